This is an optimization exercise on Yosys and OpenROAD, whose aim is small area and a short achievable clock period, not a production implementation.
At most, simulation tests tie the RTL to the original design; equivalence was not proved.
Order is by start time. A run may have started before the one above it ended, and the first run may already hold edits.
Some runs may be left out. An edit can pass the tests and still lose a function that they never use.
Only the layout flow was run in runs 3, 6 to 9, 16, 18, 19 and 21; the RTL was not checked for function there.

File: design.v
module mul_pipe #(
    parameter int unsigned XLEN    = 32,
    parameter int unsigned LATENCY = 3,
    parameter int unsigned TAG_W   = 5
) (
    input  logic             clk,
    input  logic             rst_n,
    input  logic             in_valid,
    output logic             in_ready,
    input  logic [XLEN-1:0]  a,
    input  logic [XLEN-1:0]  b,
    input  logic [2:0]       mulop,
    input  logic [TAG_W-1:0] in_tag,
    input  logic             flush,
    output logic             out_valid,
    input  logic             out_ready,
    output logic [XLEN-1:0]  f,
    output logic [TAG_W-1:0] out_tag
);
    localparam int unsigned PW   = 2 * XLEN;
    localparam int unsigned NMID = (LATENCY > 1) ? LATENCY - 1 : 1;
    localparam logic [2:0] MUL_OP     = 3'd0;
    localparam logic [2:0] MUL_OP_HSU = 3'd2;
    localparam logic [2:0] MUL_OP_HU  = 3'd3;
    localparam logic [1:0] CLS_SS = 2'd0;
    localparam logic [1:0] CLS_SU = 2'd1;
    localparam logic [1:0] CLS_UU = 2'd2;
    logic            w_stall;
    logic            w_acc;
    logic            w_hi;
    logic [1:0]      w_cls;
    logic [XLEN:0]   w_ax;
    logic [XLEN:0]   w_bx;
    logic [PW-1:0]   w_prod;
    logic            w_reuse_hit;
    logic [XLEN-1:0] w_rp_hi;
    logic [XLEN-1:0] w_rp_lo;
    logic             w_feed_vld;
    logic             w_feed_hi;
    logic [TAG_W-1:0] w_feed_tag;
    logic [PW-1:0]    w_feed_prod;
    logic [NMID-1:0]  r_vld;
    logic [NMID-1:0]  r_hi;
    logic [TAG_W-1:0] r_tag  [NMID];
    logic [PW-1:0]    r_prod [NMID];
    logic             r_out_valid;
    logic [XLEN-1:0]  r_f;
    logic [TAG_W-1:0] r_out_tag;
    always_comb begin
        w_hi  = (mulop != MUL_OP);
        w_cls = CLS_SS;
        case (mulop)
            MUL_OP_HSU: w_cls = CLS_SU;
            MUL_OP_HU:  w_cls = CLS_UU;
            default:    w_cls = CLS_SS;
        endcase
        w_ax   = {(w_cls != CLS_UU) && a[XLEN-1], a};
        w_bx   = {(w_cls == CLS_SS) && b[XLEN-1], b};
        w_prod = PW'($signed(w_ax)) * PW'($signed(w_bx));
    end
    always_comb begin
        w_stall  = r_out_valid && !out_ready;
        in_ready = !w_stall && !flush;
        w_acc    = in_valid && in_ready && !w_reuse_hit;
    end
    generate
        if (LATENCY == 1) begin : g_feed_in
            assign w_feed_vld  = w_acc;
            assign w_feed_hi   = w_hi;
            assign w_feed_tag  = in_tag;
            assign w_feed_prod = w_prod;
        end else begin : g_feed_stg
            assign w_feed_vld  = r_vld[NMID-1];
            assign w_feed_hi   = r_hi[NMID-1];
            assign w_feed_tag  = r_tag[NMID-1];
            assign w_feed_prod = r_prod[NMID-1];
        end
    endgenerate
    always_ff @(posedge clk) begin
        if (!rst_n) begin
            r_vld       <= '0;
            r_out_valid <= 1'b0;
            r_f         <= '0;
            r_out_tag   <= '0;
        end else if (flush) begin
            r_vld       <= '0;
            r_out_valid <= 1'b0;
        end else if (!w_stall) begin
            r_vld[0] <= w_acc;
            for (int i = 1; i < int'(NMID); i++) begin
                r_vld[i] <= r_vld[i-1];
            end
            r_out_valid <= w_feed_vld || w_reuse_hit;
            if (w_feed_vld) begin
                r_f       <= w_feed_hi ? w_feed_prod[PW-1:XLEN] : w_feed_prod[XLEN-1:0];
                r_out_tag <= w_feed_tag;
            end else if (w_reuse_hit) begin
                r_f       <= w_hi ? w_rp_hi : w_rp_lo;
                r_out_tag <= in_tag;
            end
        end
    end
    always_ff @(posedge clk) begin
        if (!w_stall) begin
            r_hi[0]   <= w_hi;
            r_tag[0]  <= in_tag;
            r_prod[0] <= w_prod;
            for (int i = 1; i < int'(NMID); i++) begin
                r_hi[i]   <= r_hi[i-1];
                r_tag[i]  <= r_tag[i-1];
                r_prod[i] <= r_prod[i-1];
            end
        end
    end
    assign w_reuse_hit = 1'b0;
    assign w_rp_hi = '0;
    assign w_rp_lo = '0;
    assign out_valid = r_out_valid;
    assign f         = r_f;
    assign out_tag   = r_out_tag;
endmodule
File: run.sh
#!/bin/bash
# synth_recipe.tcl (not shown) runs the flow's synth.tcl, then flattens the netlist and writes it again
# the make line also repeats each setting of config.mk as NAME=value (left out here)
make -C /OpenROAD-flow-scripts/flow DESIGN_CONFIG=/design/flow/config.mk WORK_HOME=/design/flow/orfs CLKGATE_MAP_FILE= SYNTH_SCRIPT=/design/flow/synth_recipe.tcl finish
File: config.mk
export PLATFORM = sky130hd
export DESIGN_NAME = mul_pipe
export DESIGN_NICKNAME = mul_pipe
export VERILOG_FILES = /design/flow/design.v
export SDC_FILE = /design/flow/constraint.sdc
export NUM_CORES = 4
export LEC_CHECK = 0
export CAP_MARGIN = 20
export CORE_MARGIN = 2
export CORE_UTILIZATION = 40
export SLEW_MARGIN = 20
File: constraint.sdc
create_clock -name core_clock -period 11.0 [get_ports {clk}]
set_input_delay 2.2000 -clock core_clock [delete_from_list [all_inputs] [get_ports {clk}]]
set_output_delay 2.2000 -clock core_clock [all_outputs]
set_load 0.01 [all_outputs]
==> impl_metrics.env, run 1 <==
export IMPL_tritoncts="done"
export IMPL_worstRegToRegCells=3
export IMPL_drtAntennaViolNets=0
export IMPL_synth_mux_area_fraction_pct=0.7733
export IMPL_die_area_um2=112700
export IMPL_syn_inst=4568
export IMPL_ys_ff_latch=180
export IMPL_worst_setup_path_start_kind="input port"
export IMPL_tns_ns=0
export IMPL_vias_per_cell=4.968
export IMPL_cts_made_buffers=17
export IMPL_final_cell_mix="inv_1 (1145), fa_1 (1124), nand2_1 (841)"
export IMPL_max_freq_mhz=96.04
export IMPL_grt_max_degree=79
export IMPL_rrSetupSlack_ns=8.66
export IMPL_setup_viol=0
export IMPL_synth_area_leaders="fa_1 (51%), inv_1 (9.8%), edfxtp_1 (9.6%)"
export IMPL_layout_worst_path_cycle_share_pct=94.65
export IMPL_synth_comb_area_leader="adder cells"
export IMPL_clk_path_buf_depth=2
export IMPL_grt_pass1_vias=32328
export IMPL_initial_core_util_pct=40.37
export IMPL_worst_pin_slew_ns=0.9664
export IMPL_io_pins=116
export IMPL_rsz0062_at_grt="false"
export IMPL_post_cts_resized=0
export IMPL_period_minus_slack_ns=10.41
export IMPL_areaGrowthSynthToFinish_pct=8.862
export IMPL_cp_slowest_cell="fa_1"
export IMPL_place_congestion=0.8915
export IMPL_worstPathMaxFanout=17
export IMPL_synth_avg_cell_area_um2=9.634
export IMPL_synth_simple_area_share_pct=13.22
export IMPL_grt_usage_pct=20.37
export IMPL_relSlewSlack_pct=35.37
export IMPL_setup_worst_path_end_class="register"
export IMPL_slew_viol_final=0
export IMPL_fp_row_count=121
export IMPL_yosys_area_top_type="fa_1"
export IMPL_max_stage_delay_ns=0.63
export IMPL_drv_cap=0
export IMPL_wl_per_cell_um=18.22
export IMPL_drtIter0Drc=1733
export IMPL_synth_top_flop_cell="edfxtp_1"
export IMPL_synth_area_um2=44010
export IMPL_critPathRequiredTime_ns=11.17
export IMPL_synthAdderAreaFrac_pct=57.20
export IMPL_cts_max_level=4
export IMPL_cp_arrival_ns=10.58
export IMPL_path_common_cell="fa_1"
export IMPL_route_detailed_drc=0
export IMPL_fillCellCount=10568
export IMPL_netlist_area_leader_share_pct=51.17
export IMPL_cts_hold_fix_buffers=0
export IMPL_finalClockSkew_ns=0.01382
export IMPL_drive_above_1_share_pct=4.186
export IMPL_dieWidth_um=335.7
export IMPL_via_count=29944
export IMPL_crit_type="in -> reg"
export IMPL_port_buffer_count=115
export IMPL_yosys_cell_types_count=57
export IMPL_clkTransAtPathRegs_ns=0.07
export IMPL_synth_compound_area_share_pct=4.043
export IMPL_hold_depth=0
export IMPL_async_flop_share_pct=0
export IMPL_dr_pass1_iters=5
export IMPL_core_um2=109000
export IMPL_cts_sink_count=180
export IMPL_final_common_cell="inv_1"
export IMPL_dp_final_hpwl_um=95130
export IMPL_finalWirelength_um=109800
export IMPL_synth_xor_area_share_pct=1.532
export IMPL_yosysSeqAreaShare_pct=11.37
export IMPL_die_y_um=335.7
export IMPL_grt_overflow_total=0
export IMPL_yosys_warnings=3
export IMPL_final_nets=6012
export IMPL_clk_latency_ns=0.42
export IMPL_hold_viol=0
export IMPL_grt_pass1_wl_um=180900
export IMPL_cts_setup_buffers=0
export IMPL_synth_edf_count=140
export IMPL_hold_path_class="reg -> reg"
export IMPL_clockRootBuffer="clkbuf_16"
export IMPL_antenna_found_initial=3
export IMPL_status="complete, no violations"
[cell usage after synthesis, drive strengths merged (39+ instances only)]
library cell / number
inv: 1146
fa: 1125
nand2: 841
and2: 309
clkbuf: 242
ha: 212
edfxtp: 140
a21oi: 75
nor2: 60
xnor2: 48
dfxtp: 40
o21ai: 39
[per-stage QoR]
stage / worst slack [ns] / hold WS, ns / std cells / cell area, µm² / util (%)
2_1_floorplan: 1.106 / 0.4003 / 4568 / 44010 / -
3_3_place_gp: 0.1998 / 0.4006 / 5993 / 47290 / 43.38
3_5_place_dp: 0.1621 / 0.4045 / 5993 / 47290 / 43.38
4_1_cts: 0.6008 / 0.4184 / 6025 / 47900 / 43.95
5_1_grt: 0.1439 / 0.4243 / 6027 / 47910 / 43.95
6_report: 0.5880 / 0.4202 / 6027 / 47910 / 43.95
[registers in the layout (all words and copies together), names as in the netlist]
name / flops
r_f: 32
r_hi: 2
r_out_tag: 5
r_out_valid: 1
r_prod: 128
r_tag: 10
r_vld: 2
[metal layers]
layer | part of all wire, % | track usage [%] | vias up
met3 | 4.3 | 1.669 | 110
met1 | 44 | 28.72 | 15843
met2 | 49 | 34.64 | 711
met5 | 0.015 | 0 | -
met4 | 1.7 | 3.912 | 2
li1 | - | - | 13278
[final timing paths]
path,startpoint,to
max,a[31],r_prod[0][58]
min,r_prod[0][5],r_prod[1][5]
max reg2reg,r_out_valid,r_prod[1][17]
min reg2reg,r_prod[0][5],r_prod[1][5]
[area by class of cell]
type                            count  area, µm²  share of cell area [%]
Timing Repair Buffer              255       2415                   5.040
Clock buffer                       17      425.4                  0.8879
Inverter                         1146       4307                   8.989
Antenna cell                        2      5.005                 0.01045
Tap cell                         1414       1769                   3.693
Clock inverter                     15      191.4                  0.3996
Sequential cell                   180       5005                   10.45
Multi-Input combinational cell   2998      33790                   70.53
[critical path, delay by kind of cell]
| kind | cells | cell delay (ns) |
|---|---|---|
| buffers and inverters | 6 | 1.56 |
| AOI/OAI and AO/OA | 6 | 1.59 |
| adders and majority gates | 9 | 4.44 |
| and+or+nand+nor | 3 | 0.68 |
| xor gates and xnor gates | 1 | 0.10 |
[kinds of logic (layout without fill, tap and decap cells)]
family,count (synthesis),count (layout)
buffers and inverters,1390,1433
adders and majority gates,1337,1337
and+or+nand+nor,1291,1291
AOI/OAI and AO/OA,259,259
DFF,180,180
xor gates and xnor gates,77,77
muxes,34,34
other,0,2
Power of run 1 is not shown: default switching activity piles up to over one toggle a cycle in this logic, so the estimate is an artifact.
## Run 2: large edit since run 1, in outline
design.v: 121 -> 1882 lines; modules unchanged: 0
  mul_pipe: edited, 121 -> 1863 lines, shown in part
  mul_pipe_fa: new, 10 lines
  mul_pipe_ha: new, 9 lines
==> module mul_pipe, changes in run 2, first 51 of 1935 lines <==
@@ -17,105 +17,1847 @@
     output logic [XLEN-1:0]  f,
     output logic [TAG_W-1:0] out_tag
 );
-    localparam int unsigned PW   = 2 * XLEN;
-    localparam int unsigned NMID = (LATENCY > 1) ? LATENCY - 1 : 1;
-    localparam logic [2:0] MUL_OP     = 3'd0;
-    localparam logic [2:0] MUL_OP_HSU = 3'd2;
-    localparam logic [2:0] MUL_OP_HU  = 3'd3;
-    localparam logic [1:0] CLS_SS = 2'd0;
-    localparam logic [1:0] CLS_SU = 2'd1;
-    localparam logic [1:0] CLS_UU = 2'd2;
-    logic            w_stall;
-    logic            w_acc;
-    logic            w_hi;
-    logic [1:0]      w_cls;
-    logic [XLEN:0]   w_ax;
-    logic [XLEN:0]   w_bx;
-    logic [PW-1:0]   w_prod;
-    logic            w_reuse_hit;
-    logic [XLEN-1:0] w_rp_hi;
-    logic [XLEN-1:0] w_rp_lo;
-    logic             w_feed_vld;
-    logic             w_feed_hi;
-    logic [TAG_W-1:0] w_feed_tag;
-    logic [PW-1:0]    w_feed_prod;
-    logic [NMID-1:0]  r_vld;
-    logic [NMID-1:0]  r_hi;
-    logic [TAG_W-1:0] r_tag  [NMID];
-    logic [PW-1:0]    r_prod [NMID];
-    logic             r_out_valid;
-    logic [XLEN-1:0]  r_f;
-    logic [TAG_W-1:0] r_out_tag;
+    logic             w_stall;
+    logic             w_acc;
+    logic             r1_v, r2_v, r3_v;
+    logic [31:0]      r1_a, r1_b;
+    logic             r1_ea, r1_eb, r1_hi;
+    logic [TAG_W-1:0] r1_tag, r2_tag, r3_tag;
+    logic [31:0]      r2_x, r2_y;
+    logic             r2_cin;
+    logic [31:0]      r3_f;
     always_comb begin
-        w_hi  = (mulop != MUL_OP);
-        w_cls = CLS_SS;
-        case (mulop)
-            MUL_OP_HSU: w_cls = CLS_SU;
-            MUL_OP_HU:  w_cls = CLS_UU;
-            default:    w_cls = CLS_SS;
-        endcase
-        w_ax   = {(w_cls != CLS_UU) && a[XLEN-1], a};
==> module mul_pipe_fa as of run 2 <==
module mul_pipe_fa (
    input  logic x,
    input  logic y,
    input  logic z,
    output logic s,
    output logic c
);
    assign s = x ^ y ^ z;
    assign c = (x & y) | (x & z) | (y & z);
endmodule
==> module mul_pipe_ha as of run 2 <==
module mul_pipe_ha (
    input  logic x,
    input  logic y,
    output logic s,
    output logic c
);
    assign s = x ^ y;
    assign c = x & y;
endmodule
--- a/config.mk
+++ b/config.mk
@@ -5,7 +5,9 @@
 export SDC_FILE = /design/flow/constraint.sdc
 export NUM_CORES = 4
 export LEC_CHECK = 0
+export ABC_AREA = 1
 export CAP_MARGIN = 20
 export CORE_MARGIN = 2
 export CORE_UTILIZATION = 40
 export SLEW_MARGIN = 20
+export SYNTH_HIERARCHICAL = 1
==> run 2 against run 1 <==
Still clean. Non-clock buffer count is 56 lower. Synthesized cell count is 31% lower. Utilization is 0.46 points lower. Critical path type is now reg -> reg. Largest cell class unchanged.
==> impl_metrics.env, run 2 <==
export IMPL_status="complete, no violations"
export IMPL_synth_avg_cell_area_um2=9.425
export IMPL_io_pins=116
export IMPL_final_nets=3778
export IMPL_yosys_cell_types_count=36
export IMPL_wl_per_cell_um=24.34
export IMPL_grt_pass1_vias=25009
export IMPL_setup_viol=0
export IMPL_core_um2=74200
export IMPL_yosys_area_top_type="fa_1"
export IMPL_die_area_um2=76900
export IMPL_cts_sink_count=182
export IMPL_hold_depth=0
export IMPL_relSlewSlack_pct=32.97
export IMPL_clk_path_buf_depth=2
export IMPL_final_cell_mix="xor2_1 (538), nand2_1 (497), o22ai_1 (494)"
export IMPL_final_common_cell="xor2_1"
export IMPL_synthTopCellsByCount="xor2_1 (538), nand2_1 (500), o22ai_1 (494)"
export IMPL_tritoncts="done"
export IMPL_netlist_area_leader_share_pct=32.29
export IMPL_cts_hold_fix_buffers=0
export IMPL_rrSetupSlack_ns=4.56
export IMPL_synth_edf_count=142
export IMPL_areaGrowthSynthToFinish_pct=7.994
export IMPL_cts_made_buffers=17
export IMPL_cp_arrival_ns=6.67
export IMPL_hold_path_class="reg -> reg"
export IMPL_port_buffer_count=115
export IMPL_fp_row_count=100
export IMPL_grt_overflow_total=0
export IMPL_ys_ff_latch=182
export IMPL_post_cts_resized=0
export IMPL_finalClockSkew_ns=0.02670
export IMPL_syn_inst=3170
export IMPL_hold_viol=0
export IMPL_worstRegToRegCells=18
export IMPL_yosysSeqAreaShare_pct=16.95
export IMPL_synth_area_leaders="fa_1 (32%), xor2_1 (16%), edfxtp_1 (14%)"
export IMPL_synth_area_um2=29880
export IMPL_max_freq_mhz=155.3
export IMPL_critPathRequiredTime_ns=11.23
export IMPL_synth_top_flop_cell="edfxtp_1"
export IMPL_synth_most_common_cell="xor2_1"
export IMPL_via_count=24102
export IMPL_antenna_found_initial=5
export IMPL_clk_latency_ns=0.52
export IMPL_min_from="r1_tag[1]"
export IMPL_die_y_um=277.3
export IMPL_route_detailed_drc=0
export IMPL_clockRootBuffer="clkbuf_16"
export IMPL_layout_worst_path_cycle_share_pct=58.55
export IMPL_min_to="r2_tag[1]"
export IMPL_reg2reg_to="r2_cin"
export IMPL_place_congestion=0.9123
export IMPL_slew_viol_final=0
export IMPL_dieWidth_um=277.3
export IMPL_tns_ns=0
export IMPL_drtAntennaViolNets=0
export IMPL_drive_above_1_share_pct=5.053
export IMPL_vias_per_cell=5.880
export IMPL_period_minus_slack_ns=6.441
export IMPL_async_flop_share_pct=0
export IMPL_crit_type="reg -> reg"
export IMPL_worst_setup_path_start_kind="register"
export IMPL_r2r_start="r1_b[1]"
export IMPL_grt_usage_pct=26.11
export IMPL_clkTransAtPathRegs_ns=0.10
export IMPL_grt_max_degree=82
export IMPL_finalWirelength_um=99770
export IMPL_yosys_warnings=7
export IMPL_dp_final_hpwl_um=67030
export IMPL_grt_pass1_wl_um=152600
export IMPL_setup_worst_path_end_class="register"
export IMPL_rsz0062_at_grt="false"
export IMPL_drtIter0Drc=2428
export IMPL_drv_cap=0
export IMPL_dr_pass1_iters=6
export IMPL_cts_setup_buffers=0
export IMPL_initial_core_util_pct=40.27
export IMPL_worstPathMaxFanout=37
export IMPL_cts_max_level=4
export IMPL_worst_pin_slew_ns=1.002
run 2: how the worst max path moves through the flow:
stage	cells after the start	slack, ns	start	to
3_3_place_gp	18	4.81	r1_b[1]	r2_cin
2_1_floorplan	2	5.51	out_ready	r1_a[0]
3_5_place_dp	18	4.71	r1_b[1]	r2_cin
4_1_cts	18	4.67	r1_b[1]	r2_cin
5_1_grt	18	4.38	r1_b[1]	r2_cin
6_report	18	4.56	r1_b[1]	r2_cin
run 2: routing by layer:
metal | routed length (µm) | up-vias | track usage, %
met3 | 11770 | 322 | 8.919
met5 | 13 | - | 0
li1 | - | 10493 | -
met1 | 39530 | 11872 | 33.56
met4 | 3854 | 2 | 10.40
met2 | 44600 | 1413 | 40.41
run 2: layout make-up:
type / count / area (µm²)
Multi-Input combinational cell: 2497 / 22720
Clock inverter: 15 / 239.0
Inverter: 217 / 819.5
Antenna cell: 3 / 7.507
Clock buffer: 17 / 425.4
Timing Repair Buffer: 199 / 1782
Fill cell: 7260 / 41930
Tap cell: 969 / 1212
Sequential cell: 182 / 5065
run 2: per-stage QoR:
step           setup WS (ns)  area (µm²)  utilization [%]  hold slack [ns]  cells
2_1_floorplan          5.510       29930                -           0.4003   3183
3_3_place_gp           4.814       31600            42.58           0.4042   4064
3_5_place_dp           4.710       31600            42.58           0.4056   4064
4_1_cts                4.673       32260            43.48           0.4307   4096
5_1_grt                4.380       32260            43.48           0.4347   4096
6_report               4.559       32270            43.49           0.4276   4099
run 2: modules after synthesis, one instance, submodules excluded:
module       cells  flops+latches  area [µm²]
mul_pipe      2646            182       19720
mul_pipe_fa      1              0       20.02
mul_pipe_ha      1              0       12.51
run 2: cell families after synthesis:
| family | after synthesis | synth area share, % |
|---|---|---|
| and+or+nand+nor | 688 | 8.978 |
| AOI/OAI and AO/OA | 668 | 14.27 |
| adders and majority gates | 587 | 36.69 |
| xor gates and xnor gates | 540 | 15.83 |
| buffers and inverters | 504 | 7.270 |
| DFF | 182 | 16.95 |
| other | 1 | 0.01255 |
run 2: critical path, stage by stage, from the launching register on:
cell	delay (ns)
edfxtp_1	0.34
buf_4	0.53
nor2_1	0.22
a21oi_4	0.18
buf_4	0.43
o22ai_2	0.12
xor2_1	0.28
fa_1	0.51
fa_1	0.61
fa_1	0.47
fa_1	0.45
fa_1	0.51
fa_1	0.53
ha_1	0.34
a21oi_1	0.14
o21ai_0	0.11
a21oi_1	0.14
o21a_1	0.14
a21oi_1	0.06
Power of run 2 is not shown: the default activity estimate is doubtful for this run.
==> inputs of run 3 (changes only) <==
--- a/design.v
+++ b/design.v
@@ -20,8 +20,11 @@
     logic             w_stall;
     logic             w_acc;
     logic             r1_v, r2_v, r3_v;
-    logic [31:0]      r1_a, r1_b;
-    logic             r1_ea, r1_eb, r1_hi;
+    logic [31:0]      r1_a;
+    logic [15:0]      r1_neg, r1_one, r1_two;
+    logic             r1_ea, r1_d16, r1_hi;
+    logic [15:0]      w_neg, w_one, w_two;
+    logic [32:0]      w_b;
     logic [TAG_W-1:0] r1_tag, r2_tag, r3_tag;
     logic [31:0]      r2_x, r2_y;
     logic             r2_cin;
@@ -31,54 +34,62 @@
         in_ready = !w_stall && !flush;
         w_acc    = in_valid && in_ready;
     end
-    wire bneg0 = r1_b[1];
-    wire bone0 = r1_b[0] ^ 1'b0;
-    wire btwo0 = (r1_b[1] ^ r1_b[0]) & ~(r1_b[0] ^ 1'b0);
-    wire bneg1 = r1_b[3];
-    wire bone1 = r1_b[2] ^ r1_b[1];
-    wire btwo1 = (r1_b[3] ^ r1_b[2]) & ~(r1_b[2] ^ r1_b[1]);
-    wire bneg2 = r1_b[5];
-    wire bone2 = r1_b[4] ^ r1_b[3];
-    wire btwo2 = (r1_b[5] ^ r1_b[4]) & ~(r1_b[4] ^ r1_b[3]);
-    wire bneg3 = r1_b[7];
-    wire bone3 = r1_b[6] ^ r1_b[5];
-    wire btwo3 = (r1_b[7] ^ r1_b[6]) & ~(r1_b[6] ^ r1_b[5]);
-    wire bneg4 = r1_b[9];
-    wire bone4 = r1_b[8] ^ r1_b[7];
-    wire btwo4 = (r1_b[9] ^ r1_b[8]) & ~(r1_b[8] ^ r1_b[7]);
-    wire bneg5 = r1_b[11];
-    wire bone5 = r1_b[10] ^ r1_b[9];
-    wire btwo5 = (r1_b[11] ^ r1_b[10]) & ~(r1_b[10] ^ r1_b[9]);
-    wire bneg6 = r1_b[13];
-    wire bone6 = r1_b[12] ^ r1_b[11];
-    wire btwo6 = (r1_b[13] ^ r1_b[12]) & ~(r1_b[12] ^ r1_b[11]);
-    wire bneg7 = r1_b[15];
-    wire bone7 = r1_b[14] ^ r1_b[13];
-    wire btwo7 = (r1_b[15] ^ r1_b[14]) & ~(r1_b[14] ^ r1_b[13]);
-    wire bneg8 = r1_b[17];
-    wire bone8 = r1_b[16] ^ r1_b[15];
-    wire btwo8 = (r1_b[17] ^ r1_b[16]) & ~(r1_b[16] ^ r1_b[15]);
-    wire bneg9 = r1_b[19];
-    wire bone9 = r1_b[18] ^ r1_b[17];
-    wire btwo9 = (r1_b[19] ^ r1_b[18]) & ~(r1_b[18] ^ r1_b[17]);
-    wire bneg10 = r1_b[21];
-    wire bone10 = r1_b[20] ^ r1_b[19];
-    wire btwo10 = (r1_b[21] ^ r1_b[20]) & ~(r1_b[20] ^ r1_b[19]);
-    wire bneg11 = r1_b[23];
-    wire bone11 = r1_b[22] ^ r1_b[21];
-    wire btwo11 = (r1_b[23] ^ r1_b[22]) & ~(r1_b[22] ^ r1_b[21]);
-    wire bneg12 = r1_b[25];
-    wire bone12 = r1_b[24] ^ r1_b[23];
-    wire btwo12 = (r1_b[25] ^ r1_b[24]) & ~(r1_b[24] ^ r1_b[23]);
-    wire bneg13 = r1_b[27];
-    wire bone13 = r1_b[26] ^ r1_b[25];
-    wire btwo13 = (r1_b[27] ^ r1_b[26]) & ~(r1_b[26] ^ r1_b[25]);
-    wire bneg14 = r1_b[29];
-    wire bone14 = r1_b[28] ^ r1_b[27];
-    wire btwo14 = (r1_b[29] ^ r1_b[28]) & ~(r1_b[28] ^ r1_b[27]);
-    wire bneg15 = r1_b[31];
-    wire bone15 = r1_b[30] ^ r1_b[29];
-    wire btwo15 = (r1_b[31] ^ r1_b[30]) & ~(r1_b[30] ^ r1_b[29]);
+    always_comb begin
+        w_b = {b, 1'b0};
+        for (int i = 0; i < 16; i++) begin
+            w_neg[i] = w_b[2*i+2];
+            w_one[i] = w_b[2*i+1] ^ w_b[2*i];
+            w_two[i] = (w_b[2*i+2] ^ w_b[2*i+1]) & ~(w_b[2*i+1] ^ w_b[2*i]);
+        end
+    end
+    wire bneg0 = r1_neg[0];
+    wire bone0 = r1_one[0];
+    wire btwo0 = r1_two[0];
+    wire bneg1 = r1_neg[1];
+    wire bone1 = r1_one[1];
+    wire btwo1 = r1_two[1];
+    wire bneg2 = r1_neg[2];
+    wire bone2 = r1_one[2];
+    wire btwo2 = r1_two[2];
+    wire bneg3 = r1_neg[3];
+    wire bone3 = r1_one[3];
+    wire btwo3 = r1_two[3];
+    wire bneg4 = r1_neg[4];
+    wire bone4 = r1_one[4];
+    wire btwo4 = r1_two[4];
+    wire bneg5 = r1_neg[5];
+    wire bone5 = r1_one[5];
+    wire btwo5 = r1_two[5];
+    wire bneg6 = r1_neg[6];
+    wire bone6 = r1_one[6];
+    wire btwo6 = r1_two[6];
+    wire bneg7 = r1_neg[7];
+    wire bone7 = r1_one[7];
+    wire btwo7 = r1_two[7];
+    wire bneg8 = r1_neg[8];
+    wire bone8 = r1_one[8];
+    wire btwo8 = r1_two[8];
+    wire bneg9 = r1_neg[9];
+    wire bone9 = r1_one[9];
+    wire btwo9 = r1_two[9];
+    wire bneg10 = r1_neg[10];
+    wire bone10 = r1_one[10];
+    wire btwo10 = r1_two[10];
+    wire bneg11 = r1_neg[11];
+    wire bone11 = r1_one[11];
+    wire btwo11 = r1_two[11];
+    wire bneg12 = r1_neg[12];
+    wire bone12 = r1_one[12];
+    wire btwo12 = r1_two[12];
+    wire bneg13 = r1_neg[13];
+    wire bone13 = r1_one[13];
+    wire btwo13 = r1_two[13];
+    wire bneg14 = r1_neg[14];
+    wire bone14 = r1_one[14];
+    wire btwo14 = r1_two[14];
+    wire bneg15 = r1_neg[15];
+    wire bone15 = r1_one[15];
+    wire btwo15 = r1_two[15];
     wire [33:0] pp0;
     assign pp0[0] = (bone0 & r1_a[0]) ^ bneg0;
     assign pp0[1] = ((bone0 & r1_a[1]) | (btwo0 & r1_a[0])) ^ bneg0;
@@ -639,7 +650,7 @@
     assign pp15[31] = ((bone15 & r1_a[31]) | (btwo15 & r1_a[30])) ^ bneg15;
     assign pp15[32] = ((bone15 & r1_ea) | (btwo15 & r1_a[31])) ^ bneg15;
     assign pp15[33] = ((bone15 & r1_ea) | (btwo15 & r1_ea)) ^ bneg15;
-    wire d16 = r1_b[31] & ~r1_eb;
+    wire d16 = r1_d16;
     wire hs0, hc0;
     mul_pipe_ha u_ha0 (.x(bneg12), .y(pp0[24]), .s(hs0), .c(hc0));
     wire hs1, hc1;
@@ -1846,9 +1857,11 @@
     always_ff @(posedge clk) begin
         if (!w_stall) begin
             r1_a   <= a;
-            r1_b   <= b;
+            r1_neg <= w_neg;
+            r1_one <= w_one;
+            r1_two <= w_two;
             r1_ea  <= a[31] && (mulop != 3'd3);
-            r1_eb  <= b[31] && (mulop[2] || !mulop[1]);
+            r1_d16 <= b[31] && !mulop[2] && mulop[1];
             r1_hi  <= (mulop != 3'd0);
             r1_tag <= in_tag;
             r2_x   <= w_x;
--- a/config.mk
+++ b/config.mk
@@ -9,5 +9,6 @@
 export CAP_MARGIN = 20
 export CORE_MARGIN = 2
 export CORE_UTILIZATION = 40
+export SETUP_SLACK_MARGIN = 5
 export SLEW_MARGIN = 20
 export SYNTH_HIERARCHICAL = 1
==> run 3 against run 2 <==
First-iteration DRC count increased by 3.9%. Still clean on timing, DRC and antenna. Non-clock buffer count increased by 5. Highest routed layer is now met4. Via count decreased by 1.9%. Sequential share of layout area increased by 1.2 points. Critical path type is now in -> out. Clock skew decreased by 0.0068 ns. Cell count increased by 0.44%. Flip-flop and latch count increased by 16.
==> impl_metrics.env, run 3 <==
export IMPL_rsz0062_at_grt="false"
export IMPL_cp_top_family="buffers and inverters"
export IMPL_synth_comb_area_leader="adder cells"
export IMPL_io_pins=116
export IMPL_post_cts_resized=0
export IMPL_yosys_warnings=7
export IMPL_synth_compound_area_share_pct=12.90
export IMPL_crit_type="in -> out"
export IMPL_tritoncts="done"
export IMPL_final_cell_mix="xor2_1 (555), o22ai_1 (511), nand2_1 (509)"
export IMPL_syn_inst=3184
export IMPL_cts_sink_count=198
export IMPL_synthAdderAreaFrac_pct=36.33
export IMPL_max_stage_delay_ns=0.54
export IMPL_final_nets=3799
export IMPL_grt_pass1_wl_um=152300
export IMPL_route_detailed_drc=0
export IMPL_areaGrowthSynthToFinish_pct=8.472
export IMPL_cp_slowest_cell="clkdlybuf4s50_1"
export IMPL_core_um2=74570
export IMPL_cts_hold_fix_buffers=0
export IMPL_dr_pass1_iters=6
export IMPL_slew_viol_final=0
export IMPL_critPathRequiredTime_ns=8.80
export IMPL_yosys_cell_types_count=36
export IMPL_synth_area_um2=30170
export IMPL_drv_cap=0
export IMPL_port_buffer_count=115
export IMPL_synth_mux_area_fraction_pct=0
export IMPL_async_flop_share_pct=0
export IMPL_synth_edf_count=158
export IMPL_hold_path_class="reg -> reg"
export IMPL_dp_final_hpwl_um=71340
export IMPL_cp_arrival_ns=3.41
export IMPL_diodes=0
export IMPL_status="complete, no violations"
export IMPL_place_congestion=0.9123
export IMPL_setup_ws_ns=5.390
export IMPL_cts_setup_buffers=0
export IMPL_period_minus_slack_ns=5.610
export IMPL_drtIter0Drc=2523
export IMPL_clk_latency_ns=0.51
export IMPL_synth_xor_area_share_pct=17.07
export IMPL_clkTransAtPathRegs_ns=0.09
export IMPL_layout_worst_path_cycle_share_pct=51.00
export IMPL_ys_ff_latch=198
export IMPL_relSlewSlack_pct=27.88
export IMPL_drtAntennaViolNets=0
export IMPL_yosysSeqAreaShare_pct=18.38
export IMPL_cp_num_buf_inv=2
export IMPL_netlist_area_leader_share_pct=31.98
export IMPL_yosys_area_top_type="fa_1"
export IMPL_clockRootBuffer="clkbuf_16"
export IMPL_die_y_um=278.7
export IMPL_fp_row_count=100
export IMPL_dp_worst_setup_slack_ns=5.379
export IMPL_dieWidth_um=278.7
export IMPL_synthTopCellsByCount="xor2_1 (555), o22ai_1 (511), nand2_1 (509)"
export IMPL_vias_per_cell=5.742
export IMPL_worst_pin_slew_ns=1.071
export IMPL_worstPathMaxFanout=5
export IMPL_antenna_found_initial=2
export IMPL_hold_viol=0
export IMPL_setup_viol=0
export IMPL_cp_cell_sequence="clkdlybuf4s50_1 > nor2_4 > nor2_4 > clkdlybuf4s50_1"
export IMPL_tns_ns=0
export IMPL_synth_area_leaders="fa_1 (32%), xor2_1 (16%), edfxtp_1 (16%)"
export IMPL_cts_made_buffers=17
export IMPL_synth_simple_area_share_pct=8.393
export IMPL_via_count=23641
export IMPL_synth_most_common_cell="xor2_1"
export IMPL_setup_worst_path_end_class="output pin"
export IMPL_max_freq_mhz=178.3
export IMPL_cts_max_level=4
export IMPL_finalWirelength_um=99580
export IMPL_drive_above_1_share_pct=4.257
export IMPL_initial_core_util_pct=40.46
export IMPL_grt_pass1_vias=24513
export IMPL_finalClockSkew_ns=0.01991
export IMPL_clk_path_buf_depth=2
export IMPL_synth_top_flop_cell="edfxtp_1"
export IMPL_grt_overflow_total=0
export IMPL_grt_usage_pct=26.01
export IMPL_wl_per_cell_um=24.19
export IMPL_die_area_um2=77650
export IMPL_grt_max_degree=67
export IMPL_final_common_cell="xor2_1"
export IMPL_worst_setup_path_start_kind="input port"
export IMPL_synth_avg_cell_area_um2=9.476
[run 3: cell families after synthesis]
logic type                 after synthesis
AOI/OAI and AO/OA                      634
xor gates and xnor gates               588
adders and majority gates              587
buffers and inverters                  535
DFF                                    198
other                                    1
and+or+nand+nor                        641
[run 3: final cells by class]
class	instances	area, µm²
Clock inverter	15	191.4
Clock buffer	17	425.4
Timing Repair Buffer	204	1819
Fill cell	7238	41840
Tap cell	969	1212
Multi-Input combinational cell	2464	22590
Sequential cell	198	5545
Inverter	250	943.4
[run 3: worst paths after layout]
check,startpoint,end,slack (ns),cells after the start
max,out_ready,in_ready,5.39,4
min,r1_tag[4],r2_tag[4],0.43,0
max reg2reg,r1_a[30],r2_cin,5.41,17
min reg2reg,r1_tag[4],r2_tag[4],0.43,0
[run 3: worst reg2reg max path: cells and delay by family, from the launching register on]
family	cells	cell delay, ns
compound gates	2	0.34
xor+xnor	1	0.19
fa+ha+maj	7	3.42
buf+inv	2	0.45
flops	1	0.40
simple gates	5	0.66
[run 3: layer usage]
layer / part of all wire [%] / up-vias / GRT usage [%]
li1: - / 10478 / -
met1: 41 / 11754 / 34.36
met2: 46 / 1209 / 40.92
met3: 9.7 / 200 / 6.953
met4: 3.7 / 0 / 9.801
met5: 0 / - / 0
[run 3: stage by stage]
step	instance area [µm²]	cells	utilization (%)	hold WS, ns
floorplan	30220	3197	-	0.4003
global placement	32110	4085	43.06	0.4037
detailed placement	32110	4085	43.06	0.4052
CTS	32730	4117	43.89	0.4282
global route	32730	4117	43.89	0.4325
finish	32730	4117	43.89	0.4284
[run 3: modules after synthesis, one instance, submodules excluded]
module,copies in the design,cells,flops+latches
mul_pipe,1,2660,198
mul_pipe_ha,44,1,0
mul_pipe_fa,480,1,0
Power of run 3 is left out: the tool's default activity adds up to more than one toggle a clock period on the data nets, which glitch-free logic cannot reach.
==> inputs of run 4 (changes only) <==
--- a/design.v
+++ b/design.v
@@ -27,7 +27,6 @@
     logic [32:0]      w_b;
     logic [TAG_W-1:0] r1_tag, r2_tag, r3_tag;
     logic [31:0]      r2_x, r2_y;
-    logic             r2_cin;
     logic [31:0]      r3_f;
     always_comb begin
         w_stall  = r3_v && !out_ready;
@@ -1828,11 +1827,147 @@
     assign sy[62] = fs478;
     assign sx[63] = fc478;
     assign sy[63] = fs479;
-    wire [32:0] w_lo = {1'b0, sx[31:0]} + {1'b0, sy[31:0]};
+    wire cg0 = sx[0] & sy[0];
+    wire cp0 = sx[0] | sy[0];
+    wire cg1 = sx[1] & sy[1];
+    wire cp1 = sx[1] | sy[1];
+    wire cg2 = sx[2] & sy[2];
+    wire cp2 = sx[2] | sy[2];
+    wire cg3 = sx[3] & sy[3];
+    wire cp3 = sx[3] | sy[3];
+    wire cg4 = sx[4] & sy[4];
+    wire cp4 = sx[4] | sy[4];
+    wire cg5 = sx[5] & sy[5];
+    wire cp5 = sx[5] | sy[5];
+    wire cg6 = sx[6] & sy[6];
+    wire cp6 = sx[6] | sy[6];
+    wire cg7 = sx[7] & sy[7];
+    wire cp7 = sx[7] | sy[7];
+    wire cg8 = sx[8] & sy[8];
+    wire cp8 = sx[8] | sy[8];
+    wire cg9 = sx[9] & sy[9];
+    wire cp9 = sx[9] | sy[9];
+    wire cg10 = sx[10] & sy[10];
+    wire cp10 = sx[10] | sy[10];
+    wire cg11 = sx[11] & sy[11];
+    wire cp11 = sx[11] | sy[11];
+    wire cg12 = sx[12] & sy[12];
+    wire cp12 = sx[12] | sy[12];
+    wire cg13 = sx[13] & sy[13];
+    wire cp13 = sx[13] | sy[13];
+    wire cg14 = sx[14] & sy[14];
+    wire cp14 = sx[14] | sy[14];
+    wire cg15 = sx[15] & sy[15];
+    wire cp15 = sx[15] | sy[15];
+    wire cg16 = sx[16] & sy[16];
+    wire cp16 = sx[16] | sy[16];
+    wire cg17 = sx[17] & sy[17];
+    wire cp17 = sx[17] | sy[17];
+    wire cg18 = sx[18] & sy[18];
+    wire cp18 = sx[18] | sy[18];
+    wire cg19 = sx[19] & sy[19];
+    wire cp19 = sx[19] | sy[19];
+    wire cg20 = sx[20] & sy[20];
+    wire cp20 = sx[20] | sy[20];
+    wire cg21 = sx[21] & sy[21];
+    wire cp21 = sx[21] | sy[21];
+    wire cg22 = sx[22] & sy[22];
+    wire cp22 = sx[22] | sy[22];
+    wire cg23 = sx[23] & sy[23];
+    wire cp23 = sx[23] | sy[23];
+    wire cg24 = sx[24] & sy[24];
+    wire cp24 = sx[24] | sy[24];
+    wire cg25 = sx[25] & sy[25];
+    wire cp25 = sx[25] | sy[25];
+    wire cg26 = sx[26] & sy[26];
+    wire cp26 = sx[26] | sy[26];
+    wire cg27 = sx[27] & sy[27];
+    wire cp27 = sx[27] | sy[27];
+    wire cg28 = sx[28] & sy[28];
+    wire cp28 = sx[28] | sy[28];
+    wire cg29 = sx[29] & sy[29];
+    wire cp29 = sx[29] | sy[29];
+    wire cg30 = sx[30] & sy[30];
+    wire cp30 = sx[30] | sy[30];
+    wire cg31 = sx[31] & sy[31];
+    wire cp31 = sx[31] | sy[31];
+    wire mg0 = cg1 | (cp1 & cg0);
+    wire mp0 = cp1 & cp0;
+    wire mg1 = cg2 | (cp2 & mg0);
+    wire mp1 = cp2 & mp0;
+    wire mg2 = cg3 | (cp3 & mg1);
+    wire mp2 = cp3 & mp1;
+    wire mg3 = cg4 | (cp4 & mg2);
+    wire mp3 = cp4 & mp2;
+    wire mg4 = cg6 | (cp6 & cg5);
+    wire mp4 = cp6 & cp5;
+    wire mg5 = mg4 | (mp4 & mg3);
+    wire mp5 = mp4 & mp3;
+    wire mg6 = cg7 | (cp7 & mg5);
+    wire mp6 = cp7 & mp5;
+    wire mg7 = cg9 | (cp9 & cg8);
+    wire mp7 = cp9 & cp8;
+    wire mg8 = mg7 | (mp7 & mg6);
+    wire mp8 = mp7 & mp6;
+    wire mg9 = cg10 | (cp10 & mg8);
+    wire mp9 = cp10 & mp8;
+    wire mg10 = cg12 | (cp12 & cg11);
+    wire mp10 = cp12 & cp11;
+    wire mg11 = cg14 | (cp14 & cg13);
+    wire mp11 = cp14 & cp13;
+    wire mg12 = cg16 | (cp16 & cg15);
+    wire mp12 = cp16 & cp15;
+    wire mg13 = mg10 | (mp10 & mg9);
+    wire mp13 = mp10 & mp9;
+    wire mg14 = mg12 | (mp12 & mg11);
+    wire mp14 = mp12 & mp11;
+    wire mg15 = mg14 | (mp14 & mg13);
+    wire mp15 = mp14 & mp13;
+    wire mg16 = cg18 | (cp18 & cg17);
+    wire mp16 = cp18 & cp17;
+    wire mg17 = cg20 | (cp20 & cg19);
+    wire mp17 = cp20 & cp19;
+    wire mg18 = cg22 | (cp22 & cg21);
+    wire mp18 = cp22 & cp21;
+    wire mg19 = cg24 | (cp24 & cg23);
+    wire mp19 = cp24 & cp23;
+    wire mg20 = mg16 | (mp16 & mg15);
+    wire mp20 = mp16 & mp15;
+    wire mg21 = mg18 | (mp18 & mg17);
+    wire mp21 = mp18 & mp17;
+    wire mg22 = cg25 | (cp25 & mg19);
+    wire mp22 = cp25 & mp19;
+    wire mg23 = mg21 | (mp21 & mg20);
+    wire mp23 = mp21 & mp20;
+    wire mg24 = cg26 | (cp26 & mg22);
+    wire mp24 = cp26 & mp22;
+    wire mg25 = cg28 | (cp28 & cg27);
+    wire mp25 = cp28 & cp27;
+    wire mg26 = cg30 | (cp30 & cg29);
+    wire mp26 = cp30 & cp29;
+    wire [4:0] w_sg, w_sp;
+    assign w_sg[0] = mg23;
+    assign w_sp[0] = 1'b0;
+    assign w_sg[1] = mg24;
+    assign w_sp[1] = mp24;
+    assign w_sg[2] = mg25;
+    assign w_sp[2] = mp25;
+    assign w_sg[3] = mg26;
+    assign w_sp[3] = mp26;
+    assign w_sg[4] = cg31;
+    assign w_sp[4] = cp31;
+    localparam int NSEG = 5;
     wire [31:0] w_x  = r1_hi ? sx[63:32] : sx[31:0];
     wire [31:0] w_y  = r1_hi ? sy[63:32] : sy[31:0];
-    wire        w_c  = r1_hi & w_lo[32];
-    wire [31:0] w_f = r2_x + r2_y + {31'd0, r2_cin};
+    logic [NSEG-1:0] r2_sg, r2_sp;
+    logic            r2_hi;
+    logic w_cin;
+    always_comb begin
+        w_cin = 1'b0;
+        for (int k = 0; k < NSEG; k++) w_cin = r2_sg[k] | (r2_sp[k] & w_cin);
+        w_cin = w_cin & r2_hi;
+    end
+    wire [31:0] w_f = r2_x + r2_y + {31'd0, w_cin};
     always_ff @(posedge clk) begin
         if (!rst_n) begin
             r1_v   <= 1'b0;
@@ -1866,7 +2001,9 @@
             r1_tag <= in_tag;
             r2_x   <= w_x;
             r2_y   <= w_y;
-            r2_cin <= w_c;
+            r2_sg  <= w_sg;
+            r2_sp  <= w_sp;
+            r2_hi  <= r1_hi;
             r2_tag <= r1_tag;
         end
     end
==> run 4 against run 3 <==
Cell count fell by 3.8%. Clock skew rose by 0.019 ns. Synthesized area fell by 1.1%. Still clean. Non-clock buffer count did not move. Largest cell class unchanged. Sequential share of layout area rose by 0.86 points. Global-route usage rose by 0.56 points. Via count rose by 0.28%. Maximum frequency fell by 2.9%. Highest routed layer unchanged. First-iteration DRC count fell by 2.0%. Utilization rose by 0.15 points. Critical path depth did not move.
==> impl_metrics.env, run 4 <==
export IMPL_yosys_cell_types_count=51
export IMPL_die_area_um2=76790
export IMPL_grt_max_degree=99
export IMPL_grt_pass1_wl_um=154800
export IMPL_yosys_area_top_type="fa_1"
export IMPL_r2r_start="r1_ea"
export IMPL_placed_cell_area_um2=31760
export IMPL_clk_path_buf_depth=3
export IMPL_grt_overflow_total=0
export IMPL_drv_cap=0
export IMPL_cts_made_buffers=28
export IMPL_syn_inst=3008
export IMPL_core_um2=74200
export IMPL_dr_pass1_iters=6
export IMPL_cts_setup_buffers=0
export IMPL_tns_ns=0
export IMPL_final_nets=3604
export IMPL_clockRootBuffer="clkbuf_16"
export IMPL_cp_cell_sequence="clkdlybuf4s50_1 > nor2_1 > nor2_1 > clkdlybuf4s50_1"
export IMPL_diodes=0
export IMPL_worstPathMaxFanout=5
export IMPL_grt_pass1_vias=24989
export IMPL_drtIter0Drc=2473
export IMPL_dp_final_hpwl_um=69200
export IMPL_place_congestion=0.9288
export IMPL_min_from="r1_tag[4]"
export IMPL_yosys_warnings=7
export IMPL_drtAntennaViolNets=0
export IMPL_cts_max_level=1
export IMPL_dieWidth_um=277.1
export IMPL_yosysSeqAreaShare_pct=19.49
export IMPL_port_buffer_count=115
export IMPL_final_cell_mix="xor2_1 (553), o22ai_1 (515), fa_1 (482)"
export IMPL_ys_ff_latch=207
export IMPL_finalWirelength_um=102700
export IMPL_post_cts_resized=0
export IMPL_async_flop_share_pct=0
export IMPL_drive_above_1_share_pct=6.252
export IMPL_period_minus_slack_ns=5.777
export IMPL_cp_arrival_ns=3.58
export IMPL_wl_per_cell_um=25.94
export IMPL_synth_avg_cell_area_um2=9.919
export IMPL_initial_core_util_pct=40.21
export IMPL_max_freq_mhz=173.1
export IMPL_worst_pin_slew_ns=1.055
export IMPL_synth_edf_count=167
export IMPL_antenna_found_initial=1
export IMPL_final_area_um2=32680
export IMPL_synthTopCellsByCount="xor2_1 (553), o22ai_1 (515), fa_1 (482)"
export IMPL_finalClockSkew_ns=0.03894
export IMPL_min_to="r2_tag[4]"
export IMPL_cts_hold_fix_buffers=0
export IMPL_crit_type="in -> out"
export IMPL_io_pins=116
export IMPL_vias_per_cell=5.987
export IMPL_clkTransAtPathRegs_ns=0.06
export IMPL_tritoncts="done"
export IMPL_die_y_um=277.1
export IMPL_worstRegToRegCells=13
export IMPL_hold_viol=0
export IMPL_clk_latency_ns=0.63
export IMPL_final_common_cell="xor2_1"
export IMPL_fillCellCount=7209
export IMPL_critPathRequiredTime_ns=8.80
export IMPL_slew_viol_final=0
export IMPL_fp_row_count=100
export IMPL_layout_worst_path_cycle_share_pct=52.51
export IMPL_grt_usage_pct=26.58
export IMPL_reg2reg_to="r2_y[4]"
export IMPL_synth_most_common_cell="xor2_1"
export IMPL_relSlewSlack_pct=29.56
export IMPL_max_stage_delay_ns=0.50
export IMPL_worst_hold_slack_ns=0.4183
export IMPL_cp_slowest_cell="clkdlybuf4s50_1"
export IMPL_hold_path_class="reg -> reg"
export IMPL_synth_area_leaders="fa_1 (32%), edfxtp_1 (17%), xor2_1 (16%)"
export IMPL_areaGrowthSynthToFinish_pct=9.511
export IMPL_cts_sink_count=207
export IMPL_netlist_area_leader_share_pct=32.34
export IMPL_hold_depth=0
export IMPL_setup_viol=0
export IMPL_route_detailed_drc=0
export IMPL_worst_setup_path_start_kind="input port"
export IMPL_rrSetupSlack_ns=5.53
export IMPL_rsz0062_at_grt="false"
export IMPL_via_count=23708
export IMPL_synth_top_flop_cell="edfxtp_1"
export IMPL_setup_worst_path_end_class="output pin"
export IMPL_synth_area_um2=29840
export IMPL_status="complete, no violations"
[run 4: cell count changes after synthesis, moves of 9 or more]
cell | before | now
nand2_1 | 509 | 292
o21ai_0 | 39 | 85
inv_1 | 247 | 206
ha_1 | 105 | 75
nand3_1 | 39 | 21
o21ai_1 | 0 | 10
a21oi_2 | 0 | 9
buf_2 | 58 | 49
edfxtp_1 | 158 | 167
o21bai_1 | 13 | 22
[run 4: cell type report]
class	instances	area (µm²)	share of cell area, %
Timing Repair Buffer	204	1819	5.568
Clock inverter	16	168.9	0.5169
Clock buffer	35	747.0	2.286
Multi-Input combinational cell	2312	22090	67.62
Tap cell	969	1212	3.711
Inverter	217	818.3	2.504
Sequential cell	207	5816	17.80
[run 4: how the worst max path moves through the flow]
stage / end / cells after the start / from / slack, ns
6_report: in_ready / 4 / out_ready / 5.22
5_1_grt: in_ready / 4 / out_ready / 5.14
4_1_cts: in_ready / 4 / out_ready / 5.22
3_5_place_dp: in_ready / 4 / out_ready / 5.22
3_3_place_gp: in_ready / 4 / out_ready / 5.23
2_1_floorplan: r1_a[0] / 2 / out_ready / 5.52
[run 4: cells by family after synthesis]
logic type | after synthesis | synth area share, %
other | 1 | 0.01257
and+or+nand+nor | 414 | 5.670
buffers and inverters | 502 | 6.626
DFF | 207 | 19.49
adders and majority gates | 557 | 35.48
AOI/OAI and AO/OA | 738 | 15.43
xor gates and xnor gates | 589 | 17.29
[run 4: worst max-delay path: cells and delay by family]
family,cells,cell delay (ns)
buffers and inverters,2,0.90
and+or+nand+nor,2,0.47
[run 4: Yosys stat by module (local to each module, per instance)]
module	cell area [µm²]	cells inside	flops+latches	copies in the design
mul_pipe	19680	2484	207	1
mul_pipe_fa	20.02	1	0	480
mul_pipe_ha	12.51	1	0	44
[run 4: routing by layer]
metal	GRT usage, %	up-vias	part of all wire [%]
li1	-	10093	-
met1	33.41	11757	38
met2	41.35	1489	44
met3	8.049	369	12
met4	13.71	0	5.6
met5	0	-	0
[run 4: per-stage QoR]
stage               util, %  std cells  setup slack (ns)
floorplan                 -       3021             5.522
global placement      42.80       3909             5.225
detailed placement    42.80       3909             5.223
CTS                   44.04       3960             5.224
global route          44.04       3960             5.141
finish                44.04       3960             5.223
Power of run 4 is not shown: the default activity estimate is doubtful for this run.
==> inputs of run 5 (changes only) <==
==> flow/run.sh (new file) <==
#!/bin/bash
# The standard layout, with timing repair aimed further below the clock period and
# stronger port buffers; everything else as the standard flow does it.
set -euo pipefail
bash standard.sh SETUP_SLACK_MARGIN=6.2 "BUFFER_PORTS_ARGS=-buffer_cell sky130_fd_sc_hd__buf_4" finish > standard.log 2>&1
==> standard.sh (new file) <==
#!/bin/bash
# synth_recipe.tcl (not shown) runs the flow's synth.tcl, then flattens the netlist and writes it again
# the make line also repeats each setting of config.mk as NAME=value (left out here)
make -C /OpenROAD-flow-scripts/flow DESIGN_CONFIG=/design/flow/config.mk WORK_HOME=/design/flow/orfs CLKGATE_MAP_FILE= SYNTH_SCRIPT=/design/flow/synth_recipe.tcl "${@:-finish}"
removed: run.sh
==> run 5 against run 4 <==
Still clean on timing, DRC and antenna. Register-to-register slack better by 0.73 ns. Critical path depth did not move. Synthesized cell count unchanged. Design area rose by 1.9%. Maximum frequency grew 21%. Clock skew down 0.017 ns. Via count increased by 1.9%. Hold slack better by 0.010 ns. Count of clock-buffer cells in the layout grew 3. Critical endpoint unchanged.
==> impl_metrics.env, run 5 <==
export IMPL_areaGrowthSynthToFinish_pct=11.64
export IMPL_hold_viol=0
export IMPL_cp_top_family="buffers and inverters"
export IMPL_worst_setup_path_start_kind="input port"
export IMPL_dieWidth_um=277.1
export IMPL_status="complete, no violations"
export IMPL_period_minus_slack_ns=4.769
export IMPL_core_um2=74200
export IMPL_final_nets=3653
export IMPL_worstPathMaxFanout=2
export IMPL_grt_max_degree=81
export IMPL_cp_slowest_cell="buf_6"
export IMPL_clockRootBuffer="clkbuf_16"
export IMPL_dr_pass1_iters=9
export IMPL_via_count=24169
export IMPL_cts_made_buffers=28
export IMPL_synth_top_flop_cell="edfxtp_1"
export IMPL_ys_ff_latch=207
export IMPL_async_flop_share_pct=0
export IMPL_finalClockSkew_ns=0.02163
export IMPL_cts_max_level=1
export IMPL_hold_path_class="reg -> reg"
export IMPL_critPathRequiredTime_ns=8.80
export IMPL_yosys_cell_types_count=51
export IMPL_syn_inst=3008
export IMPL_tritoncts="done"
export IMPL_grt_pass1_wl_um=157100
export IMPL_netlist_area_leader_share_pct=32.34
export IMPL_cp_arrival_ns=2.57
export IMPL_clk_path_buf_depth=3
export IMPL_final_core_util_pct=44.90
export IMPL_setup_viol=0
export IMPL_grt_usage_pct=27.00
export IMPL_synth_area_leaders="fa_1 (32%), edfxtp_1 (17%), xor2_1 (16%)"
export IMPL_cp_cell_sequence="buf_6 > nor2_4 > nor2_4 > buf_6"
export IMPL_max_freq_mhz=209.7
export IMPL_drv_cap=0
export IMPL_rsz0062_at_grt="true"
export IMPL_finalWirelength_um=105300
export IMPL_io_pins=116
export IMPL_drtIter0Drc=2757
export IMPL_drive_above_1_share_pct=12.99
export IMPL_port_buffer_count=115
export IMPL_synth_most_common_cell="xor2_1"
export IMPL_relSlewSlack_pct=31.12
export IMPL_yosysSeqAreaShare_pct=19.49
export IMPL_crit_type="in -> out"
export IMPL_die_area_um2=76790
export IMPL_clkTransAtPathRegs_ns=0.06
export IMPL_synthTopCellsByCount="xor2_1 (553), o22ai_1 (515), fa_1 (482)"
export IMPL_synth_avg_cell_area_um2=9.919
export IMPL_synth_edf_count=167
export IMPL_max_stage_delay_ns=0.11
export IMPL_dp_final_hpwl_um=70710
export IMPL_cts_hold_fix_buffers=0
export IMPL_cts_sink_count=207
export IMPL_wl_per_cell_um=26.26
export IMPL_final_cell_mix="xor2_1 (551), o22ai_1 (508), fa_1 (469)"
export IMPL_cp_num_buf_inv=2
export IMPL_layout_worst_path_cycle_share_pct=43.36
export IMPL_yosys_area_top_type="fa_1"
export IMPL_place_congestion=0.9339
export IMPL_setup_worst_path_end_class="output pin"
export IMPL_grt_overflow_total=0
export IMPL_worst_pin_slew_ns=1.022
export IMPL_die_y_um=277.1
export IMPL_route_detailed_drc=0
export IMPL_drtAntennaViolNets=0
export IMPL_vias_per_cell=6.026
export IMPL_slew_viol_final=0
export IMPL_fp_row_count=100
export IMPL_initial_core_util_pct=40.21
export IMPL_tns_ns=0
export IMPL_yosys_warnings=7
export IMPL_grt_pass1_vias=25137
export IMPL_synth_area_um2=29840
export IMPL_antenna_found_initial=1
export IMPL_clk_latency_ns=0.62
export IMPL_final_common_cell="xor2_1"
-- run 5: cell families (layout without fill, tap and decap cells) --
group           count (synthesis)  after routing  synth area share [%]
compound gates                738            738                 15.43
xor+xnor                      589            589                 17.29
fa+ha+maj                     557            557                 35.48
buf+inv                       502            522                 6.626
flops                         207            207                 19.49
other cells                     1             15               0.01257
simple gates                  414            414                 5.670
-- run 5: worst paths after layout --
path,startpoint,cells after the start,slack (ns),endpoint
min,r1_tag[1],0,0.43,r2_tag[1]
max reg2reg,r1_one[7],12,6.26,r2_y[10]
min reg2reg,r1_tag[1],0,0.43,r2_tag[1]
max,out_ready,4,6.23,in_ready
-- run 5: repair_timing --
item,CTS,global route
gates cloned,1,4
setup endpoints to repair,54,49
pin swaps,2,19
resized for setup,47,80
setup buffers,19,24
-- run 5: cell type report --
class | count | area, µm²
Inverter | 217 | 870.8
Antenna cell | 1 | 2.502
Multi-Input combinational cell | 2312 | 22210
Clock inverter | 14 | 133.9
Fill cell | 7118 | 40890
Timing Repair inverter | 3 | 15.01
Clock buffer | 38 | 790.8
Timing Repair Buffer | 250 | 2257
Tap cell | 969 | 1212
Sequential cell | 207 | 5816
-- run 5: modules after synthesis, one instance, submodules excluded --
module,cell area (µm²),flip-flops and latches,cells inside,copies in the design
mul_pipe,19680,207,2484,1
mul_pipe_fa,20.02,0,1,480
mul_pipe_ha,12.51,0,1,44
-- run 5: routing by layer --
metal | vias to the layer above | GRT usage, % | part of all wire, %
li1 | 10211 | - | -
met1 | 12029 | 34.11 | 38
met2 | 1556 | 41.55 | 44
met3 | 373 | 9.010 | 12
met4 | 0 | 13.18 | 5.4
met5 | - | 0 | 0
-- run 5: metrics by stage --
stage	setup slack [ns]	cells	instance area, µm²	hold slack [ns]
2_1_floorplan	5.778	3021	29900	0.4003
4_1_cts	6.202	3981	32780	0.4351
3_3_place_gp	5.637	3909	31480	0.4017
6_report	6.231	4011	33310	0.4287
5_1_grt	6.155	4010	33310	0.4328
3_5_place_dp	5.571	3909	31480	0.4209
Power of run 5 is not shown: the default activity estimate is doubtful for this run.
==> inputs of run 6 (changes only) <==
--- a/design.v
+++ b/design.v
@@ -723,7 +723,8 @@
     wire fs27, fc27;
     mul_pipe_fa u_fa27 (.x(pp9[17]), .y(pp10[15]), .z(pp11[13]), .s(fs27), .c(fc27));
     wire fs28, fc28;
-    mul_pipe_fa u_fa28 (.x(1'b1), .y(pp2[32]), .z(pp3[30]), .s(fs28), .c(fc28));
+    assign fs28 = ~(pp2[32] ^ pp3[30]);
+    assign fc28 = pp2[32] | pp3[30];
     wire fs29, fc29;
     mul_pipe_fa u_fa29 (.x(pp4[28]), .y(pp5[26]), .z(pp6[24]), .s(fs29), .c(fc29));
     wire fs30, fc30;
@@ -737,7 +738,8 @@
     wire fs33, fc33;
     mul_pipe_fa u_fa33 (.x(pp8[21]), .y(pp9[19]), .z(pp10[17]), .s(fs33), .c(fc33));
     wire fs34, fc34;
-    mul_pipe_fa u_fa34 (.x(1'b1), .y(pp3[32]), .z(pp4[30]), .s(fs34), .c(fc34));
+    assign fs34 = ~(pp3[32] ^ pp4[30]);
+    assign fc34 = pp3[32] | pp4[30];
     wire fs35, fc35;
     mul_pipe_fa u_fa35 (.x(pp5[28]), .y(pp6[26]), .z(pp7[24]), .s(fs35), .c(fc35));
     wire hs9, hc9;
@@ -747,13 +749,15 @@
     wire fs37, fc37;
     mul_pipe_fa u_fa37 (.x(pp6[27]), .y(pp7[25]), .z(pp8[23]), .s(fs37), .c(fc37));
     wire fs38, fc38;
-    mul_pipe_fa u_fa38 (.x(1'b1), .y(pp4[32]), .z(pp5[30]), .s(fs38), .c(fc38));
+    assign fs38 = ~(pp4[32] ^ pp5[30]);
+    assign fc38 = pp4[32] | pp5[30];
     wire hs10, hc10;
     mul_pipe_ha u_ha10 (.x(pp6[28]), .y(pp7[26]), .s(hs10), .c(hc10));
     wire fs39, fc39;
     mul_pipe_fa u_fa39 (.x(~pp4[33]), .y(pp5[31]), .z(pp6[29]), .s(fs39), .c(fc39));
     wire hs11, hc11;
-    mul_pipe_ha u_ha11 (.x(1'b1), .y(pp5[32]), .s(hs11), .c(hc11));
+    assign hs11 = ~pp5[32];
+    assign hc11 = pp5[32];
     wire hs12, hc12;
     mul_pipe_ha u_ha12 (.x(bneg8), .y(pp0[16]), .s(hs12), .c(hc12));
     wire hs13, hc13;
@@ -955,7 +959,8 @@
     wire fs131, fc131;
     mul_pipe_fa u_fa131 (.x(pp14[15]), .y(pp15[13]), .z((d16 & r1_a[11])), .s(fs131), .c(fc131));
     wire fs132, fc132;
-    mul_pipe_fa u_fa132 (.x(1'b1), .y(pp6[32]), .z(pp7[30]), .s(fs132), .c(fc132));
+    assign fs132 = ~(pp6[32] ^ pp7[30]);
+    assign fc132 = pp6[32] | pp7[30];
     wire fs133, fc133;
     mul_pipe_fa u_fa133 (.x(pp8[28]), .y(pp9[26]), .z(pp10[24]), .s(fs133), .c(fc133));
     wire fs134, fc134;
@@ -969,7 +974,8 @@
     wire fs137, fc137;
     mul_pipe_fa u_fa137 (.x(pp12[21]), .y(pp13[19]), .z(pp14[17]), .s(fs137), .c(fc137));
     wire fs138, fc138;
-    mul_pipe_fa u_fa138 (.x(1'b1), .y(pp7[32]), .z(pp8[30]), .s(fs138), .c(fc138));
+    assign fs138 = ~(pp7[32] ^ pp8[30]);
+    assign fc138 = pp7[32] | pp8[30];
     wire fs139, fc139;
     mul_pipe_fa u_fa139 (.x(pp9[28]), .y(pp10[26]), .z(pp11[24]), .s(fs139), .c(fc139));
     wire hs21, hc21;
@@ -979,13 +985,15 @@
     wire fs141, fc141;
     mul_pipe_fa u_fa141 (.x(pp10[27]), .y(pp11[25]), .z(pp12[23]), .s(fs141), .c(fc141));
     wire fs142, fc142;
-    mul_pipe_fa u_fa142 (.x(1'b1), .y(pp8[32]), .z(pp9[30]), .s(fs142), .c(fc142));
+    assign fs142 = ~(pp8[32] ^ pp9[30]);
+    assign fc142 = pp8[32] | pp9[30];
     wire hs22, hc22;
     mul_pipe_ha u_ha22 (.x(pp10[28]), .y(pp11[26]), .s(hs22), .c(hc22));
     wire fs143, fc143;
     mul_pipe_fa u_fa143 (.x(~pp8[33]), .y(pp9[31]), .z(pp10[29]), .s(fs143), .c(fc143));
     wire hs23, hc23;
-    mul_pipe_ha u_ha23 (.x(1'b1), .y(pp9[32]), .s(hs23), .c(hc23));
+    assign hs23 = ~pp9[32];
+    assign hc23 = pp9[32];
     wire hs24, hc24;
     mul_pipe_ha u_ha24 (.x(bneg5), .y(pp0[10]), .s(hs24), .c(hc24));
     wire hs25, hc25;
@@ -1227,7 +1235,8 @@
     wire fs257, fc257;
     mul_pipe_fa u_fa257 (.x(pp15[21]), .y((d16 & r1_a[19])), .z(hc23), .s(fs257), .c(fc257));
     wire fs258, fc258;
-    mul_pipe_fa u_fa258 (.x(1'b1), .y(pp10[32]), .z(pp11[30]), .s(fs258), .c(fc258));
+    assign fs258 = ~(pp10[32] ^ pp11[30]);
+    assign fc258 = pp10[32] | pp11[30];
     wire fs259, fc259;
     mul_pipe_fa u_fa259 (.x(pp12[28]), .y(pp13[26]), .z(pp14[24]), .s(fs259), .c(fc259));
     wire hs30, hc30;
@@ -1237,13 +1246,15 @@
     wire fs261, fc261;
     mul_pipe_fa u_fa261 (.x(pp13[27]), .y(pp14[25]), .z(pp15[23]), .s(fs261), .c(fc261));
     wire fs262, fc262;
-    mul_pipe_fa u_fa262 (.x(1'b1), .y(pp11[32]), .z(pp12[30]), .s(fs262), .c(fc262));
+    assign fs262 = ~(pp11[32] ^ pp12[30]);
+    assign fc262 = pp11[32] | pp12[30];
     wire hs31, hc31;
     mul_pipe_ha u_ha31 (.x(pp13[28]), .y(pp14[26]), .s(hs31), .c(hc31));
     wire fs263, fc263;
     mul_pipe_fa u_fa263 (.x(~pp11[33]), .y(pp12[31]), .z(pp13[29]), .s(fs263), .c(fc263));
     wire hs32, hc32;
-    mul_pipe_ha u_ha32 (.x(1'b1), .y(pp12[32]), .s(hs32), .c(hc32));
+    assign hs32 = ~pp12[32];
+    assign hc32 = pp12[32];
     wire hs33, hc33;
     mul_pipe_ha u_ha33 (.x(bneg3), .y(pp0[6]), .s(hs33), .c(hc33));
     wire hs34, hc34;
@@ -1449,13 +1460,15 @@
     wire fs361, fc361;
     mul_pipe_fa u_fa361 (.x(pp15[27]), .y((d16 & r1_a[25])), .z(hc32), .s(fs361), .c(fc361));
     wire fs362, fc362;
-    mul_pipe_fa u_fa362 (.x(1'b1), .y(pp13[32]), .z(pp14[30]), .s(fs362), .c(fc362));
+    assign fs362 = ~(pp13[32] ^ pp14[30]);
+    assign fc362 = pp13[32] | pp14[30];
     wire hs37, hc37;
     mul_pipe_ha u_ha37 (.x(pp15[28]), .y((d16 & r1_a[26])), .s(hs37), .c(hc37));
     wire fs363, fc363;
     mul_pipe_fa u_fa363 (.x(~pp13[33]), .y(pp14[31]), .z(pp15[29]), .s(fs363), .c(fc363));
     wire hs38, hc38;
-    mul_pipe_ha u_ha38 (.x(1'b1), .y(pp14[32]), .s(hs38), .c(hc38));
+    assign hs38 = ~pp14[32];
+    assign hc38 = pp14[32];
     wire hs39, hc39;
     mul_pipe_ha u_ha39 (.x(bneg2), .y(pp0[4]), .s(hs39), .c(hc39));
     wire hs40, hc40;
@@ -1573,7 +1586,8 @@
     wire fs419, fc419;
     mul_pipe_fa u_fa419 (.x(~pp14[33]), .y(pp15[31]), .z((d16 & r1_a[29])), .s(fs419), .c(fc419));
     wire hs41, hc41;
-    mul_pipe_ha u_ha41 (.x(1'b1), .y(pp15[32]), .s(hs41), .c(hc41));
+    assign hs41 = ~pp15[32];
+    assign hc41 = pp15[32];
     wire hs42, hc42;
     mul_pipe_ha u_ha42 (.x(bneg1), .y(pp0[2]), .s(hs42), .c(hc42));
     wire hs43, hc43;
==> flow/run.sh (replaced) <==
#!/bin/bash
# The standard layout, with timing repair aimed further below the clock period and
# the smallest port buffers (repair sizes up the ones on critical paths).
set -euo pipefail
bash standard.sh SETUP_SLACK_MARGIN=6.4 "BUFFER_PORTS_ARGS=-buffer_cell sky130_fd_sc_hd__buf_1" finish > standard.log 2>&1
--- a/config.mk
+++ b/config.mk
@@ -9,6 +9,7 @@
 export CAP_MARGIN = 20
 export CORE_MARGIN = 2
 export CORE_UTILIZATION = 40
+export CTS_BUF_LIST = sky130_fd_sc_hd__clkbuf_8
 export SETUP_SLACK_MARGIN = 5
 export SLEW_MARGIN = 20
 export SYNTH_HIERARCHICAL = 1
==> run 6 against run 5 <==
Register-to-register slack better by 0.13 ns. Clock skew is 0.041 ns higher. Flip-flop and latch count unchanged. Highest routed layer is now met5. Synthesized cell count increased by 1.6%. Utilization rose by 1.1 points. Critical path depth is the same. Hold slack got worse by 0.014 ns. Critical path type unchanged.
==> impl_metrics.env, run 6 <==
export IMPL_rsz0062_at_grt="true"
export IMPL_synth_area_leaders="fa_1 (32%), edfxtp_1 (17%), xor2_1 (17%)"
export IMPL_dr_pass1_iters=6
export IMPL_port_buffer_count=115
export IMPL_die_y_um=276.7
export IMPL_worst_setup_path_start_kind="input port"
export IMPL_cts_hold_fix_buffers=0
export IMPL_critPathRequiredTime_ns=8.80
export IMPL_max_freq_mhz=210.6
export IMPL_drive_above_1_share_pct=11.03
export IMPL_via_count=24765
export IMPL_clkTransAtPathRegs_ns=0.06
export IMPL_yosysSeqAreaShare_pct=19.56
export IMPL_hold_path_class="reg -> reg"
export IMPL_synthTopCellsByCount="xor2_1 (562), o22ai_1 (515), fa_1 (473)"
export IMPL_synth_most_common_cell="xor2_1"
export IMPL_route_detailed_drc=0
export IMPL_cp_arrival_ns=2.55
export IMPL_yosys_area_top_type="fa_1"
export IMPL_die_area_um2=76540
export IMPL_async_flop_share_pct=0
export IMPL_tns_ns=0
export IMPL_cts_made_buffers=41
export IMPL_cp_cell_sequence="buf_6 > nor2_4 > nor2_2 > buf_2"
export IMPL_vias_per_cell=6.071
export IMPL_initial_core_util_pct=40.55
export IMPL_dieWidth_um=276.7
export IMPL_grt_overflow_total=0
export IMPL_core_um2=73330
export IMPL_antenna_found_initial=3
export IMPL_final_common_cell="xor2_1"
export IMPL_finalWirelength_um=110800
export IMPL_cts_max_level=2
export IMPL_ys_ff_latch=207
export IMPL_setup_worst_path_end_class="output pin"
export IMPL_grt_pass1_wl_um=157700
export IMPL_clk_path_buf_depth=3
export IMPL_cp_slowest_cell="buf_2"
export IMPL_synth_top_flop_cell="edfxtp_1"
export IMPL_status="complete, no violations"
export IMPL_period_minus_slack_ns=4.749
export IMPL_worst_pin_slew_ns=0.9930
export IMPL_hold_viol=0
export IMPL_drtIter0Drc=3287
export IMPL_final_cell_mix="xor2_1 (559), o22ai_1 (500), fa_1 (431)"
export IMPL_yosys_warnings=7
export IMPL_place_congestion=0.9053
export IMPL_synth_edf_count=167
export IMPL_cp_num_buf_inv=2
export IMPL_grt_usage_pct=27.05
export IMPL_io_pins=116
export IMPL_grt_pass1_vias=25381
export IMPL_synth_avg_cell_area_um2=9.728
export IMPL_areaGrowthSynthToFinish_pct=13.38
export IMPL_netlist_area_leader_share_pct=31.84
export IMPL_wl_per_cell_um=27.15
export IMPL_drv_cap=0
export IMPL_clockRootBuffer="clkbuf_8"
export IMPL_grt_max_degree=100
export IMPL_syn_inst=3057
export IMPL_yosys_cell_types_count=46
export IMPL_relSlewSlack_pct=33.80
export IMPL_synth_area_um2=29740
export IMPL_layout_worst_path_cycle_share_pct=43.17
export IMPL_finalClockSkew_ns=0.06217
export IMPL_max_stage_delay_ns=0.13
export IMPL_worstPathMaxFanout=2
export IMPL_slew_viol_final=0
export IMPL_final_nets=3716
export IMPL_tritoncts="done"
export IMPL_crit_type="in -> out"
export IMPL_drtAntennaViolNets=0
export IMPL_fp_row_count=99
export IMPL_setup_viol=0
export IMPL_dp_final_hpwl_um=69150
export IMPL_clk_latency_ns=0.68
export IMPL_cp_top_family="buffers and inverters"
export IMPL_cts_sink_count=207
-- run 6: cell types whose count changed in the layout (fill, tap and decap cells not counted), moves of 14 or more --
cell,before,now
xnor2_1,36,21
buf_4,194,61
inv_1,186,238
fa_1,469,431
clkbuf_8,2,42
conb_1,14,0
buf_12,10,39
buf_1,0,113
fa_2,13,42
-- run 6: kinds of logic after synthesis --
kind of cell	Yosys count	share of synthesized area [%]
compound gates	736	15.31
xor+xnor	583	17.17
fa+ha+maj	552	35.17
buf+inv	545	6.951
flops	207	19.56
simple gates	434	5.848
-- run 6: worst paths after layout --
kind,start,end,slack (ns),depth (start not counted)
worst min-delay path,r1_tag[2],r2_tag[2],0.41,0
worst max register to register,r1_one[2],r2_y[4],6.39,14
worst min register to register,r1_tag[2],r2_tag[2],0.41,0
worst max-delay path,out_ready,in_ready,6.25,4
-- run 6: timing repair --
action	CTS	global route
endpoints found under the setup margin	65	46
gates cloned	2	20
pin swaps	7	51
setup buffers	26	20
resized for setup	115	190
-- run 6: area by class of cell --
| class | instances | area (µm²) |
|---|---|---|
| fill | 6973 | 39610 |
| timing repair buffer | 272 | 2673 |
| tap | 959 | 1200 |
| sequential | 207 | 5816 |
| clock inverter | 33 | 239.0 |
| clock buffer | 42 | 578.1 |
| multi-input combinational | 2305 | 22170 |
| antenna | 1 | 2.502 |
| inverter | 260 | 1042 |
-- run 6: stage by stage --
| step | hold WS, ns | std cells | setup slack (ns) | cell area (µm²) | utilization [%] |
|---|---|---|---|---|---|
| finish | 0.4143 | 4079 | 6.251 | 33720 | 45.98 |
| CTS | 0.4206 | 4038 | 6.225 | 32480 | 44.30 |
| global placement | 0.4054 | 3935 | 5.702 | 30960 | 42.22 |
| detailed placement | 0.4075 | 3935 | 5.563 | 30960 | 42.22 |
| floorplan | 0.4003 | 3057 | 5.778 | 29750 | - |
| global route | 0.4215 | 4079 | 6.226 | 33720 | 45.98 |
-- run 6: metal layers --
layer | GRT usage [%] | wire (µm) | up-vias
met4 | 12.70 | 6033 | 4
met3 | 10.63 | 15340 | 450
li1 | - | - | 10404
met2 | 41.57 | 48340 | 1776
met5 | 0 | 91 | -
met1 | 33.37 | 40960 | 12131
-- run 6: Yosys stat by module (local to each module, per instance) --
module / copies in the design / flip-flops and latches / cells / cell area, µm²
mul_pipe: 1 / 207 / 2547 / 19820
mul_pipe_fa: 471 / 0 / 1 / 20.02
mul_pipe_ha: 39 / 0 / 1 / 12.51
Power of run 6 is not shown: the default activity estimate is doubtful for this run.
==> inputs of run 7 (changes only) <==
--- a/design.v
+++ b/design.v
@@ -1981,7 +1981,187 @@
         for (int k = 0; k < NSEG; k++) w_cin = r2_sg[k] | (r2_sp[k] & w_cin);
         w_cin = w_cin & r2_hi;
     end
-    wire [31:0] w_f = r2_x + r2_y + {31'd0, w_cin};
+    wire [31:0] w_f;
+    wire ag0_0 = r2_x[0] & r2_y[0];
+    wire ap0_0 = r2_x[0] ^ r2_y[0];
+    wire ag1_1 = r2_x[1] & r2_y[1];
+    wire ap1_1 = r2_x[1] ^ r2_y[1];
+    wire ag2_2 = r2_x[2] & r2_y[2];
+    wire ap2_2 = r2_x[2] ^ r2_y[2];
+    wire ag3_3 = r2_x[3] & r2_y[3];
+    wire ap3_3 = r2_x[3] ^ r2_y[3];
+    wire ag4_4 = r2_x[4] & r2_y[4];
+    wire ap4_4 = r2_x[4] ^ r2_y[4];
+    wire ag5_5 = r2_x[5] & r2_y[5];
+    wire ap5_5 = r2_x[5] ^ r2_y[5];
+    wire ag6_6 = r2_x[6] & r2_y[6];
+    wire ap6_6 = r2_x[6] ^ r2_y[6];
+    wire ag7_7 = r2_x[7] & r2_y[7];
+    wire ap7_7 = r2_x[7] ^ r2_y[7];
+    wire ag8_8 = r2_x[8] & r2_y[8];
+    wire ap8_8 = r2_x[8] ^ r2_y[8];
+    wire ag9_9 = r2_x[9] & r2_y[9];
+    wire ap9_9 = r2_x[9] ^ r2_y[9];
+    wire ag10_10 = r2_x[10] & r2_y[10];
+    wire ap10_10 = r2_x[10] ^ r2_y[10];
+    wire ag11_11 = r2_x[11] & r2_y[11];
+    wire ap11_11 = r2_x[11] ^ r2_y[11];
+    wire ag12_12 = r2_x[12] & r2_y[12];
+    wire ap12_12 = r2_x[12] ^ r2_y[12];
+    wire ag13_13 = r2_x[13] & r2_y[13];
+    wire ap13_13 = r2_x[13] ^ r2_y[13];
+    wire ag14_14 = r2_x[14] & r2_y[14];
+    wire ap14_14 = r2_x[14] ^ r2_y[14];
+    wire ag15_15 = r2_x[15] & r2_y[15];
+    wire ap15_15 = r2_x[15] ^ r2_y[15];
+    wire ag16_16 = r2_x[16] & r2_y[16];
+    wire ap16_16 = r2_x[16] ^ r2_y[16];
+    wire ag17_17 = r2_x[17] & r2_y[17];
+    wire ap17_17 = r2_x[17] ^ r2_y[17];
+    wire ag18_18 = r2_x[18] & r2_y[18];
+    wire ap18_18 = r2_x[18] ^ r2_y[18];
+    wire ag19_19 = r2_x[19] & r2_y[19];
+    wire ap19_19 = r2_x[19] ^ r2_y[19];
+    wire ag20_20 = r2_x[20] & r2_y[20];
+    wire ap20_20 = r2_x[20] ^ r2_y[20];
+    wire ag21_21 = r2_x[21] & r2_y[21];
+    wire ap21_21 = r2_x[21] ^ r2_y[21];
+    wire ag22_22 = r2_x[22] & r2_y[22];
+    wire ap22_22 = r2_x[22] ^ r2_y[22];
+    wire ag23_23 = r2_x[23] & r2_y[23];
+    wire ap23_23 = r2_x[23] ^ r2_y[23];
+    wire ag24_24 = r2_x[24] & r2_y[24];
+    wire ap24_24 = r2_x[24] ^ r2_y[24];
+    wire ag25_25 = r2_x[25] & r2_y[25];
+    wire ap25_25 = r2_x[25] ^ r2_y[25];
+    wire ag26_26 = r2_x[26] & r2_y[26];
+    wire ap26_26 = r2_x[26] ^ r2_y[26];
+    wire ag27_27 = r2_x[27] & r2_y[27];
+    wire ap27_27 = r2_x[27] ^ r2_y[27];
+    wire ag28_28 = r2_x[28] & r2_y[28];
+    wire ap28_28 = r2_x[28] ^ r2_y[28];
+    wire ag29_29 = r2_x[29] & r2_y[29];
+    wire ap29_29 = r2_x[29] ^ r2_y[29];
+    wire ag30_30 = r2_x[30] & r2_y[30];
+    wire ap30_30 = r2_x[30] ^ r2_y[30];
+    wire ag31_31 = r2_x[31] & r2_y[31];
+    wire ap31_31 = r2_x[31] ^ r2_y[31];
+    wire agc0 = ag0_0 | (ap0_0 & w_cin);
+    wire ag1_0 = ag1_1 | (ap1_1 & agc0);
+    wire ag3_2 = ag3_3 | (ap3_3 & ag2_2);
+    wire ap3_2 = ap3_3 & ap2_2;
+    wire ag5_4 = ag5_5 | (ap5_5 & ag4_4);
+    wire ap5_4 = ap5_5 & ap4_4;
+    wire ag7_6 = ag7_7 | (ap7_7 & ag6_6);
+    wire ap7_6 = ap7_7 & ap6_6;
+    wire ag9_8 = ag9_9 | (ap9_9 & ag8_8);
+    wire ap9_8 = ap9_9 & ap8_8;
+    wire ag11_10 = ag11_11 | (ap11_11 & ag10_10);
+    wire ap11_10 = ap11_11 & ap10_10;
+    wire ag13_12 = ag13_13 | (ap13_13 & ag12_12);
+    wire ap13_12 = ap13_13 & ap12_12;
+    wire ag15_14 = ag15_15 | (ap15_15 & ag14_14);
+    wire ap15_14 = ap15_15 & ap14_14;
+    wire ag17_16 = ag17_17 | (ap17_17 & ag16_16);
+    wire ap17_16 = ap17_17 & ap16_16;
+    wire ag19_18 = ag19_19 | (ap19_19 & ag18_18);
+    wire ap19_18 = ap19_19 & ap18_18;
+    wire ag21_20 = ag21_21 | (ap21_21 & ag20_20);
+    wire ap21_20 = ap21_21 & ap20_20;
+    wire ag23_22 = ag23_23 | (ap23_23 & ag22_22);
+    wire ap23_22 = ap23_23 & ap22_22;
+    wire ag25_24 = ag25_25 | (ap25_25 & ag24_24);
+    wire ap25_24 = ap25_25 & ap24_24;
+    wire ag27_26 = ag27_27 | (ap27_27 & ag26_26);
+    wire ap27_26 = ap27_27 & ap26_26;
+    wire ag29_28 = ag29_29 | (ap29_29 & ag28_28);
+    wire ap29_28 = ap29_29 & ap28_28;
+    wire ag31_30 = ag31_31 | (ap31_31 & ag30_30);
+    wire ap31_30 = ap31_31 & ap30_30;
+    wire ag3_0 = ag3_2 | (ap3_2 & ag1_0);
+    wire ag7_4 = ag7_6 | (ap7_6 & ag5_4);
+    wire ap7_4 = ap7_6 & ap5_4;
+    wire ag11_8 = ag11_10 | (ap11_10 & ag9_8);
+    wire ap11_8 = ap11_10 & ap9_8;
+    wire ag15_12 = ag15_14 | (ap15_14 & ag13_12);
+    wire ap15_12 = ap15_14 & ap13_12;
+    wire ag19_16 = ag19_18 | (ap19_18 & ag17_16);
+    wire ap19_16 = ap19_18 & ap17_16;
+    wire ag23_20 = ag23_22 | (ap23_22 & ag21_20);
+    wire ap23_20 = ap23_22 & ap21_20;
+    wire ag27_24 = ag27_26 | (ap27_26 & ag25_24);
+    wire ap27_24 = ap27_26 & ap25_24;
+    wire ag31_28 = ag31_30 | (ap31_30 & ag29_28);
+    wire ap31_28 = ap31_30 & ap29_28;
+    wire ag7_0 = ag7_4 | (ap7_4 & ag3_0);
+    wire ag15_8 = ag15_12 | (ap15_12 & ag11_8);
+    wire ap15_8 = ap15_12 & ap11_8;
+    wire ag23_16 = ag23_20 | (ap23_20 & ag19_16);
+    wire ap23_16 = ap23_20 & ap19_16;
+    wire ag31_24 = ag31_28 | (ap31_28 & ag27_24);
+    wire ap31_24 = ap31_28 & ap27_24;
+    wire ag15_0 = ag15_8 | (ap15_8 & ag7_0);
+    wire ag31_16 = ag31_24 | (ap31_24 & ag23_16);
+    wire ap31_16 = ap31_24 & ap23_16;
+    wire ag31_0 = ag31_16 | (ap31_16 & ag15_0);
+    wire ag23_0 = ag23_16 | (ap23_16 & ag15_0);
+    wire ag11_0 = ag11_8 | (ap11_8 & ag7_0);
+    wire ag19_0 = ag19_16 | (ap19_16 & ag15_0);
+    wire ag27_0 = ag27_24 | (ap27_24 & ag23_0);
+    wire ag5_0 = ag5_4 | (ap5_4 & ag3_0);
+    wire ag9_0 = ag9_8 | (ap9_8 & ag7_0);
+    wire ag13_0 = ag13_12 | (ap13_12 & ag11_0);
+    wire ag17_0 = ag17_16 | (ap17_16 & ag15_0);
+    wire ag21_0 = ag21_20 | (ap21_20 & ag19_0);
+    wire ag25_0 = ag25_24 | (ap25_24 & ag23_0);
+    wire ag29_0 = ag29_28 | (ap29_28 & ag27_0);
+    wire ag2_0 = ag2_2 | (ap2_2 & ag1_0);
+    wire ag4_0 = ag4_4 | (ap4_4 & ag3_0);
+    wire ag6_0 = ag6_6 | (ap6_6 & ag5_0);
+    wire ag8_0 = ag8_8 | (ap8_8 & ag7_0);
+    wire ag10_0 = ag10_10 | (ap10_10 & ag9_0);
+    wire ag12_0 = ag12_12 | (ap12_12 & ag11_0);
+    wire ag14_0 = ag14_14 | (ap14_14 & ag13_0);
+    wire ag16_0 = ag16_16 | (ap16_16 & ag15_0);
+    wire ag18_0 = ag18_18 | (ap18_18 & ag17_0);
+    wire ag20_0 = ag20_20 | (ap20_20 & ag19_0);
+    wire ag22_0 = ag22_22 | (ap22_22 & ag21_0);
+    wire ag24_0 = ag24_24 | (ap24_24 & ag23_0);
+    wire ag26_0 = ag26_26 | (ap26_26 & ag25_0);
+    wire ag28_0 = ag28_28 | (ap28_28 & ag27_0);
+    wire ag30_0 = ag30_30 | (ap30_30 & ag29_0);
+    assign w_f[0] = ap0_0 ^ w_cin;
+    assign w_f[1] = ap1_1 ^ agc0;
+    assign w_f[2] = ap2_2 ^ ag1_0;
+    assign w_f[3] = ap3_3 ^ ag2_0;
+    assign w_f[4] = ap4_4 ^ ag3_0;
+    assign w_f[5] = ap5_5 ^ ag4_0;
+    assign w_f[6] = ap6_6 ^ ag5_0;
+    assign w_f[7] = ap7_7 ^ ag6_0;
+    assign w_f[8] = ap8_8 ^ ag7_0;
+    assign w_f[9] = ap9_9 ^ ag8_0;
+    assign w_f[10] = ap10_10 ^ ag9_0;
+    assign w_f[11] = ap11_11 ^ ag10_0;
+    assign w_f[12] = ap12_12 ^ ag11_0;
+    assign w_f[13] = ap13_13 ^ ag12_0;
+    assign w_f[14] = ap14_14 ^ ag13_0;
+    assign w_f[15] = ap15_15 ^ ag14_0;
+    assign w_f[16] = ap16_16 ^ ag15_0;
+    assign w_f[17] = ap17_17 ^ ag16_0;
+    assign w_f[18] = ap18_18 ^ ag17_0;
+    assign w_f[19] = ap19_19 ^ ag18_0;
+    assign w_f[20] = ap20_20 ^ ag19_0;
+    assign w_f[21] = ap21_21 ^ ag20_0;
+    assign w_f[22] = ap22_22 ^ ag21_0;
+    assign w_f[23] = ap23_23 ^ ag22_0;
+    assign w_f[24] = ap24_24 ^ ag23_0;
+    assign w_f[25] = ap25_25 ^ ag24_0;
+    assign w_f[26] = ap26_26 ^ ag25_0;
+    assign w_f[27] = ap27_27 ^ ag26_0;
+    assign w_f[28] = ap28_28 ^ ag27_0;
+    assign w_f[29] = ap29_29 ^ ag28_0;
+    assign w_f[30] = ap30_30 ^ ag29_0;
+    assign w_f[31] = ap31_31 ^ ag30_0;
     always_ff @(posedge clk) begin
         if (!rst_n) begin
             r1_v   <= 1'b0;
==> flow/run.sh (replaced) <==
#!/bin/bash
# The standard layout, with timing repair aimed further below the clock period and
# the smallest port buffers (repair sizes up the ones on critical paths).
set -euo pipefail
bash standard.sh SETUP_SLACK_MARGIN=6.2 "BUFFER_PORTS_ARGS=-buffer_cell sky130_fd_sc_hd__buf_1" finish > standard.log 2>&1
--- a/config.mk
+++ b/config.mk
@@ -9,7 +9,6 @@
 export CAP_MARGIN = 20
 export CORE_MARGIN = 2
 export CORE_UTILIZATION = 40
-export CTS_BUF_LIST = sky130_fd_sc_hd__clkbuf_8
 export SETUP_SLACK_MARGIN = 5
 export SLEW_MARGIN = 20
 export SYNTH_HIERARCHICAL = 1
==> run 7 against run 6 <==
Still clean on timing, DRC and antenna. Synthesized cell count is 6.7% lower. Sequential share of layout area is 1.0 points higher. Synthesized area is 2.5% lower. Cell count is 7.1% lower. Design area is 5.7% lower. Hold slack better by 0.0022 ns.
==> impl_metrics.env, run 7 <==
export IMPL_grt_overflow_total=0
export IMPL_synth_avg_cell_area_um2=10.16
export IMPL_cp_arrival_ns=2.57
export IMPL_initial_core_util_pct=40.49
export IMPL_cp_num_buf_inv=2
export IMPL_cts_sink_count=207
export IMPL_rsz0062_at_grt="true"
export IMPL_worstPathMaxFanout=2
export IMPL_fp_row_count=98
export IMPL_synth_most_common_cell="xor2_1"
export IMPL_finalWirelength_um=104600
export IMPL_dieWidth_um=273.2
export IMPL_yosys_cell_types_count=38
export IMPL_cp_cell_sequence="buf_6 > nor2_4 > nor2_4 > buf_6"
export IMPL_final_nets=3462
export IMPL_synth_top_flop_cell="edfxtp_1"
export IMPL_clk_latency_ns=0.61
export IMPL_via_count=23575
export IMPL_diodes=0
export IMPL_status="complete, no violations"
export IMPL_critPathRequiredTime_ns=8.80
export IMPL_placed_cell_area_um2=30140
export IMPL_worstRegToRegCells=12
export IMPL_wl_per_cell_um=27.58
export IMPL_dp_final_hpwl_um=67780
export IMPL_route_detailed_drc=0
export IMPL_core_um2=71610
export IMPL_grt_pass1_wl_um=155600
export IMPL_cts_max_level=1
export IMPL_synth_area_leaders="fa_1 (34%), edfxtp_1 (17%), xor2_1 (17%)"
export IMPL_drv_cap=0
export IMPL_fillCellCount=6753
export IMPL_cp_slowest_cell="buf_6"
export IMPL_worst_hold_slack_ns=0.4165
export IMPL_setup_viol=0
export IMPL_areaGrowthSynthToFinish_pct=9.657
export IMPL_yosys_warnings=7
export IMPL_ys_ff_latch=207
export IMPL_grt_max_degree=78
export IMPL_setup_worst_path_end_class="output pin"
export IMPL_finalClockSkew_ns=0.01820
export IMPL_async_flop_share_pct=0
export IMPL_final_area_um2=31800
export IMPL_min_to="r2_tag[1]"
export IMPL_drive_above_1_share_pct=6.582
export IMPL_hold_depth=0
export IMPL_io_pins=116
export IMPL_clkTransAtPathRegs_ns=0.06
export IMPL_crit_type="in -> out"
export IMPL_drtAntennaViolNets=0
export IMPL_antenna_found_initial=0
export IMPL_die_y_um=273.2
export IMPL_r2r_start="r1_one[9]"
export IMPL_tns_ns=0
export IMPL_min_from="r1_tag[1]"
export IMPL_syn_inst=2853
export IMPL_reg2reg_to="r2_y[9]"
export IMPL_worst_pin_slew_ns=0.9846
export IMPL_vias_per_cell=6.219
export IMPL_clk_path_buf_depth=3
export IMPL_synth_area_um2=29000
export IMPL_worst_setup_path_start_kind="input port"
export IMPL_hold_viol=0
export IMPL_layout_worst_path_cycle_share_pct=43.41
export IMPL_hold_path_class="reg -> reg"
export IMPL_final_common_cell="xor2_1"
export IMPL_rrSetupSlack_ns=6.30
export IMPL_final_cell_mix="xor2_1 (561), o22ai_1 (514), fa_1 (485)"
export IMPL_port_buffer_count=115
export IMPL_yosysSeqAreaShare_pct=20.06
export IMPL_yosys_area_top_type="fa_1"
export IMPL_cts_made_buffers=27
export IMPL_place_congestion=0.9079
export IMPL_max_freq_mhz=209.4
export IMPL_cp_depth=4
export IMPL_slew_viol_final=0
export IMPL_grt_usage_pct=27.56
export IMPL_max_stage_delay_ns=0.12
export IMPL_drtIter0Drc=3195
export IMPL_netlist_area_leader_share_pct=33.69
export IMPL_relSlewSlack_pct=33.96
export IMPL_grt_pass1_vias=25289
export IMPL_die_area_um2=74660
export IMPL_period_minus_slack_ns=4.775
export IMPL_synth_edf_count=167
export IMPL_clockRootBuffer="clkbuf_16"
export IMPL_dr_pass1_iters=8
export IMPL_cp_top_family="buffers and inverters"
export IMPL_synthTopCellsByCount="xor2_1 (562), o22ai_1 (515), fa_1 (488)"
export IMPL_tritoncts="done"
[run 7: cell count changes in the layout (fill, tap and decap cells not counted), moves of 18 or more]
cell | before | now
buf_12 | 39 | 21
clkbuf_8 | 42 | 4
fa_1 | 431 | 485
fa_2 | 42 | 3
inv_1 | 238 | 182
nand2_1 | 302 | 267
nor2_1 | 64 | 39
[run 7: what timing repair did]
item	in CTS	in global routing
cloned	0	6
setup buffers	5	9
pin swaps	2	4
gates resized for setup	32	120
hold buffers	0	0
endpoints found under the setup margin	43	44
[run 7: how the worst max path moves through the flow]
stage | start | end | slack (ns)
finish | out_ready | in_ready | 6.23
global placement | r1_ea | r2_y[2] | 5.70
global route | r1_a[23] | r2_y[31] | 6.18
detailed placement | r1_ea | r2_y[3] | 5.68
floorplan | out_ready | r1_a[0] | 5.73
CTS | out_ready | in_ready | 6.20
[run 7: modules after synthesis, one instance, submodules excluded]
| module | cells | flops+latches | copies in the design |
|---|---|---|---|
| mul_pipe_fa | 1 | 0 | 471 |
| mul_pipe_ha | 1 | 0 | 39 |
| mul_pipe | 2343 | 207 | 1 |
[run 7: worst register-to-register path, cell delays in order, from the launching register on]
cell      delay [ns]
edfxtp_1        0.46
inv_1           0.10
clkbuf_8        0.34
o22ai_1         0.15
xor2_1          0.18
fa_1            0.50
fa_1            0.52
fa_1            0.44
fa_1            0.46
fa_1            0.43
fa_1            0.62
nand2_1         0.12
o21ai_0         0.08
[run 7: metal layers]
metal  global-route usage [%]  share of wire [%]  wire length [µm]
met2                    42.76                 44             46270
met5                        0                  0                 0
met3                    8.491                 13             13500
met4                    14.12                5.6              5859
met1                    34.71                 37             38930
[run 7: cell type report]
class	count	area [µm²]	share of cell area, %
Multi-Input combinational cell	2161	21310	67.04
Sequential cell	207	5816	18.29
Timing Repair Buffer	223	1778	5.592
Tap cell	950	1189	3.738
Inverter	200	789.5	2.483
Clock buffer	31	690.7	2.172
Clock inverter	19	219.0	0.6887
[run 7: logic make-up after synthesis]
group / share of synthesized area (%)
AO/OA/AOI/OAI: 13.99
adder cells (fa/ha/maj): 37.02
flip-flops: 20.06
AND/OR/NAND/NOR: 4.665
XOR/XNOR: 17.73
buffers and inverters: 6.538
[run 7: stage by stage]
stage	utilization, %	setup WS [ns]	instances
after floorplan	-	5.732	2853
after global placement	42.09	5.697	3721
after detailed placement	42.09	5.684	3721
after CTS	43.58	6.196	3776
after global routing	44.40	6.178	3791
final	44.40	6.225	3791
Power of run 7 is not shown: the default activity estimate is doubtful for this run.
==> inputs of run 8 (changes only) <==
==> flow/run.sh (replaced) <==
#!/bin/bash
# The standard layout, with timing repair aimed further below the clock period and
# the smallest port buffers (repair sizes up the ones on critical paths).
set -euo pipefail
bash standard.sh SETUP_SLACK_MARGIN=5.9 "BUFFER_PORTS_ARGS=-buffer_cell sky130_fd_sc_hd__buf_1" finish > standard.log 2>&1
==> run 8 against run 7 <==
Non-clock buffer count is 18 lower. Sequential share of layout area is 0.46 points higher. Design area is 2.4% lower. Critical path depth is 8 higher. Die area stayed put. Hold slack worse by 0.0041 ns. Synthesized cell count stayed put. Via count is 0.86% lower. Maximum frequency is 5.1% lower. Critical endpoint is now r2_sg[3].
==> impl_metrics.env, run 8 <==
export IMPL_vias_per_cell=6.198
export IMPL_synth_top_flop_cell="edfxtp_1"
export IMPL_worst_pin_slew_ns=1.039
export IMPL_grt_pass1_vias=25274
export IMPL_synthTopCellsByCount="xor2_1 (562), o22ai_1 (515), fa_1 (488)"
export IMPL_slew_viol_final=0
export IMPL_drv_cap=0
export IMPL_antenna_found_initial=3
export IMPL_crit_type="reg -> reg"
export IMPL_synth_simple_area_share_pct=4.665
export IMPL_syn_inst=2853
export IMPL_clockRootBuffer="clkbuf_16"
export IMPL_place_congestion=0.9267
export IMPL_cp_depth=12
export IMPL_final_common_cell="xor2_1"
export IMPL_die_y_um=273.2
export IMPL_initial_core_util_pct=40.49
export IMPL_hold_viol=0
export IMPL_synth_edf_count=167
export IMPL_layout_worst_path_cycle_share_pct=45.76
export IMPL_cts_sink_count=207
export IMPL_cp_num_buf_inv=2
export IMPL_worst_setup_path_start_kind="register"
export IMPL_synth_area_leaders="fa_1 (34%), edfxtp_1 (17%), xor2_1 (17%)"
export IMPL_grt_max_degree=77
export IMPL_worstRegToRegCells=12
export IMPL_async_flop_share_pct=0
export IMPL_hold_path_class="reg -> reg"
export IMPL_path_common_cell="fa_1"
export IMPL_route_detailed_drc=0
export IMPL_max_freq_mhz=198.7
export IMPL_drive_above_1_share_pct=5.175
export IMPL_wl_per_cell_um=27.24
export IMPL_clk_path_buf_depth=3
export IMPL_dp_final_hpwl_um=67320
export IMPL_synth_most_common_cell="xor2_1"
export IMPL_fp_row_count=98
export IMPL_status="complete, no violations"
export IMPL_cts_max_level=1
export IMPL_drtIter0Drc=2588
export IMPL_synth_avg_cell_area_um2=10.16
export IMPL_synth_mux_area_fraction_pct=0
export IMPL_rsz0062_at_grt="true"
export IMPL_grt_pass1_wl_um=154800
export IMPL_cp_slowest_cell="fa_1"
export IMPL_yosys_warnings=7
export IMPL_max_stage_delay_ns=0.64
export IMPL_yosys_area_top_type="fa_1"
export IMPL_cts_made_buffers=26
export IMPL_areaGrowthSynthToFinish_pct=6.991
export IMPL_synth_xor_area_share_pct=17.73
export IMPL_relSlewSlack_pct=30.31
export IMPL_yosys_cell_types_count=38
export IMPL_worstPathMaxFanout=32
export IMPL_synth_compound_area_share_pct=13.99
export IMPL_hold_depth=0
export IMPL_diodes=0
export IMPL_final_area_um2=31020
export IMPL_cts_hold_fix_buffers=0
export IMPL_cp_cell_sequence="inv_1 > buf_4 > o22ai_1 > xor2_1 > fa_1 > fa_1 > fa_1 > fa_1 > fa_1 > fa_1 > nor2_1 > o31ai_1"
export IMPL_yosysSeqAreaShare_pct=20.06
export IMPL_tritoncts="done"
export IMPL_critPathRequiredTime_ns=11.38
export IMPL_final_cell_mix="xor2_1 (562), o22ai_1 (515), fa_1 (488)"
export IMPL_clk_latency_ns=0.58
export IMPL_finalClockSkew_ns=0.02999
export IMPL_clkTransAtPathRegs_ns=0.06
export IMPL_period_minus_slack_ns=5.034
export IMPL_finalWirelength_um=102700
export IMPL_dieWidth_um=273.2
export IMPL_setup_viol=0
export IMPL_die_area_um2=74660
export IMPL_cp_arrival_ns=5.41
export IMPL_placed_cell_area_um2=30140
export IMPL_via_count=23373
export IMPL_cp_top_family="adder cells"
export IMPL_core_um2=71610
export IMPL_synth_area_um2=29000
export IMPL_synthAdderAreaFrac_pct=37.02
export IMPL_grt_overflow_total=0
export IMPL_tns_ns=0
export IMPL_drtAntennaViolNets=0
export IMPL_ys_ff_latch=207
export IMPL_grt_usage_pct=27.50
export IMPL_io_pins=116
export IMPL_netlist_area_leader_share_pct=33.69
export IMPL_final_nets=3443
export IMPL_synth_comb_area_leader="adder cells"
export IMPL_port_buffer_count=115
export IMPL_setup_worst_path_end_class="register"
export IMPL_dr_pass1_iters=7
-- run 8: modules after synthesis, one instance, submodules excluded --
module | flops+latches | cells inside | times used | cell area [µm²]
mul_pipe_ha | 0 | 1 | 39 | 12.51
mul_pipe | 207 | 2343 | 1 | 19080
mul_pipe_fa | 0 | 1 | 471 | 20.02
-- run 8: what timing repair did --
action                                  CTS  global route
setup buffers                             0             3
endpoints found under the setup margin   10            12
pin swaps                                 0             0
endpoints found under the hold margin     0             0
resized for setup                         1            13
-- run 8: cells by family (layout without fill, tap and decap cells) --
logic type,Yosys count,after routing
xor+xnor,587,587
compound gates,668,668
flops,207,207
buf+inv,485,453
fa+ha+maj,565,565
simple gates,341,341
-- run 8: worst register-to-register path, delay by kind of cell, from the launching register on --
family,cells,cell delay [ns]
XOR/XNOR,1,0.20
flip-flops,1,0.41
AND/OR/NAND/NOR,1,0.10
buffers and inverters,2,0.51
AO/OA/AOI/OAI,2,0.44
adder cells (fa/ha/maj),6,3.20
-- run 8: routing by layer --
layer,vias up,wire length [µm],track usage (%)
li1,9540,-,-
met1,11638,38930,34.64
met5,-,27,0
met4,4,5679,14.45
met3,477,12430,8.658
met2,1714,45670,42.34
-- run 8: final cells by class --
class	instances	area, µm²
clock buffer	37	733.2
clock inverter	11	83.83
fill	6910	40590
inverter	200	768.2
multi-input combinational	2161	21290
sequential	207	5816
tap	950	1189
timing repair buffer	205	1141
-- run 8: stage by stage --
step	instances	utilization [%]	setup slack, ns	hold WS (ns)
5_1_grt	3771	43.32	5.882	0.4488
3_3_place_gp	3720	42.08	5.703	0.4024
2_1_floorplan	2853	-	5.732	0.4003
6_report	3771	43.32	5.966	0.4123
3_5_place_dp	3720	42.08	5.704	0.4077
4_1_cts	3768	43.23	5.964	0.4251
-- run 8: final timing paths --
path / endpoint / start / slack (ns)
worst max-delay path: r2_sg[3] / r1_a[20] / 5.97
worst min-delay path: r2_tag[0] / r1_tag[0] / 0.41
worst max register to register: r2_sg[3] / r1_a[20] / 5.97
worst min register to register: r2_tag[0] / r1_tag[0] / 0.41
Power of run 8 is not shown: the default activity estimate is doubtful for this run.
==> inputs of run 9 (changes only) <==
==> flow/run.sh (replaced) <==
#!/bin/bash
# The standard layout, with timing repair aimed further below the clock period and
# the smallest port buffers (repair sizes up the ones on critical paths).
set -euo pipefail
bash standard.sh SETUP_SLACK_MARGIN=6.2 "BUFFER_PORTS_ARGS=-buffer_cell sky130_fd_sc_hd__buf_1" finish > standard.log 2>&1
--- a/config.mk
+++ b/config.mk
@@ -8,7 +8,8 @@
 export ABC_AREA = 1
 export CAP_MARGIN = 20
 export CORE_MARGIN = 2
-export CORE_UTILIZATION = 40
+export CORE_UTILIZATION = 60
+export PLACE_DENSITY = 0.72
 export SETUP_SLACK_MARGIN = 5
 export SLEW_MARGIN = 20
 export SYNTH_HIERARCHICAL = 1
==> run 9 against run 8 <==
Still clean. Hold slack improved by 0.014 ns. Sequential share of layout area shrank 0.23 points. Synthesized area unchanged. Cell count shrank 7.9%. Non-clock buffer count increased by 36. Die area fell by 33%. Utilization increased by 22 points. Global-route usage rose by 13 points. Via count increased by 3.9%. Critical path depth stayed put. Critical path type unchanged. Flip-flop and latch count unchanged. Design area rose by 1.3%.
==> impl_metrics.env, run 9 <==
export IMPL_status="complete, no violations"
export IMPL_yosys_area_top_type="fa_1"
export IMPL_final_cell_mix="xor2_1 (562), o22ai_1 (515), fa_1 (486)"
export IMPL_grt_pass1_vias=24922
export IMPL_yosys_cell_types_count=38
export IMPL_crit_type="reg -> reg"
export IMPL_cts_made_buffers=25
export IMPL_grt_pass1_wl_um=150400
export IMPL_r2r_start="r1_two[4]"
export IMPL_grt_overflow_total=0
export IMPL_worstRegToRegCells=12
export IMPL_areaGrowthSynthToFinish_pct=8.328
export IMPL_async_flop_share_pct=0
export IMPL_hold_path_class="reg -> reg"
export IMPL_finalClockSkew_ns=0.01412
export IMPL_syn_inst=2853
export IMPL_dr_pass1_iters=7
export IMPL_initial_core_util_pct=60.73
export IMPL_dp_final_hpwl_um=66040
export IMPL_synth_avg_cell_area_um2=10.16
export IMPL_drtIter0Drc=3286
export IMPL_route_detailed_drc=0
export IMPL_rsz0062_at_grt="true"
export IMPL_clk_latency_ns=0.58
export IMPL_cts_hold_fix_buffers=0
export IMPL_synthTopCellsByCount="xor2_1 (562), o22ai_1 (515), fa_1 (488)"
export IMPL_grt_usage_pct=40.12
export IMPL_synth_top_flop_cell="edfxtp_1"
export IMPL_relSlewSlack_pct=27.61
export IMPL_ys_ff_latch=207
export IMPL_grt_max_degree=74
export IMPL_worst_setup_path_start_kind="register"
export IMPL_yosys_warnings=7
export IMPL_netlist_area_leader_share_pct=33.69
export IMPL_worstPathMaxFanout=32
export IMPL_synth_edf_count=167
export IMPL_reg2reg_to="r2_sg[3]"
export IMPL_cp_arrival_ns=5.17
export IMPL_clockRootBuffer="clkbuf_16"
export IMPL_synth_area_leaders="fa_1 (34%), edfxtp_1 (17%), xor2_1 (17%)"
export IMPL_final_common_cell="xor2_1"
export IMPL_vias_per_cell=6.997
export IMPL_drtAntennaViolNets=0
export IMPL_drv_cap=0
export IMPL_cts_max_level=1
export IMPL_clkTransAtPathRegs_ns=0.06
export IMPL_port_buffer_count=115
export IMPL_critPathRequiredTime_ns=11.39
export IMPL_critPathCapture="r2_sg[3]"
export IMPL_final_nets=3478
export IMPL_yosysSeqAreaShare_pct=20.06
export IMPL_rrSetupSlack_ns=6.22
export IMPL_synth_most_common_cell="xor2_1"
export IMPL_drive_above_1_share_pct=7.148
export IMPL_layout_worst_path_cycle_share_pct=43.44
export IMPL_die_area_um2=50100
export IMPL_slew_viol_final=0
export IMPL_die_y_um=223.8
export IMPL_place_congestion=0.9844
export IMPL_period_minus_slack_ns=4.779
export IMPL_clk_path_buf_depth=3
export IMPL_fp_row_count=80
export IMPL_final_area_um2=31410
export IMPL_tns_ns=0
export IMPL_max_freq_mhz=209.3
export IMPL_hold_viol=0
export IMPL_worst_pin_slew_ns=1.085
export IMPL_startpoint="r1_two[4]"
export IMPL_wl_per_cell_um=29.37
export IMPL_tritoncts="done"
export IMPL_placed_cell_area_um2=29720
export IMPL_antenna_found_initial=8
export IMPL_dieWidth_um=223.8
export IMPL_synth_area_um2=29000
export IMPL_cts_sink_count=207
export IMPL_via_count=24292
export IMPL_core_um2=47750
export IMPL_setup_viol=0
export IMPL_setup_worst_path_end_class="register"
export IMPL_io_pins=116
export IMPL_finalWirelength_um=102000
-- run 9: cell counts after synthesis --
No cell type changed its count.
-- run 9: per-module statistics from Yosys, one instance, submodules excluded --
module | flip-flops and latches | cell area [µm²] | cells | times used
mul_pipe_fa | 0 | 20.02 | 1 | 471
mul_pipe | 207 | 19080 | 2343 | 1
mul_pipe_ha | 0 | 12.51 | 1 | 39
-- run 9: repair_timing --
action,in CTS,in global routing
resized for setup,27,110
pin swaps,2,4
cloned,0,9
setup buffers,2,27
endpoints found under the setup margin,38,53
-- run 9: per-stage QoR --
step                util (%)  setup WS [ns]  hold slack (ns)  instances
floorplan                  -          5.732           0.4003       2853
global placement       62.25          5.770           0.4029       3386
detailed placement     62.25          5.666           0.4077       3386
CTS                    64.15          6.201           0.4252       3433
global route           65.77          6.126           0.4273       3469
finish                 65.79          6.221           0.4265       3472
-- run 9: worst min-delay path by stage --
stage / endpoint / from / depth (start not counted)
floorplan: r2_tag[0] / r1_tag[0] / 0
finish: r2_tag[4] / r1_tag[4] / 0
detailed placement: r2_tag[2] / r1_tag[2] / 0
CTS: r2_tag[4] / r1_tag[4] / 0
global route: r2_tag[4] / r1_tag[4] / 0
global placement: r2_tag[4] / r1_tag[4] / 0
-- run 9: cell type report --
cell class / instances / area, µm²
diodes: 3 / 7.507
multi-input cells: 2161 / 21300
repair buffers: 241 / 1927
clock inverters: 10 / 67.56
well taps: 615 / 769.5
flip-flops and latches: 207 / 5816
clock buffers: 35 / 724.4
inverters: 200 / 799.5
fillers: 3712 / 16340
-- run 9: worst max-delay path, cell delays in order, from the launching register on --
cell	delay (ns)
edfxtp_1	0.39
inv_1	0.09
buf_6	0.32
o22ai_1	0.14
xor2_1	0.18
fa_1	0.49
fa_1	0.60
fa_1	0.45
fa_1	0.41
fa_1	0.52
fa_1	0.64
nor2_2	0.08
o31ai_1	0.23
-- run 9: cells by family (layout without fill, tap and decap cells) --
| logic type | count (synthesis) | in the layout | synth area share (%) |
|---|---|---|---|
| AOI/OAI and AO/OA | 668 | 668 | 13.99 |
| xor gates and xnor gates | 587 | 587 | 17.73 |
| adders and majority gates | 565 | 565 | 37.02 |
| buffers and inverters | 485 | 486 | 6.538 |
| DFF | 207 | 207 | 20.06 |
| other | 0 | 3 | 0 |
| and+or+nand+nor | 341 | 341 | 4.665 |
-- run 9: metal layers --
layer	up-vias	GRT usage, %	routed length [µm]
met5	-	0	34
met4	6	19.63	6444
met3	579	16.93	16260
met2	2176	59.60	43820
met1	11936	50.73	35410
li1	9595	-	-
Power of run 9 is not shown: the default activity estimate is doubtful for this run.
## Run 10: large edit since run 9, in outline
design.v: 2226 -> 2226 lines; modules unchanged: 2
  mul_pipe: edited, 2207 -> 2207 lines, shown in part
==> module mul_pipe, changes in run 10, first 57 of 1466 lines <==
@@ -20,9 +20,9 @@
     logic             w_stall;
     logic             w_acc;
     logic             r1_v, r2_v, r3_v;
-    logic [31:0]      r1_a;
-    logic [15:0]      r1_neg, r1_one, r1_two;
-    logic             r1_ea, r1_d16, r1_hi;
+    logic [31:0]      r1_a_n;
+    logic [15:0]      r1_neg, r1_one_n, r1_two_n;
+    logic             r1_ea_n, r1_d16_n, r1_hi;
     logic [15:0]      w_neg, w_one, w_two;
     logic [32:0]      w_b;
     logic [TAG_W-1:0] r1_tag, r2_tag, r3_tag;
@@ -42,614 +42,614 @@
         end
     end
     wire bneg0 = r1_neg[0];
-    wire bone0 = r1_one[0];
-    wire btwo0 = r1_two[0];
+    wire bonen0 = r1_one_n[0];
+    wire btwon0 = r1_two_n[0];
     wire bneg1 = r1_neg[1];
-    wire bone1 = r1_one[1];
-    wire btwo1 = r1_two[1];
+    wire bonen1 = r1_one_n[1];
+    wire btwon1 = r1_two_n[1];
     wire bneg2 = r1_neg[2];
-    wire bone2 = r1_one[2];
-    wire btwo2 = r1_two[2];
+    wire bonen2 = r1_one_n[2];
+    wire btwon2 = r1_two_n[2];
     wire bneg3 = r1_neg[3];
-    wire bone3 = r1_one[3];
-    wire btwo3 = r1_two[3];
+    wire bonen3 = r1_one_n[3];
+    wire btwon3 = r1_two_n[3];
     wire bneg4 = r1_neg[4];
-    wire bone4 = r1_one[4];
-    wire btwo4 = r1_two[4];
+    wire bonen4 = r1_one_n[4];
+    wire btwon4 = r1_two_n[4];
     wire bneg5 = r1_neg[5];
-    wire bone5 = r1_one[5];
-    wire btwo5 = r1_two[5];
+    wire bonen5 = r1_one_n[5];
+    wire btwon5 = r1_two_n[5];
     wire bneg6 = r1_neg[6];
-    wire bone6 = r1_one[6];
-    wire btwo6 = r1_two[6];
+    wire bonen6 = r1_one_n[6];
+    wire btwon6 = r1_two_n[6];
     wire bneg7 = r1_neg[7];
-    wire bone7 = r1_one[7];
-    wire btwo7 = r1_two[7];
+    wire bonen7 = r1_one_n[7];
+    wire btwon7 = r1_two_n[7];
     wire bneg8 = r1_neg[8];
==> flow/run.sh (replaced) <==
#!/bin/bash
# The standard layout, with timing repair aimed further below the clock period and
# the smallest port buffers (repair sizes up the ones on critical paths).
set -euo pipefail
bash standard.sh SETUP_SLACK_MARGIN=6.3 "BUFFER_PORTS_ARGS=-buffer_cell sky130_fd_sc_hd__buf_1" finish > standard.log 2>&1
--- a/config.mk
+++ b/config.mk
@@ -8,8 +8,7 @@
 export ABC_AREA = 1
 export CAP_MARGIN = 20
 export CORE_MARGIN = 2
-export CORE_UTILIZATION = 60
-export PLACE_DENSITY = 0.72
+export CORE_UTILIZATION = 40
 export SETUP_SLACK_MARGIN = 5
 export SLEW_MARGIN = 20
 export SYNTH_HIERARCHICAL = 1
==> run 10 against run 9 <==
Maximum frequency is essentially flat. Clock skew grew 0.012 ns. Synthesized cell count down 0.18%. Count of clock-buffer cells in the layout increased by 1. Global-route usage fell by 11 points. Cell count rose by 7.0%. Hold slack worse by 0.0090 ns. Design area barely moved. Sequential share of layout area is essentially flat. Critical path depth is 8 lower. First-iteration DRC count decreased by 8.3%. Non-clock buffer count fell by 30. Critical endpoint is now in_ready.
==> impl_metrics.env, run 10 <==
export IMPL_synth_area_leaders="fa_1 (34%), edfxtp_1 (17%), xor2_1 (17%)"
export IMPL_initial_core_util_pct=40.42
export IMPL_areaGrowthSynthToFinish_pct=8.420
export IMPL_final_cell_mix="xor2_1 (559), o22ai_1 (511), fa_1 (482)"
export IMPL_synth_avg_cell_area_um2=10.16
export IMPL_dr_pass1_iters=6
export IMPL_yosys_cell_types_count=36
export IMPL_port_buffer_count=115
export IMPL_final_common_cell="xor2_1"
export IMPL_setup_worst_path_end_class="output pin"
export IMPL_yosysSeqAreaShare_pct=20.09
export IMPL_via_count=23237
export IMPL_dieWidth_um=273.0
export IMPL_clkTransAtPathRegs_ns=0.06
export IMPL_drtAntennaViolNets=0
export IMPL_rrSetupSlack_ns=6.37
export IMPL_finalWirelength_um=107600
export IMPL_crit_type="in -> out"
export IMPL_clockRootBuffer="clkbuf_16"
export IMPL_io_pins=116
export IMPL_final_core_util_pct=43.83
export IMPL_cp_arrival_ns=2.58
export IMPL_die_y_um=273.0
export IMPL_cts_hold_fix_buffers=0
export IMPL_min_to="r2_tag[3]"
export IMPL_rsz0062_at_grt="true"
export IMPL_fillCellCount=6804
export IMPL_dp_worst_setup_slack_ns=6.061
export IMPL_cts_made_buffers=28
export IMPL_route_detailed_drc=0
export IMPL_place_congestion=0.9642
export IMPL_reg2reg_to="r2_y[6]"
export IMPL_die_area_um2=74530
export IMPL_setup_ws_ns=6.223
export IMPL_tritoncts="done"
export IMPL_vias_per_cell=6.255
export IMPL_cts_max_level=1
export IMPL_clk_path_buf_depth=3
export IMPL_worstRegToRegCells=11
export IMPL_grt_overflow_total=0
export IMPL_worst_setup_path_start_kind="input port"
export IMPL_grt_max_degree=156
export IMPL_wl_per_cell_um=28.96
export IMPL_final_nets=3384
export IMPL_async_flop_share_pct=0
export IMPL_grt_usage_pct=28.77
export IMPL_finalClockSkew_ns=0.02585
export IMPL_yosys_area_top_type="fa_1"
export IMPL_hold_depth=0
export IMPL_cts_sink_count=207
export IMPL_syn_inst=2848
export IMPL_hold_viol=0
export IMPL_fp_row_count=98
export IMPL_tns_ns=0
export IMPL_cp_slowest_cell="buf_6"
export IMPL_worst_pin_slew_ns=0.9558
export IMPL_max_stage_delay_ns=0.12
export IMPL_drv_cap=0
export IMPL_cp_cell_sequence="buf_6 > nor2_4 > nor2_4 > buf_6"
export IMPL_yosys_warnings=7
export IMPL_antenna_found_initial=1
export IMPL_drive_above_1_share_pct=6.802
export IMPL_drtIter0Drc=3014
export IMPL_synthTopCellsByCount="xor2_1 (559), o22ai_1 (515), fa_1 (488)"
export IMPL_hold_path_class="reg -> reg"
export IMPL_core_um2=71610
export IMPL_r2r_start="r1_a_n[22]"
export IMPL_critPathRequiredTime_ns=8.80
export IMPL_synth_edf_count=167
export IMPL_grt_pass1_vias=24977
export IMPL_dp_final_hpwl_um=67410
export IMPL_setup_viol=0
export IMPL_clk_latency_ns=0.61
export IMPL_period_minus_slack_ns=4.777
export IMPL_synth_most_common_cell="xor2_1"
export IMPL_synth_top_flop_cell="edfxtp_1"
export IMPL_synth_area_um2=28950
export IMPL_netlist_area_leader_share_pct=33.75
export IMPL_ys_ff_latch=207
export IMPL_status="complete, no violations"
export IMPL_min_from="r1_tag[3]"
export IMPL_slew_viol_final=0
export IMPL_relSlewSlack_pct=36.28
export IMPL_layout_worst_path_cycle_share_pct=43.43
export IMPL_grt_pass1_wl_um=159800
export IMPL_worstPathMaxFanout=2
export IMPL_max_freq_mhz=209.3
## run 10: cell count changes after synthesis, moves of 4 or more
cell / delta
inv_1: -72
clkbuf_1: +62
nand2_1: -36
nor2_1: +25
a21oi_1: +15
o21ai_0: -15
inv_2: +13
buf_1: +8
buf_2: -7
nand3_1: -4
o21ai_1: +4
## run 10: how the worst max path moves through the flow
stage	end	slack, ns	cells after the start	from
3_5_place_dp	in_ready	6.06	4	out_ready
2_1_floorplan	r1_a_n[0]	5.78	2	out_ready
4_1_cts	in_ready	6.22	4	out_ready
6_report	in_ready	6.22	4	out_ready
3_3_place_gp	in_ready	6.06	4	out_ready
5_1_grt	r2_sg[0]	6.20	14	r1_a_n[21]
## run 10: per-layer routing
| metal | part of all wire (%) | track usage [%] | up-vias | routed length, µm |
|---|---|---|---|---|
| li1 | - | - | 9427 | - |
| met1 | 37 | 36.54 | 11613 | 40070 |
| met2 | 44 | 44.14 | 1786 | 47430 |
| met3 | 12 | 7.662 | 409 | 13080 |
| met4 | 6.5 | 17.01 | 2 | 6999 |
| met5 | 0.013 | 0 | - | 14 |
## run 10: final cells by class
type	instances	area, µm²	area share (%)
timing repair buffer	211	1600	5.099
clock inverter	16	152.6	0.4864
sequential	207	5816	18.53
inverter	143	544.3	1.734
antenna	1	2.502	0.007974
multi-input combinational	2151	21300	67.86
clock buffer	36	783.3	2.496
tap	950	1189	3.787
## run 10: worst max-delay path, delay by kind of cell
| kind | cells | cell delay (ns) |
|---|---|---|
| buffers and inverters | 2 | 0.22 |
| and+or+nand+nor | 2 | 0.16 |
## run 10: timing repair
action | in CTS | in global routing
pin swaps | 2 | 8
cloned | 0 | 2
endpoints found under the setup margin | 9 | 32
setup buffers | 2 | 3
gates resized for setup | 30 | 105
## run 10: modules after synthesis, one instance, submodules excluded
module       cells  flops+latches  cell area (µm²)
mul_pipe      2338            207            19030
mul_pipe_fa      1              0            20.02
mul_pipe_ha      1              0            12.51
## run 10: logic make-up after synthesis
kind of cell	after synthesis	share of synthesized area (%)
XOR/XNOR	587	17.76
adder cells (fa/ha/maj)	565	37.08
flip-flops	207	20.09
AO/OA/AOI/OAI	673	14.07
buffers and inverters	490	6.557
AND/OR/NAND/NOR	326	4.444
## run 10: through the flow
stage | area [µm²] | instances | hold WS [ns]
finish | 31380 | 3715 | 0.4176
global route | 31380 | 3714 | 0.4249
CTS | 30980 | 3709 | 0.4188
detailed placement | 29920 | 3655 | 0.4052
global placement | 29890 | 3654 | 0.4028
floorplan | 28960 | 2848 | 0.4003
Power of run 10 is not shown: the default activity estimate is doubtful for this run.
==> inputs of run 11 (changes only) <==
==> flow/run.sh (replaced) <==
#!/bin/bash
# The standard layout, with timing repair aimed further below the clock period and
# the smallest port buffers (repair sizes up the ones on critical paths).
set -euo pipefail
bash standard.sh SETUP_SLACK_MARGIN=6.3 "BUFFER_PORTS_ARGS=-buffer_cell sky130_fd_sc_hd__buf_1" "CTS_ARGS=-sink_clustering_enable -repair_clock_nets -sink_clustering_size 30 -sink_clustering_max_diameter 100 -dont_use_dummy_load" finish > standard.log 2>&1
==> run 11 against run 10 <==
Cell count decreased by 0.83%. Synthesized cell count is the same. Critical path type unchanged. Synthesized area is the same. Maximum frequency barely moved. Flip-flop and latch count stayed put. Largest cell class unchanged. Global-route usage down 0.12 points. Utilization fell by 0.52 points. Via count shrank 0.28%. Hold slack gained 0.011 ns.
==> impl_metrics.env, run 11 <==
export IMPL_status="complete, no violations"
export IMPL_netlist_area_leader_share_pct=33.75
export IMPL_cp_cell_sequence="buf_6 > nor2_4 > nor2_4 > buf_6"
export IMPL_cp_slowest_cell="buf_6"
export IMPL_use_met2_pct=43.59
export IMPL_fp_row_count=98
export IMPL_initial_core_util_pct=40.42
export IMPL_cp_arrival_ns=2.58
export IMPL_tns_ns=0
export IMPL_antenna_found_initial=1
export IMPL_clk_path_buf_depth=3
export IMPL_synth_area_um2=28950
export IMPL_hold_path_class="reg -> reg"
export IMPL_yosys_cell_types_count=36
export IMPL_worstPathMaxFanout=2
export IMPL_core_um2=71610
export IMPL_synth_top_flop_cell="edfxtp_1"
export IMPL_use_met1_pct=36.61
export IMPL_route_detailed_drc=0
export IMPL_cts_sink_count=207
export IMPL_crit_type="in -> out"
export IMPL_final_nets=3377
export IMPL_grt_usage_pct=28.65
export IMPL_synth_most_common_cell="xor2_1"
export IMPL_slew_viol_final=0
export IMPL_port_buffer_count=115
export IMPL_yosys_warnings=7
export IMPL_layout_worst_path_cycle_share_pct=43.44
export IMPL_hold_viol=0
export IMPL_period_minus_slack_ns=4.778
export IMPL_clk_latency_ns=0.60
export IMPL_drv_cap=0
export IMPL_io_pins=116
export IMPL_busiest_layer="met2"
export IMPL_setup_worst_path_end_class="output pin"
export IMPL_critPathRequiredTime_ns=8.80
export IMPL_cp_top_family="buffers and inverters"
export IMPL_vias_per_cell=6.290
export IMPL_areaGrowthSynthToFinish_pct=7.128
export IMPL_grt_pass1_vias=24856
export IMPL_drtAntennaViolNets=0
export IMPL_max_stage_delay_ns=0.12
export IMPL_yosysSeqAreaShare_pct=20.09
export IMPL_rsz0062_at_grt="true"
export IMPL_die_area_um2=74530
export IMPL_drive_above_1_share_pct=6.257
export IMPL_via_count=23172
export IMPL_max_freq_mhz=209.3
export IMPL_synth_avg_cell_area_um2=10.16
export IMPL_final_cell_mix="xor2_1 (555), o22ai_1 (506), fa_1 (483)"
export IMPL_clockRootBuffer="clkbuf_16"
export IMPL_synth_edf_count=167
export IMPL_drtIter0Drc=3090
export IMPL_grt_max_degree=156
export IMPL_cts_hold_fix_buffers=0
export IMPL_cts_max_level=1
export IMPL_dieWidth_um=273.0
export IMPL_ys_ff_latch=207
export IMPL_tritoncts="done"
export IMPL_synthTopCellsByCount="xor2_1 (559), o22ai_1 (515), fa_1 (488)"
export IMPL_final_common_cell="xor2_1"
export IMPL_place_congestion=0.9642
export IMPL_cts_made_buffers=18
export IMPL_worst_hold_slack_ns=0.4283
export IMPL_synth_area_leaders="fa_1 (34%), edfxtp_1 (17%), xor2_1 (17%)"
export IMPL_die_y_um=273.0
export IMPL_clkTransAtPathRegs_ns=0.09
export IMPL_worst_setup_path_start_kind="input port"
export IMPL_grt_use_met3_pct=7.390
export IMPL_cp_num_buf_inv=2
export IMPL_setup_viol=0
export IMPL_relSlewSlack_pct=37.13
export IMPL_async_flop_share_pct=0
export IMPL_yosys_area_top_type="fa_1"
export IMPL_syn_inst=2848
export IMPL_grt_pass1_wl_um=159100
export IMPL_final_core_util_pct=43.30
export IMPL_dp_final_hpwl_um=67410
export IMPL_finalClockSkew_ns=0.1298
export IMPL_rrSetupSlack_ns=6.25
export IMPL_wl_per_cell_um=29.24
export IMPL_dr_pass1_iters=6
export IMPL_finalWirelength_um=107700
export IMPL_worst_pin_slew_ns=0.9431
export IMPL_grt_overflow_total=0
[run 11: cell counts after synthesis]
Identical to the previous run, type by type.
[run 11: repair_timing]
action,4_1_cts,5_1_grt
pin swaps,3,14
setup buffers,2,4
setup endpoints to repair,15,25
resized for setup,40,97
cloned,0,4
[run 11: kinds of logic (layout without fill, tap and decap cells)]
group | count (synthesis) | in the layout | synth area share, %
fa+ha+maj | 565 | 565 | 37.08
buf+inv | 490 | 375 | 6.557
flops | 207 | 207 | 20.09
xor+xnor | 587 | 587 | 17.76
other cells | 0 | 1 | 0
compound gates | 673 | 673 | 14.07
simple gates | 326 | 326 | 4.444
[run 11: per-module statistics from Yosys (local to each module, per instance)]
module	flops+latches	cells inside	times used
mul_pipe_ha	0	1	39
mul_pipe	207	2338	1
mul_pipe_fa	0	1	471
[run 11: path summary, 6_finish.rpt]
| check | startpoint | endpoint | depth (start not counted) |
|---|---|---|---|
| max | out_ready | in_ready | 4 |
| min | r1_tag[2] | r2_tag[2] | 0 |
| max reg2reg | r1_a_n[18] | r2_y[7] | 11 |
| min reg2reg | r1_tag[2] | r2_tag[2] | 0 |
[run 11: stage by stage]
| stage | instances | worst slack (ns) | area (µm²) |
|---|---|---|---|
| detailed placement | 3655 | 6.061 | 29920 |
| global route | 3683 | 6.201 | 31010 |
| finish | 3684 | 6.222 | 31010 |
| global placement | 3654 | 6.056 | 29890 |
| floorplan | 2848 | 5.778 | 28960 |
| CTS | 3675 | 6.215 | 30530 |
[run 11: cell type report]
class                           count  area (µm²)
Tap cell                          950        1189
Fill cell                        6825       40600
Timing Repair Buffer              214        1645
Inverter                          143       540.5
Clock buffer                       18       450.4
Multi-Input combinational cell   2151       21370
Antenna cell                        1       2.502
Sequential cell                   207        5816
[run 11: routing by layer]
| layer | vias up | routed length (µm) | part of all wire [%] |
|---|---|---|---|
| li1 | 9367 | - | - |
| met1 | 11706 | 40340 | 37 |
| met2 | 1725 | 47710 | 44 |
| met3 | 372 | 12840 | 12 |
| met4 | 2 | 6820 | 6.3 |
| met5 | - | 14 | 0.013 |
Power of run 11 is not shown: the default activity estimate is doubtful for this run.
==> inputs of run 12 (changes only) <==
==> flow/run.sh (replaced) <==
#!/bin/bash
# The standard layout, with timing repair aimed further below the clock period and
# the smallest port buffers (repair sizes up the ones on critical paths).
set -euo pipefail
bash standard.sh SETUP_SLACK_MARGIN=6.22 "BUFFER_PORTS_ARGS=-buffer_cell sky130_fd_sc_hd__buf_1" "CTS_ARGS=-sink_clustering_enable -repair_clock_nets -sink_clustering_size 30 -sink_clustering_max_diameter 100 -dont_use_dummy_load" finish > standard.log 2>&1
--- a/config.mk
+++ b/config.mk
@@ -6,9 +6,9 @@
 export NUM_CORES = 4
 export LEC_CHECK = 0
 export ABC_AREA = 1
-export CAP_MARGIN = 20
+export CAP_MARGIN = 5
 export CORE_MARGIN = 2
 export CORE_UTILIZATION = 40
 export SETUP_SLACK_MARGIN = 5
-export SLEW_MARGIN = 20
+export SLEW_MARGIN = 5
 export SYNTH_HIERARCHICAL = 1
==> run 12 against run 11 <==
Worst setup slack gained 0.017 ns. Wire length is essentially flat. Count of clock-buffer cells in the layout grew 1. Critical path depth is the same. First-iteration DRC count shrank 6.8%. Register-to-register slack is essentially flat. Maximum frequency grew 0.35%. Synthesized area is the same. Design area shrank 0.91%. Via count is the same. Utilization shrank 0.39 points. Die area is the same.
==> impl_metrics.env, run 12 <==
export IMPL_yosysSeqAreaShare_pct=20.09
export IMPL_slew_viol_final=0
export IMPL_clk_latency_ns=0.60
export IMPL_cts_sink_count=207
export IMPL_finalClockSkew_ns=0.1197
export IMPL_max_stage_delay_ns=0.12
export IMPL_final_common_cell="xor2_1"
export IMPL_cts_made_buffers=19
export IMPL_die_area_um2=74530
export IMPL_tritoncts="done"
export IMPL_fillCellCount=6878
export IMPL_syn_inst=2848
export IMPL_antenna_found_initial=1
export IMPL_wl_per_cell_um=29.27
export IMPL_route_detailed_drc=0
export IMPL_hold_path_class="reg -> reg"
export IMPL_cts_max_level=1
export IMPL_areaGrowthSynthToFinish_pct=6.155
export IMPL_clkTransAtPathRegs_ns=0.09
export IMPL_grt_pass1_wl_um=160100
export IMPL_cp_num_buf_inv=2
export IMPL_min_from="r1_tag[2]"
export IMPL_synth_edf_count=167
export IMPL_ys_ff_latch=207
export IMPL_yosys_area_top_type="fa_1"
export IMPL_drtAntennaViolNets=0
export IMPL_setup_worst_path_end_class="output pin"
export IMPL_hold_viol=0
export IMPL_final_nets=3373
export IMPL_drv_cap=0
export IMPL_drtIter0Drc=2881
export IMPL_initial_core_util_pct=40.42
export IMPL_status="complete, no violations"
export IMPL_dr_pass1_iters=8
export IMPL_crit_type="in -> out"
export IMPL_setup_viol=0
export IMPL_yosys_cell_types_count=36
export IMPL_synthTopCellsByCount="xor2_1 (559), o22ai_1 (515), fa_1 (488)"
export IMPL_dp_final_hpwl_um=67300
export IMPL_grt_max_degree=156
export IMPL_port_buffer_count=115
export IMPL_core_um2=71610
export IMPL_final_core_util_pct=42.91
export IMPL_r2r_start="r1_neg[7]"
export IMPL_die_y_um=273.0
export IMPL_cp_arrival_ns=2.56
export IMPL_cp_top_family="buffers and inverters"
export IMPL_finalWirelength_um=107700
export IMPL_cp_cell_sequence="buf_6 > nor2_4 > nor2_4 > buf_6"
export IMPL_worstPathMaxFanout=2
export IMPL_vias_per_cell=6.298
export IMPL_relSlewSlack_pct=15.99
export IMPL_fp_row_count=98
export IMPL_worst_pin_slew_ns=1.252
export IMPL_via_count=23172
export IMPL_synth_avg_cell_area_um2=10.16
export IMPL_startpoint="out_ready"
export IMPL_dieWidth_um=273.0
export IMPL_diodes=0
export IMPL_synth_most_common_cell="xor2_1"
export IMPL_tns_ns=0
export IMPL_io_pins=116
export IMPL_netlist_area_leader_share_pct=33.75
export IMPL_layout_worst_path_cycle_share_pct=43.29
export IMPL_grt_overflow_total=0
export IMPL_cts_hold_fix_buffers=0
export IMPL_multi_input_area_um2=21280
export IMPL_clockRootBuffer="clkbuf_16"
export IMPL_clk_path_buf_depth=3
export IMPL_synth_area_leaders="fa_1 (34%), edfxtp_1 (17%), xor2_1 (17%)"
export IMPL_synth_top_flop_cell="edfxtp_1"
export IMPL_cp_slowest_cell="buf_6"
export IMPL_register_area_um2=5816
export IMPL_critPathRequiredTime_ns=8.80
export IMPL_grt_usage_pct=28.82
export IMPL_rsz0062_at_grt="true"
export IMPL_worst_setup_path_start_kind="input port"
export IMPL_grt_pass1_vias=25114
export IMPL_yosys_warnings=7
export IMPL_synth_area_um2=28950
export IMPL_period_minus_slack_ns=4.762
export IMPL_drive_above_1_share_pct=5.643
export IMPL_max_freq_mhz=210.0
export IMPL_final_cell_mix="xor2_1 (559), o22ai_1 (513), fa_1 (486)"
export IMPL_async_flop_share_pct=0
export IMPL_place_congestion=0.9642
[run 12: cell counts after synthesis]
No cell type changed its count.
[run 12: layout make-up]
type / count / area share [%]
Multi-Input combinational cell: 2151 / 69.25
Timing Repair Buffer: 209 / 4.638
Clock buffer: 19 / 1.547
Sequential cell: 207 / 18.93
Tap cell: 950 / 3.868
Inverter: 143 / 1.771
[run 12: cell families after synthesis]
kind of cell	after synthesis	synth area share (%)
AOI/OAI and AO/OA	673	14.07
and+or+nand+nor	326	4.444
DFF	207	20.09
xor gates and xnor gates	587	17.76
adders and majority gates	565	37.08
buffers and inverters	490	6.557
[run 12: timing repair]
item / 4_1_cts / 5_1_grt
endpoints found under the setup margin: 4 / 31
gates cloned: 0 / 1
resized for setup: 17 / 76
setup buffers: 2 / 3
pin swaps: 2 / 5
[run 12: final timing paths]
path	slack, ns	depth (start not counted)	end
setup reg to reg	6.24	10	r2_y[6]
hold / removal	0.43	0	r2_tag[2]
setup / recovery	6.24	4	in_ready
hold reg to reg	0.43	0	r2_tag[2]
[run 12: modules after synthesis (local to each module, per instance)]
| module | cell area, µm² | cells | flops+latches | copies in the design |
|---|---|---|---|---|
| mul_pipe_fa | 20.02 | 1 | 0 | 471 |
| mul_pipe | 19030 | 2338 | 207 | 1 |
| mul_pipe_ha | 12.51 | 1 | 0 | 39 |
[run 12: stage by stage]
stage,cells,instance area (µm²),setup slack (ns),hold slack [ns]
floorplan,2848,28960,5.778,0.4003
global placement,3654,29890,6.056,0.4028
detailed placement,3654,29890,6.062,0.4052
CTS,3675,30440,6.217,0.4302
global route,3679,30730,6.174,0.4348
finish,3679,30730,6.238,0.4283
[run 12: metal layers]
layer | vias up | global-route usage, % | share of wire, %
li1 | 9370 | - | -
met4 | 2 | 17.23 | 6.9
met5 | - | 0 | 0.013
met3 | 440 | 8.180 | 12
met2 | 1746 | 44.22 | 44
met1 | 11614 | 36.21 | 37
Power of run 12 is not shown: the default activity estimate is doubtful for this run.
==> inputs of run 13 (changes only) <==
--- a/config.mk
+++ b/config.mk
@@ -6,9 +6,9 @@
 export NUM_CORES = 4
 export LEC_CHECK = 0
 export ABC_AREA = 1
-export CAP_MARGIN = 5
+export CAP_MARGIN = 20
 export CORE_MARGIN = 2
 export CORE_UTILIZATION = 40
 export SETUP_SLACK_MARGIN = 5
-export SLEW_MARGIN = 5
+export SLEW_MARGIN = 20
 export SYNTH_HIERARCHICAL = 1
==> run 13 against run 12 <==
Still clean on timing, DRC and antenna. Maximum frequency decreased by 0.35%. Cell count barely moved. Die area unchanged. Hold slack is essentially flat. Utilization decreased by 0.052 points. Design area shrank 0.12%. Count of clock-buffer cells in the layout shrank 1. Global-route usage down 0.18 points. Critical path depth unchanged. First-iteration DRC count fell by 4.7%. Highest routed layer unchanged.
==> impl_metrics.env, run 13 <==
export IMPL_grt_overflow_total=0
export IMPL_synth_avg_cell_area_um2=10.16
export IMPL_fp_row_count=98
export IMPL_yosys_warnings=7
export IMPL_max_freq_mhz=209.3
export IMPL_tns_ns=0
export IMPL_synth_area_leaders="fa_1 (34%), edfxtp_1 (17%), xor2_1 (17%)"
export IMPL_grt_pass1_vias=24793
export IMPL_worst_pin_slew_ns=0.9533
export IMPL_areaGrowthSynthToFinish_pct=6.026
export IMPL_drtAntennaViolNets=0
export IMPL_period_minus_slack_ns=4.778
export IMPL_critPathRequiredTime_ns=8.80
export IMPL_cp_arrival_ns=2.58
export IMPL_synth_top_flop_cell="edfxtp_1"
export IMPL_clockRootBuffer="clkbuf_16"
export IMPL_diodes=0
export IMPL_finalClockSkew_ns=0.1259
export IMPL_max_stage_delay_ns=0.12
export IMPL_netlist_area_leader_share_pct=33.75
export IMPL_synth_edf_count=167
export IMPL_tritoncts="done"
export IMPL_clk_path_buf_depth=3
export IMPL_dr_wl_met3_um=12820
export IMPL_cts_max_level=1
export IMPL_final_cell_mix="xor2_1 (558), o22ai_1 (510), fa_1 (485)"
export IMPL_yosysSeqAreaShare_pct=20.09
export IMPL_clkTransAtPathRegs_ns=0.09
export IMPL_drv_cap=0
export IMPL_hold_path_class="reg -> reg"
export IMPL_place_congestion=0.9642
export IMPL_cp_cell_sequence="buf_6 > nor2_4 > nor2_4 > buf_6"
export IMPL_layout_worst_path_cycle_share_pct=43.44
export IMPL_relSlewSlack_pct=36.45
export IMPL_initial_core_util_pct=40.42
export IMPL_wl_per_cell_um=29.06
export IMPL_finalWirelength_um=106800
export IMPL_antenna_found_initial=1
export IMPL_crit_type="in -> out"
export IMPL_cp_slowest_cell="buf_6"
export IMPL_slew_viol_final=0
export IMPL_hold_depth=0
export IMPL_cp_depth=4
export IMPL_setup_viol=0
export IMPL_ys_ff_latch=207
export IMPL_grt_max_degree=156
export IMPL_grt_pass1_wl_um=159100
export IMPL_final_nets=3370
export IMPL_async_flop_share_pct=0
export IMPL_cts_made_buffers=18
export IMPL_core_um2=71610
export IMPL_hold_viol=0
export IMPL_dp_final_hpwl_um=67410
export IMPL_drtIter0Drc=2745
export IMPL_syn_inst=2848
export IMPL_worst_setup_path_start_kind="input port"
export IMPL_setup_worst_path_end_class="output pin"
export IMPL_dieWidth_um=273.0
export IMPL_die_area_um2=74530
export IMPL_port_buffer_count=115
export IMPL_synthTopCellsByCount="xor2_1 (559), o22ai_1 (515), fa_1 (488)"
export IMPL_via_count=22999
export IMPL_grt_usage_pct=28.64
export IMPL_cp_top_family="buffers and inverters"
export IMPL_worstPathMaxFanout=2
export IMPL_final_common_cell="xor2_1"
export IMPL_worstRegToRegCells=11
export IMPL_status="complete, no violations"
export IMPL_die_y_um=273.0
export IMPL_cp_num_buf_inv=2
export IMPL_io_pins=116
export IMPL_clk_latency_ns=0.60
export IMPL_met1_length_um=39750
export IMPL_dr_pass1_iters=6
export IMPL_synth_area_um2=28950
export IMPL_vias_per_cell=6.257
export IMPL_drive_above_1_share_pct=5.649
export IMPL_rsz0062_at_grt="true"
export IMPL_routed_top_layer="met5"
export IMPL_met2_length_um=46990
export IMPL_yosys_cell_types_count=36
export IMPL_yosys_area_top_type="fa_1"
export IMPL_fillCellCount=6868
export IMPL_synth_most_common_cell="xor2_1"
export IMPL_cts_sink_count=207
export IMPL_route_detailed_drc=0
==> run 13: worst reg2reg max path: stages (launching register included) <==
cell      delay, ns
edfxtp_1       0.40
buf_8          0.22
o22ai_2        0.27
xor2_1         0.24
fa_1           0.53
fa_1           0.56
fa_1           0.47
fa_1           0.44
fa_1           0.54
fa_1           0.44
nand2_1        0.14
o21ai_0        0.13
==> run 13: Yosys stat by module (local to each module, per instance) <==
module	cell area, µm²	cells
mul_pipe_ha	12.51	1
mul_pipe_fa	20.02	1
mul_pipe	19030	2338
==> run 13: path summary, 6_finish.rpt <==
| kind | startpoint | to | slack [ns] |
|---|---|---|---|
| worst max register to register | r1_a_n[22] | r2_y[6] | 6.27 |
| worst min register to register | r1_tag[2] | r2_tag[2] | 0.43 |
| worst min-delay path | r1_tag[2] | r2_tag[2] | 0.43 |
| worst max-delay path | out_ready | in_ready | 6.22 |
==> run 13: per-layer routing <==
| layer | up-vias | track usage, % |
|---|---|---|
| met5 | - | 0 |
| met4 | 2 | 17.30 |
| met3 | 423 | 7.513 |
| met2 | 1765 | 43.69 |
| met1 | 11450 | 36.53 |
| li1 | 9359 | - |
==> run 13: kinds of logic after synthesis <==
logic type	after synthesis	synth area share (%)
buf+inv	490	6.557
compound gates	673	14.07
simple gates	326	4.444
xor+xnor	587	17.76
fa+ha+maj	565	37.08
flops	207	20.09
==> run 13: repair_timing <==
item | in CTS | in global routing
pin swaps | 2 | 6
resized for setup | 18 | 74
setup buffers | 2 | 1
setup endpoints to repair | 4 | 25
hold buffers | 0 | 0
==> run 13: stage by stage <==
stage	hold slack, ns	cells	setup WS, ns	util, %	area (µm²)
final	0.4283	3676	6.222	42.86	30690
after floorplan	0.4003	2848	5.778	-	28960
after detailed placement	0.4052	3655	6.061	41.78	29920
after CTS	0.4305	3675	6.215	42.52	30450
after global routing	0.4349	3676	6.200	42.86	30690
after global placement	0.4028	3654	6.056	41.74	29890
==> run 13: final cells by class <==
class	instances	area (µm²)	share of cell area, %
Multi-Input combinational cell	2151	21300	69.39
Inverter	143	544.3	1.773
Clock buffer	18	450.4	1.468
Tap cell	950	1189	3.873
Sequential cell	207	5816	18.95
Timing Repair Buffer	207	1395	4.546
Power of run 13 is not shown: the default activity estimate is doubtful for this run.
==> inputs of run 14 (changes only) <==
==> flow/run.sh (replaced) <==
#!/bin/bash
# The standard layout, with timing repair aimed further below the clock period and
# the smallest port buffers (repair sizes up the ones on critical paths).
set -euo pipefail
bash standard.sh SETUP_SLACK_MARGIN=6.22 "BUFFER_PORTS_ARGS=-buffer_cell sky130_fd_sc_hd__buf_1" "CTS_ARGS=-sink_clustering_enable -repair_clock_nets -sink_clustering_size 33 -sink_clustering_max_diameter 120 -dont_use_dummy_load" finish > standard.log 2>&1
==> run 14 against run 13 <==
First-iteration DRC count is 0.29% higher. Register-to-register slack hardly changed. Count of clock-buffer cells in the layout is 3 lower. Still clean. Wire length is 0.18% higher. Flip-flop and latch count stayed put. Synthesized area stayed put. Synthesized cell count stayed put. Via count is 0.67% higher. Die area stayed put. Worst setup slack worse by 0.012 ns. Maximum frequency is 0.26% lower.
==> impl_metrics.env, run 14 <==
export IMPL_status="complete, no violations"
export IMPL_setup_worst_path_end_class="output pin"
export IMPL_drtAntennaViolNets=0
export IMPL_place_congestion=0.9642
export IMPL_layout_worst_path_cycle_share_pct=43.55
export IMPL_grt_overflow_total=0
export IMPL_via_count=23153
export IMPL_yosysSeqAreaShare_pct=20.09
export IMPL_worst_pin_slew_ns=0.9300
export IMPL_synth_area_leaders="fa_1 (34%), edfxtp_1 (17%), xor2_1 (17%)"
export IMPL_final_cell_mix="xor2_1 (559), o22ai_1 (509), fa_1 (485)"
export IMPL_grt_pass1_wl_um=159100
export IMPL_cts_made_buffers=15
export IMPL_fillCellCount=6853
export IMPL_clk_latency_ns=0.58
export IMPL_final_nets=3367
export IMPL_max_freq_mhz=208.7
export IMPL_synthTopCellsByCount="xor2_1 (559), o22ai_1 (515), fa_1 (488)"
export IMPL_yosys_area_top_type="fa_1"
export IMPL_max_stage_delay_ns=0.12
export IMPL_areaGrowthSynthToFinish_pct=5.982
export IMPL_synth_top_flop_cell="edfxtp_1"
export IMPL_drive_above_1_share_pct=5.545
export IMPL_clk_path_buf_depth=3
export IMPL_cts_sink_count=207
export IMPL_startpoint="out_ready"
export IMPL_dr_pass1_iters=5
export IMPL_grt_max_degree=156
export IMPL_wl_per_cell_um=29.14
export IMPL_die_y_um=273.0
export IMPL_initial_core_util_pct=40.42
export IMPL_drtIter0Drc=2753
export IMPL_critPathRequiredTime_ns=8.80
export IMPL_synth_avg_cell_area_um2=10.16
export IMPL_fp_row_count=98
export IMPL_cp_top_family="buffers and inverters"
export IMPL_cp_cell_sequence="buf_6 > nor2_4 > nor2_4 > buf_6"
export IMPL_cp_arrival_ns=2.59
export IMPL_clkTransAtPathRegs_ns=0.09
export IMPL_r2r_start="r1_a_n[22]"
export IMPL_crit_type="in -> out"
export IMPL_route_detailed_drc=0
export IMPL_antenna_found_initial=1
export IMPL_port_buffer_count=115
export IMPL_cp_slowest_cell="buf_6"
export IMPL_hold_path_class="reg -> reg"
export IMPL_tns_ns=0
export IMPL_yosys_cell_types_count=36
export IMPL_min_from="r1_tag[4]"
export IMPL_slew_viol_final=0
export IMPL_syn_inst=2848
export IMPL_cp_num_buf_inv=2
export IMPL_clockRootBuffer="clkbuf_16"
export IMPL_relSlewSlack_pct=38.00
export IMPL_yosys_warnings=7
export IMPL_setup_viol=0
export IMPL_grt_usage_pct=28.64
export IMPL_finalWirelength_um=107000
export IMPL_async_flop_share_pct=0
export IMPL_netlist_area_leader_share_pct=33.75
export IMPL_grt_pass1_vias=24801
export IMPL_die_area_um2=74530
export IMPL_vias_per_cell=6.304
export IMPL_synth_most_common_cell="xor2_1"
export IMPL_core_um2=71610
export IMPL_rsz0062_at_grt="true"
export IMPL_final_common_cell="xor2_1"
export IMPL_tritoncts="done"
export IMPL_finalClockSkew_ns=0.1078
export IMPL_dp_final_hpwl_um=67410
export IMPL_dieWidth_um=273.0
export IMPL_worst_setup_path_start_kind="input port"
export IMPL_synth_edf_count=167
export IMPL_diodes=0
export IMPL_io_pins=116
export IMPL_drv_cap=0
export IMPL_period_minus_slack_ns=4.791
export IMPL_cts_hold_fix_buffers=0
export IMPL_ys_ff_latch=207
export IMPL_synth_area_um2=28950
export IMPL_worstPathMaxFanout=3
export IMPL_hold_viol=0
export IMPL_cts_max_level=1
[run 14: cell counts after synthesis]
Identical to the previous run, type by type.
[run 14: Yosys stat by module, one instance, submodules excluded]
module       cell area, µm²  cells inside  times used
mul_pipe_fa           20.02             1         471
mul_pipe_ha           12.51             1          39
mul_pipe              19030          2338           1
[run 14: kinds of logic after synthesis]
| group | after synthesis | share of synthesized area, % |
|---|---|---|
| AO/OA/AOI/OAI | 673 | 14.07 |
| XOR/XNOR | 587 | 17.76 |
| adder cells (fa/ha/maj) | 565 | 37.08 |
| buffers and inverters | 490 | 6.557 |
| flip-flops | 207 | 20.09 |
| AND/OR/NAND/NOR | 326 | 4.444 |
[run 14: path summary, 6_finish.rpt]
| kind | end | slack, ns | cells after the start |
|---|---|---|---|
| setup / recovery | in_ready | 6.21 | 4 |
| hold reg to reg | r2_tag[4] | 0.41 | 0 |
| hold / removal | r2_tag[4] | 0.41 | 0 |
| setup reg to reg | r2_y[6] | 6.27 | 11 |
[run 14: metal layers]
metal  part of all wire [%]  routed length (µm)  vias up  GRT usage (%)
li1                       -                   -     9338              -
met1                     37               39870    11621          36.44
met2                     44               47100     1772          43.55
met3                     12               12930      420          7.802
met4                    6.6                7087        2          17.39
met5                  0.013                  14        -              0
[run 14: layout make-up]
type | count | area (µm²) | area share [%]
Timing Repair Buffer | 207 | 1460 | 4.760
Sequential cell | 207 | 5816 | 18.96
Multi-Input combinational cell | 2151 | 21300 | 69.42
Inverter | 143 | 543.0 | 1.770
Clock buffer | 15 | 375.4 | 1.224
Tap cell | 950 | 1189 | 3.875
[run 14: timing repair]
item | CTS | global route
gates resized for setup | 13 | 88
setup buffers | 1 | 1
pin swaps | 1 | 5
endpoints found under the setup margin | 4 | 22
gates cloned | 0 | 1
[run 14: through the flow]
stage | cells | util, % | area [µm²] | hold WS [ns] | worst slack (ns)
floorplan | 2848 | - | 28960 | 0.4003 | 5.778
CTS | 3671 | 42.38 | 30350 | 0.4227 | 6.183
global route | 3673 | 42.84 | 30680 | 0.4293 | 6.177
detailed placement | 3655 | 41.78 | 29920 | 0.4052 | 6.061
finish | 3673 | 42.84 | 30680 | 0.4088 | 6.209
global placement | 3654 | 41.74 | 29890 | 0.4028 | 6.056
Power of run 14 is not shown: the default activity estimate is doubtful for this run.
==> inputs of run 15 (changes only) <==
==> flow/run.sh (replaced) <==
#!/bin/bash
# The standard layout, with timing repair aimed further below the clock period and
# the smallest port buffers (repair sizes up the ones on critical paths).
set -euo pipefail
bash standard.sh SETUP_SLACK_MARGIN=6.22 "BUFFER_PORTS_ARGS=-buffer_cell sky130_fd_sc_hd__buf_1" "CTS_ARGS=-sink_clustering_enable -repair_clock_nets -sink_clustering_size 30 -sink_clustering_max_diameter 100 -dont_use_dummy_load" finish > standard.log 2>&1
--- a/config.mk
+++ b/config.mk
@@ -9,6 +9,7 @@
 export CAP_MARGIN = 20
 export CORE_MARGIN = 2
 export CORE_UTILIZATION = 40
+export PLACE_DENSITY = 0.75
 export SETUP_SLACK_MARGIN = 5
 export SLEW_MARGIN = 20
 export SYNTH_HIERARCHICAL = 1
==> run 15 against run 14 <==
Sequential share of layout area increased by 0.095 points. Flip-flop and latch count did not move. Synthesized cell count stayed put. Cell count barely moved. Clock skew fell by 0.029 ns. Critical path type unchanged. Maximum frequency rose by 0.65%. Still clean on timing, DRC and antenna.
==> impl_metrics.env, run 15 <==
export IMPL_synth_xor_area_share_pct=17.76
export IMPL_grt_pass1_vias=24238
export IMPL_clk_latency_ns=0.57
export IMPL_place_congestion=1.015
export IMPL_final_common_cell="xor2_1"
export IMPL_synth_comb_area_leader="adder cells"
export IMPL_synth_area_leaders="fa_1 (34%), edfxtp_1 (17%), xor2_1 (17%)"
export IMPL_grt_max_degree=157
export IMPL_synth_most_common_cell="xor2_1"
export IMPL_die_area_um2=74530
export IMPL_cp_depth=4
export IMPL_grt_overflow_total=0
export IMPL_fp_row_count=98
export IMPL_max_freq_mhz=210.1
export IMPL_io_pins=116
export IMPL_areaGrowthSynthToFinish_pct=5.455
export IMPL_clk_path_buf_depth=3
export IMPL_critPathRequiredTime_ns=8.80
export IMPL_via_count=23392
export IMPL_synth_simple_area_share_pct=4.443
export IMPL_synth_compound_area_share_pct=14.07
export IMPL_synth_avg_cell_area_um2=10.16
export IMPL_drtIter0Drc=3020
export IMPL_route_detailed_drc=0
export IMPL_wl_per_cell_um=27.45
export IMPL_clockRootBuffer="clkbuf_16"
export IMPL_clkTransAtPathRegs_ns=0.11
export IMPL_yosys_area_top_type="fa_1"
export IMPL_placed_cell_area_um2=29880
export IMPL_setup_viol=0
export IMPL_rsz0062_at_grt="true"
export IMPL_final_nets=3369
export IMPL_netlist_area_leader_share_pct=33.75
export IMPL_cp_cell_sequence="buf_6 > nor2_4 > nor2_2 > buf_2"
export IMPL_finalWirelength_um=100900
export IMPL_grt_usage_pct=26.91
export IMPL_hold_depth=0
export IMPL_period_minus_slack_ns=4.760
export IMPL_cts_max_level=1
export IMPL_yosys_cell_types_count=36
export IMPL_slew_viol_final=0
export IMPL_synthAdderAreaFrac_pct=37.08
export IMPL_final_cells=3675
export IMPL_crit_type="in -> out"
export IMPL_drtAntennaViolNets=0
export IMPL_worst_hold_slack_ns=0.3845
export IMPL_status="complete, no violations"
export IMPL_syn_inst=2848
export IMPL_finalClockSkew_ns=0.07874
export IMPL_relSlewSlack_pct=33.18
export IMPL_dieWidth_um=273.0
export IMPL_drive_above_1_share_pct=5.284
export IMPL_grt_pass1_wl_um=151200
export IMPL_ys_ff_latch=207
export IMPL_initial_core_util_pct=40.42
export IMPL_antenna_found_initial=1
export IMPL_dp_cells=3653
export IMPL_cp_num_buf_inv=2
export IMPL_synth_area_um2=28950
export IMPL_cts_made_buffers=17
export IMPL_synth_mux_area_fraction_pct=0
export IMPL_core_um2=71610
export IMPL_setup_worst_path_end_class="output pin"
export IMPL_cts_sink_count=207
export IMPL_worstPathMaxFanout=2
export IMPL_cp_arrival_ns=2.56
export IMPL_worst_setup_path_start_kind="input port"
export IMPL_async_flop_share_pct=0
export IMPL_yosys_warnings=7
export IMPL_dr_pass1_iters=6
export IMPL_tns_ns=0
export IMPL_hold_path_class="reg -> reg"
export IMPL_final_area_um2=30530
export IMPL_worstRegToRegCells=11
export IMPL_worst_pin_slew_ns=1.002
export IMPL_cp_top_family="buffers and inverters"
export IMPL_die_y_um=273.0
export IMPL_dp_final_hpwl_um=62600
export IMPL_yosysSeqAreaShare_pct=20.09
export IMPL_synthTopCellsByCount="xor2_1 (559), o22ai_1 (515), fa_1 (488)"
export IMPL_cp_slowest_cell="buf_2"
export IMPL_layout_worst_path_cycle_share_pct=43.27
export IMPL_synth_top_flop_cell="edfxtp_1"
export IMPL_final_cell_mix="xor2_1 (559), o22ai_1 (515), fa_1 (486)"
export IMPL_drv_cap=0
export IMPL_port_buffer_count=115
export IMPL_synth_edf_count=167
export IMPL_tritoncts="done"
export IMPL_hold_viol=0
export IMPL_diodes=0
export IMPL_max_stage_delay_ns=0.13
export IMPL_vias_per_cell=6.365
-- run 15: changes by cell type in the layout (fill, tap and decap cells not counted), moves of 3 or more --
cell	previous run	this run
clkbuf_8	3	0
buf_12	9	3
o22ai_1	509	515
buf_4	40	53
o22ai_2	6	0
buf_8	3	0
-- run 15: area by class of cell --
class | count | area [µm²]
Multi-Input combinational cell | 2151 | 21250
Timing Repair Buffer | 207 | 1304
Tap cell | 950 | 1189
Fill cell | 6699 | 41080
Sequential cell | 207 | 5816
Clock buffer | 17 | 425.4
Inverter | 143 | 544.3
-- run 15: repair_timing --
action                     CTS  global route
hold buffers                 0             0
pin swaps                    2             2
setup buffers                3             2
resized for setup            4            47
setup endpoints to repair   37            22
-- run 15: layer usage --
layer	vias up	part of all wire, %	track usage [%]
met2	2161	43	39.72
met1	11376	35	32.63
met4	4	7.0	15.69
met3	510	16	11.68
met5	-	0.058	0.7060
li1	9341	-	-
-- run 15: through the flow --
step                      utilization, %  setup slack (ns)
final                              42.63             6.240
after detailed placement           41.73             5.901
after global placement             41.73             6.024
after floorplan                        -             5.778
after global routing               42.63             6.191
after CTS                          42.37             6.221
-- run 15: final timing paths --
path	from	end	slack, ns
setup reg to reg	r1_a_n[24]	r2_sg[2]	6.27
hold / removal	r1_tag[4]	r2_tag[4]	0.38
setup / recovery	out_ready	in_ready	6.24
hold reg to reg	r1_tag[4]	r2_tag[4]	0.38
-- run 15: logic make-up (layout without fill, tap and decap cells) --
family / count (synthesis) / after routing
buf+inv: 490 / 367
simple gates: 326 / 326
xor+xnor: 587 / 587
compound gates: 673 / 673
fa+ha+maj: 565 / 565
flops: 207 / 207
-- run 15: modules after synthesis, one instance, submodules excluded --
module	cell area, µm²	times used	cells inside	flip-flops and latches
mul_pipe	19030	1	2338	207
mul_pipe_fa	20.02	471	1	0
mul_pipe_ha	12.51	39	1	0
-- run 15: worst reg2reg max path: stages, from the launching register on --
cell      delay, ns
edfxtp_1       0.32
buf_4          0.47
o22ai_1        0.20
xor2_1         0.20
ha_1           0.26
fa_1           0.52
fa_1           0.63
fa_1           0.48
fa_1           0.63
fa_1           0.58
inv_1          0.08
o31ai_1        0.22
Power of run 15 is not shown: the default activity estimate is doubtful for this run.
==> inputs of run 16 (changes only) <==
--- a/design.v
+++ b/design.v
@@ -21,10 +21,8 @@
     logic             w_acc;
     logic             r1_v, r2_v, r3_v;
     logic [31:0]      r1_a_n;
-    logic [15:0]      r1_neg, r1_one_n, r1_two_n;
+    logic [31:0]      r1_b;
     logic             r1_ea_n, r1_d16_n, r1_hi;
-    logic [15:0]      w_neg, w_one, w_two;
-    logic [32:0]      w_b;
     logic [TAG_W-1:0] r1_tag, r2_tag, r3_tag;
     logic [31:0]      r2_x, r2_y;
     logic [31:0]      r3_f;
@@ -33,62 +31,54 @@
         in_ready = !w_stall && !flush;
         w_acc    = in_valid && in_ready;
     end
-    always_comb begin
-        w_b = {b, 1'b0};
-        for (int i = 0; i < 16; i++) begin
-            w_neg[i] = w_b[2*i+2];
-            w_one[i] = w_b[2*i+1] ^ w_b[2*i];
-            w_two[i] = (w_b[2*i+2] ^ w_b[2*i+1]) & ~(w_b[2*i+1] ^ w_b[2*i]);
-        end
-    end
-    wire bneg0 = r1_neg[0];
-    wire bonen0 = r1_one_n[0];
-    wire btwon0 = r1_two_n[0];
-    wire bneg1 = r1_neg[1];
-    wire bonen1 = r1_one_n[1];
-    wire btwon1 = r1_two_n[1];
-    wire bneg2 = r1_neg[2];
-    wire bonen2 = r1_one_n[2];
-    wire btwon2 = r1_two_n[2];
-    wire bneg3 = r1_neg[3];
-    wire bonen3 = r1_one_n[3];
-    wire btwon3 = r1_two_n[3];
-    wire bneg4 = r1_neg[4];
-    wire bonen4 = r1_one_n[4];
-    wire btwon4 = r1_two_n[4];
-    wire bneg5 = r1_neg[5];
-    wire bonen5 = r1_one_n[5];
-    wire btwon5 = r1_two_n[5];
-    wire bneg6 = r1_neg[6];
-    wire bonen6 = r1_one_n[6];
-    wire btwon6 = r1_two_n[6];
-    wire bneg7 = r1_neg[7];
-    wire bonen7 = r1_one_n[7];
-    wire btwon7 = r1_two_n[7];
-    wire bneg8 = r1_neg[8];
-    wire bonen8 = r1_one_n[8];
-    wire btwon8 = r1_two_n[8];
-    wire bneg9 = r1_neg[9];
-    wire bonen9 = r1_one_n[9];
-    wire btwon9 = r1_two_n[9];
-    wire bneg10 = r1_neg[10];
-    wire bonen10 = r1_one_n[10];
-    wire btwon10 = r1_two_n[10];
-    wire bneg11 = r1_neg[11];
-    wire bonen11 = r1_one_n[11];
-    wire btwon11 = r1_two_n[11];
-    wire bneg12 = r1_neg[12];
-    wire bonen12 = r1_one_n[12];
-    wire btwon12 = r1_two_n[12];
-    wire bneg13 = r1_neg[13];
-    wire bonen13 = r1_one_n[13];
-    wire btwon13 = r1_two_n[13];
-    wire bneg14 = r1_neg[14];
-    wire bonen14 = r1_one_n[14];
-    wire btwon14 = r1_two_n[14];
-    wire bneg15 = r1_neg[15];
-    wire bonen15 = r1_one_n[15];
-    wire btwon15 = r1_two_n[15];
+    wire bneg0 = r1_b[1];
+    wire bonen0 = ~(r1_b[0] ^ 1'b0);
+    wire btwon0 = ~((r1_b[1] ^ r1_b[0]) & (r1_b[0] ^~ 1'b0));
+    wire bneg1 = r1_b[3];
+    wire bonen1 = ~(r1_b[2] ^ r1_b[1]);
+    wire btwon1 = ~((r1_b[3] ^ r1_b[2]) & (r1_b[2] ^~ r1_b[1]));
+    wire bneg2 = r1_b[5];
+    wire bonen2 = ~(r1_b[4] ^ r1_b[3]);
+    wire btwon2 = ~((r1_b[5] ^ r1_b[4]) & (r1_b[4] ^~ r1_b[3]));
+    wire bneg3 = r1_b[7];
+    wire bonen3 = ~(r1_b[6] ^ r1_b[5]);
+    wire btwon3 = ~((r1_b[7] ^ r1_b[6]) & (r1_b[6] ^~ r1_b[5]));
+    wire bneg4 = r1_b[9];
+    wire bonen4 = ~(r1_b[8] ^ r1_b[7]);
+    wire btwon4 = ~((r1_b[9] ^ r1_b[8]) & (r1_b[8] ^~ r1_b[7]));
+    wire bneg5 = r1_b[11];
+    wire bonen5 = ~(r1_b[10] ^ r1_b[9]);
+    wire btwon5 = ~((r1_b[11] ^ r1_b[10]) & (r1_b[10] ^~ r1_b[9]));
+    wire bneg6 = r1_b[13];
+    wire bonen6 = ~(r1_b[12] ^ r1_b[11]);
+    wire btwon6 = ~((r1_b[13] ^ r1_b[12]) & (r1_b[12] ^~ r1_b[11]));
+    wire bneg7 = r1_b[15];
+    wire bonen7 = ~(r1_b[14] ^ r1_b[13]);
+    wire btwon7 = ~((r1_b[15] ^ r1_b[14]) & (r1_b[14] ^~ r1_b[13]));
+    wire bneg8 = r1_b[17];
+    wire bonen8 = ~(r1_b[16] ^ r1_b[15]);
+    wire btwon8 = ~((r1_b[17] ^ r1_b[16]) & (r1_b[16] ^~ r1_b[15]));
+    wire bneg9 = r1_b[19];
+    wire bonen9 = ~(r1_b[18] ^ r1_b[17]);
+    wire btwon9 = ~((r1_b[19] ^ r1_b[18]) & (r1_b[18] ^~ r1_b[17]));
+    wire bneg10 = r1_b[21];
+    wire bonen10 = ~(r1_b[20] ^ r1_b[19]);
+    wire btwon10 = ~((r1_b[21] ^ r1_b[20]) & (r1_b[20] ^~ r1_b[19]));
+    wire bneg11 = r1_b[23];
+    wire bonen11 = ~(r1_b[22] ^ r1_b[21]);
+    wire btwon11 = ~((r1_b[23] ^ r1_b[22]) & (r1_b[22] ^~ r1_b[21]));
+    wire bneg12 = r1_b[25];
+    wire bonen12 = ~(r1_b[24] ^ r1_b[23]);
+    wire btwon12 = ~((r1_b[25] ^ r1_b[24]) & (r1_b[24] ^~ r1_b[23]));
+    wire bneg13 = r1_b[27];
+    wire bonen13 = ~(r1_b[26] ^ r1_b[25]);
+    wire btwon13 = ~((r1_b[27] ^ r1_b[26]) & (r1_b[26] ^~ r1_b[25]));
+    wire bneg14 = r1_b[29];
+    wire bonen14 = ~(r1_b[28] ^ r1_b[27]);
+    wire btwon14 = ~((r1_b[29] ^ r1_b[28]) & (r1_b[28] ^~ r1_b[27]));
+    wire bneg15 = r1_b[31];
+    wire bonen15 = ~(r1_b[30] ^ r1_b[29]);
+    wire btwon15 = ~((r1_b[31] ^ r1_b[30]) & (r1_b[30] ^~ r1_b[29]));
     wire [33:0] pp0;
     assign pp0[0] = ~(bonen0 | r1_a_n[0]) ^ bneg0;
     assign pp0[1] = ~((bonen0 | r1_a_n[1]) & (btwon0 | r1_a_n[0])) ^ bneg0;
@@ -2186,9 +2176,7 @@
     always_ff @(posedge clk) begin
         if (!w_stall) begin
             r1_a_n   <= ~a;
-            r1_neg   <= w_neg;
-            r1_one_n <= ~w_one;
-            r1_two_n <= ~w_two;
+            r1_b     <= b;
             r1_ea_n  <= !(a[31] && (mulop != 3'd3));
             r1_d16_n <= !(b[31] && !mulop[2] && mulop[1]);
             r1_hi  <= (mulop != 3'd0);
--- a/config.mk
+++ b/config.mk
@@ -9,7 +9,6 @@
 export CAP_MARGIN = 20
 export CORE_MARGIN = 2
 export CORE_UTILIZATION = 40
-export PLACE_DENSITY = 0.75
 export SETUP_SLACK_MARGIN = 5
 export SLEW_MARGIN = 20
 export SYNTH_HIERARCHICAL = 1
==> run 16 against run 15 <==
First-iteration DRC count is 20% higher. Sequential share of layout area is 3.6 points lower. Flip-flop and latch count is 16 lower. Cell count is 6.1% higher. Worst setup slack worse by 0.25 ns. Register-to-register slack worse by 0.28 ns. Synthesized cell count stayed put.
==> impl_metrics.env, run 16 <==
export IMPL_setup_viol=0
export IMPL_cts_made_buffers=17
export IMPL_synth_avg_cell_area_um2=9.966
export IMPL_hold_viol=0
export IMPL_io_pins=116
export IMPL_relSlewSlack_pct=29.32
export IMPL_grt_overflow_total=0
export IMPL_route_detailed_drc=0
export IMPL_core_um2=70150
export IMPL_worst_setup_path_start_kind="register"
export IMPL_synth_most_common_cell="xor2_1"
export IMPL_startpoint="r1_b[3]"
export IMPL_period_minus_slack_ns=5.006
export IMPL_fillCellCount=6259
export IMPL_layout_worst_path_cycle_share_pct=45.51
export IMPL_min_to="r2_tag[4]"
export IMPL_drv_cap=0
export IMPL_areaGrowthSynthToFinish_pct=21.44
export IMPL_diodes=0
export IMPL_hold_depth=0
export IMPL_synth_area_leaders="fa_1 (34%), xor2_1 (16%), edfxtp_1 (16%)"
export IMPL_dr_pass1_iters=7
export IMPL_port_buffer_count=115
export IMPL_worstRegToRegCells=18
export IMPL_worstPathMaxFanout=5
export IMPL_grt_pass1_wl_um=170500
export IMPL_final_area_um2=34470
export IMPL_synth_top_flop_cell="edfxtp_1"
export IMPL_via_count=25325
export IMPL_cts_sink_count=191
export IMPL_hold_path_class="reg -> reg"
export IMPL_yosys_area_top_type="fa_1"
export IMPL_cts_max_level=4
export IMPL_wl_per_cell_um=30.91
export IMPL_max_freq_mhz=199.8
export IMPL_final_nets=3605
export IMPL_netlist_area_leader_share_pct=34.42
export IMPL_critPathRequiredTime_ns=11.20
export IMPL_antenna_found_initial=2
export IMPL_die_area_um2=73100
export IMPL_yosys_warnings=7
export IMPL_die_y_um=270.4
export IMPL_grt_max_degree=69
export IMPL_dieWidth_um=270.4
export IMPL_finalClockSkew_ns=0.03820
export IMPL_grt_pass1_vias=26132
export IMPL_crit_type="reg -> reg"
export IMPL_cp_arrival_ns=5.21
export IMPL_drive_above_1_share_pct=20.67
export IMPL_place_congestion=0.9307
export IMPL_min_from="r1_tag[4]"
export IMPL_clkTransAtPathRegs_ns=0.07
export IMPL_status="complete, no violations"
export IMPL_syn_inst=2848
export IMPL_tns_ns=0
export IMPL_clk_latency_ns=0.51
export IMPL_reg2reg_to="r2_y[3]"
export IMPL_vias_per_cell=6.492
export IMPL_clk_path_buf_depth=2
export IMPL_placed_cell_area_um2=29530
export IMPL_drtIter0Drc=3614
export IMPL_r2r_start="r1_b[3]"
export IMPL_final_common_cell="xor2_1"
export IMPL_ys_ff_latch=191
export IMPL_yosys_cell_types_count=40
export IMPL_synthTopCellsByCount="xor2_1 (529), o22ai_1 (513), fa_1 (488)"
export IMPL_async_flop_share_pct=0
export IMPL_yosysSeqAreaShare_pct=18.80
export IMPL_fp_row_count=97
export IMPL_rsz0062_at_grt="true"
export IMPL_clockRootBuffer="clkbuf_16"
export IMPL_grt_usage_pct=31.69
export IMPL_dp_final_hpwl_um=66500
export IMPL_initial_core_util_pct=40.46
export IMPL_worst_pin_slew_ns=1.060
export IMPL_slew_viol_final=0
export IMPL_rrSetupSlack_ns=5.99
export IMPL_drtAntennaViolNets=0
export IMPL_finalWirelength_um=120600
export IMPL_setup_worst_path_end_class="register"
export IMPL_synth_edf_count=151
export IMPL_final_cell_mix="xor2_1 (512), o22ai_1 (479), fa_1 (369)"
export IMPL_synth_area_um2=28380
export IMPL_tritoncts="done"
==> run 16: cell count changes in the layout (fill, tap and decap cells not counted), sizes merged, moves of 15 or more <==
| cell | change |
|---|---|
| bufbuf | +21 |
| nand2 | +34 |
| xnor2 | -17 |
| o21ai | +16 |
| xor2 | -30 |
| edfxtp | -16 |
| a211oi | +15 |
| buf | +169 |
| nor2 | +16 |
==> run 16: how the worst max path moves through the flow <==
stage / endpoint / depth (start not counted)
2_1_floorplan: r1_a_n[0] / 2
3_3_place_gp: r2_sg[3] / 13
3_5_place_dp: r2_sg[0] / 16
4_1_cts: r2_y[1] / 17
5_1_grt: r2_sg[0] / 24
6_report: r2_y[3] / 18
==> run 16: metrics by stage <==
| step | utilization [%] | setup WS, ns | hold WS [ns] | std cells |
|---|---|---|---|---|
| after detailed placement | 42.10 | 4.809 | 0.4045 | 3671 |
| after floorplan | - | 6.020 | 0.4003 | 2848 |
| after global routing | 49.13 | 5.891 | 0.4343 | 3901 |
| after CTS | 46.90 | 6.083 | 0.4241 | 3821 |
| final | 49.13 | 5.994 | 0.4215 | 3901 |
| after global placement | 42.06 | 4.934 | 0.4055 | 3670 |
==> run 16: modules after synthesis, one instance, submodules excluded <==
module | times used | flops+latches
mul_pipe_fa | 471 | 0
mul_pipe_ha | 39 | 0
mul_pipe | 1 | 191
==> run 16: final cells by class <==
type                    count  area [µm²]  share of cell area, %
well taps                 940        1176                  3.412
clock buffers              17       425.4                  1.234
multi-input cells        2189       22550                  65.42
flip-flops and latches    191        5335                  15.48
inverters                 154       636.9                  1.848
repair buffers            410        4344                  12.60
==> run 16: timing repair <==
item	4_1_cts	5_1_grt
setup endpoints to repair	74	61
setup buffers	102	67
hold buffers	0	0
resized for setup	311	177
pin swaps	135	116
gates cloned	31	13
==> run 16: critical path: stages (launching register included) <==
cell	delay [ns]
edfxtp_1	0.44
buf_12	0.17
buf_16	0.14
nor2_4	0.14
inv_2	0.06
nand2_4	0.13
buf_12	0.12
buf_16	0.12
buf_4	0.12
o22ai_4	0.07
xor2_2	0.19
fa_2	0.59
fa_2	0.44
fa_1	0.46
fa_2	0.36
fa_2	0.56
fa_2	0.43
nand2_1	0.08
o21ai_1	0.08
==> run 16: kinds of logic after synthesis <==
group / synth area share (%)
AO/OA/AOI/OAI: 15.10
adder cells (fa/ha/maj): 37.82
XOR/XNOR: 16.66
buffers and inverters: 6.423
AND/OR/NAND/NOR: 5.202
flip-flops: 18.80
==> run 16: layer usage <==
metal	part of all wire [%]	vias to the layer above	track usage (%)
met5	0.032	-	0
met4	8.5	2	21.34
met3	15	696	13.48
met2	42	2240	45.66
met1	34	12487	38.44
li1	-	9900	-
Power of run 16 is not shown: the default activity estimate is doubtful for this run.
==> inputs of run 17 (changes only) <==
==> design.v: back to that of run 10 <==
--- a/config.mk
+++ b/config.mk
@@ -5,7 +5,7 @@
 export SDC_FILE = /design/flow/constraint.sdc
 export NUM_CORES = 4
 export LEC_CHECK = 0
-export ABC_AREA = 1
+export ABC_AREA = 0
 export CAP_MARGIN = 20
 export CORE_MARGIN = 2
 export CORE_UTILIZATION = 40
==> run 17 against run 16 <==
Largest cell class unchanged. Still clean on timing, DRC and antenna. Critical path type is now in -> out. Wire length is 21% lower. Die area grew 2.5%. Worst setup slack better by 0.23 ns. Flip-flop and latch count increased by 16.
==> impl_metrics.env, run 17 <==
export IMPL_crit_type="in -> out"
export IMPL_fillCellCount=6674
export IMPL_busiest_layer="met2"
export IMPL_yosysSeqAreaShare_pct=19.98
export IMPL_slew_viol_final=0
export IMPL_final_cell_mix="xor2_1 (505), o22ai_1 (495), fa_1 (466)"
export IMPL_grt_pass1_vias=23508
export IMPL_finalClockSkew_ns=0.08877
export IMPL_use_met1_pct=33.66
export IMPL_cts_made_buffers=15
export IMPL_critPathRequiredTime_ns=8.80
export IMPL_drtAntennaViolNets=0
export IMPL_core_um2=71730
export IMPL_setup_viol=0
export IMPL_syn_inst=2724
export IMPL_max_freq_mhz=209.5
export IMPL_dr_pass1_iters=6
export IMPL_use_met2_pct=38.74
export IMPL_fp_row_count=98
export IMPL_clk_path_buf_depth=3
export IMPL_register_area_um2=5816
export IMPL_final_common_cell="xor2_1"
export IMPL_worstRegToRegCells=12
export IMPL_dp_final_hpwl_um=61930
export IMPL_worstPathMaxFanout=2
export IMPL_period_minus_slack_ns=4.774
export IMPL_synth_top_flop_cell="edfxtp_1"
export IMPL_yosys_cell_types_count=57
export IMPL_reg2reg_to="r2_sg[1]"
export IMPL_via_count=22043
export IMPL_grt_overflow_total=0
export IMPL_place_congestion=0.9020
export IMPL_final_nets=3245
export IMPL_tritoncts="done"
export IMPL_drv_cap=0
export IMPL_worst_setup_path_start_kind="input port"
export IMPL_grt_pass1_wl_um=143100
export IMPL_dieWidth_um=273.8
export IMPL_clk_latency_ns=0.54
export IMPL_clkTransAtPathRegs_ns=0.10
export IMPL_synth_area_leaders="fa_1 (34%), edfxtp_1 (17%), xor2_1 (15%)"
export IMPL_hold_path_class="reg -> reg"
export IMPL_grt_usage_pct=25.06
export IMPL_tns_ns=0
export IMPL_finalWirelength_um=94940
export IMPL_vias_per_cell=6.206
export IMPL_rrSetupSlack_ns=6.25
export IMPL_relSlewSlack_pct=35.60
export IMPL_multi_input_area_um2=22030
export IMPL_areaGrowthSynthToFinish_pct=7.349
export IMPL_grt_use_met3_pct=7.491
export IMPL_status="complete, no violations"
export IMPL_hold_depth=0
export IMPL_min_from="r1_tag[1]"
export IMPL_synthTopCellsByCount="o22ai_1 (517), xor2_1 (509), fa_1 (488)"
export IMPL_route_detailed_drc=0
export IMPL_worst_hold_slack_ns=0.3974
export IMPL_drive_above_1_share_pct=9.266
export IMPL_setup_ws_ns=6.226
export IMPL_die_area_um2=74950
export IMPL_worst_pin_slew_ns=0.9660
export IMPL_wl_per_cell_um=26.73
export IMPL_port_buffer_count=115
export IMPL_io_pins=116
export IMPL_hold_viol=0
export IMPL_drtIter0Drc=2435
export IMPL_yosys_area_top_type="fa_1"
export IMPL_grt_max_degree=74
export IMPL_synth_edf_count=167
export IMPL_die_y_um=273.8
export IMPL_startpoint="out_ready"
export IMPL_netlist_area_leader_share_pct=33.56
export IMPL_final_area_um2=31250
export IMPL_async_flop_share_pct=0
export IMPL_antenna_found_initial=5
export IMPL_cp_arrival_ns=2.57
export IMPL_synth_area_um2=29110
export IMPL_cts_sink_count=207
export IMPL_setup_worst_path_end_class="output pin"
export IMPL_ys_ff_latch=207
export IMPL_min_to="r2_tag[1]"
export IMPL_cts_hold_fix_buffers=0
export IMPL_dp_worst_setup_slack_ns=5.996
export IMPL_synth_most_common_cell="o22ai_1"
export IMPL_initial_core_util_pct=40.58
export IMPL_cts_max_level=1
export IMPL_synth_avg_cell_area_um2=10.69
export IMPL_rsz0062_at_grt="true"
export IMPL_clockRootBuffer="clkbuf_16"
export IMPL_layout_worst_path_cycle_share_pct=43.40
export IMPL_placed_cell_area_um2=30080
export IMPL_yosys_warnings=7
export IMPL_r2r_start="r1_a_n[23]"
==> run 17: final cells by class <==
type	instances	area share, %
sequential	207	18.61
clock buffer	15	1.201
timing repair buffer	207	5.033
inverter	71	0.8648
multi-input combinational	2101	70.48
tap	950	3.804
antenna	1	0.008007
==> run 17: worst max-delay path by stage <==
stage                endpoint  slack, ns
finish               in_ready       6.23
global route         r2_sg[1]       6.15
CTS                  r2_sg[0]       6.21
detailed placement   r2_sg[0]       6.00
global placement     r2_sg[0]       6.05
floorplan           r1_a_n[0]       5.73
==> run 17: logic make-up after synthesis <==
group,share of synthesized area (%)
xor gates and xnor gates,17.27
adders and majority gates,36.97
and+or+nand+nor,3.249
buffers and inverters,5.407
muxes,2.420
DFF,19.98
AOI/OAI and AO/OA,14.71
==> run 17: what timing repair did <==
| action | CTS | global route |
|---|---|---|
| setup endpoints to repair | 10 | 34 |
| setup buffers | 2 | 2 |
| pin swaps | 3 | 23 |
| gates resized for setup | 65 | 126 |
| cloned | 0 | 2 |
==> run 17: worst max-delay path: stages <==
cell     delay [ns]
buf_6          0.10
nor2b_4        0.11
nor2_2         0.04
buf_2          0.13
==> run 17: per-stage QoR <==
stage          utilization (%)  std cells
3_5_place_dp             41.94       3530
6_report                 43.57       3552
3_3_place_gp             41.94       3530
2_1_floorplan                -       2724
5_1_grt                  43.56       3551
4_1_cts                  42.82       3547
==> run 17: modules after synthesis, one instance, submodules excluded <==
module / times used / cell area [µm²] / cells inside
mul_pipe: 1 / 19190 / 2214
mul_pipe_fa: 471 / 20.02 / 1
mul_pipe_ha: 39 / 12.51 / 1
==> run 17: metal layers <==
metal	vias to the layer above	part of all wire (%)	routed length [µm]
li1	9159	-	-
met1	11161	40	37820
met2	1465	44	42180
met3	258	12	11640
met4	0	3.5	3299
met5	-	0	0
Power of run 17 is not shown: the default activity estimate is doubtful for this run.
==> inputs of run 18 (changes only) <==
--- a/design.v
+++ b/design.v
@@ -1959,18 +1959,18 @@
     wire mp25 = cp28 & cp27;
     wire mg26 = cg30 | (cp30 & cg29);
     wire mp26 = cp30 & cp29;
-    wire [4:0] w_sg, w_sp;
-    assign w_sg[0] = mg23;
+    wire mg27 = mg24 | (mp24 & mg23);
+    wire mp27 = mp24 & mp23;
+    wire mg28 = mg26 | (mp26 & mg25);
+    wire mp28 = mp26 & mp25;
+    wire [2:0] w_sg, w_sp;
+    assign w_sg[0] = mg27;
     assign w_sp[0] = 1'b0;
-    assign w_sg[1] = mg24;
-    assign w_sp[1] = mp24;
-    assign w_sg[2] = mg25;
-    assign w_sp[2] = mp25;
-    assign w_sg[3] = mg26;
-    assign w_sp[3] = mp26;
-    assign w_sg[4] = cg31;
-    assign w_sp[4] = cp31;
-    localparam int NSEG = 5;
+    assign w_sg[1] = mg28;
+    assign w_sp[1] = mp28;
+    assign w_sg[2] = cg31;
+    assign w_sp[2] = cp31;
+    localparam int NSEG = 3;
     wire [31:0] w_x  = r1_hi ? sx[63:32] : sx[31:0];
     wire [31:0] w_y  = r1_hi ? sy[63:32] : sy[31:0];
     logic [NSEG-1:0] r2_sg, r2_sp;
--- a/config.mk
+++ b/config.mk
@@ -5,7 +5,7 @@
 export SDC_FILE = /design/flow/constraint.sdc
 export NUM_CORES = 4
 export LEC_CHECK = 0
-export ABC_AREA = 0
+export ABC_AREA = 1
 export CAP_MARGIN = 20
 export CORE_MARGIN = 2
 export CORE_UTILIZATION = 40
==> run 18 against run 17 <==
Still clean. Die area shrank 0.98%. First-iteration DRC count grew 17%. Worst setup slack gained 0.010 ns. Hold slack is essentially flat. Count of clock-buffer cells in the layout grew 1.
==> impl_metrics.env, run 18 <==
export IMPL_reg2reg_to="r2_sg[1]"
export IMPL_layout_worst_path_cycle_share_pct=43.31
export IMPL_tns_ns=0
export IMPL_critPathRequiredTime_ns=8.80
export IMPL_diodes=0
export IMPL_die_area_um2=74220
export IMPL_synth_xor_area_share_pct=17.84
export IMPL_grt_pass1_wl_um=147500
export IMPL_hold_path_class="reg -> reg"
export IMPL_max_freq_mhz=209.9
export IMPL_initial_core_util_pct=40.39
export IMPL_yosysSeqAreaShare_pct=19.76
export IMPL_synthAdderAreaFrac_pct=37.24
export IMPL_rsz0062_at_grt="true"
export IMPL_drtIter0Drc=2850
export IMPL_dp_final_hpwl_um=62830
export IMPL_async_flop_share_pct=0
export IMPL_final_cells=3672
export IMPL_drv_cap=0
export IMPL_synthTopCellsByCount="xor2_1 (561), o22ai_1 (517), fa_1 (488)"
export IMPL_rrSetupSlack_ns=6.25
export IMPL_cts_max_level=1
export IMPL_hold_viol=0
export IMPL_grt_pass1_vias=24533
export IMPL_io_pins=116
export IMPL_netlist_area_leader_share_pct=33.90
export IMPL_cts_hold_fix_buffers=0
export IMPL_clkTransAtPathRegs_ns=0.10
export IMPL_critPathCapture="in_ready"
export IMPL_synth_area_leaders="fa_1 (34%), xor2_1 (17%), edfxtp_1 (17%)"
export IMPL_r2r_start="r1_a_n[28]"
export IMPL_cp_depth=4
export IMPL_status="complete, no violations"
export IMPL_period_minus_slack_ns=4.764
export IMPL_worstRegToRegCells=13
export IMPL_synth_comb_area_leader="adder cells"
export IMPL_synth_area_um2=28820
export IMPL_startpoint="out_ready"
export IMPL_clk_latency_ns=0.55
export IMPL_final_common_cell="xor2_1"
export IMPL_cts_sink_count=203
export IMPL_areaGrowthSynthToFinish_pct=5.665
export IMPL_worstPathMaxFanout=2
export IMPL_tritoncts="done"
export IMPL_drive_above_1_share_pct=4.776
export IMPL_vias_per_cell=6.227
export IMPL_die_y_um=272.4
export IMPL_max_stage_delay_ns=0.12
export IMPL_relSlewSlack_pct=33.48
export IMPL_clockRootBuffer="clkbuf_16"
export IMPL_wl_per_cell_um=26.76
export IMPL_final_core_util_pct=42.67
export IMPL_dp_cells=3654
export IMPL_synth_most_common_cell="xor2_1"
export IMPL_setup_worst_path_end_class="output pin"
export IMPL_cp_arrival_ns=2.56
export IMPL_worst_setup_path_start_kind="input port"
export IMPL_cp_top_family="buffers and inverters"
export IMPL_grt_usage_pct=26.13
export IMPL_drtAntennaViolNets=0
export IMPL_synth_mux_area_fraction_pct=0
export IMPL_syn_inst=2848
export IMPL_ys_ff_latch=203
export IMPL_clk_path_buf_depth=3
export IMPL_route_detailed_drc=0
export IMPL_cp_num_buf_inv=2
export IMPL_yosys_warnings=7
export IMPL_cts_made_buffers=16
export IMPL_final_cell_mix="xor2_1 (560), o22ai_1 (514), fa_1 (486)"
export IMPL_place_congestion=0.9220
export IMPL_final_nets=3366
export IMPL_synth_simple_area_share_pct=4.085
export IMPL_cp_slowest_cell="buf_6"
export IMPL_synth_avg_cell_area_um2=10.12
export IMPL_synth_compound_area_share_pct=14.45
export IMPL_synth_top_flop_cell="edfxtp_1"
export IMPL_port_buffer_count=115
export IMPL_fp_row_count=98
export IMPL_cp_cell_sequence="buf_6 > nor2_4 > nor2_4 > buf_6"
export IMPL_slew_viol_final=0
export IMPL_core_um2=71360
export IMPL_yosys_area_top_type="fa_1"
export IMPL_via_count=22865
export IMPL_yosys_cell_types_count=36
export IMPL_dr_pass1_iters=6
export IMPL_setup_viol=0
export IMPL_grt_overflow_total=0
export IMPL_dieWidth_um=272.4
export IMPL_finalWirelength_um=98260
export IMPL_synth_edf_count=163
export IMPL_worst_pin_slew_ns=0.9978
export IMPL_grt_max_degree=75
export IMPL_antenna_found_initial=4
export IMPL_finalClockSkew_ns=0.05144
export IMPL_crit_type="in -> out"
==> run 18: final cells by class <==
class / instances / area, µm²
repair buffers: 206 / 1310
inverters: 157 / 593.1
fillers: 6827 / 40910
flip-flops and latches: 203 / 5695
well taps: 950 / 1189
clock buffers: 16 / 400.4
multi-input cells: 2140 / 21270
==> run 18: per-module statistics from Yosys, one instance, submodules excluded <==
module | cell area [µm²] | flops+latches | times used | cells inside
mul_pipe | 18900 | 203 | 1 | 2338
mul_pipe_fa | 20.02 | 0 | 471 | 1
mul_pipe_ha | 12.51 | 0 | 39 | 1
==> run 18: through the flow <==
step	area [µm²]	worst slack, ns	hold slack, ns
after floorplan	28830	5.823	0.4003
after global placement	29800	5.934	0.4052
after detailed placement	29800	5.939	0.4072
after CTS	30270	6.217	0.3985
after global routing	30450	6.140	0.3910
final	30450	6.236	0.3974
==> run 18: kinds of logic (layout without fill, tap and decap cells) <==
group | Yosys count | count (layout)
AO/OA/AOI/OAI | 687 | 687
XOR/XNOR | 587 | 587
adder cells (fa/ha/maj) | 565 | 565
buffers and inverters | 505 | 379
flip-flops | 203 | 203
AND/OR/NAND/NOR | 301 | 301
==> run 18: worst min-delay path by stage <==
stage	from	end	slack, ns	cells after the start
after floorplan	r1_tag[0]	r2_tag[0]	0.40	0
after global placement	r1_tag[2]	r2_tag[2]	0.41	0
after detailed placement	r1_tag[4]	r2_tag[4]	0.41	0
after CTS	r1_tag[1]	r2_tag[1]	0.40	0
after global routing	r1_tag[1]	r2_tag[1]	0.39	0
final	r1_tag[1]	r2_tag[1]	0.40	0
==> run 18: what timing repair did <==
action / 4_1_cts / 5_1_grt
setup buffers: 2 / 0
pin swaps: 2 / 3
endpoints found under the hold margin: 0 / 0
cloned: 0 / 0
setup endpoints to repair: 4 / 23
resized for setup: 13 / 53
==> run 18: metal layers <==
layer | track usage (%) | vias up | routed length (µm)
met5 | 0.2567 | - | 71
met2 | 40.33 | 1655 | 43230
li1 | - | 9336 | -
met1 | 32.32 | 11444 | 36640
met4 | 12.00 | 8 | 5116
met3 | 10.05 | 422 | 13200
Power of run 18 is not shown: the default activity estimate is doubtful for this run.
==> inputs of run 19 (changes only) <==
--- a/design.v
+++ b/design.v
@@ -1971,8 +1971,15 @@
     assign w_sg[2] = cg31;
     assign w_sp[2] = cp31;
     localparam int NSEG = 3;
-    wire [31:0] w_x  = r1_hi ? sx[63:32] : sx[31:0];
-    wire [31:0] w_y  = r1_hi ? sy[63:32] : sy[31:0];
+    wire        w_sel_hi = !w_stall && r1_hi;
+    wire        w_sel_lo = !w_stall && !r1_hi;
+    wire [31:0] w_xd, w_yd;
+    for (genvar k = 0; k < 32; k++) begin : g_sel
+        mul_pipe_sel u_x (.hold(w_stall), .q(r2_x[k]), .sh(w_sel_hi), .dh(sx[32+k]),
+                          .sl(w_sel_lo), .dl(sx[k]), .d(w_xd[k]));
+        mul_pipe_sel u_y (.hold(w_stall), .q(r2_y[k]), .sh(w_sel_hi), .dh(sy[32+k]),
+                          .sl(w_sel_lo), .dl(sy[k]), .d(w_yd[k]));
+    end
     logic [NSEG-1:0] r2_sg, r2_sp;
     logic            r2_hi;
     logic w_cin;
@@ -2193,14 +2200,16 @@
             r1_d16_n <= !(b[31] && !mulop[2] && mulop[1]);
             r1_hi  <= (mulop != 3'd0);
             r1_tag <= in_tag;
-            r2_x   <= w_x;
-            r2_y   <= w_y;
             r2_sg  <= w_sg;
             r2_sp  <= w_sp;
             r2_hi  <= r1_hi;
             r2_tag <= r1_tag;
         end
     end
+    always_ff @(posedge clk) begin
+        r2_x <= w_xd;
+        r2_y <= w_yd;
+    end
     assign out_valid = r3_v;
     assign f         = r3_f;
     assign out_tag   = r3_tag;
@@ -2224,3 +2233,14 @@
     assign s = x ^ y;
     assign c = x & y;
 endmodule
+module mul_pipe_sel (
+    input  logic hold,
+    input  logic q,
+    input  logic sh,
+    input  logic dh,
+    input  logic sl,
+    input  logic dl,
+    output logic d
+);
+    assign d = (hold & q) | (sh & dh) | (sl & dl);
+endmodule
==> run 19 against run 18 <==
Global-route usage decreased by 0.40 points. Count of clock-buffer cells in the layout decreased by 2. Flip-flop and latch count unchanged. Hold slack improved by 0.027 ns. Via count increased by 0.27%. Design area decreased by 0.54%. Largest cell class unchanged. Highest routed layer unchanged.
==> impl_metrics.env, run 19 <==
export IMPL_synth_area_um2=28530
export IMPL_yosys_cell_types_count=41
export IMPL_layout_worst_path_cycle_share_pct=43.38
export IMPL_route_detailed_drc=0
export IMPL_syn_inst=2929
export IMPL_worst_setup_path_start_kind="input port"
export IMPL_synthAdderAreaFrac_pct=37.61
export IMPL_place_congestion=0.9112
export IMPL_status="complete, no violations"
export IMPL_via_count=22927
export IMPL_setup_worst_path_end_class="output pin"
export IMPL_worstRegToRegCells=10
export IMPL_final_cell_mix="xor2_1 (557), o22ai_1 (510), fa_1 (485)"
export IMPL_synth_xor_area_share_pct=18.02
export IMPL_grt_pass1_wl_um=145000
export IMPL_setup_viol=0
export IMPL_synth_area_leaders="fa_1 (34%), xor2_1 (17%), o22ai_1 (11%)"
export IMPL_fp_row_count=97
export IMPL_synth_edf_count=99
export IMPL_fillCellCount=6740
export IMPL_startpoint="out_ready"
export IMPL_critPathRequiredTime_ns=8.80
export IMPL_dieWidth_um=271.1
export IMPL_worst_pin_slew_ns=0.8779
export IMPL_port_buffer_count=115
export IMPL_grt_pass1_vias=24077
export IMPL_cp_arrival_ns=2.57
export IMPL_grt_overflow_total=0
export IMPL_vias_per_cell=6.106
export IMPL_io_pins=116
export IMPL_drive_above_1_share_pct=5.293
export IMPL_clkTransAtPathRegs_ns=0.08
export IMPL_clockRootBuffer="clkbuf_16"
export IMPL_die_y_um=271.1
export IMPL_clk_path_buf_depth=3
export IMPL_antenna_found_initial=2
export IMPL_final_nets=3459
export IMPL_synth_top_flop_cell="dfxtp_1"
export IMPL_wl_per_cell_um=25.60
export IMPL_grt_max_degree=70
export IMPL_grt_usage_pct=25.73
export IMPL_clk_latency_ns=0.55
export IMPL_critPathCapture="in_ready"
export IMPL_tns_ns=0
export IMPL_drv_cap=0
export IMPL_crit_type="in -> out"
export IMPL_ys_ff_latch=203
export IMPL_finalClockSkew_ns=0.06888
export IMPL_dr_pass1_iters=9
export IMPL_setup_ws_ns=6.228
export IMPL_hold_viol=0
export IMPL_max_freq_mhz=209.5
export IMPL_yosys_area_top_type="fa_1"
export IMPL_synth_compound_area_share_pct=13.84
export IMPL_r2r_start="r1_a_n[23]"
export IMPL_period_minus_slack_ns=4.772
export IMPL_tritoncts="done"
export IMPL_finalWirelength_um=96120
export IMPL_cts_hold_fix_buffers=0
export IMPL_worstPathMaxFanout=2
export IMPL_cts_sink_count=203
export IMPL_slew_viol_final=0
export IMPL_areaGrowthSynthToFinish_pct=6.147
export IMPL_final_core_util_pct=43.10
export IMPL_yosys_warnings=7
export IMPL_synth_most_common_cell="xor2_1"
export IMPL_final_common_cell="xor2_1"
export IMPL_dp_worst_setup_slack_ns=6.152
export IMPL_netlist_area_leader_share_pct=34.24
export IMPL_yosysSeqAreaShare_pct=17.71
export IMPL_cts_made_buffers=14
export IMPL_synth_simple_area_share_pct=6.621
export IMPL_reg2reg_to="r2_sp[2]"
export IMPL_rrSetupSlack_ns=6.31
export IMPL_core_um2=70270
export IMPL_synth_avg_cell_area_um2=9.742
export IMPL_drtAntennaViolNets=0
export IMPL_initial_core_util_pct=40.61
export IMPL_drtIter0Drc=2755
export IMPL_dp_final_hpwl_um=64330
export IMPL_cts_max_level=1
export IMPL_synth_comb_area_leader="adder cells"
export IMPL_async_flop_share_pct=0
export IMPL_rsz0062_at_grt="true"
export IMPL_relSlewSlack_pct=41.39
export IMPL_diodes=0
export IMPL_hold_path_class="reg -> reg"
export IMPL_die_area_um2=73490
export IMPL_synth_mux_area_fraction_pct=0
export IMPL_synthTopCellsByCount="xor2_1 (560), o22ai_1 (515), fa_1 (488)"
-- run 19: changes by cell type in the layout (fill, tap and decap cells not counted), moves of 30 or more --
| cell | before | now |
|---|---|---|
| inv_1 | 151 | 121 |
| nand2_1 | 210 | 304 |
| edfxtp_1 | 163 | 99 |
| nand3_1 | 18 | 73 |
| o21ai_0 | 70 | 24 |
| dfxtp_1 | 40 | 104 |
-- run 19: worst min path at each step --
stage / startpoint / endpoint / slack, ns / cells past startpoint
final: r1_tag[1] / r2_tag[1] / 0.42 / 0
after global placement: r1_tag[2] / r2_tag[2] / 0.40 / 0
after CTS: r1_tag[1] / r2_tag[1] / 0.43 / 0
after global routing: r1_tag[1] / r2_tag[1] / 0.43 / 0
after floorplan: r1_tag[0] / r2_tag[0] / 0.40 / 0
after detailed placement: r1_tag[1] / r2_tag[1] / 0.41 / 0
-- run 19: area by class of cell --
class                   count  area (µm²)  share of cell area, %
multi-input cells        2260       21820                  72.05
flip-flops and latches    203        5055                  16.69
repair buffers            206        1386                  4.577
well taps                 940        1176                  3.883
inverters                 132       498.0                  1.644
clock buffers              14       350.3                  1.157
-- run 19: modules after synthesis, one instance, submodules excluded --
| module | times used | cell area [µm²] |
|---|---|---|
| mul_pipe | 1 | 17580 |
| mul_pipe_fa | 471 | 20.02 |
| mul_pipe_ha | 39 | 12.51 |
| mul_pipe_sel | 64 | 16.27 |
-- run 19: kinds of logic after synthesis --
group	count (synthesis)
compound gates	643
xor+xnor	587
fa+ha+maj	565
buf+inv	466
simple gates	464
flops	203
other cells	1
-- run 19: critical path, stage by stage --
cell	delay [ns]
buf_6	0.09
nor2_4	0.11
nor2_4	0.05
buf_6	0.12
-- run 19: repair_timing --
| item | 4_1_cts | 5_1_grt |
|---|---|---|
| pin swaps | 2 | 11 |
| setup buffers | 2 | 1 |
| gates resized for setup | 13 | 80 |
| endpoints found under the setup margin | 2 | 8 |
| gates cloned | 0 | 0 |
-- run 19: metal layers --
layer	track usage [%]	vias up	part of all wire (%)
met2	39.51	1587	44
met4	9.153	4	3.9
met1	34.06	11396	39
li1	-	9588	-
met5	0	-	0.069
met3	8.281	352	13
-- run 19: stage by stage --
stage               instance area [µm²]  std cells  hold slack [ns]
floorplan                         28550       2929           0.4003
global placement                  29570       3738           0.4022
detailed placement                29570       3738           0.4057
CTS                               29980       3754           0.4269
global route                      30290       3755           0.4289
finish                            30290       3755           0.4240
Power of run 19 is not shown: the default activity estimate is doubtful for this run.
==> inputs of run 20 (changes only) <==
--- a/design.v
+++ b/design.v
@@ -1959,18 +1959,18 @@
     wire mp25 = cp28 & cp27;
     wire mg26 = cg30 | (cp30 & cg29);
     wire mp26 = cp30 & cp29;
-    wire mg27 = mg24 | (mp24 & mg23);
-    wire mp27 = mp24 & mp23;
-    wire mg28 = mg26 | (mp26 & mg25);
-    wire mp28 = mp26 & mp25;
-    wire [2:0] w_sg, w_sp;
-    assign w_sg[0] = mg27;
+    wire [4:0] w_sg, w_sp;
+    assign w_sg[0] = mg23;
     assign w_sp[0] = 1'b0;
-    assign w_sg[1] = mg28;
-    assign w_sp[1] = mp28;
-    assign w_sg[2] = cg31;
-    assign w_sp[2] = cp31;
-    localparam int NSEG = 3;
+    assign w_sg[1] = mg24;
+    assign w_sp[1] = mp24;
+    assign w_sg[2] = mg25;
+    assign w_sp[2] = mp25;
+    assign w_sg[3] = mg26;
+    assign w_sp[3] = mp26;
+    assign w_sg[4] = cg31;
+    assign w_sp[4] = cp31;
+    localparam int NSEG = 5;
     wire        w_sel_hi = !w_stall && r1_hi;
     wire        w_sel_lo = !w_stall && !r1_hi;
     wire [31:0] w_xd, w_yd;
==> run 20 against run 19 <==
Still clean on timing, DRC and antenna. Global-route usage grew 0.21 points. Maximum frequency grew 0.19%. Sequential share of layout area grew 0.47 points. Hold slack gained 0.0089 ns. Critical path depth is the same. Die area grew 0.54%. First-iteration DRC count shrank 6.7%. Via count grew 1.2%. Register-to-register slack is essentially flat. Synthesized cell count is essentially flat. Worst setup slack gained 0.0092 ns. Cell count grew 0.32%. Highest routed layer unchanged.
==> impl_metrics.env, run 20 <==
export IMPL_netlist_area_leader_share_pct=34.05
export IMPL_finalClockSkew_ns=0.06236
export IMPL_core_um2=71240
export IMPL_final_cell_mix="xor2_1 (559), o22ai_1 (512), fa_1 (487)"
export IMPL_final_common_cell="xor2_1"
export IMPL_route_detailed_drc=0
export IMPL_met2_length_um=43310
export IMPL_diodes=0
export IMPL_synth_avg_cell_area_um2=9.792
export IMPL_setup_worst_path_end_class="output pin"
export IMPL_fp_row_count=98
export IMPL_drtIter0Drc=2571
export IMPL_relSlewSlack_pct=40.20
export IMPL_clkTransAtPathRegs_ns=0.11
export IMPL_synth_edf_count=103
export IMPL_synth_top_flop_cell="dfxtp_1"
export IMPL_initial_core_util_pct=40.27
export IMPL_dieWidth_um=271.8
export IMPL_yosysSeqAreaShare_pct=18.04
export IMPL_place_congestion=0.9261
export IMPL_dp_final_hpwl_um=63340
export IMPL_drv_cap=0
export IMPL_worst_pin_slew_ns=0.8971
export IMPL_synth_area_um2=28690
export IMPL_yosys_area_top_type="fa_1"
export IMPL_met1_length_um=37110
export IMPL_cp_slowest_cell="buf_6"
export IMPL_critPathRequiredTime_ns=8.80
export IMPL_worst_setup_path_start_kind="input port"
export IMPL_cp_arrival_ns=2.56
export IMPL_synth_area_leaders="fa_1 (34%), xor2_1 (17%), o22ai_1 (11%)"
export IMPL_tritoncts="done"
export IMPL_grt_usage_pct=25.94
export IMPL_slew_viol_final=0
export IMPL_synth_most_common_cell="xor2_1"
export IMPL_tns_ns=0
export IMPL_hold_viol=0
export IMPL_ys_ff_latch=207
export IMPL_grt_overflow_total=0
export IMPL_die_area_um2=73890
export IMPL_io_pins=116
export IMPL_grt_max_degree=65
export IMPL_routed_top_layer="met5"
export IMPL_final_nets=3461
export IMPL_via_count=23206
export IMPL_grt_pass1_wl_um=147200
export IMPL_rsz0062_at_grt="true"
export IMPL_status="complete, no violations"
export IMPL_max_stage_delay_ns=0.12
export IMPL_setup_viol=0
export IMPL_hold_depth=0
export IMPL_clockRootBuffer="clkbuf_16"
export IMPL_wl_per_cell_um=25.77
export IMPL_port_buffer_count=115
export IMPL_max_freq_mhz=210.0
export IMPL_dr_wl_met3_um=12180
export IMPL_worstPathMaxFanout=2
export IMPL_layout_worst_path_cycle_share_pct=43.30
export IMPL_yosys_warnings=7
export IMPL_vias_per_cell=6.160
export IMPL_yosys_cell_types_count=41
export IMPL_die_y_um=271.8
export IMPL_cp_cell_sequence="buf_6 > nor2_4 > nor2_4 > buf_6"
export IMPL_antenna_found_initial=2
export IMPL_drtAntennaViolNets=0
export IMPL_period_minus_slack_ns=4.763
export IMPL_drive_above_1_share_pct=4.721
export IMPL_cts_made_buffers=14
export IMPL_grt_pass1_vias=24765
export IMPL_areaGrowthSynthToFinish_pct=5.124
export IMPL_cts_sink_count=207
export IMPL_crit_type="in -> out"
export IMPL_synthTopCellsByCount="xor2_1 (559), o22ai_1 (513), fa_1 (488)"
export IMPL_clk_path_buf_depth=3
export IMPL_cts_max_level=1
export IMPL_clk_latency_ns=0.55
export IMPL_syn_inst=2930
export IMPL_dr_pass1_iters=5
export IMPL_finalWirelength_um=97080
export IMPL_async_flop_share_pct=0
export IMPL_worstRegToRegCells=10
export IMPL_hold_path_class="reg -> reg"
-- run 20: cell types whose count changed after synthesis, sizes merged, moves of 2 or more --
cell    before  now
a21oi       76   72
nand2      306  312
inv        131  122
nand3       77   82
clkbuf     312  273
nor2        70   75
a211oi       4    2
edfxtp      99  103
nor3         5    3
o22ai      515  513
buf         22   61
-- run 20: final timing paths --
check,from,end,slack [ns]
worst max-delay path,out_ready,in_ready,6.24
worst min-delay path,r1_tag[2],r2_tag[2],0.43
worst max register to register,r1_two_n[3],r2_sp[4],6.31
worst min register to register,r1_tag[2],r2_tag[2],0.43
-- run 20: logic make-up after synthesis --
group	Yosys count	synth area share [%]
other	1	0.01307
DFF	207	18.04
and+or+nand+nor	477	6.738
buffers and inverters	457	6.301
adders and majority gates	565	37.41
AOI/OAI and AO/OA	636	13.58
xor gates and xnor gates	587	17.92
-- run 20: cell type report --
cell class | count | area, µm²
inverter | 123 | 464.2
clock buffer | 14 | 350.3
multi-input combinational | 2266 | 21740
tap | 950 | 1189
fill | 6854 | 41080
timing repair buffer | 207 | 1239
sequential | 207 | 5175
-- run 20: timing repair --
action	in CTS	in global routing
endpoints found under the setup margin	1	15
hold buffers	0	0
pin swaps	2	2
resized for setup	4	30
setup buffers	2	1
-- run 20: metal layers --
| metal | track usage, % | vias to the layer above |
|---|---|---|
| met2 | 40.51 | 1636 |
| li1 | - | 9620 |
| met4 | 10.63 | 2 |
| met3 | 8.578 | 363 |
| met1 | 33.15 | 11585 |
| met5 | 0 | - |
-- run 20: worst max-delay path: cells and delay by family --
family	cells	cell delay, ns
buf+inv	2	0.21
simple gates	2	0.15
-- run 20: modules after synthesis, one instance, submodules excluded --
module	flops+latches	copies in the design
mul_pipe_sel	0	64
mul_pipe_ha	0	39
mul_pipe	207	1
mul_pipe_fa	0	471
-- run 20: per-stage QoR --
step                      area [µm²]  std cells  hold slack, ns  util [%]  setup WS, ns
after floorplan                28700       2930          0.4003         -         5.744
after global placement         29660       3750          0.4030     41.64         5.889
after detailed placement       29660       3750          0.4074     41.64         5.868
after CTS                      30040       3766          0.4348     42.17         6.207
after global routing           30160       3767          0.4454     42.34         6.116
final                          30160       3767          0.4329     42.34         6.237
Power of run 20 is not shown: the default activity estimate is doubtful for this run.
==> inputs of run 21 (changes only) <==
--- a/design.v
+++ b/design.v
@@ -2192,12 +2192,6 @@
     end
     always_ff @(posedge clk) begin
         if (!w_stall) begin
-            r1_a_n   <= ~a;
-            r1_neg   <= w_neg;
-            r1_one_n <= ~w_one;
-            r1_two_n <= ~w_two;
-            r1_ea_n  <= !(a[31] && (mulop != 3'd3));
-            r1_d16_n <= !(b[31] && !mulop[2] && mulop[1]);
             r1_hi  <= (mulop != 3'd0);
             r1_tag <= in_tag;
             r2_sg  <= w_sg;
@@ -2206,6 +2200,21 @@
             r2_tag <= r1_tag;
         end
     end
+    wire [81:0] w_r1d, w_r1q;
+    assign w_r1q = {r1_a_n, r1_neg, r1_one_n, r1_two_n, r1_ea_n, r1_d16_n};
+    for (genvar k = 0; k < 82; k++) begin : g_r1
+        mul_pipe_hold u_h (.hold(w_stall), .take(!w_stall), .q(w_r1q[k]),
+                           .d((k >= 50) ? ~a[k-50] :
+                              (k >= 34) ? w_neg[k-34] :
+                              (k >= 18) ? ~w_one[k-18] :
+                              (k >= 2)  ? ~w_two[k-2] :
+                              (k == 1)  ? !(a[31] && (mulop != 3'd3)) :
+                                          !(b[31] && !mulop[2] && mulop[1])),
+                           .y(w_r1d[k]));
+    end
+    always_ff @(posedge clk) begin
+        {r1_a_n, r1_neg, r1_one_n, r1_two_n, r1_ea_n, r1_d16_n} <= w_r1d;
+    end
     always_ff @(posedge clk) begin
         r2_x <= w_xd;
         r2_y <= w_yd;
@@ -2244,3 +2253,12 @@
 );
     assign d = (hold & q) | (sh & dh) | (sl & dl);
 endmodule
+module mul_pipe_hold (
+    input  logic hold,
+    input  logic take,
+    input  logic q,
+    input  logic d,
+    output logic y
+);
+    assign y = (hold & q) | (take & d);
+endmodule
==> run 21 against run 20 <==
Utilization is 0.24 points higher. Count of clock-buffer cells in the layout is 2 higher. Critical path depth did not move. Wire length is 2.4% higher.
==> impl_metrics.env, run 21 <==
export IMPL_port_buffer_count=115
export IMPL_initial_core_util_pct=40.33
export IMPL_die_area_um2=74110
export IMPL_via_count=23640
export IMPL_place_congestion=0.9154
export IMPL_cp_cell_sequence="buf_6 > nor2_4 > nor2_4 > buf_6"
export IMPL_finalClockSkew_ns=0.05324
export IMPL_fillCellCount=7051
export IMPL_grt_usage_pct=26.98
export IMPL_synth_most_common_cell="xor2_1"
export IMPL_vias_per_cell=5.898
export IMPL_synth_area_um2=28780
export IMPL_period_minus_slack_ns=4.765
export IMPL_startpoint="out_ready"
export IMPL_r2r_start="r1_one_n[10]"
export IMPL_final_common_cell="xor2_1"
export IMPL_synthAdderAreaFrac_pct=37.29
export IMPL_areaGrowthSynthToFinish_pct=5.587
export IMPL_drive_above_1_share_pct=5.069
export IMPL_synth_simple_area_share_pct=10.02
export IMPL_busiest_layer="met2"
export IMPL_critPathRequiredTime_ns=8.80
export IMPL_die_y_um=272.2
export IMPL_dr_pass1_iters=6
export IMPL_yosysSeqAreaShare_pct=15.13
export IMPL_clk_path_buf_depth=3
export IMPL_yosys_warnings=7
export IMPL_grt_pass1_wl_um=152700
export IMPL_diodes=0
export IMPL_tns_ns=0
export IMPL_cts_sink_count=207
export IMPL_worstRegToRegCells=10
export IMPL_io_pins=116
export IMPL_grt_max_degree=66
export IMPL_min_from="r1_tag[1]"
export IMPL_cts_made_buffers=16
export IMPL_use_met1_pct=34.87
export IMPL_wl_per_cell_um=24.79
export IMPL_fp_row_count=98
export IMPL_ys_ff_latch=207
export IMPL_drv_cap=0
export IMPL_synth_comb_area_leader="adder cells"
export IMPL_worst_setup_path_start_kind="input port"
export IMPL_slew_viol_final=0
export IMPL_cp_num_buf_inv=2
export IMPL_async_flop_share_pct=0
export IMPL_final_nets=3702
export IMPL_cts_max_level=1
export IMPL_reg2reg_to="r2_y[5]"
export IMPL_synth_compound_area_share_pct=13.51
export IMPL_final_cell_mix="xor2_1 (559), nand2_1 (556), o22ai_1 (512)"
export IMPL_synth_mux_area_fraction_pct=0
export IMPL_worst_hold_slack_ns=0.4335
export IMPL_status="complete, no violations"
export IMPL_clockRootBuffer="clkbuf_16"
export IMPL_synth_area_leaders="fa_1 (34%), xor2_1 (17%), dfxtp_1 (13%)"
export IMPL_grt_use_met3_pct=6.021
export IMPL_cp_slowest_cell="buf_6"
export IMPL_layout_worst_path_cycle_share_pct=43.32
export IMPL_synth_xor_area_share_pct=17.86
export IMPL_critPathCapture="in_ready"
export IMPL_yosys_area_top_type="fa_1"
export IMPL_synthTopCellsByCount="xor2_1 (559), nand2_1 (556), o22ai_1 (513)"
export IMPL_tritoncts="done"
export IMPL_setup_worst_path_end_class="output pin"
export IMPL_worstPathMaxFanout=2
export IMPL_clkTransAtPathRegs_ns=0.11
export IMPL_max_freq_mhz=209.9
export IMPL_setup_viol=0
export IMPL_rsz0062_at_grt="true"
export IMPL_rrSetupSlack_ns=6.31
export IMPL_crit_type="in -> out"
export IMPL_yosys_cell_types_count=41
export IMPL_antenna_found_initial=0
export IMPL_cp_top_family="buffers and inverters"
export IMPL_max_stage_delay_ns=0.12
export IMPL_hold_viol=0
export IMPL_grt_pass1_vias=24563
export IMPL_finalWirelength_um=99360
export IMPL_synth_edf_count=21
export IMPL_netlist_area_leader_share_pct=33.95
export IMPL_cp_depth=4
export IMPL_dieWidth_um=272.2
export IMPL_synth_top_flop_cell="dfxtp_1"
export IMPL_relSlewSlack_pct=32.01
export IMPL_route_detailed_drc=0
export IMPL_synth_avg_cell_area_um2=9.070
export IMPL_drtIter0Drc=2390
export IMPL_grt_overflow_total=0
export IMPL_hold_path_class="reg -> reg"
export IMPL_syn_inst=3173
export IMPL_clk_latency_ns=0.55
export IMPL_cp_arrival_ns=2.57
export IMPL_use_met2_pct=42.33
export IMPL_drtAntennaViolNets=0
export IMPL_core_um2=71360
export IMPL_dp_final_hpwl_um=65010
export IMPL_worst_pin_slew_ns=1.020
==> run 21: changes by cell type after synthesis, moves of 2 or more <==
cell / before / now
buf_1: 3 / 1
buf_4: 3 / 1
clkbuf_1: 273 / 277
dfxtp_1: 104 / 186
edfxtp_1: 103 / 21
inv_1: 117 / 112
nand2_1: 310 / 556
nand2_2: 2 / 4
nand3_1: 79 / 77
==> run 21: Yosys stat by module, one instance, submodules excluded <==
module         cells  area, µm²
mul_pipe        2161      16900
mul_pipe_fa        1      20.02
mul_pipe_sel       4      16.27
mul_pipe_ha        1      12.51
mul_pipe_hold      3      11.26
==> run 21: cells by family after synthesis <==
kind of cell             Yosys count
XOR/XNOR                         587
AO/OA/AOI/OAI                    635
buffers and inverters            452
other                              1
adder cells (fa/ha/maj)          565
flip-flops                       207
AND/OR/NAND/NOR                  726
==> run 21: worst min path at each step <==
| stage | end | slack (ns) | cells past startpoint |
|---|---|---|---|
| finish | r2_tag[1] | 0.43 | 0 |
| global route | r2_tag[4] | 0.45 | 0 |
| CTS | r2_tag[0] | 0.44 | 0 |
| detailed placement | r2_tag[0] | 0.41 | 0 |
| global placement | r2_tag[3] | 0.40 | 0 |
| floorplan | r2_tag[0] | 0.40 | 0 |
==> run 21: cell type report <==
class | count | area (µm²) | share of cell area, %
clock buffers | 16 | 400.4 | 1.318
inverters | 118 | 445.4 | 1.466
multi-input cells | 2514 | 22680 | 74.65
flip-flops and latches | 207 | 4387 | 14.44
well taps | 950 | 1189 | 3.912
repair buffers | 203 | 1282 | 4.221
==> run 21: through the flow <==
step	cell area (µm²)	utilization, %	std cells	setup WS (ns)
after floorplan	28810	-	3173	4.773
after global placement	29760	41.70	3990	6.075
after detailed placement	29760	41.70	3990	6.097
after CTS	30220	42.34	4008	6.221
after global routing	30390	42.58	4008	6.175
final	30390	42.58	4008	6.235
==> run 21: what timing repair did <==
action                     CTS  global route
setup endpoints to repair    2            14
setup buffers                2             0
pin swaps                    2             1
cloned                       0             0
hold buffers                 0             0
gates resized for setup     11            53
==> run 21: routing by layer <==
layer	share of wire, %	routed length (µm)	vias to the layer above
met5	0	0	-
met4	6.2	6177	0
met3	10	10320	282
met2	44	43610	1441
met1	39	39250	11648
li1	-	-	10269
Power of run 21 is not shown: the default activity estimate is doubtful for this run.

==> re-timing with driven ports <==
The flow's constraints put no driver on any port. The routed layouts listed below were extracted and timed again, unchanged, in two steps. Step 1: set_driving_cell puts a clkbuf_16 on clk and a buf_2 on each other input, an assumption about the parent block. Step 2 moves the port delays by t, midway between the first and last clock arrival at a register: inputs arrive t later, outputs are due t later. That takes back most of the time a late clock gives input paths. Three values: ideal ports, drivers, drivers and shift; two values: the first two.
run | t, ns | setup slack, ns | latest minus earliest clock arrival (ns) | slew at the worst register clock pin (ns)
run 1 | 0.465 | 0.588 / 0.611 / 0.147 | 0.015 / 0.015 | 0.08 / 0.08
run 2 | 0.571 | 4.559 / 4.559 / 4.559 | 0.027 / 0.027 | 0.10 / 0.10
run 3 | 0.567 | 5.390 / 5.352 / 5.352 | 0.022 / 0.021 | 0.10 / 0.10
run 4 | 0.673 | 5.223 / 5.201 / 5.201 | 0.039 / 0.039 | 0.07 / 0.07
run 5 | 0.675 | 6.231 / 6.195 / 6.195 | 0.022 / 0.022 | 0.07 / 0.07
run 6 | 0.708 | 6.251 / 6.217 / 6.217 | 0.062 / 0.063 | 0.06 / 0.06
run 7 | 0.665 | 6.225 / 6.192 / 6.192 | 0.018 / 0.019 | 0.06 / 0.06
run 8 | 0.633 | 5.966 / 5.966 / 5.966 | 0.031 / 0.031 | 0.06 / 0.06
run 9 | 0.638 | 6.221 / 6.195 / 6.195 | 0.014 / 0.014 | 0.06 / 0.06
run 10 | 0.664 | 6.223 / 6.190 / 6.190 | 0.026 / 0.026 | 0.07 / 0.07
run 11 | 0.604 | 6.222 / 6.188 / 6.188 | 0.130 / 0.129 | 0.11 / 0.11
run 12 | 0.613 | 6.238 / 6.204 / 6.204 | 0.120 / 0.120 | 0.11 / 0.11
run 13 | 0.602 | 6.222 / 6.188 / 6.188 | 0.126 / 0.126 | 0.11 / 0.11
run 14 | 0.597 | 6.209 / 6.176 / 6.176 | 0.108 / 0.108 | 0.12 / 0.12
run 15 | 0.597 | 6.240 / 6.209 / 6.209 | 0.078 / 0.079 | 0.11 / 0.11
run 16 | 0.558 | 5.994 / 5.994 / 5.994 | 0.038 / 0.038 | 0.09 / 0.09
run 17 | 0.557 | 6.226 / 6.194 / 6.194 | 0.089 / 0.089 | 0.11 / 0.11
run 18 | 0.595 | 6.236 / 6.202 / 6.202 | 0.052 / 0.051 | 0.11 / 0.11
run 19 | 0.578 | 6.228 / 6.193 / 6.193 | 0.069 / 0.070 | 0.10 / 0.10
run 20 | 0.579 | 6.237 / 6.202 / 6.202 | 0.063 / 0.063 | 0.11 / 0.11
run 21 | 0.591 | 6.235 / 6.204 / 6.204 | 0.053 / 0.053 | 0.11 / 0.11
After both steps every run listed still meets setup and hold. The setup slack of run 1, which loses most, moves by +0.023 ns with the drivers and by -0.441 ns with both steps.
